Context: an optimization exercise on an open-source flow, tuned for small area and a short achievable clock period. The choices shown serve that exercise and are no tape-out recipe. RTL that was checked went through simulation tests only; none was proved equivalent to the original. Order is by start time. A run may have started before the one above it ended, and the first run may already hold edits. Some runs may be left out. An edit can pass the tests and still lose a function that they never use. Only the layout flow was run in runs 4 to 7; the RTL was not checked for function there. Power figures rest on the tool's default switching activity, not on a simulated workload.

==> flow/design.v <==
`default_nettype none
package setup_pkg;
	typedef struct packed {
		logic [6:0] rsvd_hi;
		logic       joy_swap;
		logic       rsvd_7;
		logic [1:0] isa_wait;
		logic [2:0] speed;
		logic       rsvd_1;
		logic       reset_req;
	} status_t;
	typedef struct packed {
		logic [4:0] cpu_speed;
		logic [7:0] wait_states;
		logic       joy_swap;
	} setup_t;
	typedef struct packed {
		logic [3:0]  btn0;
		logic [3:0]  btn1;
		logic [15:0] an0;
		logic [15:0] an1;
	} joy_in_t;
endpackage
`default_nettype wire
`default_nettype none
package xfer_pkg;
	typedef struct packed {
		logic       download;
		logic       wr;
		logic [6:0] addr;
		logic [7:0] data;
	} ioctl_t;
	typedef struct packed {
		logic [7:0] hi;
		logic [7:0] lo;
	} bios_bytes_t;
	typedef union packed {
		logic [15:0] word;
		bios_bytes_t bytes;
	} bios_word_u;
	typedef struct packed {
		logic       valid;
		logic [13:0] addr;
		bios_word_u data;
	} bios_out_t;
endpackage
`default_nettype wire
`timescale 1ns/1ps
`default_nettype none
module setup_ctrl (
	input  wire     clk_cpu,
	input  wire     reset_i,
	input  setup_pkg::status_t status_i,
	input  wire     loaded_i,
	output setup_pkg::setup_t  setup_o,
	output logic    sys_reset_o
);
	setup_pkg::setup_t setup_d;
	always_comb begin
		setup_d.joy_swap = status_i.joy_swap;
		case (status_i.speed)
			3'd1: setup_d.cpu_speed = 5'd1;
			3'd2: setup_d.cpu_speed = 5'd2;
			3'd3: setup_d.cpu_speed = 5'd3;
			3'd4: setup_d.cpu_speed = 5'd7;
			3'd5: setup_d.cpu_speed = 5'd15;
			3'd6: setup_d.cpu_speed = 5'd31;
			default: setup_d.cpu_speed = 5'd0;
		endcase
		case (status_i.isa_wait)
			2'd0: setup_d.wait_states = 8'd50;
			2'd1: setup_d.wait_states = 8'd100;
			2'd2: setup_d.wait_states = 8'd166;
			default: setup_d.wait_states = 8'd200;
		endcase
	end
	always_ff @(posedge clk_cpu) begin
		if (reset_i) begin
			setup_o.cpu_speed   <= 5'd0;
			setup_o.wait_states <= 8'd50;
			setup_o.joy_swap    <= 1'b0;
		end else begin
			setup_o <= setup_d;
		end
	end
	always_ff @(posedge clk_cpu) begin
		sys_reset_o <= reset_i | status_i.reset_req | ~loaded_i;
	end
endmodule
`default_nettype wire
`timescale 1ns/1ps
`default_nettype none
module bios_loader (
	input  wire         clk_cpu,
	input  wire         reset_i,
	input  xfer_pkg::ioctl_t      ioctl_i,
	input  wire         bios_credit_i,
	output xfer_pkg::bios_out_t   bios_o,
	output logic [15:0] bios_checksum_o,
	output logic        loaded_o
);
	localparam int AW = $clog2(64);
	localparam int PW = AW + 1;
	localparam int CW = $clog2(4 + 1);
	logic [15:0]  mem [64];
	xfer_pkg::bios_word_u  wr_word;
	logic [7:0]  lo_byte;
	logic        dl_q;
	logic [PW-1:0] wr_ptr;
	logic [13:0] word_addr;
	logic [CW-1:0] credits;
	logic        dl_rise;
	logic        dl_fall;
	logic        even_wr;
	logic        odd_wr;
	logic        send;
	assign dl_rise = ioctl_i.download & ~dl_q;
	assign dl_fall = ~ioctl_i.download & dl_q;
	assign even_wr = ioctl_i.download & ioctl_i.wr & ~ioctl_i.addr[0];
	assign odd_wr  = ioctl_i.download & ioctl_i.wr & ioctl_i.addr[0];
	assign send = ~dl_rise & (wr_ptr != word_addr[PW-1:0]) & (credits != '0);
	always_comb begin
		wr_word.bytes.hi = ioctl_i.data;
		wr_word.bytes.lo = lo_byte;
	end
	always_ff @(posedge clk_cpu) begin
		if (reset_i) begin
			dl_q            <= 1'b0;
			wr_ptr          <= '0;
			word_addr       <= '0;
			credits         <= CW'(4);
			bios_o.valid    <= 1'b0;
			bios_checksum_o <= '0;
			loaded_o        <= 1'b0;
		end else begin
			dl_q         <= ioctl_i.download;
			bios_o.valid <= send;
			wr_ptr       <= (dl_rise ? '0 : wr_ptr) + PW'(odd_wr);
			if (dl_rise) begin
				word_addr <= '0;
			end else if (send) begin
				word_addr <= word_addr + 14'd1;
			end
			if (bios_credit_i & ~send) begin
				credits <= credits + 1'b1;
			end else if (send & ~bios_credit_i) begin
				credits <= credits - 1'b1;
			end
			if (dl_rise) begin
				bios_checksum_o <= '0;
			end else if (bios_o.valid) begin
				bios_checksum_o <= bios_checksum_o + bios_o.data.word;
			end
			if (dl_fall) begin
				loaded_o <= 1'b1;
			end
		end
	end
	always_ff @(posedge clk_cpu) begin
		if (even_wr) begin
			lo_byte <= ioctl_i.data;
		end
		if (odd_wr) begin
			mem[ioctl_i.addr[AW:1]] <= wr_word.word;
		end
		if (send) begin
			bios_o.addr <= word_addr;
			bios_o.data <= mem[word_addr[AW-1:0]];
		end
	end
endmodule
`default_nettype wire
`timescale 1ns/1ps
`default_nettype none
module game_port (
	input  wire        clk_cpu,
	input  wire        reset_i,
	input  setup_pkg::setup_t     setup_i,
	input  setup_pkg::joy_in_t    joy_i,
	input  wire        joy_wr_i,
	output logic [7:0] gpio_o
);
	logic [8:0]  div_cnt;
	logic        tick;
	logic [7:0]  axis_cnt;
	logic [3:0]  axis_q;
	logic [3:0]  btn_q;
	logic [15:0] joy_a;
	logic [15:0] joy_b;
	logic [7:0]  axis_off [4];
	assign tick = div_cnt >= {setup_i.cpu_speed, 4'hF};
	assign joy_a = setup_i.joy_swap ? joy_i.an1 : joy_i.an0;
	assign joy_b = setup_i.joy_swap ? joy_i.an0 : joy_i.an1;
	always_comb begin
		axis_off[0] = joy_b[15:8] ^ 8'h80;
		axis_off[1] = joy_b[7:0] ^ 8'h80;
		axis_off[2] = joy_a[15:8] ^ 8'h80;
		axis_off[3] = joy_a[7:0] ^ 8'h80;
	end
	always_ff @(posedge clk_cpu) begin
		if (reset_i) begin
			div_cnt  <= '0;
			axis_cnt <= 8'hFF;
			axis_q   <= '0;
		end else if (joy_wr_i) begin
			div_cnt  <= '0;
			axis_cnt <= '0;
			axis_q   <= 4'hF;
		end else begin
			div_cnt <= tick ? '0 : div_cnt + 9'd1;
			if (axis_cnt != 8'hFF) begin
				for (int k = 0; k < 4; k++) begin
					if (axis_cnt == axis_off[k]) begin
						axis_q[k] <= 1'b0;
					end
				end
				if (tick) begin
					axis_cnt <= axis_cnt + 8'd1;
				end
			end else begin
				axis_q <= '0;
			end
		end
	end
	always_ff @(posedge clk_cpu) begin
		if (setup_i.joy_swap) begin
			btn_q <= ~{joy_i.btn1[1:0], joy_i.btn0[1:0]};
		end else begin
			btn_q <= ~{joy_i.btn0[1:0], joy_i.btn1[1:0]};
		end
	end
	assign gpio_o = {btn_q, axis_q};
endmodule
`default_nettype wire
`timescale 1ns/1ps
`default_nettype none
module cen_gen #(
	parameter int unsigned INC = 1,
	parameter int unsigned MOD = 2
) (
	input  wire  clk_cpu,
	input  wire  reset_i,
	output logic cen_o
);
	localparam int AW = $clog2(2 * MOD);
	logic [AW-1:0] acc;
	logic [AW-1:0] acc_sum;
	assign acc_sum = acc + AW'(INC);
	always_ff @(posedge clk_cpu) begin
		if (reset_i) begin
			acc   <= '0;
			cen_o <= 1'b0;
		end else if (acc_sum >= AW'(MOD)) begin
			acc   <= acc_sum - AW'(MOD);
			cen_o <= 1'b1;
		end else begin
			acc   <= acc_sum;
			cen_o <= 1'b0;
		end
	end
endmodule
`default_nettype wire
`timescale 1ns/1ps
`default_nettype none
module next186_glue (
	input  wire         clk_cpu,
	input  wire         reset_i,
	input  setup_pkg::status_t     status_i,
	input  xfer_pkg::ioctl_t      ioctl_i,
	input  wire         bios_credit_i,
	input  setup_pkg::joy_in_t     joy_i,
	input  wire         joy_wr_i,
	output setup_pkg::setup_t      setup_o,
	output logic        sys_reset_o,
	output xfer_pkg::bios_out_t   bios_o,
	output logic [15:0] bios_checksum_o,
	output logic [7:0]  gpio_o,
	output logic        cen_opl2_o,
	output logic        cen_audio_o
);
	logic bios_loaded;
	setup_ctrl u_setup_ctrl (
		.clk_cpu     (clk_cpu),
		.reset_i     (reset_i),
		.status_i    (status_i),
		.loaded_i    (bios_loaded),
		.setup_o     (setup_o),
		.sys_reset_o (sys_reset_o)
	);
	bios_loader u_bios_loader (
		.clk_cpu         (clk_cpu),
		.reset_i         (reset_i),
		.ioctl_i         (ioctl_i),
		.bios_credit_i   (bios_credit_i),
		.bios_o          (bios_o),
		.bios_checksum_o (bios_checksum_o),
		.loaded_o        (bios_loaded)
	);
	game_port u_game_port (
		.clk_cpu  (clk_cpu),
		.reset_i  (reset_i),
		.setup_i  (setup_o),
		.joy_i    (joy_i),
		.joy_wr_i (joy_wr_i),
		.gpio_o   (gpio_o)
	);
	cen_gen #(
		.INC (358),
		.MOD (50 * 100)
	) u_cen_opl2 (
		.clk_cpu (clk_cpu),
		.reset_i (reset_i),
		.cen_o   (cen_opl2_o)
	);
	cen_gen #(
		.INC (44100),
		.MOD (50 * 1000000)
	) u_cen_audio (
		.clk_cpu (clk_cpu),
		.reset_i (reset_i),
		.cen_o   (cen_audio_o)
	);
endmodule
`default_nettype wire
`timescale 1ns/1ps
`default_nettype none
module next186_glue_top (
	input  wire         clk_cpu,
	input  wire         reset_i,
	input  wire  [15:0] status_i,
	input  wire  [16:0] ioctl_i,
	input  wire         bios_credit_i,
	input  wire  [39:0] joy_i,
	input  wire         joy_wr_i,
	output wire  [13:0] setup_o,
	output wire         sys_reset_o,
	output wire  [30:0] bios_o,
	output wire  [15:0] bios_checksum_o,
	output wire  [7:0]  gpio_o,
	output wire         cen_opl2_o,
	output wire         cen_audio_o
);
	setup_pkg::setup_t  setup_s;
	xfer_pkg::bios_out_t bios_s;
	next186_glue u_glue (
		.clk_cpu         (clk_cpu),
		.reset_i         (reset_i),
		.status_i        (setup_pkg::status_t'(status_i)),
		.ioctl_i         (xfer_pkg::ioctl_t'(ioctl_i)),
		.bios_credit_i   (bios_credit_i),
		.joy_i           (setup_pkg::joy_in_t'(joy_i)),
		.joy_wr_i        (joy_wr_i),
		.setup_o         (setup_s),
		.sys_reset_o     (sys_reset_o),
		.bios_o          (bios_s),
		.bios_checksum_o (bios_checksum_o),
		.gpio_o          (gpio_o),
		.cen_opl2_o      (cen_opl2_o),
		.cen_audio_o     (cen_audio_o)
	);
	assign setup_o = setup_s;
	assign bios_o  = bios_s;
endmodule
`default_nettype wire
==> flow/run.sh <==
#!/bin/bash
# synth_recipe.tcl (not shown) runs the flow's synth.tcl, then flattens the netlist and writes it again
# the make line also repeats each setting of config.mk as NAME=value (left out here)
make -C /OpenROAD-flow-scripts/flow DESIGN_CONFIG=/design/flow/config.mk WORK_HOME=/design/flow/orfs CLKGATE_MAP_FILE= SYNTH_SCRIPT=/design/flow/synth_recipe.tcl finish
==> flow/config.mk <==
export PLATFORM = sky130hd
export DESIGN_NAME = next186_glue_top
export DESIGN_NICKNAME = next186_glue_top
export VERILOG_FILES = /design/flow/design.v
export SDC_FILE = /design/flow/constraint.sdc
export NUM_CORES = 4
export LEC_CHECK = 0
export CAP_MARGIN = 20
export CORE_MARGIN = 2
export CORE_UTILIZATION = 40
export SLEW_MARGIN = 20
==> flow/constraint.sdc <==
create_clock -name core_clock -period 3.0 [get_ports {clk_cpu}]
set_input_delay 0.6000 -clock core_clock [delete_from_list [all_inputs] [get_ports {clk_cpu}]]
set_output_delay 0.6000 -clock core_clock [all_outputs]
set_load 0.01 [all_outputs]
==> flow_summary.yaml, run 1 <==
yosys:
  ys.flop_type: "edfxtp_1"
  syn_area_mm2: 0.0480
  yosysSeqAreaShare_pct: 71.5
  synth-adder-area-share_pct: 1.02
  async_flop_share_pct: 0
  synth-simple-area-share_pct: 4.69
  synth_cell_types: 83
  synth_xor_area_share_pct: 2.17
  yosys.area.top_type: "edfxtp_1"
  ys_warn_count: 6
  syn_inst: 2502
  synth_comb_area_leader: "multiplexers"
  synthMuxAreaShare_pct: 16.9
  synth_seq_cells: 1184
  synth_edf_count: 1062
  synthTopCellsByArea: "edfxtp_1 (66%), mux4_2 (16%), dfxtp_1 (5.1%)"
  syn_area_per_cell_um2: 19.2
  yosys.area.top_type_share_pct: 66.4
  synth_compound_area_share_pct: 2.46
  synth_nets: 2617
cts:
  cts_tree: "built"
  clock_path_buffers: 3
  cts.sinks: 1184
  cts_buffers: 120
  clock_latency_ns: 0.72
  cts_htree_levels: 3
  clkTransAtPathRegs_ns: 0.06
  cts-root-buf: "clkbuf_16"
  cts_hold_buf: 0
drt:
  drt-total-wl_mm: 115
  vias_per_cell: 5.49
  first_pass_iters: 5
  remaining_drc_errors: 0
  final_antenna_net_count: 0
  drtIter0Drc: 2460
  wl_per_cell_um: 25.1
  num_vias: 25000
sta:
  worst_pin_slew_ns: 0.872
  finalCriticalPeriod_ns: 2.93
  fin_ws_ns: 0.0665
  tns_ns: 0
  finalMaxSlewViolations: 0
  fmax_mhz: 341
  relSlewSlack_pct: 41.9
  fin_skew_ns: 0.0270
  final_hold_viol_count: 0
  rsz0062_at_grt: "true"
  period_share_pct: 97.8
  setup_viol: 0
floorplanning:
  pin_count: 149
  core-area_mm2: 0.119
  die_x_um: 351
  num_rows: 127
  initial_core_util_pct: 40.2
  fp.dieH_um: 351
  dieArea_mm2: 0.123
setup_path:
  worst_ep_required_time_ns: 3.60
  endpoint_kind: "register"
  start_kind: "register"
  worstSetupPathType: "reg2reg"
  crit_chain: "a31oi_4 -> nor4_4 -> buf_4 -> nor2_2 -> xor2_2 -> or4bb_4 -> o221a_4 -> or4_4 -> mux2i_1"
  critPathMaxStageDelay_ns: 0.57
  cp.arrival_ns: 3.53
  crit_path_top_delay_cell: "or4bb_4"
  cp_max_fo: 6
grt:
  gr-usage-all-layers_pct: 18.7
  first_global_vias: 25800
  antenna_found_initial: 9
  grt_max_degree: 68
  grt_pass1_wl_mm: 170
  overflow: 0
placed_design:
  gp_congestion: 0.840
  hpwl_mm: 73.9
  dp_cells: 4335
  portBuffers: 134
  place_ws_ns: -0.297
cells_and_area:
  seqCellArea_mm2: 0.0344
  final_nets: 2963
  postLayoutCoreUtil_pct: 48.3
  drive_gt1_share_pct: 27.3
  num-fill-cells: 9790
  layout.cells.most_common: "edfxtp_1"
  final_cell_mix: "edfxtp_1 (1062), mux4_2 (336), nor2_1 (168)"
  areaGrowthSynthToFinish_pct: 20.2
  multi_input_area_mm2: 0.0132
  stdcell_count: 4561
outcome:
  outcome: "finished clean"
power:
  ir_drop_mv: 0.528
  power.density_mw_per_mm2: 613
  p_leak_nw: 18.1
hold_path:
  hp-class: "in2reg"
job:
  drv_cap: 0
==> layout make-up <==
class,count,area share (%)
multi-input cells,1160,22.9
clock inverters,68,1.23
clock buffers,153,5.50
inverters,28,0.182
well taps,1612,3.49
repair buffers,354,7.20
diodes,2,0.00867
flip-flops and latches,1184,59.5
==> flip-flops by register name, summed over array words and instances, names as in the netlist <==
register	flops
u_glue.u_cen_audio.acc	25
u_glue.u_game_port.div_cnt	9
u_glue.u_setup_ctrl.sys_reset_o	1
u_glue.u_game_port.axis_q	4
u_glue.u_bios_loader.dl_q	1
u_glue.u_bios_loader.word_addr	14
u_glue.u_bios_loader.mem	1024
u_glue.u_game_port.btn_q	4
u_glue.u_cen_opl2.cen_o	1
u_glue.u_bios_loader.bios_checksum_o	16
u_glue.u_bios_loader.bios_o	31
u_glue.u_setup_ctrl.setup_o	13
u_glue.u_bios_loader.credits	3
u_glue.u_bios_loader.loaded_o	1
u_glue.u_game_port.axis_cnt	8
u_glue.u_bios_loader.lo_byte	8
u_glue.u_cen_audio.cen_o	1
u_glue.u_cen_opl2.acc	13
u_glue.u_bios_loader.wr_ptr	7
==> final timing paths <==
kind	start	endpoint	slack, ns	cells after the start
worst max-delay path	u_glue.u_cen_audio.acc[5]	u_glue.u_cen_audio.acc[13]	0.07	9
worst min-delay path	ioctl_i[6]	u_glue.u_bios_loader.mem[26][14]	0.33	1
worst max register to register	u_glue.u_cen_audio.acc[5]	u_glue.u_cen_audio.acc[13]	0.07	9
worst min register to register	u_glue.u_bios_loader.word_addr[13]	u_glue.u_bios_loader.bios_o[29]	0.46	0
==> metrics by stage <==
step / instance area [um2] / hold WS, ns / power [mW]
after CTS: 57700 / 0.283 / 35.7
after global routing: 57700 / 0.315 / 36.6
after detailed placement: 53700 / 0.454 / 21.0
after floorplan: 48100 / 0.358 / 20.0
after global placement: 53700 / 0.445 / 20.9
final: 57800 / 0.329 / 35.4
==> cell usage after synthesis, types with 15 or more instances <==
library cell and count:
nand4_1 29, a21oi_1 39, edfxtp_1 1062, nand2_1 56
and3_1 18, clkbuf_1 81, mux4_2 336, nor2b_1 20
inv_1 27, dfxtp_1 122, xor2_1 74, ha_1 36
or3_1 15, xnor2_1 45, mux2i_1 54, buf_1 37
nor2_1 169, nor3_1 25, o21ai_0 32, nand3_1 40
==> worst max-delay path: cells and delay by family (launching register included) <==
kind / cells / cell delay [ns]
buffers and inverters: 1 / 0.17
AND/OR/NAND/NOR: 4 / 1.47
flip-flops: 1 / 0.47
multiplexers: 1 / 0.14
XOR/XNOR: 1 / 0.17
AO/OA/AOI/OAI: 2 / 0.41
==> kinds of logic (layout without fill, tap and decap cells) <==
group / count (synthesis) / count (layout)
AND/OR/NAND/NOR: 443 / 443
flip-flops: 1184 / 1184
AO/OA/AOI/OAI: 169 / 169
adder cells (fa/ha/maj): 38 / 38
multiplexers: 390 / 390
other: 1 / 3
buffers and inverters: 158 / 603
XOR/XNOR: 119 / 119
==> power breakdown <==
group / internal, mW / leakage [nW] / switching, mW
Clock: 8.44 / 1.89 / 6.29
Combinational: 1.13 / 5.67 / 1.29
Sequential: 18.1 / 10.6 / 0.165
==> what timing repair did <==
item                                    CTS  global route
gates resized for setup                   6            22
gates cloned                              0             0
setup buffers                             1             2
pin swaps                                 1             4
endpoints found under the setup margin    5            33
==> layer usage <==
layer | track usage (%) | vias up | routed length, um
met5 | 0 | - | 48
met2 | 31.4 | 799 | 56700
li1 | - | 10900 | -
met1 | 25.7 | 13200 | 48500
met3 | 2.89 | 184 | 6780
met4 | 4.70 | 8 | 2690
==> run 2: changes to the inputs <==
--- a/flow/design.v
+++ b/flow/design.v
@@ -102,44 +102,54 @@
 	localparam int AW = $clog2(64);
 	localparam int PW = AW + 1;
 	localparam int CW = $clog2(4 + 1);
-	logic [15:0]  mem [64];
-	xfer_pkg::bios_word_u  wr_word;
-	logic [7:0]  lo_byte;
-	logic        dl_q;
+	logic [15:0]   mem [64];
+	logic [7:0]    lo_byte;
+	logic          dl_q;
 	logic [PW-1:0] wr_ptr;
-	logic [13:0] word_addr;
+	logic [PW-1:0] rd_ptr;
+	logic [13:0]   last_addr;
 	logic [CW-1:0] credits;
-	logic        dl_rise;
-	logic        dl_fall;
-	logic        even_wr;
-	logic        odd_wr;
-	logic        send;
+	logic          valid_q;
+	logic [15:0]   data_q;
+	logic          dl_rise;
+	logic          dl_fall;
+	logic          even_wr;
+	logic          odd_wr;
+	logic          send;
+	logic [64-1:0] rsel;
+	logic [15:0]   rd_word;
+	always_comb begin
+		rd_word = '0;
+		for (int i = 0; i < 64; i++) begin
+			rsel[i] = rd_ptr[AW-1:0] == AW'(i);
+			rd_word = rd_word | ({16{rsel[i]}} & mem[i]);
+		end
+	end
 	assign dl_rise = ioctl_i.download & ~dl_q;
 	assign dl_fall = ~ioctl_i.download & dl_q;
 	assign even_wr = ioctl_i.download & ioctl_i.wr & ~ioctl_i.addr[0];
 	assign odd_wr  = ioctl_i.download & ioctl_i.wr & ioctl_i.addr[0];
-	assign send = ~dl_rise & (wr_ptr != word_addr[PW-1:0]) & (credits != '0);
-	always_comb begin
-		wr_word.bytes.hi = ioctl_i.data;
-		wr_word.bytes.lo = lo_byte;
-	end
+	assign send = ~dl_rise & (wr_ptr != rd_ptr) & (credits != '0);
 	always_ff @(posedge clk_cpu) begin
 		if (reset_i) begin
 			dl_q            <= 1'b0;
 			wr_ptr          <= '0;
-			word_addr       <= '0;
+			rd_ptr          <= '0;
+			last_addr       <= '1;
 			credits         <= CW'(4);
-			bios_o.valid    <= 1'b0;
+			valid_q         <= 1'b0;
 			bios_checksum_o <= '0;
 			loaded_o        <= 1'b0;
 		end else begin
-			dl_q         <= ioctl_i.download;
-			bios_o.valid <= send;
-			wr_ptr       <= (dl_rise ? '0 : wr_ptr) + PW'(odd_wr);
+			dl_q    <= ioctl_i.download;
+			valid_q <= send;
+			wr_ptr  <= (dl_rise ? '0 : wr_ptr) + PW'(odd_wr);
 			if (dl_rise) begin
-				word_addr <= '0;
+				rd_ptr    <= '0;
+				last_addr <= '1;
 			end else if (send) begin
-				word_addr <= word_addr + 14'd1;
+				rd_ptr    <= rd_ptr + 1'b1;
+				last_addr <= last_addr + 1'b1;
 			end
 			if (bios_credit_i & ~send) begin
 				credits <= credits + 1'b1;
@@ -148,8 +158,8 @@
 			end
 			if (dl_rise) begin
 				bios_checksum_o <= '0;
-			end else if (bios_o.valid) begin
-				bios_checksum_o <= bios_checksum_o + bios_o.data.word;
+			end else if (valid_q) begin
+				bios_checksum_o <= bios_checksum_o + data_q;
 			end
 			if (dl_fall) begin
 				loaded_o <= 1'b1;
@@ -161,13 +171,15 @@
 			lo_byte <= ioctl_i.data;
 		end
 		if (odd_wr) begin
-			mem[ioctl_i.addr[AW:1]] <= wr_word.word;
+			mem[ioctl_i.addr[AW:1]] <= {ioctl_i.data, lo_byte};
 		end
 		if (send) begin
-			bios_o.addr <= word_addr;
-			bios_o.data <= mem[word_addr[AW-1:0]];
+			data_q <= rd_word;
 		end
 	end
+	assign bios_o.valid = valid_q;
+	assign bios_o.addr  = last_addr;
+	assign bios_o.data  = data_q;
 endmodule
 `default_nettype wire
 `timescale 1ns/1ps
@@ -185,18 +197,16 @@
 	logic [7:0]  axis_cnt;
 	logic [3:0]  axis_q;
 	logic [3:0]  btn_q;
-	logic [15:0] joy_a;
-	logic [15:0] joy_b;
-	logic [7:0]  axis_off [4];
+	logic [3:0]  hit_raw;
+	logic [3:0]  hit;
+	logic [7:0]  cnt_s;
 	assign tick = div_cnt >= {setup_i.cpu_speed, 4'hF};
-	assign joy_a = setup_i.joy_swap ? joy_i.an1 : joy_i.an0;
-	assign joy_b = setup_i.joy_swap ? joy_i.an0 : joy_i.an1;
-	always_comb begin
-		axis_off[0] = joy_b[15:8] ^ 8'h80;
-		axis_off[1] = joy_b[7:0] ^ 8'h80;
-		axis_off[2] = joy_a[15:8] ^ 8'h80;
-		axis_off[3] = joy_a[7:0] ^ 8'h80;
-	end
+	assign cnt_s = axis_cnt ^ 8'h80;
+	assign hit_raw[0] = joy_i.an1[15:8] == cnt_s;
+	assign hit_raw[1] = joy_i.an1[7:0]  == cnt_s;
+	assign hit_raw[2] = joy_i.an0[15:8] == cnt_s;
+	assign hit_raw[3] = joy_i.an0[7:0]  == cnt_s;
+	assign hit = setup_i.joy_swap ? {hit_raw[1:0], hit_raw[3:2]} : hit_raw;
 	always_ff @(posedge clk_cpu) begin
 		if (reset_i) begin
 			div_cnt  <= '0;
@@ -209,11 +219,7 @@
 		end else begin
 			div_cnt <= tick ? '0 : div_cnt + 9'd1;
 			if (axis_cnt != 8'hFF) begin
-				for (int k = 0; k < 4; k++) begin
-					if (axis_cnt == axis_off[k]) begin
-						axis_q[k] <= 1'b0;
-					end
-				end
+				axis_q <= axis_q & ~hit;
 				if (tick) begin
 					axis_cnt <= axis_cnt + 8'd1;
 				end
@@ -242,20 +248,36 @@
 	input  wire  reset_i,
 	output logic cen_o
 );
-	localparam int AW = $clog2(2 * MOD);
+	function automatic integer gcd(input integer a, input integer b);
+		integer x, y, t;
+		x = a;
+		y = b;
+		while (y != 0) begin
+			t = x % y;
+			x = y;
+			y = t;
+		end
+		gcd = x;
+	endfunction
+	localparam integer G  = gcd(INC, MOD);
+	localparam integer I  = INC / G;
+	localparam integer M  = MOD / G;
+	localparam integer AW = $clog2(M);
+	localparam integer TOP = 1 << AW;
+	localparam logic [AW-1:0] RST = AW'(TOP - M);
+	localparam logic [AW-1:0] LIM = AW'(TOP - I);
+	localparam logic [AW-1:0] STEP   = AW'(I);
+	localparam logic [AW-1:0] STEP_W = AW'(TOP + I - M);
 	logic [AW-1:0] acc;
-	logic [AW-1:0] acc_sum;
-	assign acc_sum = acc + AW'(INC);
+	logic          wrap;
+	assign wrap = acc >= LIM;
 	always_ff @(posedge clk_cpu) begin
 		if (reset_i) begin
-			acc   <= '0;
+			acc   <= RST;
 			cen_o <= 1'b0;
-		end else if (acc_sum >= AW'(MOD)) begin
-			acc   <= acc_sum - AW'(MOD);
-			cen_o <= 1'b1;
 		end else begin
-			acc   <= acc_sum;
-			cen_o <= 1'b0;
+			acc   <= acc + (wrap ? STEP_W : STEP);
+			cen_o <= wrap;
 		end
 	end
 endmodule
==> run 2 against run 1 <==
Compared with the run above:
- the layout now fails its checks (negative setup slack)
- clock power decreased by 4%
- routed wire length increased by 55%
- worst hold slack got worse by 0.067 ns
- critical path depth unchanged
- clock skew increased by 0.013 ns
- critical path type unchanged
==> flow_summary.yaml, run 2 <==
outcome:
  outcome: "failed layout checks"
  violations: "negative setup slack"
cts:
  cts.sinks: 1170
  cts_hold_buf: 0
  cts-root-buf: "clkbuf_16"
  cts_buffers: 117
  cts_tree: "built"
  cts_htree_levels: 3
  clock_latency_ns: 0.72
  clkTransAtPathRegs_ns: 0.06
  clock_path_buffers: 3
sta:
  finalMaxSlewViolations: 0
  rsz0062_at_grt: "true"
  period_share_pct: 101
  fin_ws_ns: -0.0311
  worst_pin_slew_ns: 1.01
  fin_skew_ns: 0.0401
  setup_viol: 3
  finalCriticalPeriod_ns: 3.03
  relSlewSlack_pct: 32.7
  final_hold_viol_count: 0
  fmax_mhz: 330
  timing.hold.ws_ns: 0.262
power:
  ir_drop_mv: 0.444
  p_leak_nw: 19.4
  power.density_mw_per_mm2: 600
yosys:
  netlist_top_cells_count: "edfxtp_1 (1048), a22oi_1 (447), nor2_1 (205)"
  ys_warn_count: 5
  synthTopCellsByArea: "edfxtp_1 (71%), a22oi_1 (7.5%), dfxtp_1 (5.5%)"
  async_flop_share_pct: 0
  synth_nets: 2989
  synth_edf_count: 1048
  syn_area_mm2: 0.0446
  synth_seq_cells: 1170
  yosys.area.top_type: "edfxtp_1"
  syn_area_per_cell_um2: 15.6
  yosysSeqAreaShare_pct: 76.1
  synth_cell_types: 72
  yosys.area.top_type_share_pct: 70.6
  synth.most_common_cell: "edfxtp_1"
  syn_inst: 2863
  ys.flop_type: "edfxtp_1"
grt:
  overflow: 0
  antenna_found_initial: 9
  grt_max_degree: 66
  grt_pass1_wl_mm: 239
  gr-usage-all-layers_pct: 30.9
  first_global_vias: 29100
placed_design:
  hpwl_mm: 121
  portBuffers: 134
  gp_congestion: 0.989
setup_path:
  cp.arrival_ns: 3.45
  endpoint_kind: "register"
  cp_max_fo: 6
  worstSetupPathType: "reg2reg"
  start_kind: "register"
  worst_ep_required_time_ns: 3.42
floorplanning:
  die_x_um: 338
  dieArea_mm2: 0.114
  num_rows: 122
  pin_count: 149
  initial_core_util_pct: 40.3
  fp.dieH_um: 338
  core-area_mm2: 0.111
drt:
  drt-total-wl_mm: 178
  wl_per_cell_um: 34.9
  first_pass_iters: 6
  vias_per_cell: 6.21
  drtIter0Drc: 5773
  final_antenna_net_count: 0
  num_vias: 31600
  remaining_drc_errors: 0
cells_and_area:
  seqCellArea_mm2: 0.0339
  areaGrowthSynthToFinish_pct: 26.8
  drive_gt1_share_pct: 23.2
  multi_input_area_mm2: 0.0105
  layout.cells.most_common: "edfxtp_1"
  postLayoutCoreUtil_pct: 51.1
  final_cell_mix: "edfxtp_1 (1048), a22oi_1 (443), buf_4 (402)"
  final_nets: 3631
  num-fill-cells: 9275
  largest_register_ffs: 1024
job:
  drv_cap: 0
hold_path:
  hp-class: "in2reg"
[run 2: cell count changes in the layout (fill, tap and decap cells not counted), moves of 28 or more]
cell and delta:
nand2_1 +124, nor2_2 +96, a22oi_1 +443, nand4_1 +45
xor2_1 -33, buf_4 +280, mux4_2 -336, and3_1 +28
mux2i_1 -39, nor2_1 -58
[run 2: critical path, cell delays in order, from the launching register on]
cell     delay (ns)
dfxtp_1        0.33
buf_4          0.14
ha_2           0.23
or3b_4         0.30
nor2_2         0.08
buf_4          0.16
a22oi_1        0.22
nand4_1        0.15
or4_4          0.62
or4_1          0.48
[run 2: path summary, 6_finish.rpt]
check / startpoint / endpoint / slack [ns] / cells past startpoint
worst max-delay path: u_glue.u_bios_loader.rd_ptr[1] / u_glue.u_bios_loader.data_q[1] / -0.03 / 9
worst min-delay path: reset_i / u_glue.u_cen_opl2.acc[1] / 0.26 / 2
worst max register to register: u_glue.u_bios_loader.rd_ptr[1] / u_glue.u_bios_loader.data_q[1] / -0.03 / 9
worst min register to register: u_glue.u_bios_loader.loaded_o / u_glue.u_setup_ctrl.sys_reset_o / 0.39 / 1
[run 2: cell families (layout without fill, tap and decap cells)]
logic type | count (synthesis) | count (layout) | share of synthesized area [%]
flip-flops | 1170 | 1170 | 76.1
adder cells (fa/ha/maj) | 49 | 49 | 1.41
other | 1 | 2 | 0.00841
XOR/XNOR | 94 | 94 | 1.85
AND/OR/NAND/NOR | 741 | 741 | 8.16
AO/OA/AOI/OAI | 637 | 637 | 10.6
buffers and inverters | 154 | 897 | 1.47
multiplexers | 17 | 17 | 0.387
[run 2: routing by layer]
| layer | part of all wire, % | up-vias | track usage [%] |
|---|---|---|---|
| li1 | - | 12700 | - |
| met1 | 36 | 15800 | 40.8 |
| met4 | 6.7 | 4 | 17.2 |
| met2 | 43 | 2596 | 45.7 |
| met5 | 0.016 | - | 0 |
| met3 | 14 | 529 | 8.98 |
[run 2: metrics by stage]
step	cell area, um2	setup WS [ns]	cells	power, mW	TNS [ns]
5_1_grt	56500	-0.0449	5094	34.8	-0.106
4_1_cts	56300	0.00585	5093	33.9	0
3_5_place_dp	52600	-0.655	4872	20.1	-1.92
2_1_floorplan	44600	0.359	2863	19.3	0
6_report	56500	-0.0311	5095	33.9	-0.0690
3_3_place_gp	52600	-0.635	4872	20.0	-2.01
[run 2: layout make-up]
| class | instances | area share [%] |
|---|---|---|
| Antenna cell | 1 | 0.00443 |
| Clock buffer | 155 | 5.58 |
| Clock inverter | 65 | 0.886 |
| Inverter | 35 | 0.233 |
| Multi-Input combinational cell | 1539 | 18.6 |
| Sequential cell | 1170 | 60.0 |
| Tap cell | 1488 | 3.29 |
| Timing Repair Buffer | 642 | 11.4 |
[run 2: what timing repair did]
| item | in CTS | in global routing |
|---|---|---|
| pin swaps | 3 | 10 |
| endpoints found under the hold margin | 0 | 0 |
| gates resized for setup | 26 | 31 |
| setup buffers | 1 | 1 |
| setup endpoints to repair | 13 | 21 |
[run 2: power breakdown]
part           internal (mW)  switching [mW]
clock network           7.89            6.21
registers               17.9           0.188
logic                  0.673            1.01
==> run 3: changes to the inputs <==
--- a/flow/config.mk
+++ b/flow/config.mk
@@ -8,4 +8,6 @@
 export CAP_MARGIN = 20
 export CORE_MARGIN = 2
 export CORE_UTILIZATION = 40
+export CTS_CLUSTER_DIAMETER = 100
+export CTS_CLUSTER_SIZE = 30
 export SLEW_MARGIN = 20
==> run 3 against run 2 <==
Compared with the run above:
- synthesized cell count stayed put
- the layout still fails its checks (negative setup slack)
- highest routed layer unchanged
- maximum frequency shrank 0.74%
- first-iteration DRC count shrank 8.1%
- design area fell by 4.0%
- die area unchanged
- sequential share of layout area increased by 2.5 points
- final cell count is 2.8% lower
- clock skew increased by 0.0084 ns
==> flow_summary.yaml, run 3 <==
floorplanning:
  fp.dieH_um: 338
  die_x_um: 338
  num_rows: 122
  core-area_mm2: 0.111
  dieArea_mm2: 0.114
  pin_count: 149
  initial_core_util_pct: 40.3
setup_path:
  crit_path_top_delay_cell: "dfxtp_1"
  crit_chain: "inv_1 -> ha_2 -> nand3b_1 -> buf_4 -> nor2_1 -> buf_4 -> buf_4 -> a22oi_1 -> nand2_1 -> nor4_4 -> nand4_1"
  cp_max_fo: 8
  worst_ep_required_time_ns: 3.35
  start_kind: "register"
  crit_top_cell: "buf_4"
  endpoint_kind: "register"
  regToRegSetupSlack_ns: -0.05
  critPathMaxStageDelay_ns: 0.39
  crit_buf_inv: 4
  worstSetupPathType: "reg2reg"
  cp.arrival_ns: 3.41
  cp_top_family: "simple AND/OR/NAND/NOR gates"
grt:
  gr-usage-all-layers_pct: 30.6
  antenna_found_initial: 5
  grt_pass1_wl_mm: 236
  overflow: 0
  grt_max_degree: 66
  first_global_vias: 28500
cells_and_area:
  final_cell_mix: "edfxtp_1 (1048), a22oi_1 (441), buf_4 (401)"
  num-fill-cells: 9475
  areaGrowthSynthToFinish_pct: 21.7
  layout.cells.most_common: "edfxtp_1"
  drive_gt1_share_pct: 21.3
  largest_register_ffs: 1024
  postLayoutCoreUtil_pct: 49.1
  final_nets: 3562
cts:
  cts_buffers: 47
  cts.sinks: 1170
  cts_htree_levels: 2
  clock_latency_ns: 0.70
  cts_tree: "built"
  clock_path_buffers: 3
  clkTransAtPathRegs_ns: 0.12
  cts-root-buf: "clkbuf_16"
  cts_hold_buf: 0
power:
  power.density_mw_per_mm2: 515
  ir_drop_mv: 0.508
  p_leak_nw: 18.3
sta:
  final_hold_viol_count: 0
  fin_ws_ns: -0.0536
  setup_viol: 3
  finalCriticalPeriod_ns: 3.05
  finalMaxSlewViolations: 0
  rsz0062_at_grt: "true"
  fmax_mhz: 327
  relSlewSlack_pct: 33.6
  fin_skew_ns: 0.0485
  tns_ns: -0.0721
  period_share_pct: 102
  worst_pin_slew_ns: 0.997
yosys:
  ys_warn_count: 5
  synth_edf_count: 1048
  netlist_top_cells_count: "edfxtp_1 (1048), a22oi_1 (447), nor2_1 (205)"
  yosys.area.top_type_share_pct: 70.6
  yosysSeqAreaShare_pct: 76.1
  synth_compound_area_share_pct: 10.6
  syn_area_per_cell_um2: 15.6
  ys.flop_type: "edfxtp_1"
  yosys.area.top_type: "edfxtp_1"
  synth-simple-area-share_pct: 8.16
  synth-adder-area-share_pct: 1.41
  synth_comb_area_leader: "compound AO/OA/AOI/OAI gates"
  synth_nets: 2989
  syn_area_mm2: 0.0446
  synthMuxAreaShare_pct: 0.387
  synth_xor_area_share_pct: 1.85
  synth_seq_cells: 1170
  synth_cell_types: 72
  synth.most_common_cell: "edfxtp_1"
  async_flop_share_pct: 0
  syn_inst: 2863
  synthTopCellsByArea: "edfxtp_1 (71%), a22oi_1 (7.5%), dfxtp_1 (5.5%)"
outcome:
  outcome: "failed layout checks"
  violations: "negative setup slack"
placed_design:
  portBuffers: 134
  gp_congestion: 0.989
  hpwl_mm: 121
drt:
  drtIter0Drc: 5307
  vias_per_cell: 6.27
  final_antenna_net_count: 0
  wl_per_cell_um: 35.7
  remaining_drc_errors: 0
  drt-total-wl_mm: 177
  num_vias: 31000
  first_pass_iters: 8
job:
  drv_cap: 0
hold_path:
  hp-class: "in2reg"
[run 3: routing by layer]
layer	wire [um]	part of all wire (%)	up-vias	global-route usage (%)
met5	20	0.011	-	0
met4	11700	6.7	2	17.0
met3	25000	14	460	8.51
met2	75600	43	2460	45.2
met1	64200	36	15600	40.8
li1	-	-	12500	-
[run 3: area by class of cell]
cell class                      count  area (um2)  area share [%]
Sequential cell                  1170       33900            62.5
Multi-Input combinational cell   1539       10500            19.4
Timing Repair Buffer              643        6440            11.9
Tap cell                         1488        1860            3.43
Clock buffer                       60        1220            2.26
Clock inverter                     12         161           0.298
Inverter                           35         131           0.242
Antenna cell                        3        7.51          0.0138
[run 3: path summary, 6_finish.rpt]
kind | from | to | depth (start not counted)
setup / recovery | u_glue.u_bios_loader.rd_ptr[1] | u_glue.u_bios_loader.data_q[5] | 11
hold reg to reg | u_glue.u_bios_loader.loaded_o | u_glue.u_setup_ctrl.sys_reset_o | 1
setup reg to reg | u_glue.u_bios_loader.rd_ptr[1] | u_glue.u_bios_loader.data_q[5] | 11
hold / removal | reset_i | u_glue.u_cen_opl2.acc[1] | 2
[run 3: kinds of logic (layout without fill, tap and decap cells)]
logic type | count (synthesis) | count (layout)
compound gates | 637 | 637
other cells | 1 | 4
mux | 17 | 17
simple gates | 741 | 741
xor+xnor | 94 | 94
flops | 1170 | 1170
buf+inv | 154 | 750
fa+ha+maj | 49 | 49
[run 3: where the power goes]
group / internal, mW / switching, mW / total [mW]
combinational: 0.669 / 1.00 / 1.67
clock: 3.09 / 5.10 / 8.20
sequential: 17.9 / 0.187 / 18.1
total: 21.7 / 6.30 / 28.0
[run 3: per-stage QoR]
step | setup slack (ns) | power [mW] | area [um2] | std cells | hold WS [ns]
6_report | -0.0536 | 28.0 | 54200 | 4950 | 0.255
3_3_place_gp | -0.635 | 20.0 | 52600 | 4872 | 0.367
4_1_cts | 0.00718 | 28.0 | 54100 | 4945 | 0.217
2_1_floorplan | 0.359 | 19.3 | 44600 | 2863 | 0.358
5_1_grt | -0.0316 | 28.6 | 54200 | 4947 | 0.269
3_5_place_dp | -0.655 | 20.1 | 52600 | 4872 | 0.374
[run 3: repair_timing]
item / CTS / global route
pin swaps: 2 / 8
setup buffers: 1 / 2
gates cloned: 0 / 0
endpoints found under the setup margin: 12 / 22
resized for setup: 32 / 33
==> run 4: changes to the inputs <==
--- a/flow/design.v
+++ b/flow/design.v
@@ -116,13 +116,18 @@
 	logic          even_wr;
 	logic          odd_wr;
 	logic          send;
-	logic [64-1:0] rsel;
+	logic [7:0]    rd_lo;
+	logic [7:0]    rd_hi;
+	logic [15:0]   grp [8];
 	logic [15:0]   rd_word;
 	always_comb begin
 		rd_word = '0;
-		for (int i = 0; i < 64; i++) begin
-			rsel[i] = rd_ptr[AW-1:0] == AW'(i);
-			rd_word = rd_word | ({16{rsel[i]}} & mem[i]);
+		for (int j = 0; j < 8; j++) begin
+			grp[j] = '0;
+			for (int k = 0; k < 8; k++) begin
+				grp[j] = grp[j] | ({16{rd_lo[k]}} & mem[8*j+k]);
+			end
+			rd_word = rd_word | ({16{rd_hi[j]}} & grp[j]);
 		end
 	end
 	assign dl_rise = ioctl_i.download & ~dl_q;
@@ -135,6 +140,8 @@
 			dl_q            <= 1'b0;
 			wr_ptr          <= '0;
 			rd_ptr          <= '0;
+			rd_lo           <= 8'd1;
+			rd_hi           <= 8'd1;
 			last_addr       <= '1;
 			credits         <= CW'(4);
 			valid_q         <= 1'b0;
@@ -146,9 +153,15 @@
 			wr_ptr  <= (dl_rise ? '0 : wr_ptr) + PW'(odd_wr);
 			if (dl_rise) begin
 				rd_ptr    <= '0;
+				rd_lo     <= 8'd1;
+				rd_hi     <= 8'd1;
 				last_addr <= '1;
 			end else if (send) begin
 				rd_ptr    <= rd_ptr + 1'b1;
+				rd_lo     <= {rd_lo[6:0], rd_lo[7]};
+				if (rd_lo[7]) begin
+					rd_hi <= {rd_hi[6:0], rd_hi[7]};
+				end
 				last_addr <= last_addr + 1'b1;
 			end
 			if (bios_credit_i & ~send) begin
--- a/flow/config.mk
+++ b/flow/config.mk
@@ -7,7 +7,7 @@
 export LEC_CHECK = 0
 export CAP_MARGIN = 20
 export CORE_MARGIN = 2
-export CORE_UTILIZATION = 40
-export CTS_CLUSTER_DIAMETER = 100
-export CTS_CLUSTER_SIZE = 30
+export CORE_UTILIZATION = 60
+export CTS_CLUSTER_DIAMETER = 80
+export CTS_CLUSTER_SIZE = 24
 export SLEW_MARGIN = 20
==> run 4 against run 3 <==
Compared with the run above:
- the run now finishes clean
- critical path depth up 3
- first-iteration DRC count is 41% lower
- worst setup slack improved by 0.11 ns
- sequential power is essentially flat
- clock skew shrank 0.016 ns
- routed wire length fell by 33%
- largest cell class unchanged
- largest power group unchanged
==> flow_summary.yaml, run 4 <==
sta:
  tns_ns: 0
  worst_pin_slew_ns: 1.17
  timing.hold.ws_ns: 0.316
  fin_skew_ns: 0.0321
  finalMaxSlewViolations: 0
  fmax_mhz: 340
  period_share_pct: 98.0
  final_hold_viol_count: 0
  setup_viol: 0
  relSlewSlack_pct: 21.9
  finalCriticalPeriod_ns: 2.94
outcome:
  outcome: "finished clean"
power:
  ir_drop_mv: 0.526
  power.density_mw_per_mm2: 569
  p_leak_nw: 16.0
setup_path:
  regToRegSetupSlack_ns: 0.06
  endpoint_kind: "register"
  worstSetupStartpoint: "u_glue.u_cen_opl2.acc[1]"
  cp.arrival_ns: 3.52
  reg2regPathDepth: 14
  cp_max_fo: 3
  r2r-start: "u_glue.u_cen_opl2.acc[1]"
  worstSetupPathType: "reg2reg"
  start_kind: "register"
  worst_ep_required_time_ns: 3.58
  r2r_end: "u_glue.u_cen_opl2.acc[10]"
cells_and_area:
  final_nets: 3148
  fin_area_mm2: 0.0509
  layout.cells.most_common: "edfxtp_1"
  drive_gt1_share_pct: 11.6
  final_cell_mix: "edfxtp_1 (1048), a22oi_1 (576), nand4_1 (160)"
  num-fill-cells: 5052
  areaGrowthSynthToFinish_pct: 14.0
  largest_register_ffs: 1024
grt:
  grt_max_degree: 66
  grt_pass1_wl_mm: 173
  first_global_vias: 26200
  overflow: 0
  gr-usage-all-layers_pct: 30.7
  antenna_found_initial: 0
placed_design:
  hpwl_mm: 73.1
  postPlaceCellArea_mm2: 0.0491
  portBuffers: 134
  gp_congestion: 0.890
drt:
  final_antenna_net_count: 0
  drtIter0Drc: 3119
  vias_per_cell: 6.63
  first_pass_iters: 6
  num_vias: 26800
  remaining_drc_errors: 0
  drt-total-wl_mm: 119
  wl_per_cell_um: 29.4
yosys:
  yosys.area.top_type: "edfxtp_1"
  synthTopCellsByArea: "edfxtp_1 (70%), a22oi_1 (9.7%), dfxtp_1 (6.2%)"
  syn_area_per_cell_um2: 16.0
  synth_edf_count: 1048
  ys_warn_count: 6
  async_flop_share_pct: 0
  synth_nets: 2909
  yosys.area.top_type_share_pct: 70.4
  synth_cell_types: 63
  ys.flop_type: "edfxtp_1"
  syn_area_mm2: 0.0447
  synth_seq_cells: 1186
  yosysSeqAreaShare_pct: 76.6
  netlist_top_cells_count: "edfxtp_1 (1048), a22oi_1 (576), nand4_1 (160)"
  syn_inst: 2786
  synth.most_common_cell: "edfxtp_1"
cts:
  cts-root-buf: "clkbuf_16"
  clkTransAtPathRegs_ns: 0.09
  clock_path_buffers: 3
  cts_buffers: 57
  cts_tree: "built"
  cts.sinks: 1186
  clock_latency_ns: 0.67
  cts_htree_levels: 2
hold_path:
  worstHoldStart: "ioctl_i[1]"
  hold_depth: 1
  min_to: "u_glue.u_bios_loader.mem[26][9]"
  hp-class: "in2reg"
floorplanning:
  die_x_um: 277
  num_rows: 100
  pin_count: 149
  initial_core_util_pct: 60.3
  core-area_mm2: 0.0741
  fp.dieH_um: 277
  dieArea_mm2: 0.0767
job:
  drv_cap: 0
## run 4: changes by cell type after synthesis, moves of 33 or more
cell      change
a22oi_1     +129
and3_1       -33
clkbuf_1     +51
nand2_1     -136
nand3_1      -33
nand4_1      +86
nor2_1       -54
## run 4: power by group
group	switching [mW]	internal (mW)
Sequential	0.232	18.1
Clock	4.94	3.81
Combinational	1.08	0.838
Total	6.26	22.8
## run 4: final cells by class
| class | count | area (um2) | area share [%] |
|---|---|---|---|
| inverters | 27 | 101 | 0.199 |
| flip-flops and latches | 1186 | 34300 | 67.3 |
| well taps | 969 | 1210 | 2.38 |
| diodes | 2 | 5.00 | 0.00982 |
| repair buffers | 355 | 3830 | 7.51 |
| clock buffers | 88 | 1600 | 3.13 |
| clock inverters | 9 | 105 | 0.206 |
| multi-input cells | 1398 | 9830 | 19.3 |
## run 4: how the worst max path moves through the flow
stage	endpoint	slack, ns	cells past startpoint
3_3_place_gp	u_glue.u_cen_opl2.acc[10]	-0.09	14
4_1_cts	u_glue.u_cen_audio.acc[17]	0.02	12
5_1_grt	u_glue.u_cen_opl2.acc[10]	-0.08	14
6_report	u_glue.u_cen_opl2.acc[10]	0.06	14
2_1_floorplan	u_glue.u_cen_opl2.acc[10]	0.05	14
3_5_place_dp	u_glue.u_cen_opl2.acc[10]	-0.11	14
## run 4: cell families (layout without fill, tap and decap cells)
group                      after synthesis  after routing  share of synthesized area, %
other                                    1              3                       0.00839
and+or+nand+nor                        513            513                          6.15
buffers and inverters                  202            479                          1.74
adders and majority gates               46             46                          1.32
muxes                                   24             24                         0.537
DFF                                   1186           1186                          76.6
xor gates and xnor gates                97             97                          1.90
AOI/OAI and AO/OA                      717            717                          11.8
## run 4: routing by layer
layer	part of all wire, %	global-route usage (%)	vias up
met5	0	0	-
met4	4.3	12.1	0
met3	8.3	4.36	221
met2	48	50.6	1258
met1	39	41.9	13600
li1	-	-	11700
## run 4: through the flow
stage / worst slack (ns) / util, % / cells / total power [mW]
detailed placement: -0.115 / 66.3 / 3930 / 20.5
floorplan: 0.0541 / - / 2786 / 19.7
global route: -0.0796 / 68.8 / 4032 / 29.9
finish: 0.0613 / 68.8 / 4034 / 29.0
CTS: 0.0153 / 68.6 / 4028 / 29.0
global placement: -0.0944 / 66.3 / 3930 / 20.4
## run 4: worst max-delay path: stages, from the launching register on
cell and delay (ns):
dfxtp_2 0.34, inv_2 0.05, ha_2 0.16, nand2b_4 0.13, a311o_1 0.31, a21oi_2 0.15, nor2_2 0.07, ha_4 0.22
nor2b_4 0.12, o21ai_1 0.14, nand2b_1 0.09, a211o_1 0.30, a211o_1 0.34, a31oi_2 0.23, mux2i_1 0.21
## run 4: what timing repair did
| action | 4_1_cts | 5_1_grt |
|---|---|---|
| hold buffers | 0 | 0 |
| setup buffers | 1 | 3 |
| gates resized for setup | 3 | 21 |
| pin swaps | 12 | 11 |
| endpoints found under the setup margin | 4 | 6 |
==> run 5: changes to the inputs <==
--- a/flow/design.v
+++ b/flow/design.v
@@ -101,14 +101,15 @@
 );
 	localparam int AW = $clog2(64);
 	localparam int PW = AW + 1;
-	localparam int CW = $clog2(4 + 1);
 	logic [15:0]   mem [64];
 	logic [7:0]    lo_byte;
 	logic          dl_q;
-	logic [PW-1:0] wr_ptr;
-	logic [PW-1:0] rd_ptr;
+	logic [PW-1:0] pend;
+	logic          has_word;
+	logic [PW-1:0] pend_up;
+	logic [PW-1:0] pend_dn;
 	logic [13:0]   last_addr;
-	logic [CW-1:0] credits;
+	logic [4-1:0] credits;
 	logic          valid_q;
 	logic [15:0]   data_q;
 	logic          dl_rise;
@@ -134,30 +135,41 @@
 	assign dl_fall = ~ioctl_i.download & dl_q;
 	assign even_wr = ioctl_i.download & ioctl_i.wr & ~ioctl_i.addr[0];
 	assign odd_wr  = ioctl_i.download & ioctl_i.wr & ioctl_i.addr[0];
-	assign send = ~dl_rise & (wr_ptr != rd_ptr) & (credits != '0);
+	assign pend_up = pend + 1'b1;
+	assign pend_dn = pend - 1'b1;
+	assign send = ~dl_rise & has_word & credits[0];
 	always_ff @(posedge clk_cpu) begin
 		if (reset_i) begin
 			dl_q            <= 1'b0;
-			wr_ptr          <= '0;
-			rd_ptr          <= '0;
+			pend            <= '0;
+			has_word        <= 1'b0;
 			rd_lo           <= 8'd1;
 			rd_hi           <= 8'd1;
 			last_addr       <= '1;
-			credits         <= CW'(4);
+			credits         <= '1;
 			valid_q         <= 1'b0;
 			bios_checksum_o <= '0;
 			loaded_o        <= 1'b0;
 		end else begin
 			dl_q    <= ioctl_i.download;
 			valid_q <= send;
-			wr_ptr  <= (dl_rise ? '0 : wr_ptr) + PW'(odd_wr);
 			if (dl_rise) begin
-				rd_ptr    <= '0;
+				pend     <= PW'(odd_wr);
+				has_word <= odd_wr;
+			end else begin
+				if (odd_wr & ~send) begin
+					pend     <= pend_up;
+					has_word <= pend != '1;
+				end else if (send & ~odd_wr) begin
+					pend     <= pend_dn;
+					has_word <= pend != PW'(1);
+				end
+			end
+			if (dl_rise) begin
 				rd_lo     <= 8'd1;
 				rd_hi     <= 8'd1;
 				last_addr <= '1;
 			end else if (send) begin
-				rd_ptr    <= rd_ptr + 1'b1;
 				rd_lo     <= {rd_lo[6:0], rd_lo[7]};
 				if (rd_lo[7]) begin
 					rd_hi <= {rd_hi[6:0], rd_hi[7]};
@@ -165,9 +177,9 @@
 				last_addr <= last_addr + 1'b1;
 			end
 			if (bios_credit_i & ~send) begin
-				credits <= credits + 1'b1;
+				credits <= {credits[4-2:0], 1'b1};
 			end else if (send & ~bios_credit_i) begin
-				credits <= credits - 1'b1;
+				credits <= {1'b0, credits[4-1:1]};
 			end
 			if (dl_rise) begin
 				bios_checksum_o <= '0;
@@ -275,22 +287,65 @@
 	localparam integer G  = gcd(INC, MOD);
 	localparam integer I  = INC / G;
 	localparam integer M  = MOD / G;
-	localparam integer AW = $clog2(M);
-	localparam integer TOP = 1 << AW;
-	localparam logic [AW-1:0] RST = AW'(TOP - M);
-	localparam logic [AW-1:0] LIM = AW'(TOP - I);
-	localparam logic [AW-1:0] STEP   = AW'(I);
-	localparam logic [AW-1:0] STEP_W = AW'(TOP + I - M);
-	logic [AW-1:0] acc;
+	localparam integer K  = (M - 1) / I;
+	localparam integer R0 = M - K * I;
+	localparam integer RW = (I > 1) ? $clog2(I) : 1;
+	localparam integer NB = (K < 15) ? 4 : $clog2(K + 2);
+	function automatic [NB-1:0] lfsr_step(input [NB-1:0] s);
+		logic fb;
+		case (NB)
+			4:  fb = s[3] ^ s[2];
+			5:  fb = s[4] ^ s[2];
+			6:  fb = s[5] ^ s[4];
+			7:  fb = s[6] ^ s[5];
+			8:  fb = s[7] ^ s[5] ^ s[4] ^ s[3];
+			9:  fb = s[8] ^ s[4];
+			10: fb = s[9] ^ s[6];
+			11: fb = s[10] ^ s[8];
+			12: fb = s[11] ^ s[5] ^ s[3] ^ s[0];
+			13: fb = s[12] ^ s[3] ^ s[2] ^ s[0];
+			14: fb = s[13] ^ s[4] ^ s[2] ^ s[0];
+			15: fb = s[14] ^ s[13];
+			default: fb = s[15] ^ s[14] ^ s[12] ^ s[3];
+		endcase
+		lfsr_step = {s[NB-2:0], fb};
+	endfunction
+	function automatic [NB-1:0] lfsr_skip(input [NB-1:0] s, input integer n);
+		logic [NB-1:0] x;
+		x = s;
+		for (int i = 0; i < n; i++) begin
+			x = lfsr_step(x);
+		end
+		lfsr_skip = x;
+	endfunction
+	localparam logic [NB-1:0] LOAD_K  = NB'(1);
+	localparam logic [NB-1:0] LOAD_K1 = lfsr_skip(LOAD_K, 1);
+	localparam logic [NB-1:0] LAST    = lfsr_skip(LOAD_K, K);
+	localparam logic [RW-1:0] UP   = RW'(I - R0);
+	localparam logic [RW-1:0] DOWN = RW'(R0);
+	localparam integer LONG_LO = 2 * R0 - I;
+	localparam integer LONG_HI = 2 * R0;
+	logic [NB-1:0] cnt;
+	logic [RW-1:0] rem;
+	logic          low;
+	logic          next_long;
 	logic          wrap;
-	assign wrap = acc >= LIM;
+	assign wrap = cnt == LAST;
+	assign low  = rem < RW'(R0);
+	assign next_long = low ? ((LONG_LO > 0) && ({1'b0, rem} < (RW+1)'(LONG_LO)))
+	                       : ((LONG_HI >= I) || ({1'b0, rem} < (RW+1)'(LONG_HI)));
 	always_ff @(posedge clk_cpu) begin
 		if (reset_i) begin
-			acc   <= RST;
+			cnt   <= LOAD_K;
+			rem   <= '0;
 			cen_o <= 1'b0;
+		end else if (wrap) begin
+			cnt   <= next_long ? LOAD_K : LOAD_K1;
+			rem   <= low ? rem + UP : rem - DOWN;
+			cen_o <= 1'b1;
 		end else begin
-			acc   <= acc + (wrap ? STEP_W : STEP);
-			cen_o <= wrap;
+			cnt   <= lfsr_step(cnt);
+			cen_o <= 1'b0;
 		end
 	end
 endmodule
==> flow/flow/run.sh (new file) <==
#!/bin/bash
set -e
export CTS_ARGS="-sink_clustering_enable -repair_clock_nets -dont_use_dummy_load -sink_clustering_size ${CTS_SIZE:-24} -sink_clustering_max_diameter ${CTS_DIAM:-80}"
export BUFFER_PORTS_ARGS="-buffer_cell sky130_fd_sc_hd__buf_2"
cp standard.sh standard_sh.txt
bash standard.sh > standard.log 2>&1
==> flow/standard.sh (new file) <==
#!/bin/bash
# synth_recipe.tcl (not shown) runs the flow's synth.tcl, then flattens the netlist and writes it again
# the make line also repeats each setting of config.mk as NAME=value (left out here)
make -C /OpenROAD-flow-scripts/flow DESIGN_CONFIG=/design/flow/config.mk WORK_HOME=/design/flow/orfs CLKGATE_MAP_FILE= SYNTH_SCRIPT=/design/flow/synth_recipe.tcl "${@:-finish}"
--- a/flow/config.mk
+++ b/flow/config.mk
@@ -8,6 +8,5 @@
 export CAP_MARGIN = 20
 export CORE_MARGIN = 2
 export CORE_UTILIZATION = 60
-export CTS_CLUSTER_DIAMETER = 80
-export CTS_CLUSTER_SIZE = 24
+export SETUP_SLACK_MARGIN = 1.0
 export SLEW_MARGIN = 20
removed: flow/run.sh
==> run 5 against run 4 <==
Compared with the run above:
- die area decreased by 0.43%
- non-clock buffer count increased by 106
- worst setup slack improved by 0.67 ns
- utilization rose by 2.2 points
- still clean on timing, DRC and antenna
==> flow_summary.yaml, run 5 <==
outcome:
  outcome: "finished clean"
yosys:
  syn_area_mm2: 0.0445
  ys.flop_type: "edfxtp_1"
  synth.most_common_cell: "edfxtp_1"
  syn_inst: 2805
  synth_nets: 2928
  synth_cell_types: 65
  synthTopCellsByArea: "edfxtp_1 (71%), a22oi_1 (9.7%), dfxtp_1 (6.0%)"
  netlist_top_cells_count: "edfxtp_1 (1048), a22oi_1 (576), nand4_1 (164)"
  async_flop_share_pct: 0
  synth_edf_count: 1048
  syn_area_per_cell_um2: 15.9
  ys_warn_count: 6
  synth_seq_cells: 1182
  yosys.area.top_type: "edfxtp_1"
  yosys.area.top_type_share_pct: 70.7
  yosysSeqAreaShare_pct: 76.7
setup_path:
  critPathMaxStageDelay_ns: 0.46
  endpoint_kind: "register"
  cp_max_fo: 9
  crit_chain: "buf_16 -> buf_4 -> a22oi_1 -> nand4_1 -> a22oi_1 -> buf_4 -> nand4_1"
  worst_ep_required_time_ns: 3.30
  start_kind: "register"
  crit_path_top_delay_cell: "dfxtp_4"
  cp.arrival_ns: 2.56
  worstSetupPathType: "reg2reg"
sta:
  tns_ns: 0
  timing.hold.ws_ns: 0.156
  rsz0062_at_grt: "true"
  fin_ws_ns: 0.735
  fin_skew_ns: 0.0448
  setup_viol: 0
  fmax_mhz: 442
  final_hold_viol_count: 0
  finalCriticalPeriod_ns: 2.26
  relSlewSlack_pct: 20.0
  worst_pin_slew_ns: 1.20
  finalMaxSlewViolations: 0
  period_share_pct: 75.5
cells_and_area:
  layout.cells.most_common: "edfxtp_1"
  fin_area_mm2: 0.0520
  final_cell_mix: "edfxtp_1 (1048), a22oi_1 (486), buf_4 (223)"
  final_nets: 3263
  num-fill-cells: 4680
  multi_input_area_mm2: 0.0107
  areaGrowthSynthToFinish_pct: 16.8
  largest_register_ffs: 1024
  seqCellArea_mm2: 0.0342
  drive_gt1_share_pct: 24.5
hold_path:
  hp-class: "in2reg"
cts:
  cts_buffers: 56
  clock_path_buffers: 3
  cts.sinks: 1182
  cts-root-buf: "clkbuf_16"
  cts_tree: "built"
  cts_htree_levels: 2
  clkTransAtPathRegs_ns: 0.09
  clock_latency_ns: 0.67
drt:
  drt-total-wl_mm: 128
  first_pass_iters: 5
  vias_per_cell: 6.85
  remaining_drc_errors: 0
  final_antenna_net_count: 0
  drtIter0Drc: 3672
  num_vias: 28100
  wl_per_cell_um: 31.3
grt:
  overflow: 0
  grt_max_degree: 66
  first_global_vias: 26500
  antenna_found_initial: 10
  gr-usage-all-layers_pct: 32.8
  grt_pass1_wl_mm: 182
floorplanning:
  die_x_um: 276
  core-area_mm2: 0.0732
  fp.dieH_um: 276
  dieArea_mm2: 0.0764
  initial_core_util_pct: 60.8
  num_rows: 99
  pin_count: 149
placed_design:
  portBuffers: 134
  postPlaceCellArea_mm2: 0.0480
  gp_congestion: 0.913
  hpwl_mm: 73.0
  place_ws_ns: 0.291
power:
  total_power_mw: 27.3
  power.density_mw_per_mm2: 526
  ir_drop_mv: 0.566
  p_leak_nw: 16.5
job:
  drv_cap: 0
==> run 5: changes by cell type after synthesis, moves of 7 or more <==
| cell | change |
|---|---|
| a21oi_1 | +32 |
| clkbuf_1 | +10 |
| nand2b_1 | -12 |
| and3_1 | +7 |
| o211ai_1 | +8 |
| xnor2_1 | -16 |
| o21bai_1 | -10 |
| nand2_1 | +43 |
| nor2_1 | -13 |
==> run 5: final timing paths <==
kind,start,end,slack [ns],cells after the start
setup / recovery,u_glue.u_bios_loader.rd_lo[7],u_glue.u_bios_loader.data_q[1],0.74,7
hold / removal,status_i[0],u_glue.u_setup_ctrl.sys_reset_o,0.16,3
setup reg to reg,u_glue.u_bios_loader.rd_lo[7],u_glue.u_bios_loader.data_q[1],0.74,7
hold reg to reg,u_glue.u_bios_loader.loaded_o,u_glue.u_setup_ctrl.sys_reset_o,0.39,1
==> run 5: power by group <==
part	leakage (nW)	switching, mW	internal, mW
Clock	0.690	4.70	3.32
Sequential	10.5	0.111	17.9
Combinational	5.30	0.798	0.453
Total	16.5	5.61	21.7
==> run 5: what timing repair did <==
action | in CTS | in global routing
hold buffers | 0 | 0
gates resized for setup | 131 | 113
pin swaps | 84 | 111
setup buffers | 70 | 46
gates cloned | 11 | 1
setup endpoints to repair | 58 | 63
==> run 5: final cells by class <==
cell class | instances | area share [%]
antenna | 1 | 0.00482
tap | 959 | 2.31
clock buffer | 56 | 2.70
multi-input combinational | 1407 | 20.7
sequential | 1182 | 65.8
timing repair buffer | 461 | 8.26
inverter | 32 | 0.236
==> run 5: logic make-up (layout without fill, tap and decap cells) <==
logic type	after synthesis	after routing	share of synthesized area [%]
mux	20	20	0.450
other cells	1	2	0.00843
simple gates	522	522	6.04
buf+inv	216	549	1.93
fa+ha+maj	46	46	1.31
compound gates	743	743	12.1
xor+xnor	75	75	1.48
flops	1182	1182	76.7
==> run 5: critical path, delay by kind of cell (launching register included) <==
family	cells	cell delay (ns)
flops	1	0.46
buf+inv	3	0.56
compound gates	2	0.42
simple gates	2	0.47
==> run 5: routing by layer <==
metal	vias to the layer above	part of all wire (%)	track usage [%]
met5	-	0.10	0
met2	1662	46	51.4
met4	18	4.2	12.0
li1	11900	-	-
met1	14200	38	46.0
met3	271	11	7.03
==> run 5: stage by stage <==
step                cells  utilization, %
finish               4098            71.0
global route         4098            71.0
CTS                  4050            69.8
detailed placement   3913            65.6
global placement     3913            65.6
floorplan            2805               -
==> run 6: changes to the inputs <==
==> flow/run.sh (new file) <==
#!/bin/bash
# synth_recipe.tcl (not shown) runs the flow's synth.tcl, then flattens the netlist and writes it again
# the make line also repeats each setting of config.mk as NAME=value (left out here)
make -C /OpenROAD-flow-scripts/flow DESIGN_CONFIG=/design/flow/config.mk WORK_HOME=/design/flow/orfs CLKGATE_MAP_FILE= SYNTH_SCRIPT=/design/flow/synth_recipe.tcl finish
--- a/flow/config.mk
+++ b/flow/config.mk
@@ -8,5 +8,7 @@
 export CAP_MARGIN = 20
 export CORE_MARGIN = 2
 export CORE_UTILIZATION = 60
+export CTS_CLUSTER_DIAMETER = 80
+export CTS_CLUSTER_SIZE = 24
 export SETUP_SLACK_MARGIN = 1.0
 export SLEW_MARGIN = 20
removed: flow/flow/run.sh
removed: flow/standard.sh
==> run 6 against run 5 <==
Compared with the run above:
- design area rose by 3.9%
- count of clock-buffer cells in the layout increased by 18
- global-route usage rose by 0.98 points
- register-to-register slack about the same
- highest routed layer unchanged
==> flow_summary.yaml, run 6 <==
drt:
  final_antenna_net_count: 0
  remaining_drc_errors: 0
  drtIter0Drc: 3549
  drt-total-wl_mm: 132
  vias_per_cell: 6.82
  num_vias: 28200
  first_pass_iters: 6
  wl_per_cell_um: 31.8
yosys:
  netlist_top_cells_count: "edfxtp_1 (1048), a22oi_1 (576), nand4_1 (164)"
  yosys.area.top_type: "edfxtp_1"
  ys_warn_count: 6
  yosys.area.top_type_share_pct: 70.7
  syn_area_mm2: 0.0445
  synth_edf_count: 1048
  syn_inst: 2805
  yosysSeqAreaShare_pct: 76.7
  synth_seq_cells: 1182
  synth_cell_types: 65
  async_flop_share_pct: 0
  synth.most_common_cell: "edfxtp_1"
  ys.flop_type: "edfxtp_1"
  synth_nets: 2928
  syn_area_per_cell_um2: 15.9
  synthTopCellsByArea: "edfxtp_1 (71%), a22oi_1 (9.7%), dfxtp_1 (6.0%)"
cts:
  cts.sinks: 1182
  cts_tree: "built"
  cts-root-buf: "clkbuf_16"
  clkTransAtPathRegs_ns: 0.10
  clock_path_buffers: 3
  cts_htree_levels: 2
  cts_buffers: 56
  clock_latency_ns: 0.69
setup_path:
  crit_buf_inv: 3
  cp.arrival_ns: 2.63
  regToRegSetupSlack_ns: 0.74
  crit_path_top_delay_cell: "a22oi_2"
  endpoint_kind: "register"
  critPathMaxStageDelay_ns: 0.44
  start_kind: "register"
  cp_max_fo: 5
  r2r-start: "u_glue.u_bios_loader.rd_lo[4]"
  crit_chain: "buf_6 -> buf_12 -> buf_16 -> a22oi_2 -> nand4_1 -> a22oi_2 -> nand4_1"
  cp_top_family: "compound AO/OA/AOI/OAI gates"
  worstSetupStartpoint: "u_glue.u_bios_loader.rd_lo[4]"
  worst_ep_required_time_ns: 3.38
  worstSetupPathType: "reg2reg"
sta:
  worst_pin_slew_ns: 1.25
  timing.hold.ws_ns: 0.376
  relSlewSlack_pct: 16.3
  period_share_pct: 75.2
  finalCriticalPeriod_ns: 2.26
  final_hold_viol_count: 0
  finalMaxSlewViolations: 0
  setup_viol: 0
  fmax_mhz: 443
  fin_skew_ns: 0.0292
  rsz0062_at_grt: "true"
cells_and_area:
  final_cell_mix: "edfxtp_1 (1048), a22oi_1 (407), a22oi_2 (169)"
  areaGrowthSynthToFinish_pct: 21.3
  drive_gt1_share_pct: 24.1
  stdcell_count: 4131
  largest_register_ffs: 1024
  layout.cells.most_common: "edfxtp_1"
  final_nets: 3268
power:
  p_leak_nw: 17.0
  ir_drop_mv: 0.543
  power.density_mw_per_mm2: 516
hold_path:
  hp-class: "in2reg"
  worstHoldStart: "ioctl_i[6]"
floorplanning:
  fp.dieH_um: 276
  dieArea_mm2: 0.0764
  initial_core_util_pct: 60.8
  num_rows: 99
  die_x_um: 276
  pin_count: 149
  core-area_mm2: 0.0732
grt:
  grt_pass1_wl_mm: 186
  antenna_found_initial: 6
  grt_max_degree: 66
  gr-usage-all-layers_pct: 33.8
  overflow: 0
  first_global_vias: 26800
placed_design:
  dp_cells: 3910
  hpwl_mm: 73.2
  gp_congestion: 0.911
  portBuffers: 134
outcome:
  outcome: "finished clean"
job:
  drv_cap: 0
-- run 6: cell count changes in the layout (fill, tap and decap cells not counted), sizes merged, moves of 4 or more --
cell | previous run | this run
buf | 454 | 346
clkdlybuf4s50 | 0 | 53
dlygate4sd2 | 0 | 53
clkbuf | 57 | 79
clkdlybuf4s15 | 0 | 5
inv | 31 | 35
-- run 6: through the flow --
step           util, %  instance area [um2]  worst slack (ns)  setup TNS (ns)  power, mW
4_1_cts           72.7                53200             0.826               0       27.8
3_5_place_dp      67.2                49200           -0.0230         -0.0230       19.6
3_3_place_gp      67.2                49200            0.0675               0       19.6
5_1_grt           73.7                54000             0.769               0       28.6
2_1_floorplan        -                45100             0.598               0       19.0
6_report          73.7                54000             0.744               0       27.9
-- run 6: repair_timing --
action                     CTS  global route
gates resized for setup    360           132
gates cloned                17             2
hold buffers                 0             0
setup endpoints to repair  536           224
setup buffers               94            23
pin swaps                  129           115
-- run 6: cells by family after synthesis --
logic type,synth area share (%)
AOI/OAI and AO/OA,12.1
xor gates and xnor gates,1.48
adders and majority gates,1.31
buffers and inverters,1.93
DFF,76.7
muxes,0.450
other,0.00843
and+or+nand+nor,6.04
-- run 6: final cells by class --
class	instances	area (um2)
Antenna cell	1	2.50
Clock buffer	74	1470
Clock inverter	10	100
Fill cell	4417	19200
Inverter	32	128
Multi-Input combinational cell	1407	11100
Sequential cell	1182	34200
Tap cell	959	1200
Timing Repair Buffer	466	5750
-- run 6: layer usage --
layer,GRT usage [%],vias to the layer above,part of all wire [%]
li1,-,11900,-
met1,47.4,14300,38
met2,52.5,1648,47
met3,7.07,231,11
met4,13.4,8,4.0
met5,0,-,0.040
-- run 6: worst paths after layout --
check                                     end  cells after the start
min          u_glue.u_bios_loader.mem[26][14]                      1
max            u_glue.u_bios_loader.data_q[6]                      7
min reg2reg   u_glue.u_setup_ctrl.sys_reset_o                      1
max reg2reg    u_glue.u_bios_loader.data_q[6]                      7
-- run 6: power breakdown --
| group | total [mW] | switching, mW | internal (mW) |
|---|---|---|---|
| combinational | 1.39 | 0.843 | 0.549 |
| clock | 8.41 | 4.93 | 3.49 |
| sequential | 18.1 | 0.111 | 17.9 |
| total | 27.9 | 5.88 | 22.0 |
==> run 7: changes to the inputs <==
--- a/flow/design.v
+++ b/flow/design.v
@@ -198,9 +198,7 @@
 		if (odd_wr) begin
 			mem[ioctl_i.addr[AW:1]] <= {ioctl_i.data, lo_byte};
 		end
-		if (send) begin
-			data_q <= rd_word;
-		end
+		data_q <= rd_word;
 	end
 	assign bios_o.valid = valid_q;
 	assign bios_o.addr  = last_addr;
==> flow/flow/run.sh (new file) <==
#!/bin/bash
set -e
export CTS_ARGS="-sink_clustering_enable -repair_clock_nets -dont_use_dummy_load -sink_clustering_size ${CTS_SIZE:-24} -sink_clustering_max_diameter ${CTS_DIAM:-80}"
export BUFFER_PORTS_ARGS="-buffer_cell sky130_fd_sc_hd__buf_2"
cp standard.sh standard_sh.txt
bash standard.sh > standard.log 2>&1
==> flow/standard.sh (new file) <==
#!/bin/bash
# synth_recipe.tcl (not shown) runs the flow's synth.tcl, then flattens the netlist and writes it again
# the make line also repeats each setting of config.mk as NAME=value (left out here)
make -C /OpenROAD-flow-scripts/flow DESIGN_CONFIG=/design/flow/config.mk WORK_HOME=/design/flow/orfs CLKGATE_MAP_FILE= SYNTH_SCRIPT=/design/flow/synth_recipe.tcl "${@:-finish}"
--- a/flow/config.mk
+++ b/flow/config.mk
@@ -8,7 +8,5 @@
 export CAP_MARGIN = 20
 export CORE_MARGIN = 2
 export CORE_UTILIZATION = 60
-export CTS_CLUSTER_DIAMETER = 80
-export CTS_CLUSTER_SIZE = 24
-export SETUP_SLACK_MARGIN = 1.0
+export SETUP_SLACK_MARGIN = 1.3
 export SLEW_MARGIN = 20
removed: flow/run.sh
==> run 7 against run 6 <==
Compared with the run above:
- non-clock buffer count up 41
- clock skew up 0.029 ns
- first-iteration DRC count increased by 11%
- largest cell class unchanged
- sequential power hardly changed
==> flow_summary.yaml, run 7 <==
outcome:
  outcome: "finished clean"
floorplanning:
  pin_count: 149
  die_x_um: 276
  core-area_mm2: 0.0732
  initial_core_util_pct: 60.8
  dieArea_mm2: 0.0764
  num_rows: 99
  fp.dieH_um: 276
yosys:
  synth_seq_cells: 1182
  synth_cell_types: 66
  yosysSeqAreaShare_pct: 76.4
  netlist_top_cells_count: "edfxtp_1 (1032), a22oi_1 (577), nand4_1 (163)"
  syn_area_per_cell_um2: 15.7
  synth_edf_count: 1032
  yosys.area.top_type_share_pct: 69.6
  synth_nets: 2965
  yosys.area.top_type: "edfxtp_1"
  syn_inst: 2842
  ys_warn_count: 6
  async_flop_share_pct: 0
  synth.most_common_cell: "edfxtp_1"
  ys.flop_type: "edfxtp_1"
  syn_area_mm2: 0.0445
  synthTopCellsByArea: "edfxtp_1 (70%), a22oi_1 (9.7%), dfxtp_1 (6.7%)"
cells_and_area:
  layout.cells.most_common: "edfxtp_1"
  num-fill-cells: 4472
  multi_input_area_mm2: 0.0113
  seqCellArea_mm2: 0.0342
  areaGrowthSynthToFinish_pct: 20.7
  largest_register_ffs: 1024
  drive_gt1_share_pct: 29.9
  final_nets: 3350
  final_cell_mix: "edfxtp_1 (1032), a22oi_1 (437), buf_4 (209)"
sta:
  tns_ns: 0
  final_hold_viol_count: 0
  rsz0062_at_grt: "true"
  finalCriticalPeriod_ns: 2.16
  period_share_pct: 71.9
  fin_skew_ns: 0.0582
  finalMaxSlewViolations: 0
  relSlewSlack_pct: 18.5
  worst_pin_slew_ns: 1.22
  fin_ws_ns: 0.842
  fmax_mhz: 463
  setup_viol: 0
setup_path:
  cp_max_fo: 9
  worst_ep_required_time_ns: 3.43
  worstSetupPathType: "reg2reg"
  start_kind: "register"
  endpoint_kind: "register"
  reg2regPathDepth: 7
  cp.arrival_ns: 2.59
cts:
  cts-root-buf: "clkbuf_16"
  clock_latency_ns: 0.67
  cts_buffers: 56
  cts.sinks: 1182
  cts_tree: "built"
  cts_htree_levels: 2
  clkTransAtPathRegs_ns: 0.10
  clock_path_buffers: 3
drt:
  wl_per_cell_um: 31.9
  final_antenna_net_count: 0
  remaining_drc_errors: 0
  drtIter0Drc: 3925
  num_vias: 28800
  drt-total-wl_mm: 133
  vias_per_cell: 6.87
  first_pass_iters: 6
hold_path:
  hold_depth: 2
  hp-class: "in2reg"
placed_design:
  hpwl_mm: 72.9
  place_ws_ns: 0.453
  portBuffers: 134
  gp_congestion: 0.943
power:
  p_switching_mw: 5.68
  internal_power_mw: 21.8
  clkPwrFrac_pct: 29.3
  p_leak_nw: 17.1
  pwr-share-comb_pct: 5.0
  power.share.switching_pct: 20.7
  power.density_mw_per_mm2: 511
  seqPwrFrac_pct: 65.7
  ir_drop_mv: 0.634
grt:
  grt_max_degree: 66
  first_global_vias: 27500
  gr-usage-all-layers_pct: 34.1
  overflow: 0
  grt_pass1_wl_mm: 188
  antenna_found_initial: 8
job:
  drv_cap: 0
-- run 7: cell count changes after synthesis, sizes merged, moves of 8 or more --
cell,change
nor2b,+8
nand3,+14
edfxtp,-16
o21ai,-10
a21oi,+10
dfxtp,+16
-- run 7: critical path, cell delays in order (launching register included) --
cell and delay [ns]:
dfxtp_4 0.38, buf_12 0.15, buf_6 0.13, bufbuf_16 0.28, a22oi_1 0.18, nand4_1 0.15, a22oi_2 0.35, nand4_1 0.31
-- run 7: kinds of logic after synthesis --
family	count (synthesis)	synth area share (%)
XOR/XNOR	67	1.32
multiplexers	20	0.461
AO/OA/AOI/OAI	746	12.0
flip-flops	1182	76.4
adder cells (fa/ha/maj)	46	1.31
AND/OR/NAND/NOR	561	6.59
buffers and inverters	219	1.90
other	1	0.00842
-- run 7: stage by stage --
stage	util, %	hold slack [ns]	cells	area [um2]	total power, mW
after floorplan	-	0.358	2842	44800	19.0
after global routing	73.4	0.135	4185	53700	28.1
final	73.4	0.135	4186	53700	27.4
after global placement	65.2	0.369	3943	47700	19.4
after detailed placement	65.2	0.377	3943	47700	19.5
after CTS	71.7	0.112	4139	52500	27.4
-- run 7: power groups by stage --
stage	Clock (mW)	Sequential (mW)	Combinational (mW)
after floorplan	0	18.4	0.549
after global placement	0	18.4	1.03
after detailed placement	0	18.4	1.07
after CTS	8.12	18.0	1.28
after global routing	8.62	18.0	1.47
final	8.03	18.0	1.38
-- run 7: layout make-up --
cell class / instances / area share (%)
timing repair buffer: 507 / 10.1
antenna: 2 / 0.00932
multi-input combinational: 1444 / 21.1
clock buffer: 56 / 2.61
inverter: 36 / 0.284
sequential: 1182 / 63.7
tap: 959 / 2.23
-- run 7: final timing paths --
kind                                       from                              end  slack, ns
setup reg to reg  u_glue.u_bios_loader.rd_lo[4]  u_glue.u_bios_loader.data_q[15]       0.84
hold reg to reg   u_glue.u_bios_loader.loaded_o  u_glue.u_setup_ctrl.sys_reset_o       0.39
setup / recovery  u_glue.u_bios_loader.rd_lo[4]  u_glue.u_bios_loader.data_q[15]       0.84
hold / removal                        joy_i[33]      u_glue.u_game_port.btn_q[1]       0.14
-- run 7: routing by layer --
metal / vias to the layer above / GRT usage (%) / share of wire [%]
li1: 12100 / - / -
met1: 14700 / 48.1 / 38
met2: 1728 / 53.7 / 47
met3: 234 / 6.38 / 11
met4: 8 / 12.2 / 3.6
met5: - / 0 / 0.040
-- run 7: repair_timing --
| item | in CTS | in global routing |
|---|---|---|
| gates cloned | 19 | 5 |
| setup buffers | 121 | 40 |
| pin swaps | 134 | 124 |
| hold buffers | 0 | 0 |
| endpoints found under the setup margin | 571 | 798 |
| resized for setup | 404 | 187 |
==> run 8: changes to the inputs <==
--- a/flow/design.v
+++ b/flow/design.v
@@ -102,6 +102,9 @@
 	localparam int AW = $clog2(64);
 	localparam int PW = AW + 1;
 	logic [15:0]   mem [64];
+	logic [16*64-1:0] mem_q;
+	logic [64-1:0] wsel;
+	logic [64-1:0] wkeep;
 	logic [7:0]    lo_byte;
 	logic          dl_q;
 	logic [PW-1:0] pend;
@@ -191,19 +194,45 @@
 			end
 		end
 	end
+	always_comb begin
+		for (int i = 0; i < 64; i++) begin
+			wsel[i]  = odd_wr & (ioctl_i.addr[AW:1] == AW'(i));
+			wkeep[i] = ~wsel[i];
+			mem[i]   = mem_q[16*i +: 16];
+		end
+	end
+	bios_mem #(.DEPTH(64)) u_mem (
+		.clk_cpu (clk_cpu),
+		.sel_i   (wsel),
+		.keep_i  (wkeep),
+		.d_i     ({ioctl_i.data, lo_byte}),
+		.q_o     (mem_q)
+	);
 	always_ff @(posedge clk_cpu) begin
 		if (even_wr) begin
 			lo_byte <= ioctl_i.data;
 		end
-		if (odd_wr) begin
-			mem[ioctl_i.addr[AW:1]] <= {ioctl_i.data, lo_byte};
-		end
 		data_q <= rd_word;
 	end
 	assign bios_o.valid = valid_q;
 	assign bios_o.addr  = last_addr;
 	assign bios_o.data  = data_q;
 endmodule
+module bios_mem #(
+	parameter int DEPTH = 64
+) (
+	input  wire                  clk_cpu,
+	input  wire  [DEPTH-1:0]     sel_i,
+	input  wire  [DEPTH-1:0]     keep_i,
+	input  wire  [15:0]          d_i,
+	output logic [16*DEPTH-1:0]  q_o
+);
+	always_ff @(posedge clk_cpu) begin
+		for (int i = 0; i < DEPTH; i++) begin
+			q_o[16*i +: 16] <= ({16{sel_i[i]}} & d_i) | ({16{keep_i[i]}} & q_o[16*i +: 16]);
+		end
+	end
+endmodule
 `default_nettype wire
 `timescale 1ns/1ps
 `default_nettype none
--- a/flow/config.mk
+++ b/flow/config.mk
@@ -10,3 +10,5 @@
 export CORE_UTILIZATION = 60
 export SETUP_SLACK_MARGIN = 1.3
 export SLEW_MARGIN = 20
+export SYNTH_HIERARCHICAL = 1
+export SYNTH_MINIMUM_KEEP_SIZE = 0
==> run 8 against run 7 <==
Compared with the run above:
- via count grew 36%
- critical path type unchanged
- register-to-register slack got worse by 0.04 ns
- largest cell class unchanged
- synthesized cell count rose by 51%
==> flow_summary.yaml, run 8 <==
grt:
  antenna_found_initial: 8
  grt_max_degree: 66
  grt_pass1_wl_mm: 246
  first_global_vias: 37600
  overflow: 0
  gr-usage-all-layers_pct: 39.7
power:
  power.density_mw_per_mm2: 521
  p_leak_nw: 20.9
  clkPwrFrac_pct: 29.9
  p_switching_mw: 6.73
  seqPwrFrac_pct: 61.5
  ir_drop_mv: 0.624
  internal_power_mw: 20.9
  power.share.switching_pct: 24.4
  pwr-share-comb_pct: 8.6
cells_and_area:
  fin_area_mm2: 0.0530
  num-fill-cells: 5718
  final_nets: 4438
  final_cell_mix: "dfxtp_1 (1082), a22o_1 (1024), a22oi_1 (477)"
  largest_register_ffs: 1024
  layout.cells.most_common: "dfxtp_1"
  drive_gt1_share_pct: 23.6
  areaGrowthSynthToFinish_pct: 13.2
yosys:
  synth_nets: 4423
  synth.most_common_cell: "dfxtp_1"
  netlist_top_cells_count: "dfxtp_1 (1174), a22o_1 (1024), a22oi_1 (579)"
  synth_compound_area_share_pct: 31.1
  synth_cell_types: 93
  syn_area_mm2: 0.0469
  synth_xor_area_share_pct: 1.21
  synth-simple-area-share_pct: 6.31
  syn_area_per_cell_um2: 10.9
  syn_inst: 4300
  synth_edf_count: 8
  synth_seq_cells: 1182
  synth_comb_area_leader: "compound AO/OA/AOI/OAI gates"
  ys_warn_count: 14
  yosys.area.top_type: "dfxtp_1"
  synthTopCellsByArea: "dfxtp_1 (50%), a22o_1 (19%), a22oi_1 (9.3%)"
  async_flop_share_pct: 0
  synth-adder-area-share_pct: 1.24
  synthMuxAreaShare_pct: 0.470
  yosysSeqAreaShare_pct: 50.7
  ys.flop_type: "dfxtp_1"
  yosys.area.top_type_share_pct: 50.1
drt:
  final_antenna_net_count: 0
  num_vias: 39200
  wl_per_cell_um: 31.4
  drt-total-wl_mm: 168
  vias_per_cell: 7.32
  remaining_drc_errors: 0
  first_pass_iters: 6
  drtIter0Drc: 4796
sta:
  setup_viol: 0
  final_hold_viol_count: 0
  fin_skew_ns: 0.0377
  finalCriticalPeriod_ns: 2.19
  worst_pin_slew_ns: 1.25
  rsz0062_at_grt: "true"
  finalMaxSlewViolations: 0
  fmax_mhz: 456
  tns_ns: 0
  relSlewSlack_pct: 16.5
  period_share_pct: 73.1
setup_path:
  endpoint_kind: "register"
  crit_path_top_delay_cell: "dfxtp_4"
  cp.arrival_ns: 2.68
  worstSetupStartpoint: "u_glue.u_bios_loader.rd_lo[0]"
  cp_top_family: "compound AO/OA/AOI/OAI gates"
  critPathMaxStageDelay_ns: 0.42
  r2r-start: "u_glue.u_bios_loader.rd_lo[0]"
  worstSetupPathType: "reg2reg"
  cp_max_fo: 7
  crit_buf_inv: 3
  crit_cells: 7
  crit_chain: "buf_12 -> buf_16 -> buf_4 -> a22oi_1 -> nand4_1 -> a22oi_2 -> nand4_1"
  reg2regPathDepth: 7
  crit_top_cell: "nand4_1"
  start_kind: "register"
  worst_ep_required_time_ns: 3.48
cts:
  cts-root-buf: "clkbuf_16"
  cts_htree_levels: 2
  cts_hold_buf: 0
  cts_tree: "built"
  cts.sinks: 1182
  clock_path_buffers: 3
  cts_buffers: 56
  clock_latency_ns: 0.65
  clkTransAtPathRegs_ns: 0.10
placed_design:
  hpwl_mm: 96.2
  portBuffers: 134
  gp_congestion: 0.955
  postPlaceCellArea_mm2: 0.0475
floorplanning:
  die_x_um: 283
  num_rows: 102
  fp.dieH_um: 283
  core-area_mm2: 0.0773
  pin_count: 149
  dieArea_mm2: 0.0804
  initial_core_util_pct: 60.6
outcome:
  outcome: "finished clean"
hold_path:
  worstHoldStart: "status_i[0]"
  hold_depth: 3
  hp-class: "in2reg"
job:
  drv_cap: 0
run 8: cell types whose count changed after synthesis, moves of 30 or more:
cell      previous run  this run
a22o_1               0      1024
dfxtp_1            150      1174
inv_1               35        94
edfxtp_1          1032         8
nand2_1             88       149
nor2_1             140        84
clkbuf_2             0        66
buf_4                2        79
buf_6                1       176
clkbuf_1           158       128
buf_2                8        81
run 8: through the flow:
stage                     total power, mW  util [%]  setup slack, ns  hold slack [ns]  instances
after floorplan                      18.7         -             1.04            0.358       4300
after global placement               19.2      61.4            0.549            0.396       5101
after detailed placement             19.3      61.4            0.506            0.396       5101
after CTS                            27.4      67.0            0.980            0.104       5291
after global routing                 28.4      68.6            0.916            0.142       5355
final                                27.6      68.6            0.807            0.129       5358
run 8: final timing paths:
kind	to	slack (ns)
worst max register to register	u_glue.u_bios_loader.data_q[9]	0.81
worst min register to register	u_glue.u_setup_ctrl.sys_reset_o	0.41
worst max-delay path	u_glue.u_bios_loader.data_q[9]	0.81
worst min-delay path	u_glue.u_setup_ctrl.sys_reset_o	0.13
run 8: logic make-up (layout without fill, tap and decap cells):
logic type               count (synthesis)  in the layout
AO/OA/AOI/OAI                         1785           1785
AND/OR/NAND/NOR                        556            558
flip-flops                            1182           1182
adder cells (fa/ha/maj)                 46             46
other                                    1              6
multiplexers                            21             21
XOR/XNOR                                65             65
buffers and inverters                  644            655
run 8: layout make-up:
type                    instances  area [um2]  share of cell area (%)
repair buffers                503        5140                    9.69
well taps                    1040        1300                    2.45
clock buffers                  56        1400                    2.64
flip-flops and latches       1182       24000                    45.2
diodes                          5        12.5                  0.0236
multi-input cells            2476       20700                    39.0
inverters                      96         514                   0.970
run 8: Yosys stat by module (local to each module, per instance), excerpt:
module / cells / copies in the design
game_port: 193 / 1
bios_loader: 1431 / 1
setup_ctrl: 46 / 1
run 8: tightest hold or removal path: cells and delay by family:
kind,cells,cell delay (ns)
buffers and inverters,1,0.07
and+or+nand+nor,2,0.08
run 8: power by group through the flow:
stage | clock, mW | sequential, mW | combinational [mW]
finish | 8.27 | 17.0 | 2.38
global route | 8.82 | 17.1 | 2.50
CTS | 8.31 | 16.9 | 2.20
global placement | 0 | 17.3 | 1.90
detailed placement | 0 | 17.3 | 1.97
floorplan | 0 | 17.2 | 1.53
run 8: routing by layer:
layer	vias up	part of all wire, %	track usage, %
met5	-	0.070	0
met3	584	11	11.2
met2	2558	43	59.7
li1	16500	-	-
met4	10	6.3	22.9
met1	19600	39	51.1
run 8: timing repair:
item	in CTS	in global routing
cloned	14	4
setup buffers	120	58
resized for setup	357	181
endpoints found under the setup margin	669	744
pin swaps	133	108
==> run 9: changes to the inputs <==
--- a/flow/config.mk
+++ b/flow/config.mk
@@ -8,7 +8,7 @@
 export CAP_MARGIN = 20
 export CORE_MARGIN = 2
 export CORE_UTILIZATION = 60
-export SETUP_SLACK_MARGIN = 1.3
+export SETUP_SLACK_MARGIN = 1.0
 export SLEW_MARGIN = 20
 export SYNTH_HIERARCHICAL = 1
 export SYNTH_MINIMUM_KEEP_SIZE = 0
==> run 9 against run 8 <==
Compared with the run above:
- worst setup slack got worse by 0.11 ns
- critical path type unchanged
- synthesized area unchanged
- sequential power is essentially flat
- clock power barely moved
- combinational power down 6%
- count of clock-buffer cells in the layout unchanged
==> flow_summary.yaml, run 9 <==
setup_path:
  critPathMaxStageDelay_ns: 0.50
  cp_max_fo: 5
  worstSetupPathType: "reg2reg"
  start_kind: "register"
  crit_buf_inv: 2
  cp.arrival_ns: 2.72
  crit_cells: 6
  reg2regPathDepth: 6
  cp_top_family: "compound AO/OA/AOI/OAI gates"
  crit_chain: "buf_12 -> buf_12 -> a22oi_2 -> nand4_1 -> a22oi_2 -> nand4_1"
  endpoint_kind: "register"
  worst_ep_required_time_ns: 3.42
  crit_path_top_delay_cell: "a22oi_2"
drt:
  drtIter0Drc: 5588
  drt-total-wl_mm: 165
  final_antenna_net_count: 0
  first_pass_iters: 6
  remaining_drc_errors: 0
  vias_per_cell: 7.26
  wl_per_cell_um: 30.7
  num_vias: 39100
yosys:
  synth_cell_types: 93
  async_flop_share_pct: 0
  ys_warn_count: 14
  netlist_top_cells_count: "dfxtp_1 (1174), a22o_1 (1024), a22oi_1 (579)"
  synth_edf_count: 8
  synthTopCellsByArea: "dfxtp_1 (50%), a22o_1 (19%), a22oi_1 (9.3%)"
  synth_seq_cells: 1182
  syn_area_mm2: 0.0469
  syn_inst: 4300
  yosysSeqAreaShare_pct: 50.7
  syn_area_per_cell_um2: 10.9
  yosys.area.top_type: "dfxtp_1"
  synth_nets: 4423
  synth.most_common_cell: "dfxtp_1"
  yosys.area.top_type_share_pct: 50.1
  ys.flop_type: "dfxtp_1"
floorplanning:
  num_rows: 102
  core-area_mm2: 0.0773
  dieArea_mm2: 0.0804
  die_x_um: 283
  pin_count: 149
  initial_core_util_pct: 60.6
  fp.dieH_um: 283
cells_and_area:
  multi_input_area_mm2: 0.0196
  postLayoutCoreUtil_pct: 66.4
  final_nets: 4472
  largest_register_ffs: 1024
  fin_area_mm2: 0.0513
  final_cell_mix: "dfxtp_1 (1155), a22o_1 (1024), a22oi_1 (482)"
  num-fill-cells: 5944
  seqCellArea_mm2: 0.0238
  layout.cells.most_common: "dfxtp_1"
  drive_gt1_share_pct: 17.8
  areaGrowthSynthToFinish_pct: 9.51
sta:
  fin_ws_ns: 0.698
  worst_pin_slew_ns: 1.15
  finalCriticalPeriod_ns: 2.30
  relSlewSlack_pct: 23.2
  setup_viol: 0
  tns_ns: 0
  period_share_pct: 76.7
  finalMaxSlewViolations: 0
  fmax_mhz: 434
  fin_skew_ns: 0.0387
  final_hold_viol_count: 0
  rsz0062_at_grt: "true"
power:
  pwr-share-comb_pct: 8.1
  power.density_mw_per_mm2: 536
  clkPwrFrac_pct: 30.1
  seqPwrFrac_pct: 61.8
  p_leak_nw: 20.4
  internal_power_mw: 20.8
  ir_drop_mv: 0.530
  power.share.switching_pct: 24.3
  p_switching_mw: 6.69
grt:
  overflow: 0
  grt_max_degree: 66
  gr-usage-all-layers_pct: 38.9
  antenna_found_initial: 7
  first_global_vias: 37300
  grt_pass1_wl_mm: 241
placed_design:
  place_ws_ns: 0.477
  gp_congestion: 0.941
  postPlaceCellArea_mm2: 0.0477
  hpwl_mm: 100
  portBuffers: 134
cts:
  clock_latency_ns: 0.67
  cts_htree_levels: 2
  cts_buffers: 56
  cts_tree: "built"
  cts_hold_buf: 0
  clkTransAtPathRegs_ns: 0.10
  clock_path_buffers: 3
  cts.sinks: 1182
  cts-root-buf: "clkbuf_16"
hold_path:
  hold_depth: 3
  hp-class: "in2reg"
outcome:
  outcome: "finished clean"
job:
  drv_cap: 0
==> run 9: cell counts after synthesis <==
Identical to the previous run, type by type.
==> run 9: per-stage QoR <==
stage / hold WS [ns] / power (mW) / instances
2_1_floorplan: 0.358 / 18.6 / 4300
3_3_place_gp: 0.380 / 19.2 / 5238
3_5_place_dp: 0.377 / 19.3 / 5238
4_1_cts: 0.115 / 27.4 / 5362
5_1_grt: 0.145 / 28.3 / 5391
6_report: 0.142 / 27.5 / 5392
==> run 9: logic make-up after synthesis <==
family | after synthesis | synth area share [%]
AOI/OAI and AO/OA | 1785 | 31.1
DFF | 1182 | 50.7
buffers and inverters | 644 | 9.00
and+or+nand+nor | 556 | 6.31
xor gates and xnor gates | 65 | 1.21
adders and majority gates | 46 | 1.24
muxes | 21 | 0.470
other | 1 | 0.00800
==> run 9: tightest hold or removal path: cells and delay by family <==
family | cells | cell delay [ns]
buffers and inverters | 1 | 0.08
and+or+nand+nor | 2 | 0.09
==> run 9: final timing paths <==
path                                      start                         endpoint  slack, ns
setup / recovery  u_glue.u_bios_loader.rd_lo[1]   u_glue.u_bios_loader.data_q[5]       0.70
hold / removal                      status_i[0]  u_glue.u_setup_ctrl.sys_reset_o       0.14
setup reg to reg  u_glue.u_bios_loader.rd_lo[1]   u_glue.u_bios_loader.data_q[5]       0.70
hold reg to reg   u_glue.u_bios_loader.loaded_o  u_glue.u_setup_ctrl.sys_reset_o       0.39
==> run 9: timing repair <==
action	CTS	global route
setup endpoints to repair	27	47
pin swaps	99	79
gates resized for setup	118	79
cloned	9	3
setup buffers	59	22
==> run 9: cell type report <==
cell class              count  share of cell area [%]
clock buffers              56                    2.73
diodes                      5                  0.0244
well taps                1040                    2.54
flip-flops and latches   1182                    46.4
repair buffers            539                    9.47
multi-input cells        2474                    38.2
inverters                  96                   0.702
==> run 9: Yosys stat by module, one instance, submodules excluded, excerpt <==
module / cells inside / area, um2 / copies in the design
bios_loader: 1431 / 10200 / 1
game_port: 193 / 1720 / 1
setup_ctrl: 46 / 472 / 1
==> run 9: routing by layer <==
layer	routed length [um]	global-route usage, %	up-vias
li1	-	-	16500
met1	64900	51.4	19400
met2	72400	59.5	2725
met3	17400	7.65	514
met4	10700	22.2	6
met5	81	0	-
==> run 9: power groups by stage <==
stage	sequential (mW)	clock, mW	combinational, mW
after global placement	17.3	0	1.87
after floorplan	17.2	0	1.48
after detailed placement	17.3	0	1.93
after global routing	17.1	8.85	2.35
after CTS	17.0	8.30	2.14
final	17.0	8.29	2.23
==> run 10: changes to the inputs <==
--- a/flow/design.v
+++ b/flow/design.v
@@ -55,34 +55,38 @@
 	output setup_pkg::setup_t  setup_o,
 	output logic    sys_reset_o
 );
-	setup_pkg::setup_t setup_d;
-	always_comb begin
-		setup_d.joy_swap = status_i.joy_swap;
-		case (status_i.speed)
-			3'd1: setup_d.cpu_speed = 5'd1;
-			3'd2: setup_d.cpu_speed = 5'd2;
-			3'd3: setup_d.cpu_speed = 5'd3;
-			3'd4: setup_d.cpu_speed = 5'd7;
-			3'd5: setup_d.cpu_speed = 5'd15;
-			3'd6: setup_d.cpu_speed = 5'd31;
-			default: setup_d.cpu_speed = 5'd0;
-		endcase
-		case (status_i.isa_wait)
-			2'd0: setup_d.wait_states = 8'd50;
-			2'd1: setup_d.wait_states = 8'd100;
-			2'd2: setup_d.wait_states = 8'd166;
-			default: setup_d.wait_states = 8'd200;
-		endcase
-	end
+	logic [2:0] speed_q;
+	logic [1:0] wait_q;
+	logic       swap_q;
 	always_ff @(posedge clk_cpu) begin
 		if (reset_i) begin
-			setup_o.cpu_speed   <= 5'd0;
-			setup_o.wait_states <= 8'd50;
-			setup_o.joy_swap    <= 1'b0;
+			speed_q <= 3'd0;
+			wait_q  <= 2'd0;
+			swap_q  <= 1'b0;
 		end else begin
-			setup_o <= setup_d;
+			speed_q <= (status_i.speed == 3'd7) ? 3'd0 : status_i.speed;
+			wait_q  <= status_i.isa_wait;
+			swap_q  <= status_i.joy_swap;
 		end
 	end
+	assign setup_o.cpu_speed = {
+		speed_q[2] & speed_q[1],
+		speed_q[2] & (speed_q[1] | speed_q[0]),
+		speed_q[2],
+		speed_q[2] | speed_q[1],
+		speed_q[2] | speed_q[0]
+	};
+	assign setup_o.wait_states = {
+		wait_q[1],
+		wait_q[0],
+		~(wait_q[1] & wait_q[0]),
+		~(wait_q[1] | wait_q[0]),
+		wait_q[1] & wait_q[0],
+		wait_q[1] ^ wait_q[0],
+		~wait_q[0],
+		1'b0
+	};
+	assign setup_o.joy_swap = swap_q;
 	always_ff @(posedge clk_cpu) begin
 		sys_reset_o <= reset_i | status_i.reset_req | ~loaded_i;
 	end
--- a/flow/config.mk
+++ b/flow/config.mk
@@ -8,7 +8,7 @@
 export CAP_MARGIN = 20
 export CORE_MARGIN = 2
 export CORE_UTILIZATION = 60
-export SETUP_SLACK_MARGIN = 1.0
+export SETUP_SLACK_MARGIN = 1.3
 export SLEW_MARGIN = 20
 export SYNTH_HIERARCHICAL = 1
 export SYNTH_MINIMUM_KEEP_SIZE = 0
==> run 10 against run 9 <==
Compared with the run above:
- still clean
- maximum frequency is 4.2% higher
- final cell count is 1.1% lower
- sequential power hardly changed
- critical endpoint is now u_glue.u_bios_loader.data_q[3]
==> flow_summary.yaml, run 10 <==
yosys:
  synthTopCellsByArea: "dfxtp_1 (50%), a22o_1 (19%), a22oi_1 (9.3%)"
  yosysSeqAreaShare_pct: 50.5
  synth_edf_count: 8
  ys.flop_type: "dfxtp_1"
  syn_inst: 4285
  syn_area_per_cell_um2: 10.9
  yosys.area.top_type_share_pct: 50.0
  yosys.area.top_type: "dfxtp_1"
  synth_nets: 4406
  synth_seq_cells: 1175
  ys_warn_count: 14
  netlist_top_cells_count: "dfxtp_1 (1167), a22o_1 (1024), a22oi_1 (578)"
  synth.most_common_cell: "dfxtp_1"
  async_flop_share_pct: 0
  syn_area_mm2: 0.0467
  synth_cell_types: 95
setup_path:
  crit_path_top_delay_cell: "nand4_1"
  start_kind: "register"
  crit_chain: "buf_12 -> buf_12 -> a22oi_2 -> nand4_1 -> a22oi_2 -> nand4_1"
  cp_max_fo: 8
  r2r_end: "u_glue.u_bios_loader.data_q[3]"
  worstSetupPathType: "reg2reg"
  r2r-start: "u_glue.u_bios_loader.rd_lo[1]"
  regToRegSetupSlack_ns: 0.79
  reg2regPathDepth: 6
  cp.arrival_ns: 2.66
  critPathMaxStageDelay_ns: 0.44
  endpoint_kind: "register"
  worstSetupStartpoint: "u_glue.u_bios_loader.rd_lo[1]"
  worst_ep_required_time_ns: 3.45
drt:
  drt-total-wl_mm: 170
  wl_met1_mm: 65.2
  drtIter0Drc: 4833
  vias_per_cell: 7.33
  met2_wirelength_mm: 74.3
  met3_length_mm: 19.7
  maxUsedRoutingLayer: "met5"
  first_pass_iters: 6
  num_vias: 39100
  remaining_drc_errors: 0
  wl_per_cell_um: 31.9
  final_antenna_net_count: 0
cells_and_area:
  final_nets: 4404
  final_cell_mix: "dfxtp_1 (1079), a22o_1 (1024), a22oi_1 (454)"
  seqCellArea_mm2: 0.0238
  layout.cells.most_common: "dfxtp_1"
  largest_register_ffs: 1024
  num-fill-cells: 5551
  drive_gt1_share_pct: 24.2
  areaGrowthSynthToFinish_pct: 14.0
  stdcell_count: 5330
  fin_area_mm2: 0.0532
  multi_input_area_mm2: 0.0208
power:
  total_power_mw: 27.6
  ir_drop_mv: 0.497
  power.density_mw_per_mm2: 519
  p_leak_nw: 21.0
hold_path:
  min_to: "u_glue.u_setup_ctrl.sys_reset_o"
  hold_depth: 3
  hp-class: "in2reg"
  worstHoldStart: "status_i[0]"
cts:
  cts_htree_levels: 2
  clkTransAtPathRegs_ns: 0.10
  clock_latency_ns: 0.70
  cts_tree: "built"
  clock_path_buffers: 3
  cts_buffers: 56
  cts.sinks: 1175
  cts-root-buf: "clkbuf_16"
floorplanning:
  num_rows: 102
  die_x_um: 283
  pin_count: 149
  initial_core_util_pct: 60.5
  dieArea_mm2: 0.0801
  core-area_mm2: 0.0772
  fp.dieH_um: 283
grt:
  overflow: 0
  gr-usage-all-layers_pct: 40.1
  antenna_found_initial: 15
  grt_pass1_wl_mm: 246
  grt_max_degree: 66
  first_global_vias: 37100
placed_design:
  place_ws_ns: 0.435
  postPlaceCellArea_mm2: 0.0471
  gp_congestion: 0.928
  portBuffers: 134
  dp_cells: 5059
  hpwl_mm: 96.0
sta:
  final_hold_viol_count: 0
  tns_ns: 0
  relSlewSlack_pct: 13.8
  fin_ws_ns: 0.792
  fmax_mhz: 453
  fin_skew_ns: 0.0609
  period_share_pct: 73.6
  setup_viol: 0
  finalCriticalPeriod_ns: 2.21
  finalMaxSlewViolations: 0
  rsz0062_at_grt: "true"
  worst_pin_slew_ns: 1.29
outcome:
  outcome: "finished clean"
job:
  drv_cap: 0
==> run 10: cell types whose count changed in the layout (fill, tap and decap cells not counted), sizes merged, moves of 5 or more <==
cell      change
inv           -5
nand3        -10
buf          -58
clkinvlp      +7
nor2         -11
bufbuf        +8
dfxtp         -7
nor3          +5
==> run 10: cells by family after synthesis <==
group                    after synthesis  synth area share, %
AND/OR/NAND/NOR                      542                 6.29
AO/OA/AOI/OAI                       1788                 31.2
flip-flops                          1175                 50.5
adder cells (fa/ha/maj)               44                 1.19
multiplexers                          21                0.472
buffers and inverters                650                 9.08
other                                  1              0.00803
XOR/XNOR                              64                 1.20
==> run 10: worst max-delay path by stage <==
stage                                          endpoint  slack (ns)  depth (start not counted)
floorplan                  u_glue.u_bios_loader.pend[5]        1.04                          9
global placement    u_glue.u_bios_loader.u_mem.q_o[854]        0.47                          7
detailed placement  u_glue.u_bios_loader.u_mem.q_o[854]        0.44                          7
CTS                     u_glue.u_bios_loader.data_q[14]        0.92                          6
global route             u_glue.u_bios_loader.data_q[3]        0.83                          6
finish                   u_glue.u_bios_loader.data_q[3]        0.79                          6
==> run 10: layout make-up <==
cell class / count / share of cell area (%)
clock buffer: 56 / 2.63
antenna: 9 / 0.0423
tap: 1040 / 2.44
inverter: 99 / 1.02
timing repair buffer: 490 / 10.1
multi-input combinational: 2461 / 39.0
sequential: 1175 / 44.7
==> run 10: power breakdown <==
part	leakage [nW]	internal [mW]	total, mW	switching (mW)
logic	10.7	1.18	2.48	1.31
clock network	0.690	3.33	8.28	4.95
registers	9.58	16.4	16.9	0.532
==> run 10: through the flow <==
| step | util [%] | hold slack (ns) |
|---|---|---|
| 2_1_floorplan | - | 0.358 |
| 3_3_place_gp | 61.0 | 0.369 |
| 3_5_place_dp | 61.0 | 0.375 |
| 4_1_cts | 67.2 | 0.108 |
| 5_1_grt | 69.0 | 0.123 |
| 6_report | 69.0 | 0.128 |
==> run 10: what timing repair did <==
action                     4_1_cts  5_1_grt
setup endpoints to repair      666      670
setup buffers                  132       53
hold buffers                     0        0
gates resized for setup        357      218
gates cloned                    16        5
pin swaps                      162      126
==> run 10: per-module statistics from Yosys (local to each module, per instance), a selection <==
| module | flip-flops and latches | cells inside | copies in the design | cell area, um2 |
|---|---|---|---|---|
| setup_ctrl | 7 | 31 | 1 | 289 |
| bios_loader | 85 | 1431 | 1 | 10200 |
| game_port | 25 | 193 | 1 | 1740 |
==> run 10: worst max-delay path: cells and delay by family (launching register included) <==
kind,cells,cell delay [ns]
buf+inv,2,0.32
compound gates,2,0.55
simple gates,2,0.71
flops,1,0.38
==> run 10: per-layer routing <==
metal	vias to the layer above	track usage, %
li1	16400	-
met1	19400	52.9
met2	2683	60.5
met3	568	9.49
met4	4	22.6
met5	-	0
==> run 11: changes to the inputs <==
--- a/flow/design.v
+++ b/flow/design.v
@@ -55,38 +55,34 @@
 	output setup_pkg::setup_t  setup_o,
 	output logic    sys_reset_o
 );
-	logic [2:0] speed_q;
-	logic [1:0] wait_q;
-	logic       swap_q;
+	setup_pkg::setup_t setup_d;
+	always_comb begin
+		setup_d.joy_swap = status_i.joy_swap;
+		case (status_i.speed)
+			3'd1: setup_d.cpu_speed = 5'd1;
+			3'd2: setup_d.cpu_speed = 5'd2;
+			3'd3: setup_d.cpu_speed = 5'd3;
+			3'd4: setup_d.cpu_speed = 5'd7;
+			3'd5: setup_d.cpu_speed = 5'd15;
+			3'd6: setup_d.cpu_speed = 5'd31;
+			default: setup_d.cpu_speed = 5'd0;
+		endcase
+		case (status_i.isa_wait)
+			2'd0: setup_d.wait_states = 8'd50;
+			2'd1: setup_d.wait_states = 8'd100;
+			2'd2: setup_d.wait_states = 8'd166;
+			default: setup_d.wait_states = 8'd200;
+		endcase
+	end
 	always_ff @(posedge clk_cpu) begin
 		if (reset_i) begin
-			speed_q <= 3'd0;
-			wait_q  <= 2'd0;
-			swap_q  <= 1'b0;
+			setup_o.cpu_speed   <= 5'd0;
+			setup_o.wait_states <= 8'd50;
+			setup_o.joy_swap    <= 1'b0;
 		end else begin
-			speed_q <= (status_i.speed == 3'd7) ? 3'd0 : status_i.speed;
-			wait_q  <= status_i.isa_wait;
-			swap_q  <= status_i.joy_swap;
+			setup_o <= setup_d;
 		end
 	end
-	assign setup_o.cpu_speed = {
-		speed_q[2] & speed_q[1],
-		speed_q[2] & (speed_q[1] | speed_q[0]),
-		speed_q[2],
-		speed_q[2] | speed_q[1],
-		speed_q[2] | speed_q[0]
-	};
-	assign setup_o.wait_states = {
-		wait_q[1],
-		wait_q[0],
-		~(wait_q[1] & wait_q[0]),
-		~(wait_q[1] | wait_q[0]),
-		wait_q[1] & wait_q[0],
-		wait_q[1] ^ wait_q[0],
-		~wait_q[0],
-		1'b0
-	};
-	assign setup_o.joy_swap = swap_q;
 	always_ff @(posedge clk_cpu) begin
 		sys_reset_o <= reset_i | status_i.reset_req | ~loaded_i;
 	end
--- a/flow/config.mk
+++ b/flow/config.mk
@@ -12,3 +12,4 @@
 export SLEW_MARGIN = 20
 export SYNTH_HIERARCHICAL = 1
 export SYNTH_MINIMUM_KEEP_SIZE = 0
+export TNS_END_PERCENT = 10
==> run 11 against run 10 <==
Compared with the run above:
- count of clock-buffer cells in the layout unchanged
- die area up 0.35%
- maximum frequency down 2.6%
- global-route usage down 0.85 points
- synthesized cell count up 0.35%
- critical path type unchanged
- largest cell class unchanged
==> flow_summary.yaml, run 11 <==
yosys:
  synth_seq_cells: 1182
  ys_warn_count: 14
  synthTopCellsByArea: "dfxtp_1 (50%), a22o_1 (19%), a22oi_1 (9.3%)"
  synth_edf_count: 8
  syn_area_mm2: 0.0469
  synth_nets: 4423
  syn_area_per_cell_um2: 10.9
  netlist_top_cells_count: "dfxtp_1 (1174), a22o_1 (1024), a22oi_1 (579)"
  synth.most_common_cell: "dfxtp_1"
  synth_cell_types: 93
  yosysSeqAreaShare_pct: 50.7
  yosys.area.top_type_share_pct: 50.1
  syn_inst: 4300
  async_flop_share_pct: 0
  ys.flop_type: "dfxtp_1"
  yosys.area.top_type: "dfxtp_1"
setup_path:
  start_kind: "register"
  reg2regPathDepth: 6
  critPathMaxStageDelay_ns: 0.45
  crit_chain: "buf_4 -> buf_4 -> a22oi_2 -> nand4_1 -> a22oi_2 -> nand4_1"
  cp_max_fo: 7
  r2r-start: "u_glue.u_bios_loader.rd_lo[4]"
  regToRegSetupSlack_ns: 0.73
  worstSetupPathType: "reg2reg"
  endpoint_kind: "register"
  crit_buf_inv: 2
  crit_path_top_delay_cell: "a22oi_2"
  worst_ep_required_time_ns: 3.44
  cp_top_family: "simple AND/OR/NAND/NOR gates"
  r2r_end: "u_glue.u_bios_loader.data_q[8]"
  cp.arrival_ns: 2.71
power:
  p_switching_mw: 6.74
  power.density_mw_per_mm2: 528
  p_leak_nw: 20.7
  pwr-share-comb_pct: 8.3
  ir_drop_mv: 0.503
  clkPwrFrac_pct: 30.1
  seqPwrFrac_pct: 61.6
  power.share.switching_pct: 24.4
  internal_power_mw: 20.8
sta:
  setup_viol: 0
  finalMaxSlewViolations: 0
  timing.hold.ws_ns: 0.152
  finalCriticalPeriod_ns: 2.27
  relSlewSlack_pct: 15.6
  fmax_mhz: 441
  period_share_pct: 75.6
  rsz0062_at_grt: "true"
  fin_skew_ns: 0.0363
  tns_ns: 0
  worst_pin_slew_ns: 1.26
  final_hold_viol_count: 0
cells_and_area:
  drive_gt1_share_pct: 20.8
  postLayoutCoreUtil_pct: 67.5
  seqCellArea_mm2: 0.0239
  num-fill-cells: 5948
  final_cell_mix: "dfxtp_1 (1120), a22o_1 (1024), a22oi_1 (471)"
  largest_register_ffs: 1024
  final_nets: 4492
  areaGrowthSynthToFinish_pct: 11.5
  layout.cells.most_common: "dfxtp_1"
  stdcell_count: 5417
  multi_input_area_mm2: 0.0200
job:
  drv_cap: 0
placed_design:
  hpwl_mm: 99.8
  gp_congestion: 0.951
  dp_cells: 5194
  portBuffers: 134
drt:
  drtIter0Drc: 5221
  final_antenna_net_count: 0
  remaining_drc_errors: 0
  drt-total-wl_mm: 167
  num_vias: 39100
  first_pass_iters: 6
  vias_per_cell: 7.21
  wl_per_cell_um: 30.9
cts:
  cts_buffers: 56
  cts-root-buf: "clkbuf_16"
  cts_htree_levels: 2
  clock_latency_ns: 0.67
  cts_hold_buf: 0
  clock_path_buffers: 3
  clkTransAtPathRegs_ns: 0.10
  cts_tree: "built"
  cts.sinks: 1182
grt:
  grt_max_degree: 66
  gr-usage-all-layers_pct: 39.3
  overflow: 0
  antenna_found_initial: 9
  first_global_vias: 37100
  grt_pass1_wl_mm: 243
outcome:
  outcome: "finished clean"
floorplanning:
  die_x_um: 283
  fp.dieH_um: 283
  pin_count: 149
  dieArea_mm2: 0.0804
  core-area_mm2: 0.0773
  num_rows: 102
  initial_core_util_pct: 60.6
hold_path:
  hold_depth: 2
  hp-class: "in2reg"
  worstHoldStart: "joy_i[32]"
  min_to: "u_glue.u_game_port.btn_q[0]"
-- run 11: cell count changes after synthesis, moves of 4 or more --
cell	change
o221ai_1	+4
nand3_1	+10
a221o_1	+4
nor2_1	+11
o31ai_1	-4
nor3_2	-6
dfxtp_1	+7
nand2_1	-4
-- run 11: final cells by class --
type | instances | area share [%]
sequential | 1182 | 45.7
inverter | 96 | 0.735
timing repair buffer | 558 | 9.99
antenna | 10 | 0.0479
clock buffer | 56 | 2.68
tap | 1040 | 2.49
multi-input combinational | 2475 | 38.3
-- run 11: Yosys stat by module (local to each module, per instance), excerpt --
module	times used	cells inside	cell area (um2)
bios_loader	1	1431	10200
game_port	1	193	1720
setup_ctrl	1	46	472
-- run 11: worst max-delay path by stage --
stage                                                       start                                       end  slack [ns]  cells past startpoint
final                               u_glue.u_bios_loader.rd_lo[4]            u_glue.u_bios_loader.data_q[8]        0.73                      6
after global routing                u_glue.u_bios_loader.rd_lo[1]           u_glue.u_bios_loader.data_q[14]        0.82                      8
after CTS                           u_glue.u_bios_loader.rd_lo[0]           u_glue.u_bios_loader.data_q[14]        0.90                      7
after detailed placement                              ioctl_i[16]       u_glue.u_bios_loader.u_mem.q_o[977]        0.51                     10
after global placement                                ioctl_i[16]       u_glue.u_bios_loader.u_mem.q_o[988]        0.57                     10
after floorplan           u_glue.u_bios_loader.bios_checksum_o[0]  u_glue.u_bios_loader.bios_checksum_o[14]        1.00                      9
-- run 11: cells by family after synthesis --
| kind of cell | after synthesis | share of synthesized area, % |
|---|---|---|
| XOR/XNOR | 65 | 1.21 |
| AND/OR/NAND/NOR | 556 | 6.31 |
| multiplexers | 21 | 0.470 |
| adder cells (fa/ha/maj) | 46 | 1.24 |
| buffers and inverters | 644 | 9.00 |
| flip-flops | 1182 | 50.7 |
| AO/OA/AOI/OAI | 1785 | 31.1 |
| other | 1 | 0.00800 |
-- run 11: power groups by stage --
stage	combinational [mW]	clock [mW]	sequential (mW)
after floorplan	1.49	0	17.2
after CTS	2.14	8.32	17.0
final	2.29	8.30	17.0
after global routing	2.41	8.86	17.1
after global placement	1.88	0	17.3
after detailed placement	1.95	0	17.3
-- run 11: repair_timing --
action,in CTS,in global routing
setup buffers,77,65
endpoints found under the setup margin,268,776
pin swaps,116,100
resized for setup,148,188
gates cloned,10,5
hold endpoints to repair,0,0
-- run 11: layer usage --
| metal | part of all wire [%] | routed length [um] | GRT usage [%] |
|---|---|---|---|
| met1 | 39 | 65400 | 52.6 |
| met2 | 43 | 71300 | 57.6 |
| met3 | 12 | 20500 | 10.4 |
| met4 | 6.1 | 10200 | 21.7 |
| met5 | 0 | 0 | 0 |
-- run 11: through the flow --
step           power (mW)  setup WS (ns)  cell area [um2]
6_report             27.6          0.732            52200
5_1_grt              28.3          0.825            52200
4_1_cts              27.4          0.903            50800
3_5_place_dp         19.3          0.508            47500
3_3_place_gp         19.2          0.569            47500
2_1_floorplan        18.6           1.00            47300
==> run 12: changes to the inputs <==
==> flow/flow/run.sh (replaced) <==
#!/bin/bash
set -e
export CTS_ARGS="-sink_clustering_enable -repair_clock_nets -dont_use_dummy_load -sink_clustering_size ${CTS_SIZE:-24} -sink_clustering_max_diameter ${CTS_DIAM:-80}"
export BUFFER_PORTS_ARGS="-buffer_cell sky130_fd_sc_hd__buf_1"
cp standard.sh standard_sh.txt
bash standard.sh > standard.log 2>&1
--- a/flow/config.mk
+++ b/flow/config.mk
@@ -5,11 +5,11 @@
 export SDC_FILE = /design/flow/constraint.sdc
 export NUM_CORES = 4
 export LEC_CHECK = 0
-export CAP_MARGIN = 20
+export CAP_MARGIN = 10
 export CORE_MARGIN = 2
 export CORE_UTILIZATION = 60
 export SETUP_SLACK_MARGIN = 1.3
-export SLEW_MARGIN = 20
+export SLEW_MARGIN = 10
 export SYNTH_HIERARCHICAL = 1
 export SYNTH_MINIMUM_KEEP_SIZE = 0
 export TNS_END_PERCENT = 10
==> run 12 against run 11 <==
Compared with the run above:
- clock power about the same
- flip-flop and latch count unchanged
- synthesized area unchanged
- design area down 1.7%
- final cell count down 1.4%
- die area unchanged
- still clean on timing, DRC and antenna
- clock skew up 0.020 ns
==> flow_summary.yaml, run 12 <==
yosys:
  async_flop_share_pct: 0
  synth_seq_cells: 1182
  synth_nets: 4423
  syn_inst: 4300
  syn_area_per_cell_um2: 10.9
  yosys.area.top_type_share_pct: 50.1
  synthTopCellsByArea: "dfxtp_1 (50%), a22o_1 (19%), a22oi_1 (9.3%)"
  synth_edf_count: 8
  yosysSeqAreaShare_pct: 50.7
  syn_area_mm2: 0.0469
  synth_cell_types: 93
  synth.most_common_cell: "dfxtp_1"
  yosys.area.top_type: "dfxtp_1"
  ys.flop_type: "dfxtp_1"
  netlist_top_cells_count: "dfxtp_1 (1174), a22o_1 (1024), a22oi_1 (579)"
  ys_warn_count: 14
setup_path:
  r2r_end: "u_glue.u_bios_loader.data_q[4]"
  start_kind: "register"
  cp_max_fo: 11
  regToRegSetupSlack_ns: 0.80
  worst_ep_required_time_ns: 3.46
  r2r-start: "u_glue.u_bios_loader.rd_lo[2]"
  reg2regPathDepth: 6
  endpoint_kind: "register"
  worstSetupPathType: "reg2reg"
  cp.arrival_ns: 2.66
cts:
  cts_buffers: 56
  clock_path_buffers: 3
  cts-root-buf: "clkbuf_16"
  cts_tree: "built"
  cts_htree_levels: 2
  clkTransAtPathRegs_ns: 0.10
  clock_latency_ns: 0.69
  cts.sinks: 1182
sta:
  setup_viol: 0
  tns_ns: 0
  fin_skew_ns: 0.0563
  fin_ws_ns: 0.798
  timing.hold.ws_ns: 0.169
  period_share_pct: 73.4
  rsz0062_at_grt: "true"
  finalMaxSlewViolations: 0
  worst_pin_slew_ns: 1.33
  finalCriticalPeriod_ns: 2.20
  final_hold_viol_count: 0
  fmax_mhz: 454
  relSlewSlack_pct: 11.4
hold_path:
  worstHoldStart: "status_i[8]"
  hold_depth: 2
  hp-class: "in2reg"
  min_to: "u_glue.u_setup_ctrl.setup_o[0]"
placed_design:
  hpwl_mm: 97.9
  place_ws_ns: 0.275
  gp_congestion: 0.953
  portBuffers: 134
grt:
  gr-usage-all-layers_pct: 39.1
  grt_pass1_wl_mm: 242
  first_global_vias: 36800
  antenna_found_initial: 8
  overflow: 0
  grt_max_degree: 65
drt:
  vias_per_cell: 7.28
  drtIter0Drc: 5347
  final_antenna_net_count: 0
  num_vias: 38900
  remaining_drc_errors: 0
  drt-total-wl_mm: 167
  first_pass_iters: 6
  wl_per_cell_um: 31.2
floorplanning:
  dieArea_mm2: 0.0804
  fp.dieH_um: 283
  initial_core_util_pct: 60.6
  num_rows: 102
  die_x_um: 283
  core-area_mm2: 0.0773
  pin_count: 149
power:
  ir_drop_mv: 0.544
  total_power_mw: 27.5
  power.density_mw_per_mm2: 536
  p_leak_nw: 19.9
cells_and_area:
  final_nets: 4423
  postLayoutCoreUtil_pct: 66.4
  layout.cells.most_common: "dfxtp_1"
  largest_register_ffs: 1024
  multi_input_area_mm2: 0.0200
  areaGrowthSynthToFinish_pct: 9.61
  drive_gt1_share_pct: 16.5
  num-fill-cells: 5943
  seqCellArea_mm2: 0.0239
  final_cell_mix: "dfxtp_1 (1131), a22o_1 (1024), a22oi_1 (482)"
outcome:
  outcome: "finished clean"
job:
  drv_cap: 0
==> run 12: kinds of logic after synthesis <==
group           share of synthesized area [%]
compound gates                           31.1
other cells                           0.00800
fa+ha+maj                                1.24
simple gates                             6.31
xor+xnor                                 1.21
flops                                    50.7
mux                                     0.470
buf+inv                                  9.00
==> run 12: worst max-delay path, stage by stage, from the launching register on <==
cell	delay, ns
dfxtp_4	0.37
buf_12	0.16
buf_12	0.17
a22oi_2	0.20
nand4_1	0.32
a22oi_2	0.48
nand4_1	0.29
==> run 12: timing repair <==
item | in CTS | in global routing
cloned | 3 | 8
setup endpoints to repair | 964 | 845
pin swaps | 91 | 117
setup buffers | 65 | 56
gates resized for setup | 134 | 182
hold buffers | 0 | 0
==> run 12: metal layers <==
metal	share of wire [%]	track usage, %
met3	12	10.9
met2	44	58.8
met4	5.9	20.1
met5	0.10	1.13
met1	38	51.4
==> run 12: worst max-delay path by stage <==
stage | from | slack [ns] | end
final | u_glue.u_bios_loader.rd_lo[2] | 0.80 | u_glue.u_bios_loader.data_q[4]
after global routing | u_glue.u_bios_loader.data_q[0] | 0.80 | u_glue.u_bios_loader.bios_checksum_o[10]
after CTS | u_glue.u_bios_loader.rd_lo[2] | 1.0 | u_glue.u_bios_loader.data_q[3]
after detailed placement | ioctl_i[16] | 0.28 | u_glue.u_bios_loader.u_mem.q_o[905]
after global placement | ioctl_i[16] | 0.31 | u_glue.u_bios_loader.u_mem.q_o[847]
after floorplan | u_glue.u_bios_loader.bios_checksum_o[0] | 1.00 | u_glue.u_bios_loader.bios_checksum_o[14]
==> run 12: modules after synthesis, one instance, submodules excluded, excerpt <==
module | flip-flops and latches | times used | cells | area (um2)
setup_ctrl | 14 | 1 | 46 | 472
game_port | 25 | 1 | 193 | 1720
bios_loader | 85 | 1 | 1431 | 10200
==> run 12: layout make-up <==
type / count / share of cell area (%)
Clock buffer: 56 / 2.73
Inverter: 96 / 0.789
Multi-Input combinational cell: 2474 / 39.0
Antenna cell: 2 / 0.00974
Tap cell: 1040 / 2.53
Timing Repair Buffer: 490 / 8.53
Sequential cell: 1182 / 46.4
==> run 12: through the flow <==
step	cells	area [um2]
finish	5340	51400
global route	5340	51400
CTS	5274	50000
detailed placement	5150	47000
global placement	5150	47000
floorplan	4300	47300
==> run 12: power breakdown <==
part	switching (mW)	internal (mW)	leakage, nW
logic	1.22	1.02	9.59
clock network	4.95	3.33	0.690
registers	0.535	16.5	9.63
==> run 13: changes to the inputs <==
--- a/flow/design.v
+++ b/flow/design.v
@@ -55,34 +55,38 @@
 	output setup_pkg::setup_t  setup_o,
 	output logic    sys_reset_o
 );
-	setup_pkg::setup_t setup_d;
-	always_comb begin
-		setup_d.joy_swap = status_i.joy_swap;
-		case (status_i.speed)
-			3'd1: setup_d.cpu_speed = 5'd1;
-			3'd2: setup_d.cpu_speed = 5'd2;
-			3'd3: setup_d.cpu_speed = 5'd3;
-			3'd4: setup_d.cpu_speed = 5'd7;
-			3'd5: setup_d.cpu_speed = 5'd15;
-			3'd6: setup_d.cpu_speed = 5'd31;
-			default: setup_d.cpu_speed = 5'd0;
-		endcase
-		case (status_i.isa_wait)
-			2'd0: setup_d.wait_states = 8'd50;
-			2'd1: setup_d.wait_states = 8'd100;
-			2'd2: setup_d.wait_states = 8'd166;
-			default: setup_d.wait_states = 8'd200;
-		endcase
-	end
+	logic [2:0] speed_q;
+	logic [1:0] wait_q;
+	logic       swap_q;
 	always_ff @(posedge clk_cpu) begin
 		if (reset_i) begin
-			setup_o.cpu_speed   <= 5'd0;
-			setup_o.wait_states <= 8'd50;
-			setup_o.joy_swap    <= 1'b0;
+			speed_q <= 3'd0;
+			wait_q  <= 2'd0;
+			swap_q  <= 1'b0;
 		end else begin
-			setup_o <= setup_d;
+			speed_q <= (status_i.speed == 3'd7) ? 3'd0 : status_i.speed;
+			wait_q  <= status_i.isa_wait;
+			swap_q  <= status_i.joy_swap;
 		end
 	end
+	assign setup_o.cpu_speed = {
+		speed_q[2] & speed_q[1],
+		speed_q[2] & (speed_q[1] | speed_q[0]),
+		speed_q[2],
+		speed_q[2] | speed_q[1],
+		speed_q[2] | speed_q[0]
+	};
+	assign setup_o.wait_states = {
+		wait_q[1],
+		wait_q[0],
+		~(wait_q[1] & wait_q[0]),
+		~(wait_q[1] | wait_q[0]),
+		wait_q[1] & wait_q[0],
+		wait_q[1] ^ wait_q[0],
+		~wait_q[0],
+		1'b0
+	};
+	assign setup_o.joy_swap = swap_q;
 	always_ff @(posedge clk_cpu) begin
 		sys_reset_o <= reset_i | status_i.reset_req | ~loaded_i;
 	end
==> run 13 against run 12 <==
Compared with the run above:
- still clean on timing, DRC and antenna
- first-iteration DRC count down 4.2%
- clock skew down 0.027 ns
- global-route usage is 0.28 points lower
- worst hold slack got worse by 0.042 ns
- combinational power fell by 6%
- critical path type unchanged
- largest cell class unchanged
==> flow_summary.yaml, run 13 <==
yosys:
  ys_warn_count: 14
  async_flop_share_pct: 0
  synth_edf_count: 8
  synth_cell_types: 95
  syn_area_mm2: 0.0467
  yosys.area.top_type_share_pct: 50.0
  syn_area_per_cell_um2: 10.9
  yosys.area.top_type: "dfxtp_1"
  synth_nets: 4406
  synth.most_common_cell: "dfxtp_1"
  syn_inst: 4285
  yosysSeqAreaShare_pct: 50.5
  netlist_top_cells_count: "dfxtp_1 (1167), a22o_1 (1024), a22oi_1 (578)"
  synth_seq_cells: 1175
  ys.flop_type: "dfxtp_1"
  synthTopCellsByArea: "dfxtp_1 (50%), a22o_1 (19%), a22oi_1 (9.3%)"
cts:
  cts_htree_levels: 2
  cts_tree: "built"
  clock_latency_ns: 0.67
  cts.sinks: 1175
  cts-root-buf: "clkbuf_16"
  cts_buffers: 56
  clkTransAtPathRegs_ns: 0.10
  cts_hold_buf: 0
  clock_path_buffers: 3
cells_and_area:
  stdcell_count: 5305
  layout.cells.most_common: "dfxtp_1"
  multi_input_area_mm2: 0.0199
  num-fill-cells: 5946
  seqCellArea_mm2: 0.0237
  fin_area_mm2: 0.0511
  largest_register_ffs: 1024
  areaGrowthSynthToFinish_pct: 9.34
  drive_gt1_share_pct: 16.0
  final_nets: 4384
  final_cell_mix: "dfxtp_1 (1135), a22o_1 (1024), a22oi_1 (475)"
drt:
  num_vias: 38600
  first_pass_iters: 6
  drt-total-wl_mm: 168
  final_antenna_net_count: 0
  vias_per_cell: 7.27
  remaining_drc_errors: 0
  wl_per_cell_um: 31.6
  drtIter0Drc: 5120
placed_design:
  postPlaceCellArea_mm2: 0.0468
  portBuffers: 134
  gp_congestion: 0.954
  dp_cells: 5122
  hpwl_mm: 97.1
sta:
  final_hold_viol_count: 0
  tns_ns: 0
  fin_skew_ns: 0.0292
  finalCriticalPeriod_ns: 2.17
  relSlewSlack_pct: 10.3
  period_share_pct: 72.4
  worst_pin_slew_ns: 1.34
  fmax_mhz: 461
  finalMaxSlewViolations: 0
  rsz0062_at_grt: "true"
  setup_viol: 0
setup_path:
  cp_max_fo: 5
  cp.arrival_ns: 2.62
  worst_ep_required_time_ns: 3.45
  regToRegSetupSlack_ns: 0.83
  endpoint_kind: "register"
  worstSetupPathType: "reg2reg"
  start_kind: "register"
power:
  p_leak_nw: 19.7
  power.density_mw_per_mm2: 534
  ir_drop_mv: 0.483
grt:
  gr-usage-all-layers_pct: 38.9
  grt_pass1_wl_mm: 239
  grt_max_degree: 65
  overflow: 0
  antenna_found_initial: 6
  first_global_vias: 36400
floorplanning:
  fp.dieH_um: 283
  pin_count: 149
  initial_core_util_pct: 60.5
  num_rows: 102
  die_x_um: 283
  dieArea_mm2: 0.0801
  core-area_mm2: 0.0772
job:
  drv_cap: 0
outcome:
  outcome: "finished clean"
hold_path:
  hp-class: "in2reg"
## run 13: path summary, 6_finish.rpt
kind | to | start | depth (start not counted)
max reg2reg | u_glue.u_bios_loader.data_q[9] | u_glue.u_bios_loader.rd_lo[1] | 6
min reg2reg | u_glue.u_setup_ctrl.sys_reset_o | u_glue.u_bios_loader.loaded_o | 1
min | u_glue.u_setup_ctrl.sys_reset_o | status_i[0] | 3
max | u_glue.u_bios_loader.data_q[9] | u_glue.u_bios_loader.rd_lo[1] | 6
## run 13: area by class of cell
| type | count | area share, % |
|---|---|---|
| clock buffers | 56 | 2.74 |
| diodes | 4 | 0.0196 |
| repair buffers | 471 | 8.43 |
| flip-flops and latches | 1175 | 46.4 |
| inverters | 99 | 0.845 |
| well taps | 1040 | 2.55 |
| multi-input cells | 2460 | 39.0 |
## run 13: kinds of logic (layout without fill, tap and decap cells)
group | count (synthesis) | after routing | share of synthesized area (%)
other cells | 1 | 5 | 0.00803
flops | 1175 | 1175 | 50.5
mux | 21 | 21 | 0.472
compound gates | 1788 | 1788 | 31.2
fa+ha+maj | 44 | 44 | 1.19
simple gates | 542 | 542 | 6.29
xor+xnor | 64 | 64 | 1.20
buf+inv | 650 | 626 | 9.08
## run 13: where the power goes
group | internal (mW) | switching, mW
Sequential | 16.4 | 0.525
Combinational | 0.951 | 1.17
Clock | 3.33 | 4.93
Total | 20.6 | 6.62
## run 13: per-module statistics from Yosys, one instance, submodules excluded, excerpt
| module | copies in the design | cells inside |
|---|---|---|
| setup_ctrl | 1 | 31 |
| bios_loader | 1 | 1431 |
| game_port | 1 | 193 |
## run 13: through the flow
| stage | hold WS (ns) | util, % | total power [mW] | worst slack [ns] |
|---|---|---|---|---|
| final | 0.126 | 66.1 | 27.3 | 0.829 |
| after global routing | 0.153 | 66.1 | 28.0 | 0.870 |
| after CTS | 0.109 | 64.4 | 27.1 | 0.907 |
| after detailed placement | 0.370 | 60.6 | 19.1 | 0.249 |
| after global placement | 0.371 | 60.6 | 19.0 | 0.289 |
| after floorplan | 0.358 | - | 18.5 | 1.00 |
## run 13: per-layer routing
| metal | wire length, um | vias up | track usage, % |
|---|---|---|---|
| li1 | - | 16300 | - |
| met1 | 64700 | 19100 | 51.7 |
| met2 | 72300 | 2669 | 57.9 |
| met3 | 20000 | 476 | 9.19 |
| met4 | 10500 | 4 | 22.3 |
| met5 | 19 | - | 0 |
## run 13: critical path: stages (launching register included)
cell and delay, ns:
dfxtp_4 0.38, buf_12 0.15, buf_12 0.15, a22oi_2 0.16, nand4_1 0.31, a22oi_2 0.48, nand4_1 0.32
## run 13: timing repair
action | CTS | global route
endpoints found under the setup margin | 1063 | 980
gates resized for setup | 151 | 138
setup buffers | 63 | 44
cloned | 3 | 13
pin swaps | 97 | 93
==> run 14: changes to the inputs <==
--- a/flow/config.mk
+++ b/flow/config.mk
@@ -5,11 +5,11 @@
 export SDC_FILE = /design/flow/constraint.sdc
 export NUM_CORES = 4
 export LEC_CHECK = 0
-export CAP_MARGIN = 10
+export CAP_MARGIN = 5
 export CORE_MARGIN = 2
 export CORE_UTILIZATION = 60
 export SETUP_SLACK_MARGIN = 1.3
-export SLEW_MARGIN = 10
+export SLEW_MARGIN = 5
 export SYNTH_HIERARCHICAL = 1
 export SYNTH_MINIMUM_KEEP_SIZE = 0
-export TNS_END_PERCENT = 10
+export TNS_END_PERCENT = 0
==> run 14 against run 13 <==
Compared with the run above:
- routed wire length shrank 1.8%
- total power shrank 0.26%
- critical endpoint is now u_glue.u_bios_loader.data_q[10]
- synthesized area is the same
- largest power group unchanged
- critical path type unchanged
- still clean on timing, DRC and antenna
- register-to-register slack lost 0.22 ns
- global-route usage grew 0.47 points
- sequential power is essentially flat
==> flow_summary.yaml, run 14 <==
outcome:
  outcome: "finished clean"
power:
  seqPwrFrac_pct: 62.1
  power.share.switching_pct: 24.2
  clkPwrFrac_pct: 30.3
  p_leak_nw: 19.2
  ir_drop_mv: 0.541
  power.density_mw_per_mm2: 546
  pwr-share-comb_pct: 7.6
  p_switching_mw: 6.58
  internal_power_mw: 20.6
setup_path:
  cp_max_fo: 6
  start_kind: "register"
  worstSetupPathType: "reg2reg"
  worst_ep_required_time_ns: 3.45
  endpoint_kind: "register"
  cp.arrival_ns: 2.84
  regToRegSetupSlack_ns: 0.61
yosys:
  synth_nets: 4406
  ys.flop_type: "dfxtp_1"
  synth_comb_area_leader: "compound AO/OA/AOI/OAI gates"
  yosysSeqAreaShare_pct: 50.5
  synth-simple-area-share_pct: 6.29
  syn_area_per_cell_um2: 10.9
  netlist_top_cells_count: "dfxtp_1 (1167), a22o_1 (1024), a22oi_1 (578)"
  yosys.area.top_type: "dfxtp_1"
  synth_xor_area_share_pct: 1.20
  ys_warn_count: 14
  synth_compound_area_share_pct: 31.2
  synth_edf_count: 8
  synthMuxAreaShare_pct: 0.472
  async_flop_share_pct: 0
  synthTopCellsByArea: "dfxtp_1 (50%), a22o_1 (19%), a22oi_1 (9.3%)"
  synth-adder-area-share_pct: 1.19
  synth_seq_cells: 1175
  synth.most_common_cell: "dfxtp_1"
  yosys.area.top_type_share_pct: 50.0
  synth_cell_types: 95
  syn_inst: 4285
  syn_area_mm2: 0.0467
grt:
  gr-usage-all-layers_pct: 39.3
  first_global_vias: 36800
  antenna_found_initial: 8
  overflow: 0
  grt_max_degree: 66
  grt_pass1_wl_mm: 242
drt:
  drt-total-wl_mm: 165
  final_antenna_net_count: 0
  drtIter0Drc: 5348
  first_pass_iters: 14
  wl_per_cell_um: 31.1
  vias_per_cell: 7.26
  num_vias: 38400
  remaining_drc_errors: 0
sta:
  tns_ns: 0
  rsz0062_at_grt: "true"
  worst_pin_slew_ns: 1.30
  fmax_mhz: 418
  period_share_pct: 79.7
  relSlewSlack_pct: 13.5
  setup_viol: 0
  fin_skew_ns: 0.0393
  finalMaxSlewViolations: 0
  finalCriticalPeriod_ns: 2.39
  final_hold_viol_count: 0
  fin_ws_ns: 0.610
cells_and_area:
  num-fill-cells: 6107
  final_cell_mix: "dfxtp_1 (1156), a22o_1 (1024), a22oi_1 (518)"
  layout.cells.most_common: "dfxtp_1"
  stdcell_count: 5286
  largest_register_ffs: 1024
  areaGrowthSynthToFinish_pct: 6.60
  final_nets: 4359
  drive_gt1_share_pct: 12.3
cts:
  clkTransAtPathRegs_ns: 0.10
  cts_tree: "built"
  cts-root-buf: "clkbuf_16"
  cts.sinks: 1175
  cts_buffers: 56
  cts_hold_buf: 0
  clock_latency_ns: 0.67
  clock_path_buffers: 3
  cts_htree_levels: 2
placed_design:
  hpwl_mm: 97.7
  place_ws_ns: 0.173
  gp_congestion: 0.963
  portBuffers: 134
  dp_cells: 5160
hold_path:
  hp-class: "in2reg"
floorplanning:
  die_x_um: 283
  pin_count: 149
  initial_core_util_pct: 60.5
  num_rows: 102
  dieArea_mm2: 0.0801
  core-area_mm2: 0.0772
  fp.dieH_um: 283
job:
  drv_cap: 0
run 14: cell counts after synthesis:
Identical to the previous run, type by type.
run 14: area by class of cell:
cell class	count	area, um2	share of cell area (%)
Sequential cell	1175	23600	47.5
Inverter	99	413	0.829
Timing Repair Buffer	446	3780	7.60
Tap cell	1040	1300	2.61
Multi-Input combinational cell	2460	19200	38.6
Clock buffer	56	1400	2.81
Antenna cell	10	25.0	0.0503
run 14: final timing paths:
check        cells after the start                         endpoint                           from
min                              3  u_glue.u_setup_ctrl.sys_reset_o                    status_i[0]
min reg2reg                      1  u_glue.u_setup_ctrl.sys_reset_o  u_glue.u_bios_loader.loaded_o
max                              7  u_glue.u_bios_loader.data_q[10]  u_glue.u_bios_loader.rd_lo[2]
max reg2reg                      7  u_glue.u_bios_loader.data_q[10]  u_glue.u_bios_loader.rd_lo[2]
run 14: worst max-delay path, stage by stage (launching register included):
cell and delay (ns):
dfxtp_4 0.45, buf_12 0.19, buf_12 0.13, buf_4 0.15, a22oi_2 0.23, nand4_1 0.32, a22oi_2 0.38, nand4_1 0.32
run 14: kinds of logic (layout without fill, tap and decap cells):
kind of cell             count (synthesis)  after routing
AND/OR/NAND/NOR                        542            542
XOR/XNOR                                64             64
other                                    1             11
adder cells (fa/ha/maj)                 44             44
multiplexers                            21             21
flip-flops                            1175           1175
AO/OA/AOI/OAI                         1788           1788
buffers and inverters                  650            601
run 14: per-stage QoR:
stage | cell area (um2) | hold slack [ns] | power [mW] | utilization [%]
after floorplan | 46700 | 0.358 | 18.5 | -
after global placement | 46900 | 0.366 | 19.0 | 60.8
after detailed placement | 46900 | 0.376 | 19.1 | 60.8
after CTS | 49500 | 0.122 | 27.1 | 64.2
after global routing | 49800 | 0.148 | 28.0 | 64.5
final | 49800 | 0.143 | 27.2 | 64.5
run 14: Yosys stat by module (local to each module, per instance), a selection:
| module | cells | times used |
|---|---|---|
| game_port | 193 | 1 |
| bios_loader | 1431 | 1 |
| setup_ctrl | 31 | 1 |
run 14: power groups by stage:
| stage | Sequential (mW) | Combinational [mW] | Clock (mW) |
|---|---|---|---|
| 6_report | 16.9 | 2.07 | 8.25 |
| 5_1_grt | 16.9 | 2.19 | 8.84 |
| 4_1_cts | 16.8 | 2.01 | 8.30 |
| 3_5_place_dp | 17.2 | 1.90 | 0 |
| 3_3_place_gp | 17.2 | 1.84 | 0 |
| 2_1_floorplan | 17.0 | 1.47 | 0 |
run 14: timing repair:
action,4_1_cts,5_1_grt
endpoints found under the setup margin,1092,1198
cloned,7,0
setup buffers,43,10
pin swaps,48,24
resized for setup,89,27
run 14: routing by layer:
metal	part of all wire, %	up-vias	routed length, um	track usage [%]
li1	-	16300	-	-
met1	39	19000	64500	52.2
met5	0.0079	-	13	0
met2	43	2588	70600	57.8
met4	5.7	2	9330	21.5
met3	12	504	20100	11.2
==> run 15: changes to the inputs <==
--- a/flow/config.mk
+++ b/flow/config.mk
@@ -8,6 +8,7 @@
 export CAP_MARGIN = 5
 export CORE_MARGIN = 2
 export CORE_UTILIZATION = 60
+export PLACE_DENSITY = 0.72
 export SETUP_SLACK_MARGIN = 1.3
 export SLEW_MARGIN = 5
 export SYNTH_HIERARCHICAL = 1
==> run 15 against run 14 <==
Compared with the run above:
- first-iteration DRC count is 3.0% lower
- via count is 2.0% lower
- die area stayed put
- largest power group unchanged
- synthesized area stayed put
- still clean on timing, DRC and antenna
==> flow_summary.yaml, run 15 <==
yosys:
  synthTopCellsByArea: "dfxtp_1 (50%), a22o_1 (19%), a22oi_1 (9.3%)"
  netlist_top_cells_count: "dfxtp_1 (1167), a22o_1 (1024), a22oi_1 (578)"
  synth.most_common_cell: "dfxtp_1"
  syn_area_mm2: 0.0467
  ys_warn_count: 14
  syn_area_per_cell_um2: 10.9
  synth_cell_types: 95
  async_flop_share_pct: 0
  ys.flop_type: "dfxtp_1"
  yosys.area.top_type: "dfxtp_1"
  syn_inst: 4285
  synth_edf_count: 8
  synth_seq_cells: 1175
  yosysSeqAreaShare_pct: 50.5
  yosys.area.top_type_share_pct: 50.0
  synth_nets: 4406
setup_path:
  cp_max_fo: 15
  r2r-start: "u_glue.u_bios_loader.rd_lo[0]"
  worstSetupStartpoint: "u_glue.u_bios_loader.rd_lo[0]"
  start_kind: "register"
  worstSetupPathType: "reg2reg"
  endpoint_kind: "register"
  worst_ep_required_time_ns: 3.39
  crit_end: "u_glue.u_bios_loader.data_q[2]"
  r2r_end: "u_glue.u_bios_loader.data_q[2]"
  cp.arrival_ns: 2.67
  regToRegSetupSlack_ns: 0.72
  reg2regPathDepth: 6
sta:
  finalCriticalPeriod_ns: 2.28
  worst_pin_slew_ns: 1.30
  final_hold_viol_count: 0
  rsz0062_at_grt: "true"
  fmax_mhz: 439
  setup_viol: 0
  finalMaxSlewViolations: 0
  tns_ns: 0
  relSlewSlack_pct: 13.3
  period_share_pct: 75.9
  fin_skew_ns: 0.0566
drt:
  final_antenna_net_count: 0
  drt-total-wl_mm: 154
  num_vias: 37600
  first_pass_iters: 8
  vias_per_cell: 7.10
  wl_per_cell_um: 29.1
  remaining_drc_errors: 0
  drtIter0Drc: 5190
placed_design:
  gp_congestion: 0.929
  portBuffers: 134
  hpwl_mm: 92.5
cells_and_area:
  postLayoutCoreUtil_pct: 64.5
  num-fill-cells: 6093
  final_cell_mix: "dfxtp_1 (1147), a22o_1 (1024), a22oi_1 (496)"
  layout.cells.most_common: "dfxtp_1"
  drive_gt1_share_pct: 13.5
  final_nets: 4375
  areaGrowthSynthToFinish_pct: 6.67
  largest_register_ffs: 1024
cts:
  clkTransAtPathRegs_ns: 0.09
  cts.sinks: 1175
  cts-root-buf: "clkbuf_16"
  clock_latency_ns: 0.68
  clock_path_buffers: 3
  cts_htree_levels: 2
  cts_tree: "built"
  cts_buffers: 55
floorplanning:
  core-area_mm2: 0.0772
  num_rows: 102
  pin_count: 149
  dieArea_mm2: 0.0801
  fp.dieH_um: 283
  initial_core_util_pct: 60.5
  die_x_um: 283
grt:
  gr-usage-all-layers_pct: 36.2
  first_global_vias: 35000
  antenna_found_initial: 8
  grt_max_degree: 66
  grt_pass1_wl_mm: 225
  overflow: 0
power:
  ir_drop_mv: 0.475
  power.density_mw_per_mm2: 542
  p_leak_nw: 19.3
job:
  drv_cap: 0
outcome:
  outcome: "finished clean"
hold_path:
  hp-class: "in2reg"
==> run 15: cell families (layout without fill, tap and decap cells) <==
family / after synthesis / count (layout) / synth area share, %
AND/OR/NAND/NOR: 542 / 542 / 6.29
other: 1 / 6 / 0.00803
buffers and inverters: 650 / 617 / 9.08
adder cells (fa/ha/maj): 44 / 44 / 1.19
AO/OA/AOI/OAI: 1788 / 1788 / 31.2
multiplexers: 21 / 21 / 0.472
flip-flops: 1175 / 1175 / 50.5
XOR/XNOR: 64 / 64 / 1.20
==> run 15: routing by layer <==
metal / global-route usage, % / vias to the layer above / routed length (um)
li1: - / 16300 / -
met1: 48.7 / 18500 / 60900
met2: 54.0 / 2383 / 66200
met3: 7.93 / 434 / 17600
met4: 20.4 / 6 / 9200
met5: 0 / - / 40
==> run 15: area by class of cell <==
cell class,count,area (um2),share of cell area (%)
flip-flops and latches,1175,23700,47.5
inverters,99,394,0.791
multi-input cells,2460,19400,39.0
clock buffers,55,1380,2.76
well taps,1040,1300,2.61
diodes,5,12.5,0.0251
repair buffers,463,3670,7.37
==> run 15: worst min-delay path by stage <==
stage	startpoint	end	slack (ns)	cells after the start
detailed placement	u_glue.u_bios_loader.loaded_o	u_glue.u_setup_ctrl.sys_reset_o	0.37	1
floorplan	u_glue.u_bios_loader.loaded_o	u_glue.u_setup_ctrl.sys_reset_o	0.36	1
finish	status_i[0]	u_glue.u_setup_ctrl.sys_reset_o	0.11	3
CTS	status_i[0]	u_glue.u_setup_ctrl.sys_reset_o	0.1	3
global route	status_i[0]	u_glue.u_setup_ctrl.sys_reset_o	0.13	3
global placement	u_glue.u_bios_loader.loaded_o	u_glue.u_setup_ctrl.sys_reset_o	0.37	1
==> run 15: stage by stage <==
step | area, um2 | hold slack (ns) | setup slack (ns) | power (mW) | cells
after CTS | 49000 | 0.0967 | 0.931 | 26.9 | 5262
after global placement | 46900 | 0.367 | 0.269 | 19.0 | 5175
after global routing | 49800 | 0.132 | 0.780 | 27.8 | 5293
final | 49800 | 0.110 | 0.723 | 27.0 | 5297
after floorplan | 46700 | 0.358 | 0.932 | 18.5 | 4285
after detailed placement | 46900 | 0.366 | 0.203 | 19.1 | 5175
==> run 15: worst max-delay path, stage by stage, from the launching register on <==
cell     delay, ns
dfxtp_4       0.40
buf_8         0.18
buf_12        0.17
a22oi_1       0.20
nand4_1       0.41
a22oi_1       0.29
nand4_1       0.33
==> run 15: modules after synthesis (local to each module, per instance), a selection <==
module | cells inside | area, um2 | times used
bios_loader | 1431 | 10200 | 1
game_port | 193 | 1740 | 1
setup_ctrl | 31 | 289 | 1
==> run 15: report_power, final <==
| group | leakage (nW) | switching, mW | internal [mW] |
|---|---|---|---|
| Clock | 0.678 | 4.84 | 3.27 |
| Sequential | 9.56 | 0.511 | 16.4 |
| Combinational | 9.05 | 1.12 | 0.908 |
| Total | 19.3 | 6.47 | 20.5 |
==> run 15: what timing repair did <==
item	in CTS	in global routing
gates resized for setup	49	94
pin swaps	20	82
hold endpoints to repair	0	0
setup endpoints to repair	1027	1191
hold buffers	0	0
setup buffers	32	27
gates cloned	0	3
==> run 16: changes to the inputs <==
--- a/flow/config.mk
+++ b/flow/config.mk
@@ -5,12 +5,12 @@
 export SDC_FILE = /design/flow/constraint.sdc
 export NUM_CORES = 4
 export LEC_CHECK = 0
-export CAP_MARGIN = 5
+export CAP_MARGIN = 10
 export CORE_MARGIN = 2
 export CORE_UTILIZATION = 60
 export PLACE_DENSITY = 0.72
 export SETUP_SLACK_MARGIN = 1.3
-export SLEW_MARGIN = 5
+export SLEW_MARGIN = 10
 export SYNTH_HIERARCHICAL = 1
 export SYNTH_MINIMUM_KEEP_SIZE = 0
-export TNS_END_PERCENT = 0
+export TNS_END_PERCENT = 10
==> run 16 against run 15 <==
Compared with the run above:
- synthesized cell count did not move
- synthesized area did not move
- die area did not move
- via count rose by 0.18%
- critical path type unchanged
- global-route usage barely moved
==> flow_summary.yaml, run 16 <==
yosys:
  async_flop_share_pct: 0
  ys_warn_count: 14
  yosysSeqAreaShare_pct: 50.5
  syn_area_mm2: 0.0467
  synth_cell_types: 95
  syn_area_per_cell_um2: 10.9
  synthTopCellsByArea: "dfxtp_1 (50%), a22o_1 (19%), a22oi_1 (9.3%)"
  syn_inst: 4285
  synth_nets: 4406
  yosys.area.top_type: "dfxtp_1"
  yosys.area.top_type_share_pct: 50.0
  synth.most_common_cell: "dfxtp_1"
  ys.flop_type: "dfxtp_1"
  netlist_top_cells_count: "dfxtp_1 (1167), a22o_1 (1024), a22oi_1 (578)"
  synth_edf_count: 8
  synth_seq_cells: 1175
floorplanning:
  dieArea_mm2: 0.0801
  pin_count: 149
  fp.dieH_um: 283
  num_rows: 102
  die_x_um: 283
  core-area_mm2: 0.0772
  initial_core_util_pct: 60.5
placed_design:
  gp_congestion: 0.978
  hpwl_mm: 89.2
  dp_cells: 5085
  postPlaceCellArea_mm2: 0.0465
  portBuffers: 134
drt:
  drtIter0Drc: 5860
  final_antenna_net_count: 0
  wl_per_cell_um: 29.2
  first_pass_iters: 7
  remaining_drc_errors: 0
  drt-total-wl_mm: 153
  vias_per_cell: 7.18
  num_vias: 37700
cts:
  clkTransAtPathRegs_ns: 0.09
  clock_latency_ns: 0.66
  cts-root-buf: "clkbuf_16"
  clock_path_buffers: 3
  cts_tree: "built"
  cts_buffers: 56
  cts_hold_buf: 0
  cts.sinks: 1175
  cts_htree_levels: 2
sta:
  worst_pin_slew_ns: 1.23
  setup_viol: 0
  finalMaxSlewViolations: 0
  relSlewSlack_pct: 18.1
  final_hold_viol_count: 0
  tns_ns: 0
  finalCriticalPeriod_ns: 2.24
  period_share_pct: 74.6
  fin_skew_ns: 0.0676
  fmax_mhz: 447
  rsz0062_at_grt: "true"
power:
  p_leak_nw: 19.3
  power.density_mw_per_mm2: 542
  total_power_mw: 27.2
  ir_drop_mv: 0.452
grt:
  gr-usage-all-layers_pct: 36.2
  antenna_found_initial: 4
  first_global_vias: 34700
  grt_max_degree: 69
  overflow: 0
  grt_pass1_wl_mm: 225
hold_path:
  hp-class: "in2reg"
setup_path:
  crit_path_top_delay_cell: "dfxtp_4"
  cp.arrival_ns: 2.69
  crit_buf_inv: 2
  endpoint_kind: "register"
  worst_ep_required_time_ns: 3.45
  cp_max_fo: 21
  crit_chain: "buf_12 -> buf_6 -> a22oi_1 -> nand4_1 -> a22oi_1 -> nand4_1"
  critPathMaxStageDelay_ns: 0.43
  start_kind: "register"
  cp_top_family: "simple AND/OR/NAND/NOR gates"
  worstSetupPathType: "reg2reg"
cells_and_area:
  final_cell_mix: "dfxtp_1 (1137), a22o_1 (1024), a22oi_1 (508)"
  layout.cells.most_common: "dfxtp_1"
  drive_gt1_share_pct: 14.5
  largest_register_ffs: 1024
  areaGrowthSynthToFinish_pct: 7.42
  final_nets: 4331
  stdcell_count: 5252
  fin_area_mm2: 0.0502
job:
  drv_cap: 0
outcome:
  outcome: "finished clean"
==> run 16: area by class of cell <==
type / count / area [um2]
Sequential cell: 1175 / 23700
Tap cell: 1040 / 1300
Antenna cell: 4 / 10.0
Multi-Input combinational cell: 2460 / 19800
Fill cell: 5983 / 27000
Clock buffer: 56 / 1400
Timing Repair Buffer: 418 / 3580
Inverter: 99 / 428
==> run 16: per-layer routing <==
layer	vias up	part of all wire [%]	track usage, %
li1	16200	-	-
met1	18600	40	50.0
met2	2494	43	54.2
met3	417	12	7.22
met4	2	5.3	17.6
met5	-	0.0065	0
==> run 16: per-module statistics from Yosys, one instance, submodules excluded, a selection <==
module,flip-flops and latches,times used,area (um2),cells
setup_ctrl,7,1,289,31
bios_loader,85,1,10200,1431
game_port,25,1,1740,193
==> run 16: worst paths after layout <==
| path | depth (start not counted) | slack (ns) | start | end |
|---|---|---|---|---|
| worst min-delay path | 2 | 0.14 | status_i[5] | u_glue.u_setup_ctrl.wait_q[0] |
| worst max-delay path | 6 | 0.76 | u_glue.u_bios_loader.rd_lo[3] | u_glue.u_bios_loader.data_q[0] |
| worst min register to register | 1 | 0.39 | u_glue.u_bios_loader.loaded_o | u_glue.u_setup_ctrl.sys_reset_o |
| worst max register to register | 6 | 0.76 | u_glue.u_bios_loader.rd_lo[3] | u_glue.u_bios_loader.data_q[0] |
==> run 16: repair_timing <==
action | CTS | global route
pin swaps | 95 | 83
cloned | 2 | 3
endpoints found under the hold margin | 0 | 0
setup buffers | 71 | 31
gates resized for setup | 153 | 93
endpoints found under the setup margin | 1047 | 1012
==> run 16: through the flow <==
step / util [%] / hold WS [ns] / setup slack, ns
after floorplan: - / 0.358 / 1.00
after global placement: 60.2 / 0.370 / 0.375
after detailed placement: 60.2 / 0.371 / 0.352
after CTS: 63.9 / 0.115 / 0.935
after global routing: 65.0 / 0.140 / 0.783
final: 65.0 / 0.142 / 0.763
==> run 16: kinds of logic (layout without fill, tap and decap cells) <==
| family | after synthesis | count (layout) | share of synthesized area, % |
|---|---|---|---|
| AND/OR/NAND/NOR | 542 | 542 | 6.29 |
| multiplexers | 21 | 21 | 0.472 |
| flip-flops | 1175 | 1175 | 50.5 |
| buffers and inverters | 650 | 573 | 9.08 |
| XOR/XNOR | 64 | 64 | 1.20 |
| adder cells (fa/ha/maj) | 44 | 44 | 1.19 |
| AO/OA/AOI/OAI | 1788 | 1788 | 31.2 |
| other | 1 | 5 | 0.00803 |
==> run 16: power breakdown <==
group | switching (mW) | total, mW | internal [mW]
registers | 0.505 | 16.9 | 16.4
clock network | 4.91 | 8.24 | 3.33
logic | 1.13 | 2.08 | 0.952
total | 6.55 | 27.2 | 20.6

separate check: timing with driven ports:
How much do the figures lean on ideal ports? The routed layouts below were timed once more, with nothing changed but the port constraints.
Step 1 sets driving cells, clkbuf_16 on the clock port and buf_2 on the other inputs (assumed; they add their load-dependent delay and slew).
Step 2 also shifts input and output timing later by t, the mid clock arrival at the registers, as if the neighbouring blocks saw the same clock.
Three values: no drivers, after step 1, after step 2; two values: the first two.
run	t (ns)	setup WS [ns]	worst setup path after step 2	slew at the worst register clock pin (ns)	worst slew at a driven data input, ns
run 1	0.777	0.066 / 0.066 / -0.071	input to register	0.07 / 0.07	0.13
run 2	0.774	-0.031 / -0.031 / -0.031	register to register	0.07 / 0.07	0.06
run 3	0.751	-0.054 / -0.054 / -0.054	register to register	0.12 / 0.12	0.06
run 4	0.721	0.061 / 0.061 / 0.000	input to register	0.10 / 0.10	0.06
run 5	0.712	0.735 / 0.735 / 0.382	input to register	0.10 / 0.10	0.09
run 6	0.744	0.744 / 0.744 / 0.253	input to register	0.10 / 0.10	0.08
run 7	0.715	0.842 / 0.842 / 0.579	input to register	0.10 / 0.10	0.10
run 8	0.710	0.807 / 0.807 / 0.568	input to register	0.10 / 0.10	0.11
run 9	0.716	0.698 / 0.698 / 0.340	input to register	0.10 / 0.10	0.16
run 10	0.738	0.792 / 0.792 / 0.525	input to register	0.10 / 0.10	0.11
run 11	0.718	0.732 / 0.732 / 0.492	input to register	0.10 / 0.10	0.13
run 12	0.732	0.798 / 0.798 / 0.254	input to register	0.10 / 0.10	0.14
run 13	0.718	0.829 / 0.829 / 0.134	input to register	0.10 / 0.10	0.11
run 14	0.724	0.610 / 0.610 / 0.150	input to register	0.10 / 0.10	0.13
run 15	0.719	0.723 / 0.723 / 0.193	input to register	0.10 / 0.10	0.09
run 16	0.709	0.763 / 0.763 / 0.285	input to register	0.10 / 0.10	0.13
Met with ideal ports but missed after step 2: setup timing in run 1. For run 13, which loses most, drivers alone change the setup slack by 0.000 ns; drivers and shift together by -0.695 ns.
